Background: an optimization exercise with open tools, aiming at small area and few clock cycles per item. Do not read the settings as production practice.
At most, simulation tests tie the RTL to the original design; equivalence was not proved.
Order is by start time. A run may have started before the one above it ended, and the first run may already hold edits.
Some runs may be left out. An edit can pass the tests and still lose a function that they never use.
No functional check of the RTL was part of runs 5 to 7 and 9 to 11.

<file path="design/flow/config.mk">
export PLATFORM = sky130hd
export DESIGN_NAME = bfp_decomp
export DESIGN_NICKNAME = bfp_decomp
export VERILOG_FILES = /design/flow/design.v
export SDC_FILE = /design/flow/constraint.sdc
export NUM_CORES = 4
export LEC_CHECK = 0
export CAP_MARGIN = 20
export CORE_MARGIN = 2
export CORE_UTILIZATION = 40
export SLEW_MARGIN = 20
</file>
<file path="design/flow/constraint.sdc">
create_clock -name core_clock -period 8.0 [get_ports {clk}]
set_input_delay 1.6000 -clock core_clock [delete_from_list [all_inputs] [get_ports {clk}]]
set_output_delay 1.6000 -clock core_clock [all_outputs]
set_load 0.01 [all_outputs]
</file>
<file path="design/flow/design.v">
package bfp_pkg;
  localparam logic [3:0] COMP_METH_BFP = 4'd1;
  localparam int         RB_SAMPLES    = 24;
  localparam int         BEATS_PER_RB  = 6;
  function automatic logic [63:0] byte_reverse(input logic [63:0] d);
    for (int i = 0; i < 8; i++) byte_reverse[8*i +: 8] = d[56-8*i +: 8];
  endfunction
endpackage
module bfp_bit_unpack (
  input  logic        clk,
  input  logic        rst,
  input  logic [63:0] in_data,
  input  logic        in_valid,
  input  logic        hold,
  output logic        in_ready,
  input  logic [6:0]  need,
  input  logic        flush,
  output logic        ext,
  output logic [67:0] win,
  output logic [7:0]  cnt
);
  logic [127:0] bits_q, bits_n;
  logic [7:0]   cnt_q, cnt_n, cnt_mid;
  logic [6:0]   sh;
  logic         load;
  assign in_ready = (cnt_q <= 8'd64) && !hold;
  assign load     = in_valid && in_ready;
  assign ext      = cnt_q >= {1'b0, need};
  assign win      = bits_q[127:60];
  assign cnt      = cnt_q;
  always_comb begin
    sh      = ext ? need : 7'd0;
    cnt_mid = cnt_q - {1'b0, sh};
    bits_n  = bits_q << sh;
    cnt_n   = cnt_mid;
    if (load) begin
      bits_n = bits_n | ({in_data, 64'd0} >> cnt_mid);
      cnt_n  = cnt_mid + 8'd64;
    end
  end
  always_ff @(posedge clk or posedge rst) begin
    if (rst) begin
      bits_q <= '0;
      cnt_q  <= '0;
    end else if (flush) begin
      bits_q <= '0;
      cnt_q  <= '0;
    end else begin
      bits_q <= bits_n;
      cnt_q  <= cnt_n;
    end
  end
endmodule
module bfp_decomp (
  input  logic        clk,
  input  logic        rst,
  input  logic [63:0] s_axis_tdata,
  input  logic [7:0]  s_axis_tkeep,
  input  logic        s_axis_tvalid,
  output logic        s_axis_tready,
  input  logic        s_axis_tlast,
  input  logic [31:0] s_axis_tuser,
  output logic [63:0] m_axis_tdata,
  output logic [7:0]  m_axis_tkeep,
  output logic        m_axis_tvalid,
  output logic        m_axis_tlast,
  output logic [31:0] m_axis_tuser,
  input  logic [3:0]  ctrl_ud_comp_meth,
  input  logic [3:0]  ctrl_ud_iq_width
);
  logic [3:0]       meth_q, iqw_q, exp_q, exp_use, exp_eff;
  logic [2:0]       state_q;
  logic             last_in_q, in_pkt_q, first_out_q;
  logic [31:0]      pkt_user_q;
  logic             bfp, has_exp, load, ext, eop;
  logic [4:0]       w;
  logic [6:0]       need;
  logic [7:0]       cnt, rem;
  logic [8:0]       rb_bits;
  logic [67:0]      win;
  logic [63:0]      sa, tmp;
  logic signed [15:0] sx;
  logic [3:0][15:0] smp;
  logic             unused_ok;
  assign unused_ok    = &{1'b0, s_axis_tkeep};
  assign m_axis_tkeep = 8'hFF;
  assign bfp     = (meth_q == bfp_pkg::COMP_METH_BFP) && (iqw_q != 4'd0);
  assign w       = bfp ? {1'b0, iqw_q} : 5'd16;
  assign has_exp = bfp && (state_q == 3'd0);
  assign need    = (has_exp ? 7'd8 : 7'd0) + {w, 2'b00};
  assign load    = s_axis_tvalid && s_axis_tready;
  assign rem     = cnt - {1'b0, need};
  assign rb_bits = 9'd8 + 9'(bfp_pkg::RB_SAMPLES) * {4'd0, w};
  assign eop = ext && last_in_q &&
               (bfp ? (state_q == 3'(bfp_pkg::BEATS_PER_RB - 1)) && ({1'b0, rem} < rb_bits)
                    : (rem < 8'd64));
  bfp_bit_unpack u_unpack (
    .clk      (clk),
    .rst      (rst),
    .in_data  (bfp_pkg::byte_reverse(s_axis_tdata)),
    .in_valid (s_axis_tvalid),
    .hold     (last_in_q),
    .in_ready (s_axis_tready),
    .need     (need),
    .flush    (eop),
    .ext      (ext),
    .win      (win),
    .cnt      (cnt)
  );
  always_comb begin
    sa      = has_exp ? {win[59:0], 4'd0} : win[67:4];
    exp_use = has_exp ? win[63:60] : (bfp ? exp_q : 4'd0);
    exp_eff = exp_use;
    tmp = '0;
    sx  = '0;
    smp = '0;
    for (int i = 0; i < 4; i++) begin
      tmp    = sa << (i * int'(w));
      sx     = $signed(tmp[63:48]) >>> (5'd16 - w);
      smp[i] = sx <<< exp_eff;
    end
  end
  always_ff @(posedge clk or posedge rst) begin
    if (rst) begin
      meth_q        <= '0;
      iqw_q         <= '0;
      exp_q         <= '0;
      state_q       <= '0;
      last_in_q     <= 1'b0;
      in_pkt_q      <= 1'b0;
      first_out_q   <= 1'b1;
      pkt_user_q    <= '0;
      m_axis_tdata  <= '0;
      m_axis_tvalid <= 1'b0;
      m_axis_tlast  <= 1'b0;
      m_axis_tuser  <= '0;
    end else begin
      if (!in_pkt_q) begin
        meth_q <= ctrl_ud_comp_meth;
        iqw_q  <= ctrl_ud_iq_width;
      end
      if (load) begin
        in_pkt_q <= 1'b1;
        if (!in_pkt_q)    pkt_user_q <= s_axis_tuser;
        if (s_axis_tlast) last_in_q  <= 1'b1;
      end
      m_axis_tvalid <= ext;
      m_axis_tlast  <= eop;
      if (ext) begin
        m_axis_tdata <= bfp_pkg::byte_reverse({smp[0], smp[1], smp[2], smp[3]});
        state_q      <= (state_q == 3'(bfp_pkg::BEATS_PER_RB - 1)) ? 3'd0 : state_q + 3'd1;
        if (has_exp) exp_q <= win[63:60];
        if (first_out_q) begin
          m_axis_tuser <= pkt_user_q;
          first_out_q  <= 1'b0;
        end
      end
      if (eop) begin
        state_q     <= '0;
        last_in_q   <= 1'b0;
        in_pkt_q    <= 1'b0;
        first_out_q <= 1'b1;
      end
    end
  end
endmodule
</file>
<file path="design/flow/run.sh">
#!/bin/bash
# synth_recipe.tcl (not shown) runs the flow's synth.tcl, then flattens the netlist and writes it again
# the make line also repeats each setting of config.mk as NAME=value (left out here)
make -C /OpenROAD-flow-scripts/flow DESIGN_CONFIG=/design/flow/config.mk WORK_HOME=/design/flow/orfs CLKGATE_MAP_FILE= SYNTH_SCRIPT=/design/flow/synth_recipe.tcl finish
</file>
==> results.py, run 1 <==
metrics = {
    "sta": {
        "fmax_mhz": 142,
        "period_minus_slack_ps": 7060,
        "rsz0062_at_grt": "no",
        "setup_tns_ps": 0,
        "hold_viol_final": 0,
        "drv_slew": 0,
        "maxSlewHeadroom_pct": 11.3,
        "tightest_slew_ps": 1320,
        "fin_crit_sh_pct": 88.3,
        "setup_violations": 0,
        "finalClockSkew_ps": 54.5,
    },
    "critical_path": {
        "crit_path_end_kind": "flip-flop",
        "cp_max_fo": 20,
        "path_cells": "or4b_2 > nor2_4 > ha_1 > nand2_1 > xnor2_1 > ha_1 > nor2b_1 > nor4_4 > buf_4 > nor2_4 > ha_4 > fa_4 > clkinv_1 > buf_4 > nor2_1 > a21oi_1 > mux2i_1 > a21oi_1 > a222oi_1 > nor2_1",
        "worst_setup_path_start_kind": "flip-flop",
        "critPathMaxStageDelay_ps": 900,
        "criticalPathCategory": "reg -> reg",
        "crit_slowest_cell": "or4b_2",
        "arrival_ps": 7510,
        "required_ps": 8450,
    },
    "clock_tree": {
        "htreeDepth": 2,
        "clkSlewWorstSetupHoldPaths_ps": 60,
        "cts_buffers": 35,
        "cts_root_buf": "clkbuf_16",
        "clockBufferDepth": 3,
        "ctsResizeCount": 0,
        "cts_tree": "built",
        "holdBufCountCts": 0,
        "postCtsSetupBuffers": 0,
        "clkLatencyLatePin_ps": 590,
        "numClockSinks": 282,
    },
    "worst_hold_path": {
        "hold_class": "reg -> reg",
    },
    "die": {
        "core_um2": 83700,
        "num_rows": 106,
        "initial_core_util_pct": 40.5,
        "die_x_um": 295,
        "pin_count": 223,
        "dieArea_um2": 87000,
        "die_h_um": 295,
    },
    "logic_synthesis": {
        "synth_top_area_share_pct": 20.8,
        "synth_edf_count": 0,
        "yosys-top-cells-area": "dfrtp_1 21%, mux2i_1 14%, nor2_1 5.6%",
        "avgSynthCellArea_um2": 7.59,
        "yosys.area.top_type": "dfrtp_1",
        "ys.warnings.count": 2,
        "netlist_area_um2": 33900,
        "syn_inst": 4462,
        "ys_seq_area_share_pct": 20.8,
        "post_synth_num_cell_types": 117,
        "ys.flop_type": "dfrtp_1",
        "ys_ff_latch": 282,
        "synthArstFlopShare_pct": 100,
    },
    "grt": {
        "grtUsageTotal_pct": 39.1,
        "globalRouteOverflowTotal": 0,
        "grt_pass1_vias": 36839,
        "grt_first_pass_wirelength_um": 256000,
        "grt_max_degree": 175,
        "antenna_found_initial": 2,
    },
    "placement": {
        "dp_hpwl_um": 132000,
        "numPortBuffers": 206,
        "gp_congestion": 1.10,
    },
    "flow_run": {
        "cap_violations": 0,
    },
    "layout": {
        "areaGrowthSynthToFinish_pct": 13.0,
        "seq_area_um2": 7070,
        "multi_input_area_um2": 24900,
        "layout-drive-gt1-share_pct": 11.1,
        "nFillCells": 8591,
        "fin_nets": 4564,
    },
    "drt": {
        "drcViolationCount": 0,
        "drt-initial-drc-count": 6113,
        "wl_per_cell_um": 31.6,
        "num_vias": 39268,
        "vias_per_cell": 7.04,
        "drt_wl_total_um": 176000,
        "drt.antenna.violating_nets": 0,
        "dr.pass1.iters": 9,
    },
    "run_status": {
        "status": "complete, no violations",
    },
}
==> cells by family (layout without fill, tap and decap cells) <==
family | count (synthesis) | after routing | synth area share (%)
AOI/OAI and AO/OA | 1459 | 1459 | 30.3
xor gates and xnor gates | 27 | 27 | 0.720
adders and majority gates | 29 | 29 | 1.14
buffers and inverters | 528 | 502 | 6.46
DFF | 282 | 282 | 20.8
muxes | 611 | 611 | 19.4
other | 1 | 9 | 0.0111
and+or+nand+nor | 1525 | 1525 | 21.2
==> synth_stat cells, types with 18 or more instances <==
master and number:
nand2_1 463, o22ai_1 121, a222oi_1 39, buf_2 90
or3_1 22, mux2i_1 465, a41oi_1 24, dfrtp_1 281
ha_1 26, buf_1 80, nand4_1 117, mux2_2 123
nor2b_1 22, o21ai_1 33, o32ai_1 18, a211oi_1 109
a22o_1 18, nor3_1 89, mux4_2 23, clkbuf_1 270
o21ai_0 212, a221oi_1 43, o221ai_1 36, o211ai_1 72
and3_1 46, a21o_1 18, and2_1 21, o31ai_1 55
o2111ai_1 70, a22oi_1 58, inv_1 60, nand3_1 96
nor2_1 505, a21oi_1 255, nor4_1 34, a31oi_1 63
==> placed cells by master, fill, tap and decap left out, types with 70 or more instances in the layout <==
cell / n
nor2_1: 499
clkdlybuf4s50_1: 206
mux2i_1: 465
nand3_1: 96
nand4_1: 117
nor3_1: 86
mux2_2: 123
buf_4: 157
o2111ai_1: 70
dfrtp_1: 277
o21ai_0: 212
a21oi_1: 253
o22ai_1: 121
a211oi_1: 109
o211ai_1: 72
nand2_1: 460
==> layout make-up <==
type,instances,area share [%]
diodes,1,0.00654
clock buffers,45,2.57
clock inverters,16,0.562
inverters,69,0.696
multi-input cells,3659,65.1
flip-flops and latches,282,18.5
well taps,1134,3.71
repair buffers,372,8.93
==> metrics by stage <==
stage	hold WS (ps)	setup slack, ps	std cells	util [%]	instance area [µm²]
6_report	482	936	5578	45.7	38300
5_1_grt	505	654	5577	45.7	38300
4_1_cts	489	1090	5577	45.7	38300
3_5_place_dp	476	1060	5516	44.3	37100
3_3_place_gp	469	993	5516	44.3	37100
2_1_floorplan	450	37.9	4469	-	33900
==> metal layers <==
metal / global-route usage (%) / part of all wire, % / up-vias
met5: 0 / 0.012 / -
met4: 23.0 / 7.0 / 4
li1: - / - / 17108
met3: 7.80 / 10 / 542
met2: 61.0 / 44 / 2560
met1: 50.2 / 39 / 19054
==> flip-flops by register name (all words and copies together), names as in the netlist <==
signal           count
first_out_q          1
meth_q               4
m_axis_tlast         1
iqw_q                4
m_axis_tvalid        1
u_unpack.cnt_q       6
state_q              3
m_axis_tdata        64
exp_q                4
u_unpack.bits_q    128
m_axis_tuser        32
last_in_q            1
pkt_user_q          32
in_pkt_q             1
==> critical path: cells and delay by family, from the launching register on <==
kind	cells	cell delay [ps]
xor gates and xnor gates	1	370
muxes	1	400
AOI/OAI and AO/OA	3	1070
DFF	1	420
buffers and inverters	3	950
and+or+nand+nor	8	1940
adders and majority gates	4	1800
==> final timing paths <==
path	start	end	slack, ps	cells after the start
hold reg to reg	m_axis_tdata[13]	m_axis_tdata[13]	480	2
min in group asynchronous	rst	meth_q[0]	1630	3
hold / removal	m_axis_tdata[13]	m_axis_tdata[13]	480	2
setup reg to reg	meth_q[1]	u_unpack.bits_q[76]	940	20
setup / recovery	meth_q[1]	u_unpack.bits_q[76]	940	20
max in group asynchronous	rst	u_unpack.bits_q[29]	4930	4
Testbench counts, summed over its fixed seeds: cycles 14,455, items 10,579.
Power of run 1 is not shown: the default activity estimate is doubtful for this run.
==> run 2: changes to the inputs <==
==> design/flow/design.v (replaced) <==
package bfp_pkg;
  localparam logic [3:0] COMP_METH_BFP = 4'd1;
  localparam int         RB_SAMPLES    = 24;
  localparam int         BEATS_PER_RB  = 6;
  function automatic logic [63:0] byte_reverse(input logic [63:0] d);
    for (int i = 0; i < 8; i++) byte_reverse[8*i +: 8] = d[56-8*i +: 8];
  endfunction
endpackage
module bfp_decomp (
  input  logic        clk,
  input  logic        rst,
  input  logic [63:0] s_axis_tdata,
  input  logic [7:0]  s_axis_tkeep,
  input  logic        s_axis_tvalid,
  output logic        s_axis_tready,
  input  logic        s_axis_tlast,
  input  logic [31:0] s_axis_tuser,
  output logic [63:0] m_axis_tdata,
  output logic [7:0]  m_axis_tkeep,
  output logic        m_axis_tvalid,
  output logic        m_axis_tlast,
  output logic [31:0] m_axis_tuser,
  input  logic [3:0]  ctrl_ud_comp_meth,
  input  logic [3:0]  ctrl_ud_iq_width
);
  logic        in_pkt_q, last_in_q, bfp_q, expd_q;
  logic [3:0]  iqw_q, exp_q;
  logic [2:0]  k_q;           
  logic [5:0]  p_q;           
  logic [63:0] beat_q;        
  logic        bfp, rbs, acc, ext, exp_only, eop, lastseen, rb_left;
  logic [3:0]  iqw, e, e_in;
  logic [4:0]  w;
  logic [6:0]  need, sh;
  logic [7:0]  sum;
  logic [5:0]  p_nxt;
  logic [63:0] din;
  logic [126:0] cat;
  logic [63:0] v;
  logic [15:0] lo_keep, hi_fill, sgn_sel;
  logic [3:0][15:0] smp;
  logic        unused_ok;
  assign unused_ok    = &{1'b0, s_axis_tkeep};
  assign m_axis_tkeep = 8'hFF;
  assign din = bfp_pkg::byte_reverse(s_axis_tdata);
  assign cat = {beat_q[62:0], din};
  assign bfp  = in_pkt_q ? bfp_q : ((ctrl_ud_comp_meth == bfp_pkg::COMP_METH_BFP) &&
                                    (ctrl_ud_iq_width != 4'd0));
  assign iqw  = in_pkt_q ? iqw_q : ctrl_ud_iq_width;
  assign w    = bfp ? {1'b0, iqw} : 5'd16;
  assign rbs  = bfp && (k_q == 3'd0) && !expd_q;    
  assign need = (rbs ? 7'd8 : 7'd0) + {w, 2'b00};
  assign sum      = {2'b0, p_q} + {1'b0, need};
  assign s_axis_tready = (sum[7] || sum[6]) && !last_in_q;
  assign acc      = s_axis_tvalid && s_axis_tready;
  assign ext      = (sum[7:6] == 2'b00) || (acc && !sum[7]);
  assign exp_only = acc && sum[7];
  assign p_nxt    = exp_only ? p_q + 6'd8 : sum[5:0];
  assign lastseen = last_in_q || (acc && s_axis_tlast);
  assign rb_left  = (iqw == 4'd1) ? !p_nxt[5] :
                    (iqw == 4'd2) ? (p_nxt[5:3] == 3'd0) : 1'b0;
  assign eop      = ext && lastseen && (bfp ? ((k_q == 3'd5) && !rb_left) : 1'b1);
  always_comb begin
    logic [126:0] s;
    s = cat;
    for (int k = 5; k >= 0; k--) if (p_q[k]) s = s << (1 << k);
    e_in = s[122:119];
  end
  assign e  = rbs ? e_in : (bfp ? exp_q : 4'd0);
  assign sh = {1'b0, p_q} + (rbs ? 7'd8 : 7'd0) + {2'b0, w} + {3'b0, e};
  always_comb begin
    logic [142:0] s;
    s = {16'd0, cat};
    for (int k = 6; k >= 0; k--) if (sh[k]) s = s << (1 << k);
    v = s[142:79];
  end
  always_comb begin
    for (int j = 0; j < 16; j++) begin
      lo_keep[j] = (5'(j) >= {1'b0, e});
      hi_fill[j] = (6'(j) >= {2'b0, e} + {1'b0, w});
      sgn_sel[j] = ({1'b0, e} + {1'b0, w} - 6'd1 == 6'(j));
    end
  end
  always_comb begin
    for (int i = 0; i < 4; i++) begin
      logic [63:0] s;
      logic [15:0] f;
      logic        sg;
      s = v;
      for (int k = 4; k >= 0; k--) if (w[k]) s = s << (i << k);
      f  = s[63:48];
      sg = |(f & sgn_sel);
      for (int j = 0; j < 16; j++)
        smp[i][j] = lo_keep[j] & (hi_fill[j] ? sg : f[j]);
    end
  end
  always_ff @(posedge clk or posedge rst) begin
    if (rst) begin
      in_pkt_q      <= 1'b0;
      last_in_q     <= 1'b0;
      bfp_q         <= 1'b0;
      expd_q        <= 1'b0;
      iqw_q         <= '0;
      exp_q         <= '0;
      k_q           <= '0;
      p_q           <= 6'd63;
      m_axis_tvalid <= 1'b0;
      m_axis_tlast  <= 1'b0;
    end else begin
      m_axis_tvalid <= ext;
      m_axis_tlast  <= eop;
      if (acc && !in_pkt_q) begin
        in_pkt_q <= 1'b1;
        bfp_q    <= bfp;
        iqw_q    <= iqw;
      end
      if (acc && s_axis_tlast) last_in_q <= 1'b1;
      if (exp_only) expd_q <= 1'b1;
      if (rbs) exp_q <= e_in;
      if (ext) begin
        expd_q <= 1'b0;
        k_q <= (k_q == 3'd5) ? 3'd0 : k_q + 3'd1;
      end
      if (ext || exp_only) p_q <= p_nxt;
      if (eop) begin
        in_pkt_q  <= 1'b0;
        last_in_q <= 1'b0;
        k_q       <= '0;
        p_q       <= 6'd63;
      end
    end
  end
  always_ff @(posedge clk) begin
    if (acc) beat_q <= din;
    if (acc && !in_pkt_q) m_axis_tuser <= s_axis_tuser;
    m_axis_tdata <= bfp_pkg::byte_reverse({smp[0], smp[1], smp[2], smp[3]});
  end
endmodule
--- a/design/flow/config.mk
+++ b/design/flow/config.mk
@@ -7,2 +7,3 @@
 export LEC_CHECK = 0
+export ABC_AREA = 1
 export CAP_MARGIN = 20
==> run 2 against run 1 <==
  * The layout now fails its checks (setup timing)
  * Register-to-register slack got worse by 640 ps
  * Clock-buffer cell count fell by 27
  * Clock skew fell by 38 ps
  * Non-clock buffer count rose by 237
  * Critical path depth rose by 24
  * Cell count fell by 25%
  * Sequential share of layout area fell by 0.070 points
  * Design area fell by 33%
  * Synthesized cell count fell by 29%
==> results.py, run 2 <==
metrics = {
    "critical_path": {
        "worst_setup_path_start_kind": "input port",
        "arrival_ps": 8360,
        "cp_max_fo": 15,
        "crit_slowest_cell": "clkdlybuf4s50_1",
        "crit_path_end_kind": "flip-flop",
        "criticalPathCategory": "in -> reg",
        "critPathMaxStageDelay_ps": 490,
        "required_ps": 8340,
        "cp_common_cell": "nand3_1",
    },
    "layout": {
        "layout-drive-gt1-share_pct": 19.4,
        "reg.largest.list": "m_axis_tdata: 64 flops, beat_q: 63 flops, m_axis_tuser: 32 flops",
        "areaGrowthSynthToFinish_pct": 37.7,
        "fin_nets": 3718,
        "largest_register_ffs": 64,
        "design_area_um2": 25500,
        "regMostFlops": "m_axis_tdata",
        "final_common_cell": "nand3_1",
        "n_antenna_cell": 0,
        "final_cell_mix": "1044 x nand3_1, 867 x nand2_1, 369 x buf_4, 206 x clkdlybuf4s50_1, 166 x inv_1",
        "instances_no_fill": 4187,
    },
    "sta": {
        "setup_violations": 1,
        "maxSlewHeadroom_pct": 26.9,
        "setup_tns_ps": -18.9,
        "fin_crit_sh_pct": 100,
        "tightest_slew_ps": 1100,
        "finalClockSkew_ps": 16.1,
        "drv_slew": 0,
        "rsz0062_at_grt": "yes",
        "fmax_mhz": 125,
        "hold_ws_ps": 531,
        "timing.final.ws_setup_ps": -18.9,
        "hold_viol_final": 0,
        "period_minus_slack_ps": 8020,
    },
    "clock_tree": {
        "clkLatencyLatePin_ps": 500,
        "clockBufferDepth": 2,
        "cts_buffers": 17,
        "holdBufCountCts": 0,
        "htreeDepth": 4,
        "cts_root_buf": "clkbuf_16",
        "numClockSinks": 181,
        "clkSlewWorstSetupHoldPaths_ps": 70,
        "cts_tree": "built",
    },
    "logic_synthesis": {
        "post_synth_num_cell_types": 42,
        "netlist_area_um2": 18500,
        "synth_edf_count": 95,
        "ys_ff_latch": 181,
        "yosys-top-cells-area": "nand3_1 32%, nand2_1 19%, edfxtp_1 15%",
        "ys.flop_type": "edfxtp_1",
        "synthArstFlopShare_pct": 12.2,
        "syn_inst": 3149,
        "yosys.area.top_type": "nand3_1",
        "synth_common_cells": "1202 x nand3_1, 915 x nand2_1, 169 x inv_1, 114 x a21oi_1, 106 x o21ai_0",
        "ys.warnings.count": 1,
        "yosysMostFrequentCell": "nand3_1",
        "ys_seq_area_share_pct": 25.3,
        "avgSynthCellArea_um2": 5.88,
        "synth_top_area_share_pct": 32.5,
    },
    "grt": {
        "grtUsageTotal_pct": 39.8,
        "grt_max_degree": 74,
        "grt_pass1_vias": 23521,
        "busiest_layer": "met2",
        "antenna_found_initial": 1,
        "grt_first_pass_wirelength_um": 143000,
        "use_met1_pct": 55.1,
        "use_met3_pct": 9.42,
        "use_met2_pct": 59.1,
        "globalRouteOverflowTotal": 0,
    },
    "placement": {
        "numPortBuffers": 206,
        "dp_hpwl_um": 76400,
        "dp_cells": 4138,
        "gp_congestion": 1.08,
        "dpl_cell_area_um2": 23600,
    },
    "die": {
        "die_h_um": 219,
        "num_rows": 78,
        "pin_count": 223,
        "die_x_um": 219,
        "dieArea_um2": 48100,
        "core_um2": 45600,
        "initial_core_util_pct": 40.7,
    },
    "drt": {
        "vias_per_cell": 6.11,
        "dr.pass1.iters": 9,
        "drt-initial-drc-count": 3880,
        "num_vias": 25578,
        "wl_per_cell_um": 23.2,
        "drcViolationCount": 0,
        "drt.antenna.violating_nets": 0,
        "drt_wl_total_um": 97100,
    },
    "run_status": {
        "so_faults": "setup timing",
        "status": "finished with violations",
    },
    "flow_run": {
        "cap_violations": 0,
    },
    "worst_hold_path": {
        "hold_class": "reg -> reg",
    },
}
[run 2: changes by cell type after synthesis, sizes merged, moves of 108 or more]
cell | before | now
nand3 | 97 | 1210
mux2i | 465 | 2
nor2 | 508 | 107
mux2 | 123 | 0
clkbuf | 270 | 84
inv | 65 | 174
dfrtp | 281 | 17
o22ai | 122 | 3
a21oi | 256 | 114
a211oi | 113 | 5
nand2 | 464 | 919
o21ai | 246 | 116
[run 2: final timing paths]
kind,startpoint,slack (ps),depth (start not counted),endpoint
hold / removal,k_q[0],530,1,k_q[0]
setup reg to reg,p_q[5],300,43,m_axis_tdata[58]
hold reg to reg,k_q[0],530,1,k_q[0]
setup / recovery,ctrl_ud_iq_width[3],-20,44,m_axis_tdata[58]
min in group asynchronous,rst,1580,2,exp_q[0]
max in group asynchronous,rst,5880,2,m_axis_tvalid
[run 2: layout make-up]
class	instances	area, µm²
multi-input combinational	2586	13400
sequential	181	4690
fill	4573	20100
inverter	179	673
clock buffer	18	429
tap	600	751
timing repair buffer	609	5460
clock inverter	14	159
[run 2: critical path, delay by kind of cell]
kind	cells	cell delay, ps
and+or+nand+nor	26	3190
buffers and inverters	10	1540
adders and majority gates	4	1420
AOI/OAI and AO/OA	4	550
[run 2: per-layer routing]
| metal | part of all wire, % | vias to the layer above |
|---|---|---|
| met5 | 0 | - |
| met1 | 42 | 11970 |
| li1 | - | 11669 |
| met2 | 42 | 1685 |
| met4 | 4.5 | 0 |
| met3 | 12 | 254 |
[run 2: cells by family (layout without fill, tap and decap cells)]
group | after synthesis | in the layout | share of synthesized area [%]
and+or+nand+nor | 2271 | 2272 | 55.1
buffers and inverters | 390 | 820 | 9.14
AOI/OAI and AO/OA | 270 | 270 | 7.85
DFF | 181 | 181 | 25.3
adders and majority gates | 28 | 28 | 2.21
xor gates and xnor gates | 6 | 6 | 0.284
muxes | 2 | 2 | 0.108
other | 1 | 8 | 0.0202
[run 2: what timing repair did]
| action | 4_1_cts | 5_1_grt |
|---|---|---|
| setup buffers | 8 | 7 |
| resized for setup | 50 | 210 |
| setup endpoints to repair | 45 | 63 |
| endpoints found under the hold margin | 0 | 0 |
| pin swaps | 7 | 34 |
| gates cloned | 0 | 2 |
[run 2: through the flow]
step                setup WS, ps  utilization, %
global route                -268            56.0
global placement            -744            51.9
finish                     -18.9            56.0
detailed placement          -825            51.9
floorplan                    799               -
CTS                         3.89            53.8
Testbench counts for the RTL of run 2, summed over its fixed seeds: cycles 10,669, items 10,579.
Power of run 2 is not shown: the default activity estimate is doubtful for this run.
==> run 3: changes to the inputs <==
==> design/flow/design.v (replaced) <==
package bfp_pkg;
  localparam logic [3:0] COMP_METH_BFP = 4'd1;
  localparam int         RB_SAMPLES    = 24;
  localparam int         BEATS_PER_RB  = 6;
  function automatic logic [63:0] byte_reverse(input logic [63:0] d);
    for (int i = 0; i < 8; i++) byte_reverse[8*i +: 8] = d[56-8*i +: 8];
  endfunction
endpackage
module bfp_decomp (
  input  logic        clk,
  input  logic        rst,
  input  logic [63:0] s_axis_tdata,
  input  logic [7:0]  s_axis_tkeep,
  input  logic        s_axis_tvalid,
  output logic        s_axis_tready,
  input  logic        s_axis_tlast,
  input  logic [31:0] s_axis_tuser,
  output logic [63:0] m_axis_tdata,
  output logic [7:0]  m_axis_tkeep,
  output logic        m_axis_tvalid,
  output logic        m_axis_tlast,
  output logic [31:0] m_axis_tuser,
  input  logic [3:0]  ctrl_ud_comp_meth,
  input  logic [3:0]  ctrl_ud_iq_width
);
  logic        in_pkt_q, last_in_q, bfp_q, expd_q;
  logic [3:0]  iqw_q, exp_q;
  logic [2:0]  k_q;           
  logic [3:0]  r_q;           
  logic [6:0]  sh_q;          
  logic [63:0] beat_q;        
  logic        bfp, k5, xneed, acc, ext, exp_only, take_x, nx, eop, lastseen, rb_left;
  logic        fits_s, fits_x, want_acc;
  logic [3:0]  iqw, e, e_x, e_nxt, r_nxt;
  logic [4:0]  w, avail, cons, rem, rem_s;
  logic [4:0]  xa;            
  logic [6:0]  sh;
  logic [63:0] din;
  logic [126:0] cat;
  logic [63:0] v;
  logic [15:0] lo_keep, hi_fill, sg_sel;
  logic [3:0][15:0] smp;
  logic        unused_ok;
  assign unused_ok    = &{1'b0, s_axis_tkeep, beat_q[63]};
  assign m_axis_tkeep = 8'hFF;
  assign din = bfp_pkg::byte_reverse(s_axis_tdata);
  assign cat = {beat_q[62:0], din};
  assign bfp  = in_pkt_q ? bfp_q : ((ctrl_ud_comp_meth == bfp_pkg::COMP_METH_BFP) &&
                                    (ctrl_ud_iq_width != 4'd0));
  assign iqw  = in_pkt_q ? iqw_q : ctrl_ud_iq_width;
  assign w    = bfp ? {1'b0, iqw} : 5'd16;
  assign k5   = (k_q == 3'd5);
  assign xneed = bfp && (k_q == 3'd0) && !expd_q;
  assign want_acc = !in_pkt_q ? 1'b1 :
                    last_in_q ? 1'b0 :
                    !bfp      ? 1'b1 :
                    xneed     ? (r_q < 4'd2) :
                                ({1'b0, r_q} < w + (k5 ? 5'd2 : 5'd0));
  assign s_axis_tready = want_acc;
  assign acc      = s_axis_tvalid && want_acc;
  assign avail    = {1'b0, r_q} + (acc ? 5'd16 : 5'd0);
  assign exp_only = xneed && (in_pkt_q ? (avail >= 5'd2) : (acc && iqw == 4'd15));
  assign fits_s   = avail >= w;
  assign ext      = !bfp ? acc :
                    xneed ? (!in_pkt_q && acc && iqw != 4'd15) :
                            fits_s;
  assign rem_s    = avail - w;                  
  assign lastseen = last_in_q || (acc && s_axis_tlast);
  assign rb_left  = (iqw == 4'd1) ? (rem_s >= 5'd8) :
                    (iqw == 4'd2) ? (rem_s >= 5'd14) : 1'b0;
  assign nx       = !lastseen || rb_left;
  assign fits_x   = rem_s >= 5'd2;
  assign take_x   = bfp && !xneed && k5 && ext && nx && fits_x;
  assign eop      = ext && (bfp ? (k5 && !nx) : s_axis_tlast);
  assign cons     = !bfp     ? 5'd16 :
                    exp_only ? 5'd2 :
                    xneed    ? w + 5'd2 :
                               w + (take_x ? 5'd2 : 5'd0);
  assign rem      = avail - cons;
  assign r_nxt    = (ext || exp_only) ? rem[3:0] : r_q;
  assign xa = 5'd16 - {1'b0, r_q} + (k5 ? w : 5'd0);
  always_comb begin
    logic [123:0] s;
    s = cat[123:0];
    for (int k = 4; k >= 0; k--) if (xa[k]) s = s << (4 << k);
    e_x = s[123:120];
  end
  assign e  = !bfp ? 4'd0 : in_pkt_q ? exp_q : din[59:56];
  assign sh = in_pkt_q ? sh_q : bfp ? (7'd71 + {2'b0, w} + {3'b0, e}) : 7'd79;
  assign e_nxt = (exp_only || take_x) ? e_x : e;
  always_comb begin
    logic [142:0] s;
    s = {16'd0, cat};
    for (int k = 6; k >= 0; k--) if (sh[k]) s = s << (1 << k);
    v = s[142:79];
  end
  always_comb begin
    for (int j = 0; j < 16; j++) begin
      lo_keep[j] = (5'(j) >= {1'b0, e});
      hi_fill[j] = (6'(j) >= {2'b0, e} + {1'b0, w});
      sg_sel[j]  = (6'(j) + 6'd1 == {2'b0, e} + {1'b0, w});
    end
  end
  always_comb begin
    for (int i = 0; i < 4; i++) begin
      logic [63:0] s;
      logic [15:0] f;
      logic        sg;
      s = v;
      for (int k = 3; k >= 0; k--) if (iqw[k]) s = s << (i << k);
      f  = (bfp || i == 0) ? s[63:48] : din[63-16*i -: 16];
      sg = |(f & sg_sel);
      for (int j = 0; j < 16; j++)
        smp[i][j] = lo_keep[j] & (hi_fill[j] ? sg : f[j]);
    end
  end
  always_ff @(posedge clk or posedge rst) begin
    if (rst) begin
      in_pkt_q      <= 1'b0;
      last_in_q     <= 1'b0;
      expd_q        <= 1'b0;
      k_q           <= '0;
      r_q           <= '0;
      m_axis_tvalid <= 1'b0;
      m_axis_tlast  <= 1'b0;
    end else begin
      m_axis_tvalid <= ext;
      m_axis_tlast  <= eop;
      if (acc) in_pkt_q <= 1'b1;
      if (acc && s_axis_tlast) last_in_q <= 1'b1;
      if (exp_only || take_x) expd_q <= 1'b1;
      else if (ext) expd_q <= 1'b0;
      if (ext) k_q <= k5 ? 3'd0 : k_q + 3'd1;
      r_q <= r_nxt;
      if (eop) begin
        in_pkt_q  <= 1'b0;
        last_in_q <= 1'b0;
        expd_q    <= 1'b0;
        k_q       <= '0;
        r_q       <= '0;
      end
    end
  end
  always_ff @(posedge clk) begin
    if (acc && !in_pkt_q) begin
      bfp_q        <= bfp;
      iqw_q        <= iqw;
      m_axis_tuser <= s_axis_tuser;
    end
    exp_q <= e_nxt;
    sh_q  <= 7'd63 - {1'b0, r_nxt, 2'b00} + {2'b0, w} + {3'b0, e_nxt};
    if (acc) beat_q <= din;
    m_axis_tdata <= bfp_pkg::byte_reverse({smp[0], smp[1], smp[2], smp[3]});
  end
endmodule
==> run 3 against run 2 <==
  * Now clean on timing, DRC and antenna
  * Cell count fell by 3.0%
  * Flip-flop and latch count rose by 6
  * Critical endpoint is now m_axis_tdata[59]
  * Non-clock buffer count fell by 209
==> results.py, run 3 <==
metrics = {
    "layout": {
        "n_antenna_cell": 0,
        "nFillCells": 4967,
        "final_common_cell": "nand3_1",
        "fin_nets": 3595,
        "multi_input_area_um2": 12700,
        "layout-drive-gt1-share_pct": 8.56,
        "final_cell_mix": "966 x nand3_1, 937 x nand2_1, 206 x inv_1, 206 x clkdlybuf4s50_1, 175 x buf_4",
        "seq_area_um2": 4810,
        "areaGrowthSynthToFinish_pct": 22.4,
        "largest_register_ffs": 64,
        "reg.largest.list": "m_axis_tdata: 64 flops, beat_q: 63 flops, m_axis_tuser: 32 flops",
        "regMostFlops": "m_axis_tdata",
    },
    "sta": {
        "drv_slew": 0,
        "tightest_slew_ps": 1070,
        "setup_violations": 0,
        "fmax_mhz": 131,
        "finalClockSkew_ps": 9.30,
        "maxSlewHeadroom_pct": 28.9,
        "fin_crit_sh_pct": 95.7,
        "hold_viol_final": 0,
        "period_minus_slack_ps": 7660,
        "setup_tns_ps": 0,
    },
    "drt": {
        "drt.antenna.violating_nets": 0,
        "vias_per_cell": 6.19,
        "num_vias": 25132,
        "drcViolationCount": 0,
        "drt-initial-drc-count": 3937,
        "wl_per_cell_um": 25.4,
        "drt_wl_total_um": 103000,
        "dr.pass1.iters": 9,
    },
    "clock_tree": {
        "numClockSinks": 187,
        "cts_root_buf": "clkbuf_16",
        "cts_buffers": 17,
        "holdBufCountCts": 0,
        "postCtsSetupBuffers": 0,
        "clockBufferDepth": 2,
        "clkSlewWorstSetupHoldPaths_ps": 80,
        "clkLatencyLatePin_ps": 470,
        "htreeDepth": 4,
        "cts_tree": "built",
    },
    "flow_run": {
        "cap_violations": 0,
    },
    "logic_synthesis": {
        "yosys-top-cells-area": "nand3_1 25%, nand2_1 18%, edfxtp_1 16%",
        "synthArstFlopShare_pct": 6.42,
        "ys.flop_type": "edfxtp_1",
        "yosysMostFrequentCell": "nand3_1",
        "synth_fa_ha_area_share_pct": 3.24,
        "avgSynthCellArea_um2": 5.97,
        "synth_compound_area_share_pct": 9.91,
        "syn_inst": 3221,
        "synth-simple-area-share_pct": 51.5,
        "synth_top_area_share_pct": 25.2,
        "synthMuxAreaShare_pct": 0.0586,
        "netlist_area_um2": 19200,
        "post_synth_num_cell_types": 50,
        "yosys.area.top_type": "nand3_1",
        "synth_common_cells": "966 x nand3_1, 941 x nand2_1, 209 x inv_1, 157 x o21ai_0, 141 x nor2_1",
        "ys_seq_area_share_pct": 25.0,
        "synth_comb_area_leader": "simple AND/OR/NAND/NOR gates",
        "ys.warnings.count": 1,
        "ys_ff_latch": 187,
        "synth_edf_count": 100,
        "synthXorXnorAreaFrac_pct": 0.683,
    },
    "critical_path": {
        "r2r_cells": 36,
        "cp_common_cell": "nand2_1",
        "worstReg2RegEnd": "m_axis_tdata[59]",
        "rr_startpoint": "in_pkt_q",
        "critPathLaunch": "ctrl_ud_iq_width[2]",
        "critPathMaxStageDelay_ps": 420,
        "r2r_slack_ps": 1190,
        "endpoint": "m_axis_tdata[59]",
        "worst_setup_path_start_kind": "input port",
        "required_ps": 8390,
        "arrival_ps": 8040,
        "crit_path_end_kind": "flip-flop",
        "criticalPathCategory": "in -> reg",
        "cp_max_fo": 43,
        "crit_slowest_cell": "clkdlybuf4s50_1",
    },
    "run_status": {
        "status": "complete, no violations",
    },
    "grt": {
        "grtUsageTotal_pct": 40.6,
        "grt_pass1_vias": 22779,
        "grt_first_pass_wirelength_um": 149000,
        "globalRouteOverflowTotal": 0,
        "antenna_found_initial": 0,
        "grt_max_degree": 113,
    },
    "die": {
        "initial_core_util_pct": 40.4,
        "dieArea_um2": 49800,
        "num_rows": 80,
        "core_um2": 47500,
        "pin_count": 223,
        "die_x_um": 223,
        "die_h_um": 223,
    },
    "worst_hold_path": {
        "hold_class": "reg -> reg",
    },
    "placement": {
        "gp_congestion": 1.05,
        "dp_hpwl_um": 81400,
        "numPortBuffers": 206,
    },
}
run 3: cell count changes after synthesis, moves of 12 or more:
cell	change
nor2_1	+38
a21oi_1	-14
nand4_1	+70
inv_1	+40
o21ai_0	+51
nand3_1	-236
o22ai_1	+12
nand2_1	+26
buf_4	-14
ha_1	+17
run 3: per-stage QoR:
step	hold slack, ps	instances	worst slack, ps	util (%)	instance area [µm²]
detailed placement	548	4029	-246	48.1	22900
global route	587	4062	-68.6	49.5	23500
global placement	529	4029	-164	48.1	22900
floorplan	489	3228	35.9	-	19300
CTS	559	4061	243	49.4	23500
finish	561	4062	345	49.5	23500
run 3: area by class of cell:
class,instances,area share [%]
clock buffer,18,1.82
clock inverter,14,0.819
inverter,225,3.60
multi-input combinational,2603,54.1
sequential,187,20.4
tap,615,3.27
timing repair buffer,400,16.0
run 3: logic make-up (layout without fill, tap and decap cells):
| group | Yosys count | after routing |
|---|---|---|
| AOI/OAI and AO/OA | 338 | 338 |
| other | 1 | 8 |
| xor gates and xnor gates | 15 | 15 |
| DFF | 187 | 187 |
| muxes | 1 | 1 |
| adders and majority gates | 45 | 45 |
| buffers and inverters | 438 | 657 |
| and+or+nand+nor | 2196 | 2196 |
run 3: what timing repair did:
item,CTS,global route
endpoints found under the hold margin,0,0
resized for setup,0,8
setup endpoints to repair,0,36
run 3: worst min path at each step:
stage / slack [ps] / depth (start not counted) / start / endpoint
finish: 560 / 2 / expd_q / expd_q
global route: 590 / 2 / expd_q / expd_q
CTS: 560 / 2 / expd_q / expd_q
detailed placement: 550 / 2 / expd_q / expd_q
global placement: 530 / 2 / k_q[1] / k_q[1]
floorplan: 490 / 2 / last_in_q / last_in_q
run 3: layer usage:
layer	up-vias	routed length (µm)	GRT usage [%]
met4	0	7010	23.2
met2	1626	43800	61.0
met1	11803	40700	53.5
li1	11446	-	-
met3	257	11700	9.26
met5	-	0	0
run 3: critical path: cells and delay by family:
family          cells  cell delay [ps]
buf+inv            11             1810
fa+ha+maj           2              540
simple gates       27             3610
compound gates      3              440
Testbench counts for the RTL of run 3, summed over its fixed seeds: cycles 10,627, items 10,579.
Power of run 3 is not shown: default switching activity piles up to over one toggle a cycle in this logic, so the estimate is an artifact.
==> run 4: changes to the inputs <==
--- a/design/flow/design.v
+++ b/design/flow/design.v
@@ -31,10 +31,20 @@
   logic [63:0] beat_q;        
-  logic        bfp, k5, xneed, acc, ext, exp_only, take_x, nx, eop, lastseen, rb_left;
-  logic        fits_s, fits_x, want_acc;
-  logic [3:0]  iqw, e, e_x, e_nxt, r_nxt;
-  logic [4:0]  w, avail, cons, rem, rem_s;
-  logic [4:0]  xa;            
-  logic [6:0]  sh;
   logic [63:0] din;
   logic [126:0] cat;
+  logic        acc, want_acc;
+  logic        f_bfp, f_w15, f_ext, f_xo, f_eop;
+  logic [3:0]  f_e, f_r;
+  logic [6:0]  f_sh, f_shn;
+  logic        k5, xneed, ge_w, ge_w2, ge_2, m_xo, m_ext, lastseen, rb_left, nx;
+  logic        fits_x, take_x, m_eop, cap;
+  logic [4:0]  wq5;
+  logic [4:0]  xa;
+  logic [3:0]  e_x;
+  logic [1:0]  csel;
+  logic [3:0]  rr [4];
+  logic [6:0]  dsh [4];
+  logic        bfp, ext, xo, eop;
+  logic [3:0]  iqw, e;
+  logic [4:0]  w;
+  logic [6:0]  sh;
   logic [63:0] v;
@@ -47,36 +57,48 @@
   assign cat = {beat_q[62:0], din};
-  assign bfp  = in_pkt_q ? bfp_q : ((ctrl_ud_comp_meth == bfp_pkg::COMP_METH_BFP) &&
-                                    (ctrl_ud_iq_width != 4'd0));
-  assign iqw  = in_pkt_q ? iqw_q : ctrl_ud_iq_width;
-  assign w    = bfp ? {1'b0, iqw} : 5'd16;
-  assign k5   = (k_q == 3'd5);
-  assign xneed = bfp && (k_q == 3'd0) && !expd_q;
+  assign f_bfp = (ctrl_ud_comp_meth == bfp_pkg::COMP_METH_BFP) && (ctrl_ud_iq_width != 4'd0);
+  assign f_w15 = (ctrl_ud_iq_width == 4'd15);
+  assign f_e   = f_bfp ? din[59:56] : 4'd0;
+  assign f_ext = !f_bfp || !f_w15;
+  assign f_xo  = f_bfp && f_w15;
+  assign f_eop = !f_bfp && s_axis_tlast;
+  assign f_r   = !f_bfp ? 4'd0 : f_w15 ? 4'd14 : 4'd14 - ctrl_ud_iq_width;
+  assign f_sh  = f_bfp ? 7'd71 + {3'b0, ctrl_ud_iq_width} + {3'b0, f_e} : 7'd79;
+  assign f_shn = !f_bfp ? 7'd79 :
+                 f_w15  ? 7'd22 + {3'b0, f_e} :
+                          7'd7 + {1'b0, ctrl_ud_iq_width, 2'b00} + {3'b0, ctrl_ud_iq_width} +
+                          {3'b0, f_e};
+  assign wq5   = bfp_q ? {1'b0, iqw_q} : 5'd16;
+  assign k5    = (k_q == 3'd5);
+  assign xneed = bfp_q && (k_q == 3'd0) && !expd_q;
+  assign ge_w  = {1'b0, r_q} >= wq5;
+  assign ge_w2 = {1'b0, r_q} >= wq5 + 5'd2;
+  assign ge_2  = r_q >= 4'd2;
   assign want_acc = !in_pkt_q ? 1'b1 :
                     last_in_q ? 1'b0 :
-                    !bfp      ? 1'b1 :
-                    xneed     ? (r_q < 4'd2) :
-                                ({1'b0, r_q} < w + (k5 ? 5'd2 : 5'd0));
+                    !bfp_q    ? 1'b1 :
+                    xneed     ? !ge_2 :
+                    k5        ? !ge_w2 : !ge_w;
   assign s_axis_tready = want_acc;
   assign acc      = s_axis_tvalid && want_acc;
-  assign avail    = {1'b0, r_q} + (acc ? 5'd16 : 5'd0);
-  assign exp_only = xneed && (in_pkt_q ? (avail >= 5'd2) : (acc && iqw == 4'd15));
-  assign fits_s   = avail >= w;
-  assign ext      = !bfp ? acc :
-                    xneed ? (!in_pkt_q && acc && iqw != 4'd15) :
-                            fits_s;
-  assign rem_s    = avail - w;                  
+  assign m_xo     = xneed && (ge_2 || acc);
+  assign m_ext    = !bfp_q ? acc : (!xneed && (ge_w || acc));
   assign lastseen = last_in_q || (acc && s_axis_tlast);
-  assign rb_left  = (iqw == 4'd1) ? (rem_s >= 5'd8) :
-                    (iqw == 4'd2) ? (rem_s >= 5'd14) : 1'b0;
+  assign rb_left  = acc ? (iqw_q == 4'd1 || iqw_q == 4'd2) : (iqw_q == 4'd1 && r_q >= 4'd9);
   assign nx       = !lastseen || rb_left;
-  assign fits_x   = rem_s >= 5'd2;
-  assign take_x   = bfp && !xneed && k5 && ext && nx && fits_x;
-  assign eop      = ext && (bfp ? (k5 && !nx) : s_axis_tlast);
-  assign cons     = !bfp     ? 5'd16 :
-                    exp_only ? 5'd2 :
-                    xneed    ? w + 5'd2 :
-                               w + (take_x ? 5'd2 : 5'd0);
-  assign rem      = avail - cons;
-  assign r_nxt    = (ext || exp_only) ? rem[3:0] : r_q;
-  assign xa = 5'd16 - {1'b0, r_q} + (k5 ? w : 5'd0);
+  assign fits_x   = acc ? ({1'b0, r_q} + 5'd14 >= wq5) : ge_w2;
+  assign take_x   = bfp_q && k5 && m_ext && nx && fits_x;
+  assign m_eop    = m_ext && (bfp_q ? (k5 && !nx) : s_axis_tlast);
+  assign cap      = m_xo || take_x;
+  always_comb begin
+    rr[0] = r_q;
+    rr[1] = r_q - iqw_q;
+    rr[2] = r_q - iqw_q - 4'd2;
+    rr[3] = r_q - 4'd2;
+    for (int c = 0; c < 4; c++) dsh[c] = 7'd63 - {1'b0, rr[c], 2'b00} + {2'b0, wq5};
+    csel = !bfp_q  ? 2'd0 :
+           m_xo    ? 2'd3 :
+           take_x  ? 2'd2 :
+           m_ext   ? 2'd1 : 2'd0;
+  end
+  assign xa = 5'd16 - {1'b0, r_q} + (k5 ? {1'b0, iqw_q} : 5'd0);
   always_comb begin
@@ -87,5 +109,10 @@
   end
-  assign e  = !bfp ? 4'd0 : in_pkt_q ? exp_q : din[59:56];
-  assign sh = in_pkt_q ? sh_q : bfp ? (7'd71 + {2'b0, w} + {3'b0, e}) : 7'd79;
-  assign e_nxt = (exp_only || take_x) ? e_x : e;
+  assign bfp = in_pkt_q ? bfp_q : f_bfp;
+  assign iqw = in_pkt_q ? iqw_q : ctrl_ud_iq_width;
+  assign w   = bfp ? {1'b0, iqw} : 5'd16;
+  assign e   = in_pkt_q ? (bfp_q ? exp_q : 4'd0) : f_e;
+  assign sh  = in_pkt_q ? sh_q : f_sh;
+  assign ext = acc && !in_pkt_q ? f_ext : m_ext && in_pkt_q;
+  assign xo  = in_pkt_q ? m_xo : (acc && f_xo);
+  assign eop = in_pkt_q ? m_eop : (acc && f_eop);
   always_comb begin
@@ -130,6 +157,14 @@
       if (acc && s_axis_tlast) last_in_q <= 1'b1;
-      if (exp_only || take_x) expd_q <= 1'b1;
-      else if (ext) expd_q <= 1'b0;
-      if (ext) k_q <= k5 ? 3'd0 : k_q + 3'd1;
-      r_q <= r_nxt;
+      if (!in_pkt_q) begin
+        if (acc) begin
+          r_q    <= f_r;
+          expd_q <= f_xo;
+          k_q    <= (f_bfp && !f_xo) ? 3'd1 : 3'd0;
+        end
+      end else begin
+        r_q <= rr[csel];
+        if (cap) expd_q <= 1'b1;
+        else if (m_ext) expd_q <= 1'b0;
+        if (m_ext && bfp_q) k_q <= k5 ? 3'd0 : k_q + 3'd1;
+      end
       if (eop) begin
@@ -144,9 +179,12 @@
   always_ff @(posedge clk) begin
-    if (acc && !in_pkt_q) begin
-      bfp_q        <= bfp;
-      iqw_q        <= iqw;
+    if (!in_pkt_q) begin
+      bfp_q        <= f_bfp;
+      iqw_q        <= ctrl_ud_iq_width;
       m_axis_tuser <= s_axis_tuser;
+      exp_q        <= f_e;
+      sh_q         <= f_shn;
+    end else begin
+      if (cap) exp_q <= e_x;
+      sh_q <= dsh[csel] + {3'b0, cap ? e_x : exp_q};
     end
-    exp_q <= e_nxt;
-    sh_q  <= 7'd63 - {1'b0, r_nxt, 2'b00} + {2'b0, w} + {3'b0, e_nxt};
     if (acc) beat_q <= din;
==> run 4 against run 3 <==
  * Routed wire length is 1.4% higher
  * Flip-flop and latch count did not move
  * Sequential share of layout area fell by 0.28 points
  * Critical path type unchanged
  * Highest routed layer is now met5
==> results.py, run 4 <==
metrics = {
    "layout": {
        "design_area_um2": 23600,
        "areaGrowthSynthToFinish_pct": 17.0,
        "final_common_cell": "nand3_1",
        "final_cell_mix": "978 x nand3_1, 963 x nand2_1, 254 x inv_1, 206 x clkdlybuf4s50_1, 174 x o21ai_0",
        "layout-drive-gt1-share_pct": 5.62,
        "reg.largest.list": "m_axis_tdata: 64 flops, beat_q: 63 flops, m_axis_tuser: 32 flops",
        "final_core_util_pct": 47.3,
        "regMostFlops": "m_axis_tdata",
        "fin_nets": 3671,
        "largest_register_ffs": 64,
    },
    "drt": {
        "wl_per_cell_um": 25.1,
        "drt-initial-drc-count": 3834,
        "vias_per_cell": 6.10,
        "drcViolationCount": 0,
        "num_vias": 25519,
        "drt.antenna.violating_nets": 0,
        "dr.pass1.iters": 7,
        "drt_wl_total_um": 105000,
    },
    "clock_tree": {
        "numClockSinks": 187,
        "clockBufferDepth": 2,
        "clkSlewWorstSetupHoldPaths_ps": 80,
        "cts_buffers": 17,
        "cts_root_buf": "clkbuf_16",
        "cts_tree": "built",
        "clkLatencyLatePin_ps": 500,
        "postCtsSetupBuffers": 0,
        "ctsResizeCount": 0,
        "holdBufCountCts": 0,
        "htreeDepth": 4,
    },
    "run_status": {
        "status": "complete, no violations",
    },
    "sta": {
        "tightest_slew_ps": 1090,
        "setup_tns_ps": 0,
        "finalClockSkew_ps": 11.9,
        "fmax_mhz": 135,
        "fin_crit_sh_pct": 92.8,
        "setup_violations": 0,
        "period_minus_slack_ps": 7430,
        "maxSlewHeadroom_pct": 26.7,
        "hold_viol_final": 0,
        "rsz0062_at_grt": "no",
        "drv_slew": 0,
    },
    "placement": {
        "numPortBuffers": 206,
        "dp_hpwl_um": 82500,
        "dpl_cell_area_um2": 23000,
        "gp_congestion": 1.04,
    },
    "logic_synthesis": {
        "ys.warnings.count": 3,
        "post_synth_num_cell_types": 59,
        "ys_ff_latch": 187,
        "synth_common_cells": "978 x nand3_1, 966 x nand2_1, 257 x inv_1, 174 x o21ai_0, 119 x a21oi_1",
        "synth_top_area_share_pct": 24.3,
        "synthArstFlopShare_pct": 6.42,
        "avgSynthCellArea_um2": 5.95,
        "ys.flop_type": "edfxtp_1",
        "netlist_area_um2": 20200,
        "ys_seq_area_share_pct": 23.6,
        "synth_edf_count": 95,
        "yosysMostFrequentCell": "nand3_1",
        "yosys.area.top_type": "nand3_1",
        "syn_inst": 3393,
        "yosys-top-cells-area": "nand3_1 24%, nand2_1 18%, edfxtp_1 14%",
    },
    "grt": {
        "grt_first_pass_wirelength_um": 154000,
        "grt_max_degree": 93,
        "antenna_found_initial": 7,
        "grtUsageTotal_pct": 39.4,
        "globalRouteOverflowTotal": 0,
        "grt_pass1_vias": 23720,
    },
    "die": {
        "initial_core_util_pct": 40.4,
        "pin_count": 223,
        "core_um2": 50000,
        "die_x_um": 229,
        "die_h_um": 229,
        "dieArea_um2": 52300,
        "num_rows": 82,
    },
    "critical_path": {
        "criticalPathCategory": "in -> reg",
        "critPathMaxStageDelay_ps": 550,
        "cp_common_cell": "nand2_1",
        "cp_max_fo": 29,
        "crit_path_end_kind": "flip-flop",
        "required_ps": 8380,
        "crit_slowest_cell": "clkdlybuf4s50_1",
        "arrival_ps": 7810,
        "worst_setup_path_start_kind": "input port",
    },
    "flow_run": {
        "cap_violations": 0,
    },
    "worst_hold_path": {
        "hold_class": "reg -> reg",
    },
}
## run 4: cell count changes after synthesis, sizes merged, moves of 18 or more
| cell | previous run | this run |
|---|---|---|
| a31oi | 1 | 21 |
| nand4 | 89 | 108 |
| a21oi | 101 | 119 |
| inv | 219 | 267 |
| nand2 | 942 | 969 |
| nor2 | 151 | 125 |
## run 4: final timing paths
path | start | to | slack (ps) | cells past startpoint
setup reg to reg | k_q[0] | sh_q[6] | 1830 | 26
hold reg to reg | k_q[0] | k_q[0] | 560 | 2
setup / recovery | ctrl_ud_iq_width[3] | m_axis_tdata[55] | 570 | 37
min in group asynchronous | rst | m_axis_tvalid | 1410 | 2
max in group asynchronous | rst | in_pkt_q | 6230 | 2
hold / removal | k_q[0] | k_q[0] | 560 | 2
## run 4: per-layer routing
layer / GRT usage, % / vias up / part of all wire (%)
li1: - / 11831 / -
met2: 59.1 / 1607 / 42
met5: 0 / - / 0.044
met4: 24.4 / 8 / 7.1
met3: 10.1 / 300 / 11
met1: 50.5 / 11773 / 39
## run 4: worst max-delay path: cells and delay by family
| family | cells | cell delay [ps] |
|---|---|---|
| compound gates | 1 | 80 |
| simple gates | 25 | 3690 |
| buf+inv | 8 | 1490 |
| fa+ha+maj | 3 | 910 |
## run 4: cells by family (layout without fill, tap and decap cells)
kind of cell | count (synthesis) | after routing | share of synthesized area (%)
adders and majority gates | 61 | 61 | 4.08
AOI/OAI and AO/OA | 383 | 383 | 10.7
other | 1 | 10 | 0.0186
and+or+nand+nor | 2257 | 2257 | 50.9
xor gates and xnor gates | 16 | 16 | 0.695
DFF | 187 | 187 | 23.6
buffers and inverters | 487 | 594 | 10.0
muxes | 1 | 1 | 0.0496
## run 4: area by class of cell
| cell class | instances | area [µm²] |
|---|---|---|
| fill | 5410 | 26400 |
| multi-input combinational | 2726 | 13500 |
| sequential | 187 | 4760 |
| timing repair buffer | 290 | 2890 |
| inverter | 272 | 1020 |
| tap | 672 | 841 |
| clock buffer | 17 | 425 |
| clock inverter | 15 | 174 |
| antenna | 2 | 5.00 |
## run 4: metrics by stage
step | hold slack [ps] | setup slack (ps) | cells
after CTS | 554 | 826 | 4179
final | 559 | 572 | 4181
after floorplan | 496 | 2040 | 3400
after global placement | 521 | 335 | 4147
after detailed placement | 542 | 288 | 4147
after global routing | 598 | 174 | 4179
Testbench counts for the RTL of run 4, summed over its fixed seeds: cycles 10,627, items 10,579.
Power of run 4 is not shown: the default activity estimate is doubtful for this run.
==> run 5: changes to the inputs <==
--- a/design/flow/design.v
+++ b/design/flow/design.v
@@ -30,5 +30,5 @@
   logic [6:0]  sh_q;          
-  logic [63:0] beat_q;        
+  logic [59:0] beat_q;        
   logic [63:0] din;
-  logic [126:0] cat;
+  logic [123:0] cat;
   logic        acc, want_acc;
@@ -36,3 +36,3 @@
   logic [3:0]  f_e, f_r;
-  logic [6:0]  f_sh, f_shn;
+  logic [6:0]  f_sh;
   logic        k5, xneed, ge_w, ge_w2, ge_2, m_xo, m_ext, lastseen, rb_left, nx;
@@ -44,3 +44,3 @@
   logic [3:0]  rr [4];
-  logic [6:0]  dsh [4];
+  logic [3:0]  r_nxt, e_nxt;
   logic        bfp, ext, xo, eop;
@@ -53,6 +53,6 @@
   logic        unused_ok;
-  assign unused_ok    = &{1'b0, s_axis_tkeep, beat_q[63]};
+  assign unused_ok    = &{1'b0, s_axis_tkeep};
   assign m_axis_tkeep = 8'hFF;
   assign din = bfp_pkg::byte_reverse(s_axis_tdata);
-  assign cat = {beat_q[62:0], din};
+  assign cat = {beat_q, din};
   assign f_bfp = (ctrl_ud_comp_meth == bfp_pkg::COMP_METH_BFP) && (ctrl_ud_iq_width != 4'd0);
@@ -64,7 +64,3 @@
   assign f_r   = !f_bfp ? 4'd0 : f_w15 ? 4'd14 : 4'd14 - ctrl_ud_iq_width;
-  assign f_sh  = f_bfp ? 7'd71 + {3'b0, ctrl_ud_iq_width} + {3'b0, f_e} : 7'd79;
-  assign f_shn = !f_bfp ? 7'd79 :
-                 f_w15  ? 7'd22 + {3'b0, f_e} :
-                          7'd7 + {1'b0, ctrl_ud_iq_width, 2'b00} + {3'b0, ctrl_ud_iq_width} +
-                          {3'b0, f_e};
+  assign f_sh  = f_bfp ? 7'd68 + {3'b0, ctrl_ud_iq_width} + {3'b0, f_e} : 7'd76;
   assign wq5   = bfp_q ? {1'b0, iqw_q} : 5'd16;
@@ -96,3 +92,2 @@
     rr[3] = r_q - 4'd2;
-    for (int c = 0; c < 4; c++) dsh[c] = 7'd63 - {1'b0, rr[c], 2'b00} + {2'b0, wq5};
     csel = !bfp_q  ? 2'd0 :
@@ -105,3 +100,3 @@
     logic [123:0] s;
-    s = cat[123:0];
+    s = cat;
     for (int k = 4; k >= 0; k--) if (xa[k]) s = s << (4 << k);
@@ -109,2 +104,4 @@
   end
+  assign r_nxt = in_pkt_q ? rr[csel] : f_r;
+  assign e_nxt = in_pkt_q ? (cap ? e_x : exp_q) : f_e;
   assign bfp = in_pkt_q ? bfp_q : f_bfp;
@@ -118,6 +115,6 @@
   always_comb begin
-    logic [142:0] s;
+    logic [139:0] s;
     s = {16'd0, cat};
     for (int k = 6; k >= 0; k--) if (sh[k]) s = s << (1 << k);
-    v = s[142:79];
+    v = s[139:76];
   end
@@ -183,9 +180,6 @@
       m_axis_tuser <= s_axis_tuser;
-      exp_q        <= f_e;
-      sh_q         <= f_shn;
-    end else begin
-      if (cap) exp_q <= e_x;
-      sh_q <= dsh[csel] + {3'b0, cap ? e_x : exp_q};
     end
-    if (acc) beat_q <= din;
+    exp_q <= e_nxt;
+    sh_q  <= {1'b0, ~r_nxt, 2'b00} + {2'b0, w} + {3'b0, e_nxt};
+    if (acc) beat_q <= din[59:0];
     m_axis_tdata <= bfp_pkg::byte_reverse({smp[0], smp[1], smp[2], smp[3]});
==> design/flow/flow/run.sh (new file) <==
#!/bin/bash
cp standard.sh standard_sh_copy.log
export BUFFER_PORTS_ARGS="-buffer_cell sky130_fd_sc_hd__buf_1"
bash standard.sh > standard_flow.log 2>&1
==> design/flow/standard.sh (new file) <==
#!/bin/bash
# synth_recipe.tcl (not shown) runs the flow's synth.tcl, then flattens the netlist and writes it again
# the make line also repeats each setting of config.mk as NAME=value (left out here)
make -C /OpenROAD-flow-scripts/flow DESIGN_CONFIG=/design/flow/config.mk WORK_HOME=/design/flow/orfs CLKGATE_MAP_FILE= SYNTH_SCRIPT=/design/flow/synth_recipe.tcl "${@:-finish}"
removed: design/flow/run.sh
==> run 5 against run 4 <==
  * Area after synthesis decreased by 4.6%
  * Routed wire length decreased by 4.3%
  * Clock-buffer cell count increased by 1
  * Global-route usage increased by 0.069 points
  * Highest routed layer unchanged
==> results.py, run 5 <==
metrics = {
    "run_status": {
        "status": "complete, no violations",
    },
    "logic_synthesis": {
        "synth_comb_area_leader": "simple AND/OR/NAND/NOR gates",
        "synth_common_cells": "987 x nand3_1, 885 x nand2_1, 205 x inv_1, 170 x o21ai_0, 116 x nor2_1",
        "yosys.area.top_type": "nand3_1",
        "yosysMostFrequentCell": "nand3_1",
        "synth-simple-area-share_pct": 51.3,
        "ys_seq_area_share_pct": 24.2,
        "ys.flop_type": "edfxtp_1",
        "ys.warnings.count": 2,
        "synthArstFlopShare_pct": 6.52,
        "synth_fa_ha_area_share_pct": 3.26,
        "avgSynthCellArea_um2": 6.01,
        "yosys-top-cells-area": "nand3_1 26%, nand2_1 17%, edfxtp_1 14%",
        "synth_edf_count": 92,
        "synthXorXnorAreaFrac_pct": 0.500,
        "synth_top_area_share_pct": 25.7,
        "ys_ff_latch": 184,
        "netlist_area_um2": 19300,
        "synth_compound_area_share_pct": 10.7,
        "synthMuxAreaShare_pct": 0,
        "post_synth_num_cell_types": 57,
        "syn_inst": 3201,
    },
    "critical_path": {
        "criticalPathCategory": "in -> reg",
        "arrival_ps": 7300,
        "r2r_slack_ps": 1810,
        "cp_common_cell": "nand3_1",
        "crit_path_end_kind": "flip-flop",
        "cp_max_fo": 30,
        "r2r_cells": 29,
        "critPathMaxStageDelay_ps": 520,
        "crit_slowest_cell": "inv_2",
        "worst_setup_path_start_kind": "input port",
        "worstReg2RegEnd": "sh_q[6]",
        "required_ps": 8330,
        "rr_startpoint": "k_q[0]",
    },
    "grt": {
        "grt_max_degree": 115,
        "antenna_found_initial": 7,
        "grtUsageTotal_pct": 39.5,
        "globalRouteOverflowTotal": 0,
        "grt_pass1_vias": 21846,
        "grt_first_pass_wirelength_um": 145000,
    },
    "die": {
        "dieArea_um2": 49900,
        "die_x_um": 223,
        "num_rows": 80,
        "core_um2": 47600,
        "die_h_um": 223,
        "pin_count": 223,
        "initial_core_util_pct": 40.4,
    },
    "layout": {
        "reg.largest.list": "m_axis_tdata: 64 flops, beat_q: 60 flops, m_axis_tuser: 32 flops",
        "layout-drive-gt1-share_pct": 6.07,
        "final_cell_mix": "987 x nand3_1, 885 x nand2_1, 206 x buf_1, 204 x inv_1, 169 x o21ai_0",
        "regMostFlops": "m_axis_tdata",
        "fin_nets": 3462,
        "largest_register_ffs": 64,
        "final_core_util_pct": 44.4,
        "final_common_cell": "nand3_1",
        "areaGrowthSynthToFinish_pct": 9.77,
    },
    "drt": {
        "wl_per_cell_um": 25.5,
        "num_vias": 24452,
        "drt-initial-drc-count": 3810,
        "drcViolationCount": 0,
        "drt.antenna.violating_nets": 0,
        "vias_per_cell": 6.22,
        "dr.pass1.iters": 6,
        "drt_wl_total_um": 100000,
    },
    "sta": {
        "tightest_slew_ps": 1080,
        "hold_ws_ps": 495,
        "finalClockSkew_ps": 21.4,
        "hold_viol_final": 0,
        "drv_slew": 0,
        "fmax_mhz": 144,
        "maxSlewHeadroom_pct": 27.9,
        "rsz0062_at_grt": "no",
        "period_minus_slack_ps": 6960,
        "setup_violations": 0,
        "setup_tns_ps": 0,
        "fin_crit_sh_pct": 87.0,
    },
    "flow_run": {
        "cap_violations": 0,
    },
    "worst_hold_path": {
        "hold_depth": 2,
        "hold_class": "reg -> reg",
        "whs_endpoint": "expd_q",
        "min_from": "expd_q",
    },
    "clock_tree": {
        "htreeDepth": 4,
        "cts_tree": "built",
        "cts_root_buf": "clkbuf_16",
        "ctsResizeCount": 0,
        "clockBufferDepth": 2,
        "cts_buffers": 17,
        "numClockSinks": 184,
        "clkSlewWorstSetupHoldPaths_ps": 80,
        "postCtsSetupBuffers": 0,
        "clkLatencyLatePin_ps": 500,
        "holdBufCountCts": 0,
    },
    "placement": {
        "numPortBuffers": 206,
        "gp_congestion": 1.03,
        "dp_hpwl_um": 79400,
    },
}
run 5: cells by family (layout without fill, tap and decap cells):
logic type	after synthesis	in the layout
simple gates	2159	2159
xor+xnor	11	11
buf+inv	432	537
other cells	1	10
flops	184	184
compound gates	368	368
fa+ha+maj	46	46
run 5: stage by stage:
| stage | cells | worst slack [ps] | cell area [µm²] |
|---|---|---|---|
| final | 3930 | 1040 | 21100 |
| after global routing | 3928 | 765 | 21100 |
| after CTS | 3928 | 1220 | 21100 |
| after detailed placement | 3896 | 745 | 20500 |
| after global placement | 3896 | 770 | 20500 |
| after floorplan | 3208 | 550 | 19300 |
run 5: area by class of cell:
cell class,count,area (µm²)
sequential,184,4670
multi-input combinational,2592,12800
timing repair buffer,281,1460
antenna,2,5.00
clock buffer,18,450
inverter,224,843
clock inverter,14,180
tap,615,769
fill,5274,26500
run 5: routing by layer:
metal | global-route usage (%) | up-vias | share of wire [%]
met5 | 0 | - | 0.066
met4 | 20.1 | 10 | 5.8
met3 | 7.68 | 233 | 11
met2 | 57.6 | 1518 | 41
met1 | 55.2 | 11497 | 42
li1 | - | 11194 | -
run 5: how the worst max path moves through the flow:
| stage | end | cells after the start | slack, ps | startpoint |
|---|---|---|---|---|
| finish | m_axis_tdata[39] | 31 | 1040 | ctrl_ud_iq_width[1] |
| global route | m_axis_tdata[39] | 33 | 760 | ctrl_ud_iq_width[1] |
| CTS | m_axis_tdata[39] | 31 | 1220 | ctrl_ud_iq_width[1] |
| detailed placement | m_axis_tdata[39] | 31 | 750 | ctrl_ud_iq_width[1] |
| global placement | m_axis_tdata[39] | 31 | 770 | ctrl_ud_iq_width[1] |
| floorplan | sh_q[6] | 18 | 550 | s_axis_tvalid |
run 5: critical path: cells and delay by family:
kind            cells  cell delay, ps
compound gates      2             280
fa+ha+maj           4            1170
buf+inv             6            1390
xor+xnor            1             270
simple gates       18            2560
Power of run 5 is not shown: the default activity estimate is doubtful for this run.
==> run 6: changes to the inputs <==
==> design/flow/flow/run.sh (replaced) <==
#!/bin/bash
# The standard layout (standard.sh), with two changes to how it is made:
#  - Yosys's ABC maps the logic with an area-oriented script (flow/abc_area.script,
#    used in place of ORFS's abc_area.script; ABC_AREA is 1). Registers are
#    mapped before ABC runs, so they are the standard synthesis's.
#  - the port buffers are sky130_fd_sc_hd__buf_1 cells.
# Each tool's output is in orfs/logs; standard.sh's own output in standard_flow.log.
set -euo pipefail
here=$(pwd)
rm -rf "$here/orfs_scripts"
cp -r "$FLOW_HOME/scripts" "$here/orfs_scripts"
cp "$here/flow/abc_area.script" "$here/orfs_scripts/abc_area.script"
export SCRIPTS_DIR="$here/orfs_scripts"
export BUFFER_PORTS_ARGS="-buffer_cell sky130_fd_sc_hd__buf_1"
bash standard.sh > standard_flow.log 2>&1
==> design/flow/flow/abc_area.script (new file) <==
strash
dch
amap
topo
stime -c
==> run 6 against run 5 <==
  * Die area shrank 21%
  * Critical path type unchanged
  * Critical endpoint is now m_axis_tdata[58]
  * Register-to-register slack worse by 590 ps
  * Setup slack worse by 850 ps
  * Utilization rose by 9.2 points
  * First-iteration DRC count down 40%
  * Highest routed layer is now met4
==> results.py, run 6 <==
metrics = {
    "logic_synthesis": {
        "yosys.area.top_type": "edfxtp_1",
        "post_synth_num_cell_types": 48,
        "ys.warnings.count": 2,
        "ys_seq_area_share_pct": 31.0,
        "syn_inst": 1851,
        "avgSynthCellArea_um2": 8.14,
        "synth_common_cells": "308 x nor2_1, 261 x o22ai_1, 210 x o22a_1, 167 x clkinv_1, 143 x a21oi_1",
        "synth_top_area_share_pct": 18.3,
        "netlist_area_um2": 15100,
        "ys_ff_latch": 184,
        "yosys-top-cells-area": "edfxtp_1 18%, o22a_1 12%, o22ai_1 11%",
        "synth_edf_count": 92,
        "ys.flop_type": "edfxtp_1",
        "yosysMostFrequentCell": "nor2_1",
        "synthArstFlopShare_pct": 6.52,
    },
    "layout": {
        "final_cell_mix": "308 x buf_4, 300 x nor2_1, 238 x o22ai_1, 208 x o22a_1, 206 x buf_1",
        "fin_nets": 2558,
        "reg.largest.list": "m_axis_tdata: 64 flops, beat_q: 60 flops, m_axis_tuser: 32 flops",
        "largest_register_ffs": 64,
        "areaGrowthSynthToFinish_pct": 32.9,
        "nFillCells": 3651,
        "layout-drive-gt1-share_pct": 17.6,
        "final_core_util_pct": 53.5,
        "regMostFlops": "m_axis_tdata",
        "final_common_cell": "buf_4",
    },
    "sta": {
        "tightest_slew_ps": 1060,
        "hold_viol_final": 0,
        "setup_violations": 0,
        "maxSlewHeadroom_pct": 29.2,
        "rsz0062_at_grt": "no",
        "finalClockSkew_ps": 17.9,
        "fin_crit_sh_pct": 97.6,
        "period_minus_slack_ps": 7810,
        "drv_slew": 0,
        "fmax_mhz": 128,
    },
    "clock_tree": {
        "htreeDepth": 4,
        "cts_buffers": 17,
        "holdBufCountCts": 0,
        "clkSlewWorstSetupHoldPaths_ps": 70,
        "clkLatencyLatePin_ps": 510,
        "cts_root_buf": "clkbuf_16",
        "clockBufferDepth": 2,
        "numClockSinks": 184,
        "cts_tree": "built",
    },
    "run_status": {
        "status": "complete, no violations",
    },
    "die": {
        "die_x_um": 198,
        "dieArea_um2": 39200,
        "die_h_um": 198,
        "pin_count": 223,
        "initial_core_util_pct": 40.3,
        "core_um2": 37400,
        "num_rows": 71,
    },
    "placement": {
        "gp_congestion": 1.04,
        "numPortBuffers": 206,
        "dp_hpwl_um": 56300,
    },
    "critical_path": {
        "arrival_ps": 8160,
        "cp.depth": 40,
        "crit_family": "compound AO/OA/AOI/OAI gates",
        "crit_path_end_kind": "flip-flop",
        "path_buf_inv": 12,
        "r2r_cells": 22,
        "crit_slowest_cell": "o22ai_1",
        "worst_setup_path_start_kind": "input port",
        "cp_common_cell": "buf_4",
        "criticalPathCategory": "in -> reg",
        "required_ps": 8350,
        "critPathMaxStageDelay_ps": 460,
        "cp_max_fo": 47,
    },
    "drt": {
        "drt-initial-drc-count": 2280,
        "vias_per_cell": 6.56,
        "dr.pass1.iters": 6,
        "drt_wl_total_um": 72000,
        "num_vias": 19178,
        "drcViolationCount": 0,
        "wl_per_cell_um": 24.6,
        "drt.antenna.violating_nets": 0,
    },
    "grt": {
        "grt_max_degree": 101,
        "globalRouteOverflowTotal": 0,
        "grt_pass1_vias": 17335,
        "antenna_found_initial": 3,
        "grt_first_pass_wirelength_um": 106000,
        "grtUsageTotal_pct": 36.3,
    },
    "worst_hold_path": {
        "hold_depth": 2,
        "hold_class": "reg -> reg",
    },
    "flow_run": {
        "cap_violations": 0,
    },
}
==> run 6: changes by cell type after synthesis, sizes merged, moves of 83 or more <==
cell / previous run / this run
buf: 132 / 8
clkinv: 2 / 167
inv: 222 / 0
nand2: 897 / 72
nand3: 1002 / 12
nand4: 86 / 3
nor2: 130 / 308
o21ai: 186 / 64
o22a: 0 / 210
o22ai: 6 / 261
==> run 6: area by class of cell <==
class | count | area [µm²] | area share, %
diodes | 3 | 7.51 | 0.0375
clock buffers | 18 | 439 | 2.19
clock inverters | 14 | 135 | 0.675
repair buffers | 527 | 3350 | 16.7
well taps | 511 | 639 | 3.19
inverters | 167 | 661 | 3.30
multi-input cells | 1499 | 10100 | 50.6
flip-flops and latches | 184 | 4660 | 23.3
==> run 6: path summary, 6_finish.rpt <==
path	from	end	slack [ps]
min	last_in_q	last_in_q	540
max reg2reg	k_q[0]	sh_q[5]	1220
max	ctrl_ud_iq_width[0]	m_axis_tdata[58]	190
min in group asynchronous	rst	m_axis_tvalid	1000
min reg2reg	last_in_q	last_in_q	540
max in group asynchronous	rst	k_q[1]	6770
==> run 6: per-layer routing <==
layer / share of wire [%] / track usage [%] / up-vias
met5: 0 / 0 / -
met3: 8.9 / 6.39 / 138
met4: 4.3 / 16.2 / 0
li1: - / - / 8789
met2: 43 / 54.2 / 1026
met1: 44 / 51.2 / 9225
==> run 6: through the flow <==
step	hold slack [ps]	area (µm²)	cells	setup WS, ps	setup TNS, ps
2_1_floorplan	493	15200	1858	-2410	-118440
3_5_place_dp	529	19100	2878	-669	-21660
5_1_grt	588	20000	2921	2.96	0
4_1_cts	545	19800	2913	44.1	0
3_3_place_gp	526	19100	2878	-667	-20900
6_report	541	20000	2923	192	0
==> run 6: repair_timing <==
action                                  4_1_cts  5_1_grt
endpoints found under the setup margin       24       45
setup buffers                                 3        7
gates resized for setup                       3       40
pin swaps                                     1        9
==> run 6: logic make-up (layout without fill, tap and decap cells) <==
| group | after synthesis | after routing | synth area share (%) |
|---|---|---|---|
| flip-flops | 184 | 184 | 31.0 |
| buffers and inverters | 175 | 726 | 4.56 |
| AND/OR/NAND/NOR | 450 | 450 | 12.0 |
| AO/OA/AOI/OAI | 995 | 995 | 48.2 |
| adder cells (fa/ha/maj) | 46 | 46 | 4.17 |
| other | 1 | 11 | 0.0249 |
==> run 6: worst reg2reg max path, delay by kind of cell, from the launching register on <==
kind	cells	cell delay [ps]
compound gates	10	2180
buf+inv	4	1840
fa+ha+maj	3	1320
simple gates	5	960
flops	1	390
Power of run 6 is not shown: the default activity estimate is doubtful for this run.
==> run 7: changes to the inputs <==
==> design/flow/flow/abc_area.script (replaced) <==
strash
dch
amap
topo
stime -c
buffer -c
upsize -c
dnsize -c
==> run 7 against run 6 <==
  * Die area up 5.7%
  * Clock skew down 5.5 ps
  * Critical endpoint is now m_axis_tdata[59]
  * Largest cell class unchanged
  * First-iteration DRC count up 14%
  * Utilization down 2.7 points
  * Register-to-register slack better by 190 ps
  * Synthesized cell count up 10%
  * Maximum frequency up 0.65%
  * Routed wire length up 3.2%
==> results.py, run 7 <==
metrics = {
    "run_status": {
        "status": "complete, no violations",
    },
    "sta": {
        "setup_violations": 0,
        "drv_slew": 0,
        "tightest_slew_ps": 1080,
        "period_minus_slack_ps": 7760,
        "timing.final.ws_setup_ps": 242,
        "setup_tns_ps": 0,
        "maxSlewHeadroom_pct": 27.9,
        "finalClockSkew_ps": 12.3,
        "fmax_mhz": 129,
        "fin_crit_sh_pct": 97.0,
        "hold_viol_final": 0,
    },
    "layout": {
        "regMostFlops": "m_axis_tdata",
        "largest_register_ffs": 64,
        "layout-drive-gt1-share_pct": 18.6,
        "fin_nets": 2568,
        "reg.largest.list": "m_axis_tdata: 64 flops, beat_q: 60 flops, m_axis_tuser: 32 flops",
        "final_common_cell": "buf_4",
        "final_cell_mix": "320 x buf_4, 302 x nor2_1, 240 x o22ai_1, 208 x o22a_1, 206 x buf_1",
        "instances_no_fill": 2945,
        "final_core_util_pct": 50.8,
        "areaGrowthSynthToFinish_pct": 26.0,
    },
    "critical_path": {
        "required_ps": 8350,
        "rr_startpoint": "k_q[0]",
        "arrival_ps": 8110,
        "crit_slowest_cell": "o32ai_1",
        "path_buf_inv": 10,
        "worstReg2RegEnd": "sh_q[5]",
        "worst_setup_path_start_kind": "input port",
        "criticalPathCategory": "in -> reg",
        "r2r_slack_ps": 1410,
        "crit_family": "compound AO/OA/AOI/OAI gates",
        "crit_path_end_kind": "flip-flop",
        "cp_common_cell": "o22ai_1",
        "cp_max_fo": 21,
        "critPathMaxStageDelay_ps": 450,
        "r2r_cells": 25,
    },
    "clock_tree": {
        "clockBufferDepth": 2,
        "cts_buffers": 17,
        "htreeDepth": 4,
        "clkLatencyLatePin_ps": 470,
        "numClockSinks": 184,
        "cts_root_buf": "clkbuf_16",
        "cts_tree": "built",
        "clkSlewWorstSetupHoldPaths_ps": 80,
    },
    "logic_synthesis": {
        "synth_edf_count": 92,
        "ys_seq_area_share_pct": 29.3,
        "synth_common_cells": "307 x nor2_1, 256 x o22ai_1, 210 x o22a_1, 143 x inv_1, 141 x a21oi_1",
        "synthArstFlopShare_pct": 6.52,
        "synth_fa_ha_area_share_pct": 3.94,
        "synth_compound_area_share_pct": 45.9,
        "yosys.area.top_type": "edfxtp_1",
        "synth_comb_area_leader": "compound AO/OA/AOI/OAI gates",
        "avgSynthCellArea_um2": 7.81,
        "synthMuxAreaShare_pct": 0,
        "netlist_area_um2": 15900,
        "ys.warnings.count": 2,
        "yosysMostFrequentCell": "nor2_1",
        "ys.flop_type": "edfxtp_1",
        "ys_ff_latch": 184,
        "yosys-top-cells-area": "edfxtp_1 17%, o22a_1 12%, dfxtp_1 10%",
        "synthXorXnorAreaFrac_pct": 0,
        "synth-simple-area-share_pct": 11.6,
        "synth_top_area_share_pct": 17.3,
        "syn_inst": 2041,
        "post_synth_num_cell_types": 65,
    },
    "drt": {
        "dr.pass1.iters": 8,
        "drt-initial-drc-count": 2596,
        "drcViolationCount": 0,
        "drt_wl_total_um": 74300,
        "vias_per_cell": 6.58,
        "wl_per_cell_um": 25.2,
        "num_vias": 19389,
        "drt.antenna.violating_nets": 0,
    },
    "grt": {
        "globalRouteOverflowTotal": 0,
        "antenna_found_initial": 1,
        "grt_pass1_vias": 17435,
        "grtUsageTotal_pct": 34.8,
        "grt_first_pass_wirelength_um": 109000,
        "grt_max_degree": 101,
    },
    "worst_hold_path": {
        "min_from": "expd_q",
        "hold_depth": 2,
        "hold_class": "reg -> reg",
        "whs_endpoint": "expd_q",
    },
    "placement": {
        "dp_cells": 2901,
        "dp_slack_ps": -206,
        "numPortBuffers": 206,
        "dp_hpwl_um": 58200,
        "gp_congestion": 1.02,
    },
    "die": {
        "pin_count": 223,
        "num_rows": 73,
        "die_x_um": 204,
        "core_um2": 39500,
        "initial_core_util_pct": 40.3,
        "die_h_um": 204,
        "dieArea_um2": 41500,
    },
    "flow_run": {
        "cap_violations": 0,
    },
}
-- run 7: cell types whose count changed after synthesis, moves of 9 or more --
cell      previous run  this run
buf_1                0        11
buf_2                0        29
buf_4                8        18
clkbuf_1             0       139
clkinv_1           167         6
inv_1                0       143
inv_2                0        18
o21ai_0             64        55
o21ai_1              0         9
o221a_1             16         6
o221a_2              0        10
-- run 7: layout make-up --
class / instances / area [µm²]
fill: 3958 / 19500
sequential: 184 / 4660
inverter: 167 / 629
timing repair buffer: 537 / 3400
multi-input combinational: 1499 / 10100
clock inverter: 15 / 190
tap: 525 / 657
antenna: 1 / 2.50
clock buffer: 17 / 425
-- run 7: cells by family after synthesis --
family,count (synthesis)
AO/OA/AOI/OAI,995
AND/OR/NAND/NOR,450
other,1
buffers and inverters,365
flip-flops,184
adder cells (fa/ha/maj),46
-- run 7: tightest hold or removal path, stage by stage (launching register included) --
cell,delay (ps)
dfrtp_1,380
inv_1,50
o22ai_1,80
-- run 7: metrics by stage --
stage               hold WS (ps)  cell area (µm²)
finish                       556            20100
global route                 589            20100
CTS                          554            19800
detailed placement           540            19200
global placement             525            19200
floorplan                    493            16000
-- run 7: worst max-delay path by stage --
stage                              from          endpoint  slack [ps]  depth (start not counted)
floorplan           ctrl_ud_iq_width[0]  m_axis_tdata[53]         920                         33
global placement    ctrl_ud_iq_width[0]  m_axis_tdata[22]        -170                         37
detailed placement  ctrl_ud_iq_width[0]  m_axis_tdata[59]        -210                         36
CTS                 ctrl_ud_iq_width[0]  m_axis_tdata[59]         220                         36
global route        ctrl_ud_iq_width[0]  m_axis_tdata[61]         -10                         35
finish              ctrl_ud_iq_width[1]  m_axis_tdata[59]         240                         34
-- run 7: timing repair --
action	4_1_cts	5_1_grt
setup buffers	0	10
hold buffers	0	0
gates resized for setup	0	31
setup endpoints to repair	0	45
-- run 7: layer usage --
metal | GRT usage, % | up-vias | part of all wire [%]
li1 | - | 8784 | -
met1 | 49.6 | 9333 | 42
met2 | 51.6 | 1120 | 43
met3 | 6.33 | 150 | 11
met4 | 14.5 | 2 | 4.4
met5 | 0 | - | 0.015
Power of run 7 is not shown: the default activity estimate is doubtful for this run.
==> run 8: changes to the inputs <==
--- a/design/flow/design.v
+++ b/design/flow/design.v
@@ -49,3 +49,5 @@
   logic [6:0]  sh;
-  logic [63:0] v;
+  logic [63:0] v, v_q;
+  logic [3:0]  e_q2;
+  logic [4:0]  w2;
   logic [15:0] lo_keep, hi_fill, sg_sel;
@@ -120,7 +122,8 @@
   end
+  assign w2 = bfp_q ? {1'b0, iqw_q} : 5'd16;
   always_comb begin
     for (int j = 0; j < 16; j++) begin
-      lo_keep[j] = (5'(j) >= {1'b0, e});
-      hi_fill[j] = (6'(j) >= {2'b0, e} + {1'b0, w});
-      sg_sel[j]  = (6'(j) + 6'd1 == {2'b0, e} + {1'b0, w});
+      lo_keep[j] = (5'(j) >= {1'b0, e_q2});
+      hi_fill[j] = (6'(j) >= {2'b0, e_q2} + {1'b0, w2});
+      sg_sel[j]  = (6'(j) + 6'd1 == {2'b0, e_q2} + {1'b0, w2});
     end
@@ -132,5 +135,5 @@
       logic        sg;
-      s = v;
-      for (int k = 3; k >= 0; k--) if (iqw[k]) s = s << (i << k);
-      f  = (bfp || i == 0) ? s[63:48] : din[63-16*i -: 16];
+      s = v_q;
+      for (int k = 3; k >= 0; k--) if (iqw_q[k]) s = s << (i << k);
+      f  = (bfp_q || i == 0) ? s[63:48] : v_q[63-16*i -: 16];
       sg = |(f & sg_sel);
@@ -175,2 +178,3 @@
   end
+  assign m_axis_tdata = bfp_pkg::byte_reverse({smp[0], smp[1], smp[2], smp[3]});
   always_ff @(posedge clk) begin
@@ -184,3 +188,4 @@
     if (acc) beat_q <= din[59:0];
-    m_axis_tdata <= bfp_pkg::byte_reverse({smp[0], smp[1], smp[2], smp[3]});
+    v_q   <= v;
+    e_q2  <= e;
   end
==> design/flow/flow/abc_area.script (replaced) <==
strash
dch
amap
topo
stime -c
==> run 8 against run 7 <==
  * Register-to-register slack lost 690 ps
  * Largest cell class unchanged
  * Setup slack gained 310 ps
  * Global-route usage shrank 3.0 points
  * Routed wire length shrank 13%
  * Clock skew shrank 0.57 ps
  * Die area shrank 4.1%
  * Maximum frequency grew 4.2%
  * Non-clock buffer count shrank 288
  * Still clean on timing, DRC and antenna
  * Flip-flop and latch count grew 4
  * Design area shrank 12%
  * Area after synthesis shrank 4.2%
==> results.py, run 8 <==
metrics = {
    "drt": {
        "wl_per_cell_um": 24.2,
        "dr.pass1.iters": 5,
        "drcViolationCount": 0,
        "highest_layer": "met4",
        "wl_met1_um": 27700,
        "drt.antenna.violating_nets": 0,
        "drt_wl_total_um": 64500,
        "wl_met2_um": 28200,
        "dr_wl_met3_um": 6130,
        "num_vias": 18257,
        "drt-initial-drc-count": 2358,
        "vias_per_cell": 6.84,
    },
    "sta": {
        "drv_slew": 0,
        "finalClockSkew_ps": 11.8,
        "setup_violations": 0,
        "rsz0062_at_grt": "no",
        "period_minus_slack_ps": 7440,
        "hold_viol_final": 0,
        "fin_crit_sh_pct": 93.1,
        "fmax_mhz": 134,
        "tightest_slew_ps": 1060,
        "maxSlewHeadroom_pct": 29.3,
    },
    "die": {
        "dieArea_um2": 39800,
        "pin_count": 223,
        "num_rows": 71,
        "core_um2": 37700,
        "die_x_um": 199,
        "die_h_um": 199,
        "initial_core_util_pct": 40.6,
    },
    "clock_tree": {
        "numClockSinks": 188,
        "cts_buffers": 17,
        "cts_root_buf": "clkbuf_16",
        "clkSlewWorstSetupHoldPaths_ps": 80,
        "clkLatencyLatePin_ps": 460,
        "holdBufCountCts": 0,
        "cts_tree": "built",
        "clockBufferDepth": 2,
        "htreeDepth": 4,
    },
    "logic_synthesis": {
        "synth_edf_count": 92,
        "yosys-top-cells-area": "edfxtp_1 18%, o22a_1 15%, o22ai_1 12%",
        "synth_top_area_share_pct": 18.1,
        "netlist_area_um2": 15300,
        "syn_inst": 1878,
        "ys.flop_type": "edfxtp_1",
        "synthArstFlopShare_pct": 6.38,
        "ys_seq_area_share_pct": 31.1,
        "ys.warnings.count": 2,
        "ys_ff_latch": 188,
        "yosys.area.top_type": "edfxtp_1",
        "synth_common_cells": "312 x nor2_1, 286 x o22ai_1, 255 x o22a_1, 136 x clkinv_1, 108 x a21oi_1",
        "post_synth_num_cell_types": 49,
        "avgSynthCellArea_um2": 8.13,
        "yosysMostFrequentCell": "nor2_1",
    },
    "layout": {
        "reg.largest.list": "v_q: 64 flops, beat_q: 60 flops, m_axis_tuser: 32 flops",
        "largest_register_ffs": 64,
        "areaGrowthSynthToFinish_pct": 16.2,
        "design_area_um2": 17700,
        "regMostFlops": "v_q",
        "fin_nets": 2305,
        "n_antenna_cell": 0,
        "layout-drive-gt1-share_pct": 5.28,
        "final_common_cell": "nor2_1",
        "nFillCells": 3844,
        "final_cell_mix": "307 x nor2_1, 284 x o22ai_1, 255 x o22a_1, 206 x buf_1, 119 x clkinv_1",
    },
    "critical_path": {
        "criticalPathCategory": "reg -> out",
        "worst_setup_path_start_kind": "flip-flop",
        "required_ps": 6400,
        "cp_max_fo": 14,
        "arrival_ps": 5840,
        "crit_path_end_kind": "output pin",
    },
    "placement": {
        "dpl_cell_area_um2": 17200,
        "dp_hpwl_um": 46900,
        "numPortBuffers": 206,
        "gp_congestion": 0.993,
    },
    "grt": {
        "antenna_found_initial": 0,
        "grt_first_pass_wirelength_um": 97500,
        "globalRouteOverflowTotal": 0,
        "grt_pass1_vias": 16268,
        "grt_max_degree": 106,
        "grtUsageTotal_pct": 31.9,
    },
    "run_status": {
        "status": "complete, no violations",
    },
    "flow_run": {
        "cap_violations": 0,
    },
    "worst_hold_path": {
        "hold_class": "reg -> reg",
    },
}
[run 8: changes by cell type in the layout (fill, tap and decap cells not counted), sizes merged, moves of 18 or more]
cell,change
o22ai,+25
o221ai,+21
o22a,+45
inv,-158
buf,-287
clkinv,+121
a222oi,-20
nand3,+18
a21oi,-35
[run 8: critical path: stages, from the launching register on]
cell and delay [ps]:
dfxtp_1 330, clkinv_1 380, nor2_4 250, ha_1 220
ha_1 150, nor2_1 50, o21ai_0 250, a21oi_1 130
nor2_1 100, buf_4 170, clkinvlp_4 170, nor2_1 140
buf_4 180, clkinvlp_4 230, nor2_1 150, buf_4 180
clkinv_1 200, nor2_2 220, clkinv_1 190, nor2_1 190
clkinv_1 110, o22ai_1 170, a2111oi_0 130, nand4_1 250
clkinvlp_4 130, buf_12 160, a211oi_1 320, buf_1 210
[run 8: worst paths after layout]
check | end | slack, ps | depth (start not counted) | from
worst max-delay path | m_axis_tdata[60] | 560 | 27 | iqw_q[0]
worst min-delay path | last_in_q | 540 | 2 | last_in_q
worst max register to register | sh_q[5] | 720 | 31 | iqw_q[0]
worst min register to register | last_in_q | 540 | 2 | last_in_q
max in group asynchronous | r_q[3] | 6680 | 2 | rst
min in group asynchronous | r_q[1] | 1080 | 2 | rst
[run 8: per-layer routing]
metal | global-route usage (%) | vias up
met5 | 0 | -
met4 | 12.5 | 0
met3 | 5.32 | 171
met2 | 49.0 | 1031
met1 | 44.4 | 8661
li1 | - | 8394
[run 8: area by class of cell]
cell class | count | area (µm²) | share of cell area, %
multi-input cells | 1553 | 10100 | 57.1
flip-flops and latches | 188 | 4750 | 26.8
repair buffers | 249 | 1110 | 6.25
well taps | 511 | 639 | 3.60
inverters | 136 | 561 | 3.16
clock buffers | 20 | 457 | 2.57
clock inverters | 12 | 98.8 | 0.557
[run 8: kinds of logic after synthesis]
logic type,count (synthesis),synth area share (%)
other,1,0.0246
XOR/XNOR,1,0.0573
AND/OR/NAND/NOR,489,13.0
flip-flops,188,31.1
adder cells (fa/ha/maj),44,3.90
buffers and inverters,144,3.74
AO/OA/AOI/OAI,1011,48.2
[run 8: timing repair]
item	CTS	global route
setup buffers	0	1
endpoints found under the setup margin	0	45
gates resized for setup	0	5
[run 8: through the flow]
step                      utilization (%)  TNS [ps]  setup WS, ps  hold slack (ps)  cells
after global placement               45.5         0           722              517   2636
after global routing                 47.1         0          74.3              575   2669
after detailed placement             45.5         0           649              519   2636
after floorplan                         -     -1860          -200              425   1885
after CTS                            47.0         0           119              539   2668
final                                47.1         0           556              539   2669
Testbench counts for the RTL of run 8, summed over its fixed seeds: cycles 10,627, items 10,579.
Power of run 8 is not shown: the default activity estimate is doubtful for this run.
==> run 9: changes to the inputs <==
--- a/design/flow/design.v
+++ b/design/flow/design.v
@@ -49,6 +49,7 @@
   logic [6:0]  sh;
-  logic [63:0] v, v_q;
+  logic [63:0] v;
+  logic [63:3] v_q;           
   logic [3:0]  e_q2;
   logic [4:0]  w2;
-  logic [15:0] lo_keep, hi_fill, sg_sel;
+  logic [15:0] lo_keep, hi_fill;
   logic [3:0][15:0] smp;
@@ -127,3 +128,2 @@
       hi_fill[j] = (6'(j) >= {2'b0, e_q2} + {1'b0, w2});
-      sg_sel[j]  = (6'(j) + 6'd1 == {2'b0, e_q2} + {1'b0, w2});
     end
@@ -134,9 +134,11 @@
       logic [15:0] f;
-      logic        sg;
-      s = v_q;
+      logic        t;
+      s = {v_q, 3'b000};
       for (int k = 3; k >= 0; k--) if (iqw_q[k]) s = s << (i << k);
-      f  = (bfp_q || i == 0) ? s[63:48] : v_q[63-16*i -: 16];
-      sg = |(f & sg_sel);
-      for (int j = 0; j < 16; j++)
-        smp[i][j] = lo_keep[j] & (hi_fill[j] ? sg : f[j]);
+      f  = (bfp_q || i == 0) ? s[63:48] : beat_q[63-16*i -: 16];
+      t = 1'b0;
+      for (int j = 0; j < 16; j++) begin
+        t = hi_fill[j] ? t : f[j];
+        smp[i][j] = lo_keep[j] & t;
+      end
     end
@@ -188,3 +190,3 @@
     if (acc) beat_q <= din[59:0];
-    v_q   <= v;
+    v_q   <= v[63:3];
     e_q2  <= e;
==> run 9 against run 8 <==
  * Sequential share of layout area up 0.51 points
  * Synthesized cell count down 4.2%
  * Routed wire length up 3.2%
  * Highest routed layer unchanged
  * Register-to-register slack better by 770 ps
==> results.py, run 9 <==
metrics = {
    "logic_synthesis": {
        "yosys.area.top_type": "edfxtp_1",
        "ys_seq_area_share_pct": 32.0,
        "synth_edf_count": 92,
        "avgSynthCellArea_um2": 8.15,
        "synth_top_area_share_pct": 18.8,
        "synthArstFlopShare_pct": 6.49,
        "ys.flop_type": "edfxtp_1",
        "syn_inst": 1799,
        "ys_ff_latch": 185,
        "yosysMostFrequentCell": "nor2_1",
        "ys.warnings.count": 3,
        "netlist_area_um2": 14700,
        "post_synth_num_cell_types": 43,
        "yosys-top-cells-area": "edfxtp_1 19%, o22a_1 15%, o22ai_1 12%",
        "synth_common_cells": "297 x nor2_1, 287 x o22ai_1, 253 x o22a_1, 137 x clkinv_1, 131 x a21oi_1",
    },
    "die": {
        "die_h_um": 195,
        "core_um2": 36300,
        "initial_core_util_pct": 40.3,
        "pin_count": 223,
        "dieArea_um2": 38200,
        "num_rows": 70,
        "die_x_um": 195,
    },
    "sta": {
        "finalClockSkew_ps": 17.8,
        "hold_viol_final": 0,
        "drv_slew": 0,
        "tightest_slew_ps": 1100,
        "period_minus_slack_ps": 7610,
        "timing.final.ws_setup_ps": 389,
        "fin_crit_sh_pct": 95.1,
        "maxSlewHeadroom_pct": 25.9,
        "fmax_mhz": 131,
        "setup_violations": 0,
    },
    "critical_path": {
        "worst_setup_path_start_kind": "flip-flop",
        "cp_max_fo": 66,
        "crit_path_end_kind": "output pin",
        "cp_common_cell": "o22ai_1",
        "criticalPathCategory": "reg -> out",
        "arrival_ps": 6010,
        "crit_family": "compound AO/OA/AOI/OAI gates",
        "path_buf_inv": 2,
        "critPathMaxStageDelay_ps": 550,
        "crit_slowest_cell": "buf_4",
        "required_ps": 6400,
    },
    "drt": {
        "num_vias": 17393,
        "drt_wl_total_um": 66600,
        "drt-initial-drc-count": 2458,
        "drcViolationCount": 0,
        "drt.antenna.violating_nets": 0,
        "dr.pass1.iters": 8,
        "vias_per_cell": 6.80,
        "wl_per_cell_um": 26.0,
    },
    "grt": {
        "antenna_found_initial": 1,
        "globalRouteOverflowTotal": 0,
        "grtUsageTotal_pct": 34.2,
        "grt_first_pass_wirelength_um": 98200,
        "grt_pass1_vias": 15809,
        "grt_max_degree": 102,
    },
    "layout": {
        "largest_register_ffs": 61,
        "layout-drive-gt1-share_pct": 6.61,
        "regMostFlops": "v_q",
        "design_area_um2": 17200,
        "areaGrowthSynthToFinish_pct": 17.5,
        "final_core_util_pct": 47.4,
        "final_common_cell": "nor2_1",
        "fin_nets": 2235,
        "reg.largest.list": "v_q: 61 flops, beat_q: 60 flops, m_axis_tuser: 32 flops",
        "final_cell_mix": "288 x nor2_1, 285 x o22ai_1, 253 x o22a_1, 206 x buf_1, 120 x clkinv_1",
    },
    "clock_tree": {
        "cts_tree": "built",
        "htreeDepth": 4,
        "clkLatencyLatePin_ps": 480,
        "numClockSinks": 185,
        "cts_root_buf": "clkbuf_16",
        "cts_buffers": 17,
        "clockBufferDepth": 2,
        "clkSlewWorstSetupHoldPaths_ps": 70,
    },
    "placement": {
        "numPortBuffers": 206,
        "dp_slack_ps": 346,
        "dpl_cell_area_um2": 16600,
        "dp_hpwl_um": 50800,
        "gp_congestion": 1.03,
    },
    "worst_hold_path": {
        "hold_class": "reg -> reg",
    },
    "run_status": {
        "status": "complete, no violations",
    },
    "flow_run": {
        "cap_violations": 0,
    },
}
run 9: cell types whose count changed after synthesis, moves of 11 or more:
cell,previous run,this run
nor3_1,34,7
a211oi_1,31,3
a22oi_1,18,32
nor2_1,312,297
a221oi_1,49,37
nand2_1,86,97
o221ai_1,43,27
a21oi_1,108,131
nand3_1,30,9
run 9: path summary, 6_finish.rpt:
check | start | end | slack [ps] | depth (start not counted)
min | k_q[2] | k_q[2] | 530 | 1
max | iqw_q[3] | m_axis_tdata[55] | 390 | 25
max in group asynchronous | rst | in_pkt_q | 6720 | 2
min in group asynchronous | rst | last_in_q | 1050 | 2
min reg2reg | k_q[2] | k_q[2] | 530 | 1
max reg2reg | iqw_q[1] | sh_q[6] | 1490 | 25
run 9: kinds of logic (layout without fill, tap and decap cells):
family / after synthesis / count (layout) / synth area share (%)
AOI/OAI and AO/OA: 985 / 985 / 48.2
adders and majority gates: 44 / 44 / 4.06
buffers and inverters: 145 / 427 / 3.92
DFF: 185 / 185 / 32.0
other: 1 / 9 / 0.0256
and+or+nand+nor: 439 / 439 / 11.9
run 9: per-stage QoR:
stage | instances | setup TNS, ps | hold WS (ps)
after floorplan | 1806 | -53.1 | 431
after global placement | 2523 | 0 | 501
after detailed placement | 2523 | 0 | 506
after CTS | 2555 | 0 | 522
after global routing | 2557 | -30.2 | 565
final | 2557 | 0 | 527
run 9: final cells by class:
class / instances / area [µm²]
clock buffer: 18 / 429
sequential: 185 / 4700
tap: 468 / 586
multi-input combinational: 1476 / 9630
inverter: 137 / 579
antenna: 1 / 2.50
fill: 3681 / 19100
clock inverter: 14 / 130
timing repair buffer: 258 / 1180
run 9: worst reg2reg max path, cell delays in order, from the launching register on:
cell and delay, ps:
dfxtp_4 370, clkinv_8 40, buf_4 470, nor2_1 200, ha_1 320, a21oi_1 60
o21ai_0 360, nor2_1 130, a21oi_4 130, buf_4 440, clkinv_1 620, buf_4 420
a22oi_1 210, o22ai_1 100, a22oi_1 200, o21ai_0 130, o221ai_1 260, clkinv_1 140
fa_1 580, clkinv_1 130, ha_1 300, a21o_1 180, a21oi_1 210, clkinv_1 130
a21oi_1 160, o21bai_1 80
run 9: routing by layer:
metal / track usage [%] / up-vias / wire length, µm
li1: - / 7996 / -
met5: 0 / - / 0
met3: 7.56 / 172 / 6670
met2: 53.1 / 1006 / 29000
met1: 44.2 / 8219 / 26700
met4: 18.9 / 0 / 4130
run 9: what timing repair did:
| action | CTS | global route |
|---|---|---|
| hold buffers | 0 | 0 |
| pin swaps | 1 | 3 |
| resized for setup | 7 | 19 |
| setup buffers | 0 | 1 |
| endpoints found under the setup margin | 2 | 11 |
Power of run 9 is not shown: the default activity estimate is doubtful for this run.
==> run 10: changes to the inputs <==
--- a/design/flow/design.v
+++ b/design/flow/design.v
@@ -39,2 +39,3 @@
   logic        fits_x, take_x, m_eop, cap;
+  logic [4:0]  dw;
   logic [4:0]  wq5;
@@ -71,4 +72,5 @@
   assign xneed = bfp_q && (k_q == 3'd0) && !expd_q;
-  assign ge_w  = {1'b0, r_q} >= wq5;
-  assign ge_w2 = {1'b0, r_q} >= wq5 + 5'd2;
+  assign dw    = {1'b0, r_q} - {1'b0, iqw_q};
+  assign ge_w  = !dw[4];
+  assign ge_w2 = !dw[4] && (dw[3:1] != 3'd0);
   assign ge_2  = r_q >= 4'd2;
@@ -86,3 +88,3 @@
   assign nx       = !lastseen || rb_left;
-  assign fits_x   = acc ? ({1'b0, r_q} + 5'd14 >= wq5) : ge_w2;
+  assign fits_x   = acc ? (dw != 5'b10001) : ge_w2;    
   assign take_x   = bfp_q && k5 && m_ext && nx && fits_x;
@@ -92,4 +94,4 @@
     rr[0] = r_q;
-    rr[1] = r_q - iqw_q;
-    rr[2] = r_q - iqw_q - 4'd2;
+    rr[1] = dw[3:0];
+    rr[2] = dw[3:0] - 4'd2;
     rr[3] = r_q - 4'd2;
==> design/flow/flow/abc_area.script (replaced) <==
strash
&get -n
&deepsyn -T 20
&put
dch
amap
topo
stime -c
==> run 10 against run 9 <==
  * Hold slack worse by 38 ps
  * Non-clock buffer count rose by 34
  * Critical path depth increased by 12
  * Area after synthesis shrank 4.2%
  * Utilization is 1.9 points higher
  * Design area shrank 1.1%
  * Clock-buffer cell count fell by 1
==> results.py, run 10 <==
metrics = {
    "critical_path": {
        "cp_max_fo": 6,
        "cp_common_cell": "o22ai_1",
        "path_buf_inv": 7,
        "crit_path_end_kind": "output pin",
        "crit_family": "compound AO/OA/AOI/OAI gates",
        "arrival_ps": 6170,
        "required_ps": 6400,
        "worst_setup_path_start_kind": "flip-flop",
        "criticalPathCategory": "reg -> out",
        "critPathMaxStageDelay_ps": 340,
        "crit_slowest_cell": "dfxtp_2",
    },
    "worst_hold_path": {
        "hold_class": "reg -> reg",
    },
    "grt": {
        "grtUsageTotal_pct": 40.3,
        "grt_pass1_vias": 16295,
        "globalRouteOverflowTotal": 0,
        "grt_max_degree": 85,
        "grt_first_pass_wirelength_um": 107000,
        "antenna_found_initial": 4,
    },
    "clock_tree": {
        "numClockSinks": 185,
        "htreeDepth": 4,
        "cts_buffers": 17,
        "holdBufCountCts": 0,
        "cts_root_buf": "clkbuf_16",
        "clkSlewWorstSetupHoldPaths_ps": 80,
        "cts_tree": "built",
        "clkLatencyLatePin_ps": 470,
        "clockBufferDepth": 2,
    },
    "flow_run": {
        "cap_violations": 0,
    },
    "sta": {
        "drv_slew": 0,
        "finalClockSkew_ps": 14.0,
        "tightest_slew_ps": 1090,
        "timing.final.ws_setup_ps": 231,
        "fin_crit_sh_pct": 97.1,
        "maxSlewHeadroom_pct": 27.4,
        "rsz0062_at_grt": "yes",
        "period_minus_slack_ps": 7770,
        "hold_viol_final": 0,
        "fmax_mhz": 129,
        "setup_violations": 0,
    },
    "logic_synthesis": {
        "yosysMostFrequentCell": "o22ai_1",
        "avgSynthCellArea_um2": 7.63,
        "synthMuxAreaShare_pct": 0,
        "synth-simple-area-share_pct": 16.6,
        "netlist_area_um2": 14000,
        "synth_compound_area_share_pct": 41.0,
        "synthArstFlopShare_pct": 6.49,
        "ys.flop_type": "edfxtp_1",
        "synth_top_area_share_pct": 19.7,
        "synth_comb_area_leader": "compound AO/OA/AOI/OAI gates",
        "yosys.area.top_type": "edfxtp_1",
        "ys.warnings.count": 3,
        "synth_fa_ha_area_share_pct": 3.85,
        "synthXorXnorAreaFrac_pct": 0,
        "yosys-top-cells-area": "edfxtp_1 20%, o22ai_1 16%, dfxtp_1 12%",
        "synth_edf_count": 92,
        "synth_common_cells": "369 x o22ai_1, 327 x nor2_1, 178 x clkinv_1, 140 x nand2_1, 131 x o21ai_0",
        "ys_ff_latch": 185,
        "ys_seq_area_share_pct": 33.4,
        "syn_inst": 1840,
        "post_synth_num_cell_types": 51,
    },
    "drt": {
        "num_vias": 18044,
        "drt_wl_total_um": 75300,
        "dr.pass1.iters": 8,
        "wl_per_cell_um": 28.7,
        "drt.antenna.violating_nets": 0,
        "vias_per_cell": 6.89,
        "drt-initial-drc-count": 2985,
        "drcViolationCount": 0,
    },
    "die": {
        "die_x_um": 191,
        "initial_core_util_pct": 40.6,
        "core_um2": 34500,
        "dieArea_um2": 36600,
        "pin_count": 223,
        "die_h_um": 191,
        "num_rows": 68,
    },
    "layout": {
        "areaGrowthSynthToFinish_pct": 21.4,
        "reg.largest.list": "v_q: 61 flops, beat_q: 60 flops, m_axis_tuser: 32 flops",
        "final_cell_mix": "352 x o22ai_1, 317 x nor2_1, 203 x buf_1, 166 x clkinv_1, 139 x nand2_1",
        "largest_register_ffs": 61,
        "final_common_cell": "o22ai_1",
        "fin_nets": 2305,
        "layout-drive-gt1-share_pct": 8.65,
        "regMostFlops": "v_q",
    },
    "placement": {
        "dp_hpwl_um": 57700,
        "dp_slack_ps": 273,
        "numPortBuffers": 206,
        "gp_congestion": 1.03,
    },
    "run_status": {
        "status": "complete, no violations",
    },
}
==> run 10: cell types whose count changed after synthesis, moves of 14 or more <==
cell / change
a211oi_1: +14
a21oi_1: -33
a221oi_1: -15
a222oi_1: +39
clkinv_1: +41
nand2_1: +43
nor2_1: +30
nor2b_1: +14
nor3_1: +16
o21ai_0: +48
o22a_1: -224
o22ai_1: +82
o32ai_1: -24
==> run 10: final timing paths <==
check                      startpoint         endpoint  slack (ps)  cells after the start
max in group asynchronous         rst    m_axis_tvalid        6720                      2
setup reg to reg             iqw_q[1]          sh_q[5]         760                     30
hold reg to reg              exp_q[2]         exp_q[2]         490                      2
setup / recovery             iqw_q[0]  m_axis_tdata[6]         230                     37
hold / removal               exp_q[2]         exp_q[2]         490                      2
min in group asynchronous         rst           k_q[0]        1040                      2
==> run 10: layer usage <==
layer	track usage, %	part of all wire [%]	up-vias
met5	0	0.019	-
met2	60.2	43	1315
met1	54.5	40	8547
li1	-	-	7949
met3	7.64	11	231
met4	22.6	6.3	2
==> run 10: stage by stage <==
step                      cells  setup TNS, ps  utilization (%)  area (µm²)  hold WS [ps]
after floorplan            1847              0                -       14200           425
after global placement     2563              0             46.2       16000           477
after detailed placement   2563              0             46.2       16000           480
after CTS                  2606              0             48.4       16700           491
after global routing       2618           -533             49.3       17000           525
final                      2620              0             49.3       17000           489
==> run 10: cells by family (layout without fill, tap and decap cells) <==
group                    count (synthesis)  count (layout)
adder cells (fa/ha/maj)                 39              39
AO/OA/AOI/OAI                          864             864
other                                    1              10
buffers and inverters                  186             502
flip-flops                             185             185
AND/OR/NAND/NOR                        565             565
==> run 10: final cells by class <==
cell class	count	area (µm²)
Clock buffer	17	425
Timing Repair Buffer	292	1450
Tap cell	455	569
Sequential cell	185	4700
Inverter	178	692
Clock inverter	15	220
Multi-Input combinational cell	1476	8980
Antenna cell	2	5.00
Fill cell	3507	17500
==> run 10: tightest hold or removal path, stage by stage (launching register included) <==
cell	delay, ps
dfxtp_1	310
clkinv_1	50
a21oi_1	80
==> run 10: repair_timing <==
| item | in CTS | in global routing |
|---|---|---|
| hold endpoints to repair | 0 | 0 |
| resized for setup | 9 | 51 |
| pin swaps | 7 | 22 |
| setup buffers | 11 | 12 |
| setup endpoints to repair | 10 | 16 |
Power of run 10 is not shown: the default activity estimate is doubtful for this run.
==> run 11: changes to the inputs <==
--- a/design/flow/config.mk
+++ b/design/flow/config.mk
@@ -8,5 +8,5 @@
 export ABC_AREA = 1
-export CAP_MARGIN = 20
+export CAP_MARGIN = 5
 export CORE_MARGIN = 2
 export CORE_UTILIZATION = 40
-export SLEW_MARGIN = 20
+export SLEW_MARGIN = 5
==> run 11 against run 10 <==
  * Register-to-register slack about the same
  * Setup slack unchanged
  * Utilization unchanged
  * Sequential share of layout area unchanged
  * Maximum frequency unchanged
  * Clock-buffer cell count unchanged
  * Die area unchanged
  * Synthesized cell count unchanged
  * Critical path depth unchanged
==> results.py, run 11 <==
metrics = {
    "sta": {
        "hold_viol_final": 0,
        "period_minus_slack_ps": 7770,
        "finalClockSkew_ps": 14.0,
        "fmax_mhz": 129,
        "fin_crit_sh_pct": 97.1,
        "drv_slew": 0,
        "rsz0062_at_grt": "yes",
        "setup_tns_ps": 0,
        "tightest_slew_ps": 1090,
        "maxSlewHeadroom_pct": 27.4,
        "setup_violations": 0,
    },
    "logic_synthesis": {
        "ys.warnings.count": 3,
        "yosysMostFrequentCell": "o22ai_1",
        "syn_inst": 1840,
        "yosys-top-cells-area": "edfxtp_1 20%, o22ai_1 16%, dfxtp_1 12%",
        "ys.flop_type": "edfxtp_1",
        "post_synth_num_cell_types": 51,
        "synthArstFlopShare_pct": 6.49,
        "netlist_area_um2": 14000,
        "synth_common_cells": "369 x o22ai_1, 327 x nor2_1, 178 x clkinv_1, 140 x nand2_1, 131 x o21ai_0",
        "yosys.area.top_type": "edfxtp_1",
        "synth_top_area_share_pct": 19.7,
        "synth_edf_count": 92,
        "ys_seq_area_share_pct": 33.4,
        "avgSynthCellArea_um2": 7.63,
        "ys_ff_latch": 185,
    },
    "clock_tree": {
        "clkLatencyLatePin_ps": 470,
        "htreeDepth": 4,
        "clockBufferDepth": 2,
        "clkSlewWorstSetupHoldPaths_ps": 80,
        "cts_tree": "built",
        "cts_buffers": 17,
        "holdBufCountCts": 0,
        "cts_root_buf": "clkbuf_16",
        "numClockSinks": 185,
    },
    "critical_path": {
        "cp_common_cell": "o22ai_1",
        "criticalPathCategory": "reg -> out",
        "crit_family": "compound AO/OA/AOI/OAI gates",
        "crit_path_end_kind": "output pin",
        "cp_max_fo": 6,
        "worst_setup_path_start_kind": "flip-flop",
        "crit_slowest_cell": "dfxtp_2",
        "path_buf_inv": 7,
        "r2r_slack_ps": 760,
        "required_ps": 6400,
        "arrival_ps": 6170,
        "critPathMaxStageDelay_ps": 340,
    },
    "layout": {
        "reg.largest.list": "v_q: 61 flops, beat_q: 60 flops, m_axis_tuser: 32 flops",
        "regMostFlops": "v_q",
        "final_common_cell": "o22ai_1",
        "final_core_util_pct": 49.3,
        "largest_register_ffs": 61,
        "layout-drive-gt1-share_pct": 8.65,
        "fin_nets": 2305,
        "areaGrowthSynthToFinish_pct": 21.4,
        "final_cell_mix": "352 x o22ai_1, 317 x nor2_1, 203 x buf_1, 166 x clkinv_1, 139 x nand2_1",
    },
    "die": {
        "die_h_um": 191,
        "dieArea_um2": 36600,
        "initial_core_util_pct": 40.6,
        "num_rows": 68,
        "die_x_um": 191,
        "pin_count": 223,
        "core_um2": 34500,
    },
    "drt": {
        "wl_per_cell_um": 28.7,
        "drcViolationCount": 0,
        "dr.pass1.iters": 8,
        "num_vias": 18044,
        "drt.antenna.violating_nets": 0,
        "drt-initial-drc-count": 2985,
        "drt_wl_total_um": 75300,
        "vias_per_cell": 6.89,
    },
    "flow_run": {
        "cap_violations": 0,
    },
    "grt": {
        "antenna_found_initial": 4,
        "grt_max_degree": 85,
        "grt_first_pass_wirelength_um": 107000,
        "grtUsageTotal_pct": 40.3,
        "globalRouteOverflowTotal": 0,
        "grt_pass1_vias": 16295,
    },
    "placement": {
        "gp_congestion": 1.03,
        "dp_hpwl_um": 57700,
        "numPortBuffers": 206,
    },
    "worst_hold_path": {
        "hold_class": "reg -> reg",
    },
    "run_status": {
        "status": "complete, no violations",
    },
}
[run 11: worst reg2reg max path, delay by kind of cell, from the launching register on]
family / cells / cell delay, ps
DFF: 1 / 360
and+or+nand+nor: 9 / 1830
AOI/OAI and AO/OA: 10 / 2290
buffers and inverters: 6 / 1100
adders and majority gates: 5 / 1540
[run 11: worst paths after layout]
path                            startpoint               to  cells past startpoint
worst max-delay path              iqw_q[0]  m_axis_tdata[6]                     37
worst min-delay path              exp_q[2]         exp_q[2]                      2
worst max register to register    iqw_q[1]          sh_q[5]                     30
worst min register to register    exp_q[2]         exp_q[2]                      2
max in group asynchronous              rst    m_axis_tvalid                      2
min in group asynchronous              rst           k_q[0]                      2
[run 11: timing repair]
item,in CTS,in global routing
endpoints found under the setup margin,10,16
pin swaps,7,22
gates resized for setup,9,51
cloned,0,0
setup buffers,11,12
[run 11: per-stage QoR]
stage               hold WS, ps  instance area (µm²)  worst slack, ps  std cells
floorplan                   425                14200             99.1       1847
global placement            477                16000              435       2563
detailed placement          480                16000              273       2563
CTS                         491                16700             41.3       2606
global route                525                17000            -99.6       2618
finish                      489                17000              231       2620
[run 11: metal layers]
metal	track usage, %	share of wire [%]	up-vias
met4	22.6	6.3	2
met5	0	0.019	-
met3	7.64	11	231
li1	-	-	7949
met1	54.5	40	8547
met2	60.2	43	1315
[run 11: logic make-up after synthesis]
| family | after synthesis | synth area share, % |
|---|---|---|
| buffers and inverters | 186 | 5.19 |
| adders and majority gates | 39 | 3.85 |
| DFF | 185 | 33.4 |
| and+or+nand+nor | 565 | 16.6 |
| AOI/OAI and AO/OA | 864 | 41.0 |
| other | 1 | 0.0267 |
[run 11: layout make-up]
type	count	area [µm²]
sequential	185	4700
antenna	2	5.00
fill	3507	17500
tap	455	569
clock inverter	15	220
timing repair buffer	292	1450
multi-input combinational	1476	8980
clock buffer	17	425
inverter	178	692
Power of run 11 is not shown: the default activity estimate is doubtful for this run.
==> run 12: changes to the inputs <==
--- a/design/flow/design.v
+++ b/design/flow/design.v
@@ -53,3 +53,3 @@
   logic [3:0]  e_q2;
-  logic [4:0]  w2;
+  logic [4:0]  ew_q2;
   logic [15:0] lo_keep, hi_fill;
@@ -125,3 +125,2 @@
   end
-  assign w2 = bfp_q ? {1'b0, iqw_q} : 5'd16;
   always_comb begin
@@ -129,3 +128,3 @@
       lo_keep[j] = (5'(j) >= {1'b0, e_q2});
-      hi_fill[j] = (6'(j) >= {2'b0, e_q2} + {1'b0, w2});
+      hi_fill[j] = (5'(j) >= ew_q2);
     end
@@ -194,2 +193,3 @@
     e_q2  <= e;
+    ew_q2 <= {1'b0, e} + w;
   end
--- a/design/flow/config.mk
+++ b/design/flow/config.mk
@@ -8,5 +8,5 @@
 export ABC_AREA = 1
-export CAP_MARGIN = 5
+export CAP_MARGIN = 20
 export CORE_MARGIN = 2
 export CORE_UTILIZATION = 40
-export SLEW_MARGIN = 5
+export SLEW_MARGIN = 20
==> run 12 against run 11 <==
  * Global-route usage down 1.6 points
  * Critical path type unchanged
  * Via count down 1.3%
  * Largest cell class unchanged
  * Synthesized cell count up 1.7%
  * Still clean on timing, DRC and antenna
  * Cell count up 0.23%
  * Flip-flop and latch count up 5
  * Setup slack better by 43 ps
==> results.py, run 12 <==
metrics = {
    "run_status": {
        "status": "complete, no violations",
    },
    "logic_synthesis": {
        "synthMuxAreaShare_pct": 0,
        "synth_edf_count": 92,
        "ys.flop_type": "edfxtp_1",
        "synthArstFlopShare_pct": 6.32,
        "synth_top_area_share_pct": 19.4,
        "ys_seq_area_share_pct": 33.6,
        "syn_inst": 1872,
        "synth_common_cells": "396 x nor2_1, 348 x o22ai_1, 173 x clkinv_1, 136 x o21ai_0, 112 x a21oi_1",
        "yosys.area.top_type": "edfxtp_1",
        "netlist_area_um2": 14300,
        "post_synth_num_cell_types": 52,
        "ys_ff_latch": 190,
        "yosysMostFrequentCell": "nor2_1",
        "synth_comb_area_leader": "compound AO/OA/AOI/OAI gates",
        "avgSynthCellArea_um2": 7.61,
        "ys.warnings.count": 3,
        "synth-simple-area-share_pct": 17.9,
        "synthXorXnorAreaFrac_pct": 0,
        "yosys-top-cells-area": "edfxtp_1 19%, o22ai_1 15%, dfxtp_1 12%",
        "synth_fa_ha_area_share_pct": 3.79,
        "synth_compound_area_share_pct": 39.7,
    },
    "grt": {
        "grtUsageTotal_pct": 38.7,
        "antenna_found_initial": 6,
        "grt_first_pass_wirelength_um": 104000,
        "grt_max_degree": 66,
        "grt_pass1_vias": 15821,
        "globalRouteOverflowTotal": 0,
    },
    "layout": {
        "final_common_cell": "nor2_1",
        "final_cell_mix": "391 x nor2_1, 346 x o22ai_1, 206 x buf_1, 164 x clkinv_1, 134 x o21ai_0",
        "nFillCells": 3694,
        "largest_register_ffs": 61,
        "reg.largest.list": "v_q: 61 flops, beat_q: 60 flops, m_axis_tuser: 32 flops",
        "final_core_util_pct": 47.1,
        "fin_nets": 2306,
        "areaGrowthSynthToFinish_pct": 16.8,
        "multi_input_area_um2": 8870,
        "regMostFlops": "v_q",
        "instances_no_fill": 2626,
        "layout-drive-gt1-share_pct": 4.85,
        "seq_area_um2": 4780,
    },
    "drt": {
        "num_vias": 17818,
        "wl_per_cell_um": 28.0,
        "drcViolationCount": 0,
        "highest_layer": "met5",
        "wl_met1_um": 30400,
        "drt_wl_total_um": 73400,
        "drt-initial-drc-count": 2598,
        "drt.antenna.violating_nets": 0,
        "wl_met2_um": 31700,
        "vias_per_cell": 6.79,
        "dr.pass1.iters": 7,
        "dr_wl_met3_um": 7580,
    },
    "clock_tree": {
        "clkSlewWorstSetupHoldPaths_ps": 70,
        "holdBufCountCts": 0,
        "cts_tree": "built",
        "numClockSinks": 190,
        "clkLatencyLatePin_ps": 470,
        "cts_root_buf": "clkbuf_16",
        "clockBufferDepth": 2,
        "htreeDepth": 4,
        "cts_buffers": 17,
    },
    "die": {
        "dieArea_um2": 37200,
        "initial_core_util_pct": 40.4,
        "die_x_um": 193,
        "die_h_um": 193,
        "core_um2": 35300,
        "pin_count": 223,
        "num_rows": 69,
    },
    "placement": {
        "dp_hpwl_um": 58600,
        "numPortBuffers": 206,
        "gp_congestion": 1.10,
        "dp_cells": 2593,
    },
    "critical_path": {
        "worstReg2RegEnd": "sh_q[6]",
        "criticalPathCategory": "reg -> out",
        "arrival_ps": 6130,
        "rr_startpoint": "iqw_q[2]",
        "r2r_cells": 27,
        "crit_path_end_kind": "output pin",
        "crit_family": "compound AO/OA/AOI/OAI gates",
        "crit_slowest_cell": "nor2_1",
        "required_ps": 6400,
        "critPathMaxStageDelay_ps": 530,
        "worst_setup_path_start_kind": "flip-flop",
        "cp_max_fo": 32,
        "r2r_slack_ps": 870,
        "path_buf_inv": 3,
    },
    "worst_hold_path": {
        "min_from": "expd_q",
        "hold_depth": 2,
        "hold_class": "reg -> reg",
        "whs_endpoint": "expd_q",
    },
    "sta": {
        "drv_slew": 0,
        "rsz0062_at_grt": "yes",
        "hold_viol_final": 0,
        "fmax_mhz": 129,
        "period_minus_slack_ps": 7730,
        "finalClockSkew_ps": 17.0,
        "maxSlewHeadroom_pct": 26.6,
        "setup_tns_ps": 0,
        "setup_violations": 0,
        "fin_crit_sh_pct": 96.6,
        "tightest_slew_ps": 1090,
    },
    "flow_run": {
        "cap_violations": 0,
    },
}
==> run 12: cell count changes in the layout (fill, tap and decap cells not counted), moves of 13 or more <==
cell | previous run | this run
nor2_1 | 317 | 391
o22ai_2 | 14 | 0
a21oi_1 | 90 | 110
o22a_1 | 29 | 16
a221oi_1 | 22 | 51
a222oi_1 | 49 | 25
buf_4 | 84 | 53
nand2_1 | 139 | 85
==> run 12: cell families after synthesis <==
group                      after synthesis
buffers and inverters                  181
AOI/OAI and AO/OA                      852
DFF                                    190
adders and majority gates               39
other                                    1
and+or+nand+nor                        609
==> run 12: layout make-up <==
class / instances / share of cell area [%]
Clock inverter: 13 / 0.639
Inverter: 173 / 3.97
Clock buffer: 19 / 2.60
Antenna cell: 1 / 0.0150
Tap cell: 461 / 3.47
Multi-Input combinational cell: 1508 / 53.3
Timing Repair Buffer: 261 / 7.28
Sequential cell: 190 / 28.7
==> run 12: per-stage QoR <==
stage          hold WS (ps)  cell area [µm²]  worst slack [ps]
3_3_place_gp            477            16100               890
6_report                524            16600               274
3_5_place_dp            501            16100               795
2_1_floorplan           444            14300              1.10
4_1_cts                 519            16600               296
5_1_grt                 558            16600             -1.38
==> run 12: worst min-delay path, stage by stage (launching register included) <==
cell and delay [ps]:
dfrtp_1 370, nand2_1 70, o41ai_1 60
==> run 12: worst max-delay path by stage <==
stage               startpoint          endpoint  slack (ps)  cells after the start
floorplan             in_pkt_q            v_q[6]           1                     14
global placement      ew_q2[4]  m_axis_tdata[39]         890                     25
detailed placement    iqw_q[2]  m_axis_tdata[55]         790                     26
CTS                   iqw_q[2]  m_axis_tdata[55]         300                     26
global route          iqw_q[3]  m_axis_tdata[39]          -1                     25
finish                iqw_q[3]  m_axis_tdata[39]         270                     25
==> run 12: per-layer routing <==
metal  vias to the layer above  track usage, %
li1                       7918               -
met1                      8466            53.7
met2                      1261            58.4
met3                       171            6.46
met4                         2            18.4
met5                         -               0
==> run 12: what timing repair did <==
action                     4_1_cts  5_1_grt
setup buffers                    0        0
gates resized for setup          0        6
setup endpoints to repair        0        9
Testbench counts for the RTL of run 12, summed over its fixed seeds: cycles 10,627, items 10,579.
Power of run 12 is not shown: the default activity estimate is doubtful for this run.
==> run 13: changes to the inputs <==
--- a/design/flow/config.mk
+++ b/design/flow/config.mk
@@ -11,2 +11,4 @@
 export CORE_UTILIZATION = 40
+export CTS_BUF_LIST = sky130_fd_sc_hd__clkbuf_8
+export CTS_CLUSTER_SIZE = 10
 export SLEW_MARGIN = 20
==> run 13 against run 12 <==
  * Routed wire length is 0.37% lower
  * Non-clock buffer count stayed put
  * Flip-flop and latch count stayed put
  * Clock-buffer cell count is 2 lower
  * Maximum frequency is 0.83% higher
  * Critical path type unchanged
  * Highest routed layer is now met4
==> results.py, run 13 <==
metrics = {
    "run_status": {
        "status": "complete, no violations",
    },
    "layout": {
        "layout-drive-gt1-share_pct": 4.90,
        "final_common_cell": "nor2_1",
        "largest_register_ffs": 61,
        "fin_nets": 2306,
        "n_antenna_cell": 0,
        "reg.largest.list": "v_q: 61 flops, beat_q: 60 flops, m_axis_tuser: 32 flops",
        "areaGrowthSynthToFinish_pct": 15.4,
        "nFillCells": 3715,
        "regMostFlops": "v_q",
        "final_cell_mix": "390 x nor2_1, 346 x o22ai_1, 206 x buf_1, 164 x clkinv_1, 132 x o21ai_0",
    },
    "logic_synthesis": {
        "ys_ff_latch": 190,
        "avgSynthCellArea_um2": 7.61,
        "synth_common_cells": "396 x nor2_1, 348 x o22ai_1, 173 x clkinv_1, 136 x o21ai_0, 112 x a21oi_1",
        "ys.warnings.count": 3,
        "ys.flop_type": "edfxtp_1",
        "synthArstFlopShare_pct": 6.32,
        "netlist_area_um2": 14300,
        "post_synth_num_cell_types": 52,
        "synth_top_area_share_pct": 19.4,
        "yosysMostFrequentCell": "nor2_1",
        "synth_edf_count": 92,
        "ys_seq_area_share_pct": 33.6,
        "yosys-top-cells-area": "edfxtp_1 19%, o22ai_1 15%, dfxtp_1 12%",
        "syn_inst": 1872,
        "yosys.area.top_type": "edfxtp_1",
    },
    "sta": {
        "fin_crit_sh_pct": 95.8,
        "hold_viol_final": 0,
        "drv_slew": 0,
        "fmax_mhz": 131,
        "rsz0062_at_grt": "no",
        "maxSlewHeadroom_pct": 27.0,
        "setup_violations": 0,
        "tightest_slew_ps": 1080,
        "period_minus_slack_ps": 7660,
        "setup_tns_ps": 0,
        "finalClockSkew_ps": 25.8,
    },
    "clock_tree": {
        "holdBufCountCts": 0,
        "cts_tree": "built",
        "numClockSinks": 190,
        "clkSlewWorstSetupHoldPaths_ps": 100,
        "ctsResizeCount": 0,
        "cts_root_buf": "clkbuf_8",
        "clkLatencyLatePin_ps": 520,
        "cts_buffers": 17,
        "htreeDepth": 4,
        "clockBufferDepth": 2,
        "postCtsSetupBuffers": 0,
    },
    "grt": {
        "globalRouteOverflowTotal": 0,
        "grtUsageTotal_pct": 38.7,
        "antenna_found_initial": 4,
        "grt_first_pass_wirelength_um": 104000,
        "grt_max_degree": 66,
        "grt_pass1_vias": 15850,
    },
    "critical_path": {
        "arrival_ps": 6060,
        "path_buf_inv": 4,
        "r2r_cells": 26,
        "rr_startpoint": "k_q[0]",
        "required_ps": 6400,
        "critPathMaxStageDelay_ps": 460,
        "endpoint": "m_axis_tdata[39]",
        "cp_max_fo": 14,
        "crit_path_end_kind": "output pin",
        "critPathLaunch": "iqw_q[2]",
        "worst_setup_path_start_kind": "flip-flop",
        "r2r_slack_ps": 930,
        "cp.depth": 27,
        "crit_slowest_cell": "dfxtp_1",
        "worstReg2RegEnd": "sh_q[6]",
        "crit_family": "compound AO/OA/AOI/OAI gates",
        "criticalPathCategory": "reg -> out",
    },
    "flow_run": {
        "cap_violations": 0,
    },
    "die": {
        "pin_count": 223,
        "initial_core_util_pct": 40.4,
        "die_x_um": 193,
        "core_um2": 35300,
        "num_rows": 69,
        "die_h_um": 193,
        "dieArea_um2": 37200,
    },
    "drt": {
        "num_vias": 17779,
        "drcViolationCount": 0,
        "vias_per_cell": 6.77,
        "drt.antenna.violating_nets": 0,
        "drt_wl_total_um": 73100,
        "drt-initial-drc-count": 2446,
        "wl_per_cell_um": 27.9,
        "dr.pass1.iters": 6,
    },
    "placement": {
        "gp_congestion": 1.10,
        "dp_hpwl_um": 58600,
        "numPortBuffers": 206,
    },
    "worst_hold_path": {
        "hold_class": "reg -> reg",
    },
}
## run 13: changes by cell type in the layout (fill, tap and decap cells not counted), moves of 2 or more
cell | before | now
clkbuf_8 | 0 | 17
inv_1 | 0 | 2
o21ai_1 | 2 | 4
clkbuf_1 | 2 | 0
o21ai_0 | 134 | 132
clkbuf_16 | 17 | 0
## run 13: routing by layer
metal	vias up	track usage, %	routed length [µm]
li1	7930	-	-
met1	8451	53.2	30100
met2	1251	58.0	31600
met3	147	6.95	7690
met4	0	19.3	3810
met5	-	0	0
## run 13: worst reg2reg max path, delay by kind of cell, from the launching register on
family,cells,cell delay (ps)
DFF,1,380
adders and majority gates,3,720
and+or+nand+nor,10,2630
AOI/OAI and AO/OA,10,2190
buffers and inverters,3,1050
## run 13: worst min-delay path by stage
stage,from,cells past startpoint,end,slack [ps]
after floorplan,expd_q,2,expd_q,440
after global placement,expd_q,2,expd_q,480
after detailed placement,expd_q,2,expd_q,500
after CTS,expd_q,2,expd_q,530
after global routing,exp_q[0],1,exp_q[0],570
final,expd_q,2,expd_q,530
## run 13: final cells by class
class	count	area (µm²)	share of cell area, %
repair buffers	261	1210	7.36
clock inverters	15	114	0.692
flip-flops and latches	190	4780	29.1
inverters	173	661	4.02
multi-input cells	1508	8870	53.9
well taps	461	577	3.51
clock buffers	17	234	1.42
## run 13: logic make-up after synthesis
group	share of synthesized area [%]
AO/OA/AOI/OAI	39.7
other	0.0263
adder cells (fa/ha/maj)	3.79
flip-flops	33.6
buffers and inverters	4.98
AND/OR/NAND/NOR	17.9
## run 13: per-stage QoR
stage / hold WS, ps / cell area, µm² / cells / worst slack (ps) / utilization [%]
floorplan: 444 / 14300 / 1879 / 1.10 / -
global placement: 477 / 16100 / 2593 / 890 / 45.6
detailed placement: 501 / 16100 / 2593 / 795 / 45.6
CTS: 526 / 16400 / 2625 / 223 / 46.6
global route: 567 / 16500 / 2625 / 24.3 / 46.6
finish: 534 / 16500 / 2625 / 338 / 46.6
Power of run 13 is not shown: the default activity estimate is doubtful for this run.
==> run 14: changes to the inputs <==
--- a/design/flow/config.mk
+++ b/design/flow/config.mk
@@ -12,3 +12,2 @@
 export CTS_BUF_LIST = sky130_fd_sc_hd__clkbuf_8
-export CTS_CLUSTER_SIZE = 10
 export SLEW_MARGIN = 20
==> run 14 against run 13 <==
  * First-iteration DRC count unchanged
  * Setup slack unchanged
  * Non-clock buffer count unchanged
  * Critical path type unchanged
  * Global-route usage unchanged
  * Register-to-register slack about the same
  * Flip-flop and latch count unchanged
  * Clock-buffer cell count unchanged
  * Sequential share of layout area unchanged
  * Utilization unchanged
  * Cell count unchanged
  * Design area unchanged
==> results.py, run 14 <==
metrics = {
    "logic_synthesis": {
        "post_synth_num_cell_types": 52,
        "synth_top_area_share_pct": 19.4,
        "synth_compound_area_share_pct": 39.7,
        "syn_inst": 1872,
        "synthArstFlopShare_pct": 6.32,
        "synth_common_cells": "396 x nor2_1, 348 x o22ai_1, 173 x clkinv_1, 136 x o21ai_0, 112 x a21oi_1",
        "yosys.area.top_type": "edfxtp_1",
        "yosys-top-cells-area": "edfxtp_1 19%, o22ai_1 15%, dfxtp_1 12%",
        "ys.warnings.count": 3,
        "ys_seq_area_share_pct": 33.6,
        "ys_ff_latch": 190,
        "yosysMostFrequentCell": "nor2_1",
        "netlist_area_um2": 14300,
        "synthMuxAreaShare_pct": 0,
        "avgSynthCellArea_um2": 7.61,
        "synth_comb_area_leader": "compound AO/OA/AOI/OAI gates",
        "synthXorXnorAreaFrac_pct": 0,
        "ys.flop_type": "edfxtp_1",
        "synth_edf_count": 92,
        "synth-simple-area-share_pct": 17.9,
        "synth_fa_ha_area_share_pct": 3.79,
    },
    "drt": {
        "dr.pass1.iters": 6,
        "wl_per_cell_um": 27.9,
        "drt_wl_total_um": 73100,
        "highest_layer": "met4",
        "dr_wl_met3_um": 7690,
        "num_vias": 17779,
        "drcViolationCount": 0,
        "vias_per_cell": 6.77,
        "wl_met2_um": 31600,
        "drt.antenna.violating_nets": 0,
        "drt-initial-drc-count": 2446,
        "wl_met1_um": 30100,
    },
    "grt": {
        "grt_max_degree": 66,
        "grt_pass1_vias": 15850,
        "grt_first_pass_wirelength_um": 104000,
        "grtUsageTotal_pct": 38.7,
        "antenna_found_initial": 4,
        "globalRouteOverflowTotal": 0,
    },
    "critical_path": {
        "cp_max_fo": 14,
        "critPathMaxStageDelay_ps": 460,
        "crit_path_end_kind": "output pin",
        "criticalPathCategory": "reg -> out",
        "arrival_ps": 6060,
        "crit_slowest_cell": "dfxtp_1",
        "worst_setup_path_start_kind": "flip-flop",
        "required_ps": 6400,
    },
    "clock_tree": {
        "cts_root_buf": "clkbuf_8",
        "cts_tree": "built",
        "clockBufferDepth": 2,
        "cts_buffers": 17,
        "postCtsSetupBuffers": 0,
        "htreeDepth": 4,
        "clkSlewWorstSetupHoldPaths_ps": 100,
        "clkLatencyLatePin_ps": 520,
        "numClockSinks": 190,
    },
    "sta": {
        "hold_viol_final": 0,
        "setup_tns_ps": 0,
        "tightest_slew_ps": 1080,
        "period_minus_slack_ps": 7660,
        "drv_slew": 0,
        "setup_violations": 0,
        "rsz0062_at_grt": "no",
        "maxSlewHeadroom_pct": 27.0,
        "fmax_mhz": 131,
        "fin_crit_sh_pct": 95.8,
        "timing.final.ws_setup_ps": 338,
        "finalClockSkew_ps": 25.8,
    },
    "die": {
        "core_um2": 35300,
        "pin_count": 223,
        "dieArea_um2": 37200,
        "num_rows": 69,
        "initial_core_util_pct": 40.4,
        "die_x_um": 193,
        "die_h_um": 193,
    },
    "worst_hold_path": {
        "hold_class": "reg -> reg",
    },
    "layout": {
        "reg.largest.list": "v_q: 61 flops, beat_q: 60 flops, m_axis_tuser: 32 flops",
        "areaGrowthSynthToFinish_pct": 15.4,
        "design_area_um2": 16500,
        "nFillCells": 3715,
        "largest_register_ffs": 61,
        "fin_nets": 2306,
        "layout-drive-gt1-share_pct": 4.90,
        "final_common_cell": "nor2_1",
        "regMostFlops": "v_q",
        "final_cell_mix": "390 x nor2_1, 346 x o22ai_1, 206 x buf_1, 164 x clkinv_1, 132 x o21ai_0",
        "final_core_util_pct": 46.6,
        "n_antenna_cell": 0,
    },
    "placement": {
        "dpl_cell_area_um2": 16100,
        "dp_slack_ps": 795,
        "numPortBuffers": 206,
        "dp_hpwl_um": 58600,
        "gp_congestion": 1.10,
    },
    "flow_run": {
        "cap_violations": 0,
    },
    "run_status": {
        "status": "complete, no violations",
    },
}
==> run 14: cell counts after synthesis <==
Identical to the previous run, type by type.
==> run 14: worst paths after layout <==
path                       depth (start not counted)  slack (ps)          endpoint     start
min in group asynchronous                          2         990            r_q[0]       rst
max reg2reg                                       26         930           sh_q[6]    k_q[0]
min                                                2         530            expd_q    expd_q
max                                               27         340  m_axis_tdata[39]  iqw_q[2]
min reg2reg                                        2         530            expd_q    expd_q
max in group asynchronous                          2        6750            r_q[1]       rst
==> run 14: worst max-delay path, delay by kind of cell, from the launching register on <==
| family | cells | cell delay, ps |
|---|---|---|
| AO/OA/AOI/OAI | 17 | 3400 |
| buffers and inverters | 4 | 870 |
| AND/OR/NAND/NOR | 6 | 800 |
| flip-flops | 1 | 460 |
==> run 14: area by class of cell <==
| cell class | instances | area (µm²) | share of cell area, % |
|---|---|---|---|
| clock buffer | 17 | 234 | 1.42 |
| sequential | 190 | 4780 | 29.1 |
| timing repair buffer | 261 | 1210 | 7.36 |
| tap | 461 | 577 | 3.51 |
| clock inverter | 15 | 114 | 0.692 |
| multi-input combinational | 1508 | 8870 | 53.9 |
| inverter | 173 | 661 | 4.02 |
==> run 14: cell families after synthesis <==
family                   count (synthesis)
AO/OA/AOI/OAI                          852
flip-flops                             190
buffers and inverters                  181
adder cells (fa/ha/maj)                 39
other                                    1
AND/OR/NAND/NOR                        609
==> run 14: metrics by stage <==
stage | cells | hold WS, ps
2_1_floorplan | 1879 | 444
3_3_place_gp | 2593 | 477
3_5_place_dp | 2593 | 501
4_1_cts | 2625 | 526
5_1_grt | 2625 | 567
6_report | 2625 | 534
==> run 14: repair_timing <==
action                     CTS  global route
gates resized for setup      0             9
setup endpoints to repair    0            10
hold buffers                 0             0
==> run 14: metal layers <==
layer	vias up	GRT usage, %
met4	0	19.3
met1	8451	53.2
met5	-	0
li1	7930	-
met2	1251	58.0
met3	147	6.95
Power of run 14 is not shown: the default activity estimate is doubtful for this run.
==> run 15: changes to the inputs <==
--- a/design/flow/config.mk
+++ b/design/flow/config.mk
@@ -12,2 +12,3 @@
 export CTS_BUF_LIST = sky130_fd_sc_hd__clkbuf_8
+export CTS_CLUSTER_DIAMETER = 40
 export SLEW_MARGIN = 20
==> run 15 against run 14 <==
  * Still clean
  * Clock skew did not move
  * Non-clock buffer count did not move
  * Cell count did not move
  * Global-route usage did not move
  * Via count did not move
  * Critical endpoint unchanged
  * Largest cell class unchanged
==> results.py, run 15 <==
metrics = {
    "layout": {
        "final_common_cell": "nor2_1",
        "largest_register_ffs": 61,
        "nFillCells": 3715,
        "areaGrowthSynthToFinish_pct": 15.4,
        "seq_area_um2": 4780,
        "fin_nets": 2306,
        "layout-drive-gt1-share_pct": 4.90,
        "final_cell_mix": "390 x nor2_1, 346 x o22ai_1, 206 x buf_1, 164 x clkinv_1, 132 x o21ai_0",
        "multi_input_area_um2": 8870,
        "regMostFlops": "v_q",
        "n_antenna_cell": 0,
        "reg.largest.list": "v_q: 61 flops, beat_q: 60 flops, m_axis_tuser: 32 flops",
    },
    "worst_hold_path": {
        "hold_class": "reg -> reg",
        "whs_endpoint": "expd_q",
        "hold_depth": 2,
        "min_from": "expd_q",
    },
    "clock_tree": {
        "cts_root_buf": "clkbuf_8",
        "htreeDepth": 4,
        "clkSlewWorstSetupHoldPaths_ps": 100,
        "holdBufCountCts": 0,
        "clockBufferDepth": 2,
        "clkLatencyLatePin_ps": 520,
        "cts_buffers": 17,
        "numClockSinks": 190,
        "cts_tree": "built",
    },
    "logic_synthesis": {
        "synth_common_cells": "396 x nor2_1, 348 x o22ai_1, 173 x clkinv_1, 136 x o21ai_0, 112 x a21oi_1",
        "yosys-top-cells-area": "edfxtp_1 19%, o22ai_1 15%, dfxtp_1 12%",
        "yosysMostFrequentCell": "nor2_1",
        "synthArstFlopShare_pct": 6.32,
        "yosys.area.top_type": "edfxtp_1",
        "avgSynthCellArea_um2": 7.61,
        "ys.warnings.count": 3,
        "post_synth_num_cell_types": 52,
        "ys_ff_latch": 190,
        "syn_inst": 1872,
        "synth_top_area_share_pct": 19.4,
        "netlist_area_um2": 14300,
        "synth_edf_count": 92,
        "ys_seq_area_share_pct": 33.6,
        "ys.flop_type": "edfxtp_1",
    },
    "critical_path": {
        "worstReg2RegEnd": "sh_q[6]",
        "worst_setup_path_start_kind": "flip-flop",
        "crit_slowest_cell": "dfxtp_1",
        "arrival_ps": 6060,
        "critPathMaxStageDelay_ps": 460,
        "cp_max_fo": 14,
        "rr_startpoint": "k_q[0]",
        "r2r_cells": 26,
        "crit_path_end_kind": "output pin",
        "r2r_slack_ps": 930,
        "required_ps": 6400,
        "criticalPathCategory": "reg -> out",
    },
    "die": {
        "dieArea_um2": 37200,
        "die_h_um": 193,
        "core_um2": 35300,
        "pin_count": 223,
        "die_x_um": 193,
        "num_rows": 69,
        "initial_core_util_pct": 40.4,
    },
    "sta": {
        "setup_tns_ps": 0,
        "fin_crit_sh_pct": 95.8,
        "finalClockSkew_ps": 25.8,
        "period_minus_slack_ps": 7660,
        "setup_violations": 0,
        "drv_slew": 0,
        "hold_viol_final": 0,
        "maxSlewHeadroom_pct": 27.0,
        "tightest_slew_ps": 1080,
        "rsz0062_at_grt": "no",
        "fmax_mhz": 131,
    },
    "drt": {
        "dr.pass1.iters": 6,
        "num_vias": 17779,
        "wl_per_cell_um": 27.9,
        "drt_wl_total_um": 73100,
        "drcViolationCount": 0,
        "vias_per_cell": 6.77,
        "drt.antenna.violating_nets": 0,
        "drt-initial-drc-count": 2446,
    },
    "grt": {
        "grtUsageTotal_pct": 38.7,
        "antenna_found_initial": 4,
        "grt_pass1_vias": 15850,
        "grt_max_degree": 66,
        "globalRouteOverflowTotal": 0,
        "grt_first_pass_wirelength_um": 104000,
    },
    "flow_run": {
        "cap_violations": 0,
    },
    "run_status": {
        "status": "complete, no violations",
    },
    "placement": {
        "dp_hpwl_um": 58600,
        "gp_congestion": 1.10,
        "numPortBuffers": 206,
    },
}
## run 15: cell counts after synthesis
No cell type changed its count.
## run 15: layout make-up
cell class	count	share of cell area [%]
tap	461	3.51
inverter	173	4.02
clock buffer	17	1.42
multi-input combinational	1508	53.9
clock inverter	15	0.692
timing repair buffer	261	7.36
sequential	190	29.1
## run 15: metrics by stage
step | util [%] | cell area, µm² | std cells | worst slack, ps | hold WS (ps)
after floorplan | - | 14300 | 1879 | 1.10 | 444
after global placement | 45.6 | 16100 | 2593 | 890 | 477
after detailed placement | 45.6 | 16100 | 2593 | 795 | 501
after CTS | 46.6 | 16400 | 2625 | 223 | 526
after global routing | 46.6 | 16500 | 2625 | 24.3 | 567
final | 46.6 | 16500 | 2625 | 338 | 534
## run 15: what timing repair did
item                       in CTS  in global routing
gates resized for setup         0                  9
setup buffers                   0                  0
setup endpoints to repair       0                 10
## run 15: critical path: cells and delay by family, from the launching register on
family	cells	cell delay, ps
compound gates	17	3400
flops	1	460
simple gates	6	800
buf+inv	4	870
## run 15: kinds of logic after synthesis
family,synth area share [%]
AOI/OAI and AO/OA,39.7
and+or+nand+nor,17.9
DFF,33.6
buffers and inverters,4.98
adders and majority gates,3.79
other,0.0263
## run 15: routing by layer
metal	vias up	global-route usage [%]	wire [µm]
met5	-	0	0
met4	0	19.3	3810
met3	147	6.95	7690
met2	1251	58.0	31600
met1	8451	53.2	30100
li1	7930	-	-
## run 15: worst max path at each step
stage	startpoint	to	slack, ps	cells past startpoint
3_5_place_dp	iqw_q[2]	m_axis_tdata[55]	790	26
5_1_grt	iqw_q[2]	m_axis_tdata[39]	20	27
2_1_floorplan	in_pkt_q	v_q[6]	1	14
4_1_cts	iqw_q[2]	m_axis_tdata[55]	220	26
6_report	iqw_q[2]	m_axis_tdata[39]	340	27
3_3_place_gp	ew_q2[4]	m_axis_tdata[39]	890	25
Power of run 15 is not shown: the default activity estimate is doubtful for this run.

==> afterwards: timing with drivers on the ports <==
No port has a modelled driver above. Below, the same layouts with a new extraction and two added sets of constraints. Step 1, drivers: a clkbuf_16 drives clk and a buf_2 each remaining input, both assumed. Step 2 times the ports against the registers' clock, not the clock port: input delays grow and output delays shrink by t, the midpoint of the rising clock arrivals with the driver on. Slacks: no drivers / after step 1 / after step 2; pairs: no drivers / after step 1.
run | shift t [ns] | setup slack, ns | worst data-port slew with drivers (ns)
run 1 | 0.632 | 0.936 / 0.936 / 0.936 | 0.08
run 2 | 0.550 | -0.019 / 0.014 / -0.537 | 0.09
run 3 | 0.520 | 0.345 / 0.372 / -0.149 | 0.04
run 4 | 0.554 | 0.572 / 0.611 / 0.057 | 0.11
run 5 | 0.545 | 1.040 / 1.075 / 0.530 | 0.10
run 6 | 0.561 | 0.192 / 0.216 / -0.345 | 0.08
run 7 | 0.520 | 0.242 / 0.274 / -0.245 | 0.06
run 8 | 0.505 | 0.556 / 0.508 / 0.720 | 0.07
run 9 | 0.523 | 0.389 / 0.333 / 0.856 | 0.11
run 10 | 0.522 | 0.231 / 0.174 / 0.221 | 0.08
run 11 | 0.522 | 0.231 / 0.174 / 0.221 | 0.08
run 12 | 0.512 | 0.274 / 0.219 / 0.731 | 0.06
run 13 | 0.562 | 0.338 / 0.287 / 0.777 | 0.06
run 14 | 0.562 | 0.338 / 0.287 / 0.777 | 0.06
run 15 | 0.562 | 0.338 / 0.287 / 0.777 | 0.06
Met with ideal ports but missed after step 2: setup timing in run 3, run 6 and run 7. The setup slack of run 6, which loses most, moves by +0.024 ns with the drivers and by -0.537 ns with both steps.
